Source: an optimization exercise on an open RTL-to-GDS flow (aim: small area and a short achievable clock period). Production flows keep margins and buffers that such runs may drop. RTL that was checked went through simulation tests only; none was proved equivalent to the original. The runs stand in the order in which they began. Some may have run side by side, so a run need not build on the results above it, and the first need not be the original design. Some runs may be left out. An edit can pass the tests and still lose a function that they never use. Function not checked in runs 3 to 9: the RTL went through the layout flow alone. In runs 12 to 15 and 17 to 21 the design's own scripts or RTL, not TritonCTS, make the clock network. No driver is modelled on the clock port, so clock power and skew are understated where the tree is cut down; a real chip needs a root buffer or a tree. Power figures rest on the tool's default switching activity, not on a simulated workload.

## design/flow/constraint.sdc

```tcl
create_clock -name core_clock -period 3.5 [get_ports {clk}]
set_input_delay 0.7000 -clock core_clock [delete_from_list [all_inputs] [get_ports {clk}]]
set_output_delay 0.7000 -clock core_clock [all_outputs]
set_load 0.01 [all_outputs]
```

## design/flow/design.v

```verilog
package mcu_pkg;
    typedef logic [28-1:0]       inst_t;
    typedef logic [12-1:0]       addr_t;
    typedef logic [(12 + 2)-1:0]        ptr_t;
    typedef logic [64-1:0]       data_t;
    typedef logic [6-1:0] upc_t;
    typedef logic [14-1:0]      uinst_t;
    typedef logic [11-1:0]       loop_t;
    typedef enum logic [1:0] {
        ST_IDLE,
        ST_FETCH,
        ST_DECODE,
        ST_EXEC
    } ctrl_state_t;
endpackage
module inst_decoder (
    input  logic                clk,
    input  logic                rstn,
    input  mcu_pkg::inst_t      inst,
    input  logic                inst_valid,
    input  mcu_pkg::data_t      table_data,
    input  logic                done,
    output mcu_pkg::addr_t      table_addr,
    output logic                table_en,
    output mcu_pkg::ptr_t       a_start,
    output mcu_pkg::ptr_t       b_start,
    output mcu_pkg::ptr_t       c_start,
    output mcu_pkg::ptr_t       d_start,
    output logic                ptr_load,
    output logic [3:0]          wen_sel,
    output logic [2:0]          opcode,
    output mcu_pkg::loop_t      loop_0,
    output mcu_pkg::loop_t      loop_1,
    output logic                exec,
    output logic                macs_signal
);
    mcu_pkg::ctrl_state_t state, next_state;
    mcu_pkg::inst_t       inst_reg;
    logic [2:0]           dec_cnt;
    logic                 dec_last;
    assign opcode   = inst_reg[27:25];
    assign dec_last = (state == mcu_pkg::ST_DECODE) && (dec_cnt == 3'(6 - 1));
    assign ptr_load = dec_last;    
    assign exec     = (state == mcu_pkg::ST_EXEC);
    always_ff @(posedge clk or negedge rstn) begin
        if (!rstn) begin
            state <= mcu_pkg::ST_IDLE;
        end else begin
            state <= next_state;
        end
    end
    always_comb begin
        next_state = state;
        case (state)
            mcu_pkg::ST_IDLE:   next_state = mcu_pkg::ST_FETCH;
            mcu_pkg::ST_FETCH:  if (inst_valid) next_state = mcu_pkg::ST_DECODE;
            mcu_pkg::ST_DECODE: if (dec_last) next_state = mcu_pkg::ST_EXEC;
            mcu_pkg::ST_EXEC:   if (done) next_state = mcu_pkg::ST_IDLE;
            default:            next_state = mcu_pkg::ST_IDLE;
        endcase
    end
    always_ff @(posedge clk or negedge rstn) begin
        if (!rstn) begin
            inst_reg <= '0;
            dec_cnt  <= '0;
        end else begin
            if (state == mcu_pkg::ST_IDLE) begin
                inst_reg <= '0;
            end else if (state == mcu_pkg::ST_FETCH && inst_valid) begin
                inst_reg <= inst;
            end
            dec_cnt <= (state == mcu_pkg::ST_DECODE) ? dec_cnt + 3'd1 : 3'd0;
        end
    end
    always_ff @(posedge clk or negedge rstn) begin
        if (!rstn) begin
            table_addr <= '0;
            table_en   <= 1'b0;
            a_start    <= '0;
            b_start    <= '0;
            c_start    <= '0;
            d_start    <= '0;
            wen_sel    <= '0;
        end else if (state == mcu_pkg::ST_IDLE) begin
            table_addr <= '0;
            table_en   <= 1'b0;
            a_start    <= '0;
            b_start    <= '0;
            c_start    <= '0;
            d_start    <= '0;
            wen_sel    <= '0;
        end else if (state == mcu_pkg::ST_DECODE) begin
            case (dec_cnt)
                3'd0: begin
                    table_addr <= mcu_pkg::addr_t'(inst_reg[24:21]);
                    table_en   <= 1'b1;
                end
                3'd1: table_addr <= mcu_pkg::addr_t'(inst_reg[20:17]);
                3'd2: begin
                    table_addr <= mcu_pkg::addr_t'(inst_reg[16:13]);
                    a_start    <= table_data[(12 + 2)-1:0];
                end
                3'd3: begin
                    b_start  <= table_data[(12 + 2)-1:0];
                    table_en <= 1'b0;
                end
                3'd4: begin
                    c_start <= table_data[(12 + 2)-1:0];
                    d_start <= {table_data[(12 + 2)-1], ~table_data[12],
                                table_data[12-1:0]};   
                end
                3'd5: wen_sel <= 4'b0001 << d_start[(12 + 2)-1:12];
                default: ;
            endcase
        end
    end
    always_ff @(posedge clk or negedge rstn) begin
        if (!rstn) begin
            loop_0      <= '0;
            loop_1      <= '0;
            macs_signal <= 1'b0;
        end else if (state == mcu_pkg::ST_IDLE) begin
            loop_0      <= '0;
            loop_1      <= '0;
            macs_signal <= 1'b0;
        end else if (state == mcu_pkg::ST_DECODE && dec_cnt == 3'd0 && opcode == 3'b100) begin
            loop_0      <= mcu_pkg::loop_t'(inst_reg[11:6]);    
            loop_1      <= mcu_pkg::loop_t'(2);
            macs_signal <= inst_reg[12];
        end
    end
endmodule
module uinst_rom (
    input  logic              clk,
    input  mcu_pkg::upc_t     upc,
    output mcu_pkg::uinst_t   uinst
);
    mcu_pkg::uinst_t word;
    always_comb begin
        word = '0;
        case (upc)
            0: word[0] = 1'b1;    
            4: word[1] = 1'b1;
            4 + 1: word[2] = 1'b1;
            4 + 2: begin
                word[5]    = 1'b1;
                word[7]  = 1'b1;
                word[8]  = 1'b1;
                word[4] = 1'b1;
            end
            4 + 3: begin
                word[6]    = 1'b1;    
                word[9]  = 1'b1;
                word[10]  = 1'b1;
                word[3] = 1'b1;
            end
            4 + 4: word[0] = 1'b1;
            default: word = '0;
        endcase
    end
    always_ff @(posedge clk) begin
        uinst <= word;
    end
endmodule
module useq (
    input  logic              clk,
    input  logic              rstn,
    input  logic              exec,
    input  logic [2:0]        opcode,
    input  mcu_pkg::loop_t    loop_0,
    input  mcu_pkg::loop_t    loop_1,
    input  mcu_pkg::uinst_t   uinst,
    output mcu_pkg::upc_t     upc,
    output logic              inc_a,
    output logic              inc_b,
    output logic              inc_c,
    output logic              inc_d,
    output logic              mac_en,
    output logic              mem_wen,
    output logic              done
);
    logic            exec_q;
    logic            start;
    logic            run;        
    mcu_pkg::upc_t   cur_pc;     
    mcu_pkg::upc_t   loop_start [2];
    mcu_pkg::loop_t  loop_rem [2];
    mcu_pkg::loop_t  loop_cnt [2];
    logic [1:0]      mark;
    logic [1:0]      take;
    assign start       = exec & ~exec_q;
    assign loop_cnt[0] = loop_0;
    assign loop_cnt[1] = loop_1;
    assign mark        = {uinst[2], uinst[1]} & {2{run}};
    assign take[1]     = run & uinst[4] & (loop_rem[1] != '0);
    assign take[0]     = run & uinst[3] & (loop_rem[0] != '0) & ~take[1];
    always_comb begin
        if (start) begin
            upc = (opcode == 3'b100) ? mcu_pkg::upc_t'(4) : '0;
        end else if (!run) begin
            upc = cur_pc;
        end else if (take[1]) begin
            upc = loop_start[1];
        end else if (take[0]) begin
            upc = loop_start[0];
        end else begin
            upc = cur_pc + 1'b1;
        end
    end
    always_ff @(posedge clk or negedge rstn) begin
        if (!rstn) begin
            exec_q <= 1'b0;
            run    <= 1'b0;
            cur_pc <= '0;
            for (int k = 0; k < 2; k++) begin
                loop_start[k] <= '0;
                loop_rem[k]   <= '0;
            end
        end else begin
            exec_q <= exec;
            run    <= start | (run & ~done);
            cur_pc <= upc;
            for (int k = 0; k < 2; k++) begin
                if (mark[k]) begin
                    loop_start[k] <= cur_pc + 1'b1;    
                    loop_rem[k]   <= loop_cnt[k] - 1'b1;
                end else if (take[k]) begin
                    loop_rem[k] <= loop_rem[k] - 1'b1;
                end
            end
        end
    end
    assign inc_a   = run & uinst[7];
    assign inc_b   = run & uinst[8];
    assign inc_c   = run & uinst[9];
    assign inc_d   = run & uinst[10];
    assign mac_en  = run & uinst[5];
    assign mem_wen = run & uinst[6];
    assign done    = run & uinst[0];
endmodule
module agu (
    input  logic            clk,
    input  logic            rstn,
    input  logic            ptr_load,
    input  mcu_pkg::ptr_t   a_start,
    input  mcu_pkg::ptr_t   b_start,
    input  mcu_pkg::ptr_t   c_start,
    input  mcu_pkg::ptr_t   d_start,
    input  logic            inc_a,
    input  logic            inc_b,
    input  logic            inc_c,
    input  logic            inc_d,
    output mcu_pkg::ptr_t   a_ptr,
    output mcu_pkg::ptr_t   b_ptr,
    output mcu_pkg::ptr_t   c_ptr,
    output mcu_pkg::ptr_t   d_ptr
);
    mcu_pkg::ptr_t start_v [4];
    mcu_pkg::ptr_t ptr_q [4];
    logic [3:0]    inc;
    assign start_v[0] = a_start;
    assign start_v[1] = b_start;
    assign start_v[2] = c_start;
    assign start_v[3] = d_start;
    assign inc        = {inc_d, inc_c, inc_b, inc_a};
    always_ff @(posedge clk or negedge rstn) begin
        if (!rstn) begin
            for (int k = 0; k < 4; k++) ptr_q[k] <= '0;
        end else begin
            for (int k = 0; k < 4; k++) begin
                if (ptr_load) begin
                    ptr_q[k] <= start_v[k];
                end else if (inc[k]) begin
                    ptr_q[k][12-1:0] <= ptr_q[k][12-1:0] + 1'b1;   
                end
            end
        end
    end
    assign a_ptr = ptr_q[0];
    assign b_ptr = ptr_q[1];
    assign c_ptr = ptr_q[2];
    assign d_ptr = ptr_q[3];
endmodule
module mem_bus (
    input  mcu_pkg::addr_t  table_addr,
    input  logic            table_en,
    input  mcu_pkg::ptr_t   a_ptr,
    input  mcu_pkg::ptr_t   b_ptr,
    input  mcu_pkg::ptr_t   c_ptr,
    input  mcu_pkg::ptr_t   d_ptr,
    input  mcu_pkg::data_t  rd_data_0,
    input  mcu_pkg::data_t  rd_data_1,
    input  mcu_pkg::data_t  rd_data_2,
    input  mcu_pkg::data_t  rd_data_3,
    output mcu_pkg::addr_t  mem_addr_0,
    output mcu_pkg::addr_t  mem_addr_1,
    output mcu_pkg::addr_t  mem_addr_2,
    output mcu_pkg::addr_t  mem_addr_3,
    output mcu_pkg::data_t  a_data,
    output mcu_pkg::data_t  b_data,
    output mcu_pkg::data_t  c_data
);
    mcu_pkg::ptr_t  ptr_v [4];
    mcu_pkg::addr_t addr_v [4];
    mcu_pkg::data_t rd_v [4];
    assign ptr_v[0] = a_ptr;
    assign ptr_v[1] = b_ptr;
    assign ptr_v[2] = c_ptr;
    assign ptr_v[3] = d_ptr;
    assign rd_v[0]  = rd_data_0;
    assign rd_v[1]  = rd_data_1;
    assign rd_v[2]  = rd_data_2;
    assign rd_v[3]  = rd_data_3;
    always_comb begin
        for (int p = 0; p < 4; p++) begin
            addr_v[p] = '0;
            for (int s = 0; s < 4; s++) begin
                if (ptr_v[s][(12 + 2)-1:12] == 2'(p)) begin
                    addr_v[p] = ptr_v[s][12-1:0];
                end
            end
        end
        if (table_en) addr_v[0] = table_addr;    
    end
    assign mem_addr_0 = addr_v[0];
    assign mem_addr_1 = addr_v[1];
    assign mem_addr_2 = addr_v[2];
    assign mem_addr_3 = addr_v[3];
    assign a_data = rd_v[a_ptr[(12 + 2)-1:12]];
    assign b_data = rd_v[b_ptr[(12 + 2)-1:12]];
    assign c_data = rd_v[c_ptr[(12 + 2)-1:12]];
endmodule
module matrix_ctrl (
    input  logic            clk,
    input  logic            rstn,
    input  mcu_pkg::inst_t  inst,
    input  logic            inst_valid,
    input  mcu_pkg::data_t  mem_rd_data_0,
    input  mcu_pkg::data_t  mem_rd_data_1,
    input  mcu_pkg::data_t  mem_rd_data_2,
    input  mcu_pkg::data_t  mem_rd_data_3,
    output mcu_pkg::addr_t  mem_addr_0,
    output mcu_pkg::addr_t  mem_addr_1,
    output mcu_pkg::addr_t  mem_addr_2,
    output mcu_pkg::addr_t  mem_addr_3,
    output logic            mem_wr_en_0,
    output logic            mem_wr_en_1,
    output logic            mem_wr_en_2,
    output logic            mem_wr_en_3,
    output mcu_pkg::data_t  a_data,
    output mcu_pkg::data_t  b_data,
    output mcu_pkg::data_t  c_data,
    output logic            macs_en,
    output logic            macs_signal,
    output logic            finish
);
    mcu_pkg::addr_t  table_addr;
    logic            table_en;
    mcu_pkg::ptr_t   a_start, b_start, c_start, d_start;
    mcu_pkg::ptr_t   a_ptr, b_ptr, c_ptr, d_ptr;
    logic            ptr_load;
    logic [3:0]      wen_sel;
    logic [2:0]      opcode;
    mcu_pkg::loop_t  loop_0, loop_1;
    logic            exec;
    mcu_pkg::upc_t   upc;
    mcu_pkg::uinst_t uinst;
    logic            inc_a, inc_b, inc_c, inc_d;
    logic            mem_wen;
    assign mem_wr_en_0 = mem_wen & wen_sel[0];
    assign mem_wr_en_1 = mem_wen & wen_sel[1];
    assign mem_wr_en_2 = mem_wen & wen_sel[2];
    assign mem_wr_en_3 = mem_wen & wen_sel[3];
    inst_decoder inst_decoder_inst (
        .clk(clk), .rstn(rstn), .inst(inst), .inst_valid(inst_valid),
        .table_data(mem_rd_data_0), .done(finish),
        .table_addr(table_addr), .table_en(table_en),
        .a_start(a_start), .b_start(b_start), .c_start(c_start), .d_start(d_start),
        .ptr_load(ptr_load), .wen_sel(wen_sel), .opcode(opcode),
        .loop_0(loop_0), .loop_1(loop_1), .exec(exec), .macs_signal(macs_signal)
    );
    useq useq_inst (
        .clk(clk), .rstn(rstn), .exec(exec), .opcode(opcode),
        .loop_0(loop_0), .loop_1(loop_1), .uinst(uinst), .upc(upc),
        .inc_a(inc_a), .inc_b(inc_b), .inc_c(inc_c), .inc_d(inc_d),
        .mac_en(macs_en), .mem_wen(mem_wen), .done(finish)
    );
    uinst_rom uinst_rom_inst (
        .clk(clk), .upc(upc), .uinst(uinst)
    );
    agu agu_inst (
        .clk(clk), .rstn(rstn), .ptr_load(ptr_load),
        .a_start(a_start), .b_start(b_start), .c_start(c_start), .d_start(d_start),
        .inc_a(inc_a), .inc_b(inc_b), .inc_c(inc_c), .inc_d(inc_d),
        .a_ptr(a_ptr), .b_ptr(b_ptr), .c_ptr(c_ptr), .d_ptr(d_ptr)
    );
    mem_bus mem_bus_inst (
        .table_addr(table_addr), .table_en(table_en),
        .a_ptr(a_ptr), .b_ptr(b_ptr), .c_ptr(c_ptr), .d_ptr(d_ptr),
        .rd_data_0(mem_rd_data_0), .rd_data_1(mem_rd_data_1),
        .rd_data_2(mem_rd_data_2), .rd_data_3(mem_rd_data_3),
        .mem_addr_0(mem_addr_0), .mem_addr_1(mem_addr_1),
        .mem_addr_2(mem_addr_2), .mem_addr_3(mem_addr_3),
        .a_data(a_data), .b_data(b_data), .c_data(c_data)
    );
endmodule
```

## design/flow/run.sh

```bash
#!/bin/bash
# synth_recipe.tcl (not shown) runs the flow's synth.tcl, then flattens the netlist and writes it again
# the make line also repeats each setting of config.mk as NAME=value (left out here)
make -C /OpenROAD-flow-scripts/flow DESIGN_CONFIG=/design/flow/config.mk WORK_HOME=/design/flow/orfs CLKGATE_MAP_FILE= SYNTH_SCRIPT=/design/flow/synth_recipe.tcl finish
```

## design/flow/config.mk

```make
export PLATFORM = sky130hd
export DESIGN_NAME = matrix_ctrl
export DESIGN_NICKNAME = matrix_ctrl
export VERILOG_FILES = /design/flow/design.v
export SDC_FILE = /design/flow/constraint.sdc
export NUM_CORES = 4
export LEC_CHECK = 0
export CAP_MARGIN = 20
export CORE_MARGIN = 2
export CORE_UTILIZATION = 40
export PLACE_DENSITY = 0.6
export SETUP_SLACK_MARGIN = 1.0
export SLEW_MARGIN = 20
```

==> results.yml, run 1 <==
outcome:
  run_status: "finished clean"
drt:
  drt_iter0_drc: 1724
  first_pass_iters: 5
  drcViolationCount: 0
  num_vias: 16400
  vias_per_cell: 6.22
  antenna_left: 0
  drt_wl_total_um: 86200
  wire_per_inst_um: 32.7
yosys:
  synth_edf_count: 0
  synth_comb_area_leader: "multiplexers"
  ys_async_sr_fraction_pct: 97.4
  synth_cell_types: 63
  syn_area_per_cell_um2: 10.3
  yosysSeqAreaShare_pct: 31.6
  synthMuxAreaShare_pct: 30.5
  ys.flop_type: "dfrtp_1"
  synth_simple_gate_area_share_pct: 14.2
  syn_nets: 1749
  synth_warnings: 13
  synth-seq-cells: 189
  synth-xor-area-share_pct: 3.53
  synth-adder-area-share_pct: 1.34
  synth_area_um2: 14900
  synth_compound_area_share_pct: 14.7
  syn_inst: 1446
layout:
  areaGrowthSynthToFinish_pct: 61.1
  multi_input_area_um2: 10100
  drive_gt1_share_pct: 37.6
  post-route-util_pct: 65.5
  layout_commonest_cell: "clkdlybuf4s50_1"
  largest_register_ffs: 55
  stdcell_count: 2640
  num-nets-final: 2410
  layout_common_cells: "clkdlybuf4s50_1, nand2_1, mux4_2, dfrtp_1, buf_4"
  register_area_um2: 4730
  fillers: 3020
global_routing:
  grt_use_met3_pct: 18.0
  use_met1_pct: 47.7
  grt_pass1_wl_um: 114000
  track_usage_pct: 42.4
  grt_pass1_vias: 15300
  grtUsageMet2_pct: 67.1
  gr-total-overflow: 0
  busiest_layer: "met2"
  grt_max_degree: 56
  grt_antenna_before_repair: 71
floorplanning:
  start_util_pct: 40.7
  die_height_um: 197
  io_pins: 534
  fp-row-count: 70
  coreArea_um2: 36600
  die_area_um2: 38800
  die_x_um: 197
power_and_ir_drop:
  leakagePower_nw: 10.2
  p_seq_share_pct: 32.7
  power_mw: 10.4
  ir_drop_v: 0.000439
  power.switching_mw: 4.23
  p_per_area_nw_per_um2: 434
  pwr-share-comb_pct: 47.8
  switching_share_pct: 40.6
  clkPwrFrac_pct: 19.5
  p_int_mw: 6.18
sta:
  holdWs_ns: 0.181
  fin_setup_tns_ns: 0
  clock_skew_ns: 0.0105
  slew_headroom_pct: 28.9
  setup_viol: 0
  rsz0062_at_grt: "yes"
  tightest_slew_ns: 1.06
  fmax_mhz: 340
  hold_viol_final: 0
  period_minus_slack_ns: 2.94
  period_share_pct: 84.1
  maxSlewViolCount: 0
worst_setup_path:
  critical_path_peak_fanout: 5
  worstReg2RegEnd: "uinst_rom_inst.uinst[0]"
  timing.rr.start: "useq_inst.loop_rem[0][6]"
  end_kind: "primary output"
  arrival_ns: 2.24
  required_ns: 2.80
  regToRegSetupSlack_ns: 1.04
  worstRegToRegCells: 7
  start_kind: "flop"
  crit_type: "reg -> out"
placement:
  placedCellCount: 2370
  gp_congestion: 0.982
  port_buffers: 527
  hpwl_um: 62000
clocking:
  clk_path_buf_depth: 2
  cts_max_level: 4
  cts.sinks: 189
  cts_buffers: 17
  cts_hold_buf: 0
  clkLatencyLatePin_ns: 0.45
  cts_tree: "built"
  clockRootBuffer: "clkbuf_16"
  path_clk_slew_ns: 0.08
flow_run:
  maxCapViolCount: 0
hold_path:
  hp-class: "in -> async"
[final cells by class]
type / instances / share of cell area [%]
sequential: 189 / 19.7
inverter: 33 / 0.537
antenna: 52 / 0.542
clock inverter: 9 / 0.412
tap: 468 / 2.44
multi-input combinational: 1096 / 42.0
timing repair buffer: 770 / 32.3
clock buffer: 23 / 2.08
[worst max-delay path: stages, from the launching register on]
cell and delay, ns:
dfrtp_4 0.50, buf_4 0.16, clkbuf_16 0.15, bufbuf_16 0.27, buf_4 0.13, mux4_2 0.42
buf_2 0.17
[worst max path at each step]
stage	startpoint	end	slack, ns	depth (start not counted)
2_1_floorplan	agu_inst.ptr_q[0][12]	mem_addr_2[10]	1.13	6
3_3_place_gp	mem_rd_data_0[11]	a_data[11]	0.26	3
3_5_place_dp	mem_rd_data_0[11]	a_data[11]	0.27	3
4_1_cts	agu_inst.ptr_q[1][13]	mem_addr_2[11]	0.52	7
5_1_grt	agu_inst.ptr_q[2][12]	mem_addr_0[4]	0.46	9
6_report	agu_inst.ptr_q[2][12]	c_data[19]	0.56	6
[cell families (layout without fill, tap and decap cells)]
logic type,Yosys count,in the layout
AND/OR/NAND/NOR,465,465
AO/OA/AOI/OAI,343,343
adder cells (fa/ha/maj),16,16
XOR/XNOR,60,60
multiplexers,212,212
other,0,52
buffers and inverters,161,835
flip-flops,189,189
[routing by layer]
metal | part of all wire, % | vias up
met5 | 0.20 | -
met4 | 6.6 | 24
met3 | 13 | 255
met2 | 46 | 1106
met1 | 34 | 8145
li1 | - | 6890
[Yosys cell counts (3+ instances only)]
library cell | number | area [µm²]
nor2b_1 | 11 | 68.8
or4_1 | 3 | 22.5
nor3b_1 | 6 | 45.0
a22oi_1 | 41 | 308
and3_1 | 16 | 100
dfxtp_1 | 5 | 100
or4_4 | 3 | 33.8
xor2_1 | 30 | 263
nor2_1 | 119 | 447
nand2b_1 | 14 | 87.6
a22o_1 | 34 | 298
mux2_2 | 9 | 101
nor3_1 | 26 | 130
buf_1 | 25 | 93.8
a31oi_1 | 6 | 37.5
a221oi_1 | 12 | 105
clkbuf_1 | 98 | 368
and2_1 | 9 | 56.3
a311oi_1 | 5 | 43.8
dfrtp_1 | 184 | 4600
inv_1 | 32 | 120
nand4_1 | 12 | 75.1
mux4_2 | 192 | 4320
xnor2_1 | 30 | 263
nand3_1 | 11 | 55.1
o211ai_1 | 3 | 22.5
or3_1 | 12 | 75.1
o31ai_4 | 3 | 63.8
nand2_1 | 208 | 781
o21ai_0 | 75 | 375
mux2i_1 | 11 | 110
nor4_1 | 4 | 25.0
ha_1 | 16 | 200
buf_2 | 5 | 25.0
a211oi_1 | 4 | 30.0
a21oi_1 | 133 | 666
o31ai_1 | 6 | 45.0
[power groups by stage]
stage / logic [mW] / clock network (mW) / registers (mW)
after floorplan: 2.60 / 0 / 3.11
after global placement: 4.35 / 0 / 3.36
after detailed placement: 4.39 / 0 / 3.38
after CTS: 4.47 / 2.04 / 3.36
after global routing: 5.28 / 2.11 / 3.47
final: 4.97 / 2.03 / 3.40
[metrics by stage]
step	instance area, µm²	setup WS, ns
after global routing	24000	0.462
final	24000	0.556
after global placement	20800	0.260
after CTS	22600	0.517
after floorplan	14900	1.13
after detailed placement	20800	0.265
[timing repair]
item | 4_1_cts | 5_1_grt
gates resized for setup | 560 | 616
endpoints found under the setup margin | 255 | 266
setup buffers | 59 | 96
pin swaps | 19 | 37
gates cloned | 19 | 12
==> run 2, diff against run 1 <==
==> design/flow/design.v (replaced) <==
package mcu_pkg;
    typedef logic [28-1:0]       inst_t;
    typedef logic [12-1:0]       addr_t;
    typedef logic [(12 + 2)-1:0]        ptr_t;
    typedef logic [64-1:0]       data_t;
    typedef logic [6-1:0] upc_t;
    typedef logic [14-1:0]      uinst_t;
    typedef logic [11-1:0]       loop_t;
    typedef enum logic [1:0] {
        ST_IDLE,
        ST_FETCH,
        ST_DECODE,
        ST_EXEC
    } ctrl_state_t;
endpackage
module matrix_ctrl (
    input  logic            clk,
    input  logic            rstn,
    input  mcu_pkg::inst_t  inst,
    input  logic            inst_valid,
    input  mcu_pkg::data_t  mem_rd_data_0,
    input  mcu_pkg::data_t  mem_rd_data_1,
    input  mcu_pkg::data_t  mem_rd_data_2,
    input  mcu_pkg::data_t  mem_rd_data_3,
    output mcu_pkg::addr_t  mem_addr_0,
    output mcu_pkg::addr_t  mem_addr_1,
    output mcu_pkg::addr_t  mem_addr_2,
    output mcu_pkg::addr_t  mem_addr_3,
    output logic            mem_wr_en_0,
    output logic            mem_wr_en_1,
    output logic            mem_wr_en_2,
    output logic            mem_wr_en_3,
    output mcu_pkg::data_t  a_data,
    output mcu_pkg::data_t  b_data,
    output mcu_pkg::data_t  c_data,
    output logic            macs_en,
    output logic            macs_signal,
    output logic            finish
);
    localparam logic [3:0] S_IDLE  = 4'd0,
                           S_FETCH = 4'd1,
                           S_D0    = 4'd2,
                           S_D1    = 4'd3,
                           S_D2    = 4'd4,
                           S_D3    = 4'd5,
                           S_D4    = 4'd6,
                           S_D5    = 4'd7,
                           S_E0    = 4'd8,
                           S_MARK0 = 4'd9,
                           S_MARK1 = 4'd10,
                           S_MAC0  = 4'd11,
                           S_MAC1  = 4'd12,
                           S_WEN   = 4'd13,
                           S_DONE  = 4'd14;
    logic [3:0]  state, next_state;
    logic [13:0] a_q, b_q, c_q;           
    logic [13:0] s1, s2, s3;              
    logic [11:0] idx;                     
    logic        is_mac, sign_q;          
    logic [10:0] cnt;                     
    logic        msig;
    wire st_fetch = (state == S_FETCH);
    wire st_d0    = (state == S_D0);
    wire st_d1    = (state == S_D1);
    wire st_d2    = (state == S_D2);
    wire st_d3    = (state == S_D3);
    wire st_d5    = (state == S_D5);
    wire st_idle  = (state == S_IDLE);
    wire st_mac   = (state == S_MAC0) | (state == S_MAC1);
    wire st_wen   = (state == S_WEN);
    wire last     = (cnt == 11'd1);
    always_comb begin
        case (state)
            S_IDLE:  next_state = S_FETCH;
            S_FETCH: next_state = inst_valid ? S_D0 : S_FETCH;
            S_D0:    next_state = S_D1;
            S_D1:    next_state = S_D2;
            S_D2:    next_state = S_D3;
            S_D3:    next_state = S_D4;
            S_D4:    next_state = S_D5;
            S_D5:    next_state = S_E0;
            S_E0:    next_state = is_mac ? S_MARK0 : S_DONE;
            S_MARK0: next_state = S_MARK1;
            S_MARK1: next_state = S_MAC0;
            S_MAC0:  next_state = S_MAC1;
            S_MAC1:  next_state = S_WEN;
            S_WEN:   next_state = last ? S_DONE : S_MARK1;
            default: next_state = S_IDLE;
        endcase
    end
    always_ff @(posedge clk or negedge rstn) begin
        if (!rstn) begin
            state <= S_IDLE;
            msig  <= 1'b0;
            a_q   <= '0;
            b_q   <= '0;
            c_q   <= '0;
        end else begin
            state <= next_state;
            if (st_idle) msig <= 1'b0;
            else if (st_d0) msig <= is_mac & sign_q;
            if (st_d5) begin
                a_q <= s3;
                b_q <= s2;
                c_q <= s1;
            end else begin
                if (st_mac) begin
                    a_q[11:0] <= a_q[11:0] + 1'b1;
                    b_q[11:0] <= b_q[11:0] + 1'b1;
                end
                if (st_wen) c_q[11:0] <= c_q[11:0] + 1'b1;
            end
        end
    end
    always_ff @(posedge clk) begin
        s1 <= mem_rd_data_0[13:0];
        s2 <= s1;
        s3 <= s2;
        if (st_fetch) begin
            idx    <= inst[24:13];
            is_mac <= (inst[27:25] == 3'b100);
            sign_q <= inst[12];
            cnt    <= {5'd0, inst[11:6]};
        end else if (st_wen) begin
            cnt <= cnt - 1'b1;
        end
    end
    assign macs_signal = msig;
    assign macs_en     = st_mac;
    assign finish      = (state == S_DONE);
    wire [1:0] d_bank = {c_q[13], ~c_q[12]};
    assign mem_wr_en_0 = st_wen & (d_bank == 2'd0);
    assign mem_wr_en_1 = st_wen & (d_bank == 2'd1);
    assign mem_wr_en_2 = st_wen & (d_bank == 2'd2);
    assign mem_wr_en_3 = st_wen & (d_bank == 2'd3);
    logic [11:0] port_addr [4];
    always_comb begin
        for (int p = 0; p < 4; p++) begin
            if (c_q[13] == p[1])                port_addr[p] = c_q[11:0];
            else if (b_q[13:12] == 2'(p))       port_addr[p] = b_q[11:0];
            else if (a_q[13:12] == 2'(p))       port_addr[p] = a_q[11:0];
            else                                port_addr[p] = 12'd0;
        end
    end
    wire table_en = st_d1 | st_d2 | st_d3;
    wire [3:0] table_idx = st_d1 ? idx[11:8] : st_d2 ? idx[7:4] : idx[3:0];
    assign mem_addr_0 = table_en ? {8'd0, table_idx} : port_addr[0];
    assign mem_addr_1 = port_addr[1];
    assign mem_addr_2 = port_addr[2];
    assign mem_addr_3 = port_addr[3];
    mcu_pkg::data_t rd [4];
    assign rd[0] = mem_rd_data_0;
    assign rd[1] = mem_rd_data_1;
    assign rd[2] = mem_rd_data_2;
    assign rd[3] = mem_rd_data_3;
    assign a_data = rd[a_q[13:12]];
    assign b_data = rd[b_q[13:12]];
    assign c_data = rd[c_q[13:12]];
endmodule
==> run 2 against run 1 <==
Compared with the run above: still clean; clock power decreased by 9%; cell area decreased by 23%; critical path depth increased by 1; core utilization increased by 11 points; first-iteration DRC count decreased by 9.1%; sequential power decreased by 22%; register-to-register slack improved by 0.13 ns; power increased by 91%; synthesized cell count decreased by 43%; combinational power increased to 3.1 times the previous value; non-clock buffer count decreased by 50.
==> results.yml, run 2 <==
clocking:
  clockRootBuffer: "clkbuf_16"
  cts_max_level: 4
  clk_path_buf_depth: 2
  path_clk_slew_ns: 0.06
  cts.sinks: 114
  clkLatencyLatePin_ns: 0.42
  cts_buffers: 17
  cts_tree: "built"
drt:
  vias_per_cell: 6.42
  highest_layer: "met5"
  antenna_left: 0
  num_vias: 11700
  drt_iter0_drc: 1567
  met1_length_um: 21000
  first_pass_iters: 6
  met2_length_um: 26500
  wire_per_inst_um: 32.6
  drt_wl_total_um: 59400
  wl_met3_um: 9630
  drcViolationCount: 0
yosys:
  syn_inst: 824
  synth_area_um2: 9920
  ys_async_sr_fraction_pct: 41.2
  synth_commonest_cells: "mux4_2, nor2_1, nand2_1"
  yosysSeqAreaShare_pct: 27.4
  synth.area.top_cells: "mux4_2, dfrtp_1, dfxtp_1, edfxtp_1, nor2_1"
  syn_nets: 1116
  yosysTopAreaCellShare_pct: 43.6
  synth-seq-cells: 114
  syn_area_per_cell_um2: 12.0
  synth_edf_count: 20
  synth_area_leader_cell: "mux4_2"
  ys.flop_type: "dfxtp_1"
  synthMostInstantiatedCell: "mux4_2"
  synth_cell_types: 50
  synth_warnings: 3
layout:
  layout_common_cells: "clkdlybuf4s50_1, buf_6, mux4_2, nor2_1, buf_4"
  fillers: 1638
  layout_commonest_cell: "clkdlybuf4s50_1"
  multi_input_area_um2: 7190
  post-route-util_pct: 76.3
  drive_gt1_share_pct: 49.4
  areaGrowthSynthToFinish_pct: 87.0
  register_area_um2: 2750
  stdcell_count: 1825
  num-nets-final: 1766
worst_setup_path:
  required_ns: 2.80
  cp_slowest_cell: "dfrtp_4"
  slowest_delay_ns: 0.51
  regToRegSetupSlack_ns: 1.17
  worstRegToRegCells: 5
  start_kind: "flop"
  crit_buf_inv: 3
  worstReg2RegEnd: "b_q[3]"
  critical_path_peak_fanout: 6
  timing.rr.start: "state[3]"
  cp_top_family: "buffers and inverters"
  cp_cell_sequence: "buf_6 -> nor2b_4 -> nor3b_2 -> buf_4 -> nand2_1 -> a31oi_2 -> buf_2"
  crit_type: "reg -> out"
  arrival_ns: 2.16
  end_kind: "primary output"
sta:
  rsz0062_at_grt: "yes"
  maxSlewViolCount: 0
  hold_viol_final: 0
  slew_headroom_pct: 33.5
  period_share_pct: 81.6
  setup_slack_ns: 0.643
  setup_viol: 0
  fin_setup_tns_ns: 0
  clock_skew_ns: 0.0107
  fmax_mhz: 350
  tightest_slew_ns: 0.992
  period_minus_slack_ns: 2.86
  holdWs_ns: 0.347
global_routing:
  grt_max_degree: 46
  track_usage_pct: 43.0
  grt_pass1_vias: 11200
  grt_antenna_before_repair: 19
  grt_pass1_wl_um: 79300
  gr-total-overflow: 0
placement:
  port_buffers: 527
  gp_congestion: 0.963
  dp_slack_ns: 0.447
  hpwl_um: 40100
  placedCellCount: 1626
floorplanning:
  die_height_um: 162
  fp-row-count: 57
  coreArea_um2: 24300
  die_area_um2: 26100
  io_pins: 534
  die_x_um: 162
  start_util_pct: 40.8
hold_path:
  whs_path_depth: 0
  hp-class: "reg -> reg"
  min_from: "s2[9]"
  holdPathEnd: "s3[9]"
power_and_ir_drop:
  p_per_area_nw_per_um2: 1070
  ir_drop_v: 0.000637
  leakagePower_nw: 7.43
outcome:
  run_status: "finished clean"
flow_run:
  maxCapViolCount: 0
run 2: cell types whose count changed after synthesis, moves of 26 or more:
cell and change:
clkbuf_1 -64, o21ai_0 -65, buf_2 +36, a21oi_1 -94
nand2_1 -128, a22oi_1 -40, a22o_1 -34, dfrtp_1 -137
inv_1 -26, dfxtp_1 +42, nor2_1 -28
run 2: per-stage QoR:
step / power (mW) / area, µm²
6_report: 19.9 / 18600
2_1_floorplan: 8.37 / 9920
3_5_place_dp: 14.3 / 15600
4_1_cts: 17.9 / 17500
5_1_grt: 20.5 / 18500
3_3_place_gp: 14.3 / 15600
run 2: what timing repair did:
| action | in CTS | in global routing |
|---|---|---|
| cloned | 15 | 5 |
| endpoints found under the setup margin | 246 | 245 |
| pin swaps | 41 | 39 |
| setup buffers | 98 | 35 |
| hold buffers | 0 | 0 |
| gates resized for setup | 1181 | 226 |
run 2: cell type report:
type | count | share of cell area [%]
timing repair buffer | 720 | 40.5
multi-input combinational | 614 | 38.8
sequential | 114 | 14.8
clock buffer | 25 | 2.90
tap | 324 | 2.18
clock inverter | 7 | 0.499
antenna | 14 | 0.189
inverter | 7 | 0.169
run 2: cell families after synthesis:
group | share of synthesized area [%]
compound gates | 7.92
xor+xnor | 3.44
fa+ha+maj | 0.630
buf+inv | 4.22
flops | 27.4
mux | 44.7
simple gates | 11.7
run 2: worst max-delay path by stage:
stage	from	endpoint	slack [ns]	cells past startpoint
2_1_floorplan	a_q[12]	mem_addr_0[5]	1.19	6
3_3_place_gp	a_q[12]	a_data[48]	0.43	3
3_5_place_dp	a_q[12]	a_data[14]	0.45	3
4_1_cts	b_q[13]	b_data[35]	0.72	3
5_1_grt	b_q[12]	mem_addr_1[4]	0.62	7
6_report	b_q[12]	mem_addr_1[4]	0.64	7
run 2: routing by layer:
metal / up-vias / GRT usage [%]
met4: 10 / 13.5
met2: 993 / 62.7
met1: 5889 / 57.2
met3: 180 / 19.9
li1: 4651 / -
met5: - / 0
run 2: power by group:
group | switching (mW) | total, mW | internal, mW
sequential | 0.848 | 2.65 | 1.80
clock | 0.634 | 1.84 | 1.21
combinational | 7.19 | 15.4 | 8.25
==> run 3, diff against run 2 <==
--- a/design/flow/design.v
+++ b/design/flow/design.v
@@ -53,7 +53,8 @@
                            S_WEN   = 4'd13,
                            S_DONE  = 4'd14;
     logic [3:0]  state, next_state;
-    logic [13:0] a_q, b_q, c_q;           
+    logic [11:0] a_q, b_q, c_q;           
+    logic [3:0]  a_oh, b_oh, c_oh;        
     logic [13:0] s1, s2, s3;              
     logic [11:0] idx;                     
     logic        is_mac, sign_q;          
@@ -95,20 +96,26 @@
             a_q   <= '0;
             b_q   <= '0;
             c_q   <= '0;
+            a_oh  <= 4'b0001;
+            b_oh  <= 4'b0001;
+            c_oh  <= 4'b0001;
         end else begin
             state <= next_state;
             if (st_idle) msig <= 1'b0;
             else if (st_d0) msig <= is_mac & sign_q;
             if (st_d5) begin
-                a_q <= s3;
-                b_q <= s2;
-                c_q <= s1;
+                a_q  <= s3[11:0];
+                b_q  <= s2[11:0];
+                c_q  <= s1[11:0];
+                a_oh <= 4'b0001 << s3[13:12];
+                b_oh <= 4'b0001 << s2[13:12];
+                c_oh <= 4'b0001 << s1[13:12];
             end else begin
                 if (st_mac) begin
-                    a_q[11:0] <= a_q[11:0] + 1'b1;
-                    b_q[11:0] <= b_q[11:0] + 1'b1;
+                    a_q <= a_q + 1'b1;
+                    b_q <= b_q + 1'b1;
                 end
-                if (st_wen) c_q[11:0] <= c_q[11:0] + 1'b1;
+                if (st_wen) c_q <= c_q + 1'b1;
             end
         end
     end
@@ -128,18 +135,18 @@
     assign macs_signal = msig;
     assign macs_en     = st_mac;
     assign finish      = (state == S_DONE);
-    wire [1:0] d_bank = {c_q[13], ~c_q[12]};
-    assign mem_wr_en_0 = st_wen & (d_bank == 2'd0);
-    assign mem_wr_en_1 = st_wen & (d_bank == 2'd1);
-    assign mem_wr_en_2 = st_wen & (d_bank == 2'd2);
-    assign mem_wr_en_3 = st_wen & (d_bank == 2'd3);
+    assign mem_wr_en_0 = st_wen & c_oh[1];
+    assign mem_wr_en_1 = st_wen & c_oh[0];
+    assign mem_wr_en_2 = st_wen & c_oh[3];
+    assign mem_wr_en_3 = st_wen & c_oh[2];
+    wire c_hi = c_oh[2] | c_oh[3];
     logic [11:0] port_addr [4];
     always_comb begin
         for (int p = 0; p < 4; p++) begin
-            if (c_q[13] == p[1])                port_addr[p] = c_q[11:0];
-            else if (b_q[13:12] == 2'(p))       port_addr[p] = b_q[11:0];
-            else if (a_q[13:12] == 2'(p))       port_addr[p] = a_q[11:0];
-            else                                port_addr[p] = 12'd0;
+            if (c_hi == p[1])   port_addr[p] = c_q;
+            else if (b_oh[p])   port_addr[p] = b_q;
+            else if (a_oh[p])   port_addr[p] = a_q;
+            else                port_addr[p] = 12'd0;
         end
     end
     wire table_en = st_d1 | st_d2 | st_d3;
@@ -148,12 +155,15 @@
     assign mem_addr_1 = port_addr[1];
     assign mem_addr_2 = port_addr[2];
     assign mem_addr_3 = port_addr[3];
-    mcu_pkg::data_t rd [4];
-    assign rd[0] = mem_rd_data_0;
-    assign rd[1] = mem_rd_data_1;
-    assign rd[2] = mem_rd_data_2;
-    assign rd[3] = mem_rd_data_3;
-    assign a_data = rd[a_q[13:12]];
-    assign b_data = rd[b_q[13:12]];
-    assign c_data = rd[c_q[13:12]];
+    always_comb begin
+        a_data = '0;
+        b_data = '0;
+        c_data = '0;
+        a_data = ({64{a_oh[0]}} & mem_rd_data_0) | ({64{a_oh[1]}} & mem_rd_data_1) |
+                 ({64{a_oh[2]}} & mem_rd_data_2) | ({64{a_oh[3]}} & mem_rd_data_3);
+        b_data = ({64{b_oh[0]}} & mem_rd_data_0) | ({64{b_oh[1]}} & mem_rd_data_1) |
+                 ({64{b_oh[2]}} & mem_rd_data_2) | ({64{b_oh[3]}} & mem_rd_data_3);
+        c_data = ({64{c_oh[0]}} & mem_rd_data_0) | ({64{c_oh[1]}} & mem_rd_data_1) |
+                 ({64{c_oh[2]}} & mem_rd_data_2) | ({64{c_oh[3]}} & mem_rd_data_3);
+    end
 endmodule
==> design/flow/flow/run.sh (new file) <==
#!/bin/bash
# Standard layout, with the port buffers made of buf_1 cells instead of the
# delay buffers buffer_ports picks by default.
export BUFFER_PORTS_ARGS="-buffer_cell sky130_fd_sc_hd__buf_1"
bash standard.sh > standard.log 2>&1
==> design/flow/standard.sh (new file) <==
#!/bin/bash
# synth_recipe.tcl (not shown) runs the flow's synth.tcl, then flattens the netlist and writes it again
# the make line also repeats each setting of config.mk as NAME=value (left out here)
make -C /OpenROAD-flow-scripts/flow DESIGN_CONFIG=/design/flow/config.mk WORK_HOME=/design/flow/orfs CLKGATE_MAP_FILE= SYNTH_SCRIPT=/design/flow/synth_recipe.tcl "${@:-finish}"
--- a/design/flow/config.mk
+++ b/design/flow/config.mk
@@ -9,5 +9,5 @@
 export CORE_MARGIN = 2
 export CORE_UTILIZATION = 40
 export PLACE_DENSITY = 0.6
-export SETUP_SLACK_MARGIN = 1.0
+export SETUP_SLACK_MARGIN = 0.0
 export SLEW_MARGIN = 20
removed: design/flow/run.sh
==> run 3 against run 2 <==
Compared with the run above: still clean; clock skew shrank 0.00064 ns; clock power is essentially flat; setup slack worse by 0.32 ns; worst hold slack lost 0.055 ns; die area decreased by 1.5%; count of clock-buffer cells in the layout is 7 lower; sequential power increased by 19%; synthesized cell count increased by 64%; synthesized area decreased by 1.5%; global-route usage down 3.0 points; largest cell class is now multi-input combinational cells; largest power group unchanged.
==> results.yml, run 3 <==
floorplanning:
  die_height_um: 160
  start_util_pct: 40.4
  die_area_um2: 25700
  fp-row-count: 57
  die_x_um: 160
  io_pins: 534
  coreArea_um2: 24200
drt:
  drt_iter0_drc: 1726
  drt_wl_total_um: 53600
  num_vias: 13200
  drcViolationCount: 0
  wire_per_inst_um: 24.8
  antenna_left: 0
  vias_per_cell: 6.08
  first_pass_iters: 6
clocking:
  cts_max_level: 4
  cts_hold_buf: 0
  cts_tree: "built"
  clkLatencyLatePin_ns: 0.42
  cts_resized: 0
  path_clk_slew_ns: 0.06
  cts_buffers: 17
  clockRootBuffer: "clkbuf_16"
  clk_path_buf_depth: 2
  postCtsSetupRepairBufs: 0
  cts.sinks: 120
global_routing:
  track_usage_pct: 40.0
  grt_antenna_before_repair: 47
  grt_pass1_wl_um: 77800
  grt_pass1_vias: 12100
  grt_max_degree: 97
  gr-total-overflow: 0
sta:
  period_minus_slack_ns: 3.18
  fin_setup_tns_ns: 0
  hold_viol_final: 0
  slew_headroom_pct: 37.8
  maxSlewViolCount: 0
  rsz0062_at_grt: "no"
  period_share_pct: 90.7
  clock_skew_ns: 0.0101
  fmax_mhz: 315
  tightest_slew_ns: 0.933
  setup_viol: 0
flow_run:
  maxCapViolCount: 0
power_and_ir_drop:
  leakagePower_nw: 4.80
  p_per_area_nw_per_um2: 1080
  ir_drop_v: 0.000525
layout:
  fillers: 2565
  multi_input_area_um2: 6330
  layout_commonest_cell: "buf_1"
  drive_gt1_share_pct: 4.34
  register_area_um2: 2890
  layout_common_cells: "buf_1, a22oi_1, nand2_1, nor2_1, a21oi_1"
  areaGrowthSynthToFinish_pct: 29.4
  num-nets-final: 2077
  post-route-util_pct: 52.3
yosys:
  synth_area_um2: 9770
  synth_area_leader_cell: "a22oi_1"
  synth_cell_types: 47
  synth_warnings: 2
  ys_async_sr_fraction_pct: 44.2
  synthMostInstantiatedCell: "a22oi_1"
  syn_nets: 1647
  synth-seq-cells: 120
  synth_commonest_cells: "a22oi_1, nand2_1, nor2_1"
  syn_inst: 1355
  ys.flop_type: "dfrtp_1"
  yosysTopAreaCellShare_pct: 29.5
  synth.area.top_cells: "a22oi_1, dfrtp_1, nand2_1, dfxtp_1, edfxtp_1"
  syn_area_per_cell_um2: 7.21
  yosysSeqAreaShare_pct: 29.4
  synth_edf_count: 20
worst_setup_path:
  required_ns: 2.80
  timing.rr.start: "state[2]"
  arrival_ns: 2.48
  cp_top_family: "simple AND/OR/NAND/NOR gates"
  crit_buf_inv: 1
  critical_path_peak_fanout: 17
  cp_slowest_cell: "dfrtp_1"
  crit_type: "reg -> out"
  startpoint: "state[2]"
  start_kind: "flop"
  end_kind: "primary output"
  cp_cell_sequence: "nor4b_2 -> mux2i_1 -> nand2_1 -> o211ai_1 -> o31ai_1 -> buf_1"
  slowest_delay_ns: 0.65
hold_path:
  hp-class: "in -> async"
outcome:
  run_status: "finished clean"
placement:
  hpwl_um: 39800
  gp_congestion: 0.984
  port_buffers: 527
## run 3: cell types whose count changed in the layout (fill, tap and decap cells not counted), moves of 66 or more
cell | previous run | this run
buf_2 | 67 | 1
buf_1 | 0 | 526
nand2_1 | 65 | 285
a22oi_1 | 1 | 384
clkdlybuf4s50_1 | 231 | 0
a21oi_1 | 38 | 108
buf_6 | 212 | 0
mux4_2 | 192 | 0
## run 3: area by class of cell
cell class	count	share of cell area [%]
Antenna cell	43	0.851
Clock buffer	18	3.39
Clock inverter	14	1.44
Inverter	6	0.178
Multi-Input combinational cell	1086	50.1
Sequential cell	120	22.9
Tap cell	324	3.21
Timing Repair Buffer	554	18.0
## run 3: report_power, final
part / internal (mW) / switching, mW
Clock: 1.18 / 0.649
Combinational: 2.98 / 5.63
Sequential: 1.89 / 1.27
## run 3: worst paths after layout
check                      cells after the start  slack [ns]            end
setup / recovery                               6        0.32  mem_addr_0[0]
hold / removal                                 1        0.29           msig
setup reg to reg                               6        1.05         b_q[8]
hold reg to reg                                0        0.35          s3[2]
max in group asynchronous                      2        2.29        a_oh[0]
min in group core_clock                        0        0.35          s3[2]
## run 3: cell families after synthesis
kind of cell             count (synthesis)  share of synthesized area (%)
AO/OA/AOI/OAI                          543                           38.5
multiplexers                             6                          0.615
AND/OR/NAND/NOR                        491                           21.3
adder cells (fa/ha/maj)                  5                          0.640
flip-flops                             120                           29.4
buffers and inverters                  149                           5.90
XOR/XNOR                                41                           3.67
## run 3: metrics by stage
stage / instances / hold slack (ns) / power (mW) / setup WS, ns / instance area [µm²]
finish: 2165 / 0.292 / 13.6 / 0.325 / 12600
global route: 2160 / 0.318 / 14.4 / 0.154 / 12600
CTS: 2122 / 0.288 / 13.4 / 0.335 / 12500
detailed placement: 2090 / 0.337 / 11.5 / 0.799 / 11900
global placement: 2090 / 0.338 / 11.5 / 0.869 / 11900
floorplan: 1355 / 0.331 / 8.02 / 1.23 / 9770
## run 3: routing by layer
layer | GRT usage [%] | share of wire, % | wire (µm) | up-vias
li1 | - | - | - | 5948
met1 | 45.7 | 36 | 19200 | 6123
met2 | 65.0 | 48 | 25600 | 918
met3 | 8.37 | 8.4 | 4500 | 177
met4 | 32.3 | 7.9 | 4250 | 2
met5 | 0 | 0.021 | 11 | -
==> run 4, diff against run 3 <==
--- a/design/flow/design.v
+++ b/design/flow/design.v
@@ -54,10 +54,10 @@
                            S_DONE  = 4'd14;
     logic [3:0]  state, next_state;
     logic [11:0] a_q, b_q, c_q;           
-    logic [3:0]  a_oh, b_oh, c_oh;        
+    logic [3:0]  a_n, b_n, c_n;           
     logic [13:0] s1, s2, s3;              
     logic [11:0] idx;                     
-    logic        is_mac, sign_q;          
+    logic        is_mac;                  
     logic [10:0] cnt;                     
     logic        msig;
     wire st_fetch = (state == S_FETCH);
@@ -96,20 +96,20 @@
             a_q   <= '0;
             b_q   <= '0;
             c_q   <= '0;
-            a_oh  <= 4'b0001;
-            b_oh  <= 4'b0001;
-            c_oh  <= 4'b0001;
+            a_n   <= 4'b1110;
+            b_n   <= 4'b1110;
+            c_n   <= 4'b1110;
         end else begin
             state <= next_state;
             if (st_idle) msig <= 1'b0;
-            else if (st_d0) msig <= is_mac & sign_q;
+            else if (st_fetch && inst_valid) msig <= (inst[27:25] == 3'b100) & inst[12];
             if (st_d5) begin
                 a_q  <= s3[11:0];
                 b_q  <= s2[11:0];
                 c_q  <= s1[11:0];
-                a_oh <= 4'b0001 << s3[13:12];
-                b_oh <= 4'b0001 << s2[13:12];
-                c_oh <= 4'b0001 << s1[13:12];
+                a_n  <= ~(4'b0001 << s3[13:12]);
+                b_n  <= ~(4'b0001 << s2[13:12]);
+                c_n  <= ~(4'b0001 << s1[13:12]);
             end else begin
                 if (st_mac) begin
                     a_q <= a_q + 1'b1;
@@ -126,15 +126,17 @@
         if (st_fetch) begin
             idx    <= inst[24:13];
             is_mac <= (inst[27:25] == 3'b100);
-            sign_q <= inst[12];
             cnt    <= {5'd0, inst[11:6]};
         end else if (st_wen) begin
             cnt <= cnt - 1'b1;
         end
     end
-    assign macs_signal = msig;
+    assign macs_signal = msig & ~st_d0;    
     assign macs_en     = st_mac;
     assign finish      = (state == S_DONE);
+    wire [3:0] a_oh = ~a_n;
+    wire [3:0] b_oh = ~b_n;
+    wire [3:0] c_oh = ~c_n;
     assign mem_wr_en_0 = st_wen & c_oh[1];
     assign mem_wr_en_1 = st_wen & c_oh[0];
     assign mem_wr_en_2 = st_wen & c_oh[3];
@@ -155,15 +157,10 @@
     assign mem_addr_1 = port_addr[1];
     assign mem_addr_2 = port_addr[2];
     assign mem_addr_3 = port_addr[3];
-    always_comb begin
-        a_data = '0;
-        b_data = '0;
-        c_data = '0;
-        a_data = ({64{a_oh[0]}} & mem_rd_data_0) | ({64{a_oh[1]}} & mem_rd_data_1) |
-                 ({64{a_oh[2]}} & mem_rd_data_2) | ({64{a_oh[3]}} & mem_rd_data_3);
-        b_data = ({64{b_oh[0]}} & mem_rd_data_0) | ({64{b_oh[1]}} & mem_rd_data_1) |
-                 ({64{b_oh[2]}} & mem_rd_data_2) | ({64{b_oh[3]}} & mem_rd_data_3);
-        c_data = ({64{c_oh[0]}} & mem_rd_data_0) | ({64{c_oh[1]}} & mem_rd_data_1) |
-                 ({64{c_oh[2]}} & mem_rd_data_2) | ({64{c_oh[3]}} & mem_rd_data_3);
-    end
+    assign a_data = (mem_rd_data_0 | {64{a_n[0]}}) & (mem_rd_data_1 | {64{a_n[1]}}) &
+                    (mem_rd_data_2 | {64{a_n[2]}}) & (mem_rd_data_3 | {64{a_n[3]}});
+    assign b_data = (mem_rd_data_0 | {64{b_n[0]}}) & (mem_rd_data_1 | {64{b_n[1]}}) &
+                    (mem_rd_data_2 | {64{b_n[2]}}) & (mem_rd_data_3 | {64{b_n[3]}});
+    assign c_data = (mem_rd_data_0 | {64{c_n[0]}}) & (mem_rd_data_1 | {64{c_n[1]}}) &
+                    (mem_rd_data_2 | {64{c_n[2]}}) & (mem_rd_data_3 | {64{c_n[3]}});
 endmodule
==> run 4 against run 3 <==
Compared with the run above: clock skew about the same; worst hold slack gained 0.056 ns; sequential share of layout area is 0.29 points higher; critical path depth shrank 2; first-iteration DRC count rose by 7.5%; synthesized area decreased by 2.6%; wire length increased by 4.0%; critical path type unchanged.
==> results.yml, run 4 <==
placement:
  gp_congestion: 0.961
  placedCellCount: 2085
  dp_slack_ns: 0.883
  port_buffers: 527
  hpwl_um: 41700
  dpl-instance-area_um2: 11700
clocking:
  clockRootBuffer: "clkbuf_16"
  cts_buffers: 17
  clkLatencyLatePin_ns: 0.43
  cts_tree: "built"
  cts.sinks: 119
  cts_resized: 0
  clk_path_buf_depth: 2
  path_clk_slew_ns: 0.05
  cts_max_level: 4
  postCtsSetupRepairBufs: 0
  cts_hold_buf: 0
worst_setup_path:
  crit_type: "reg -> out"
  slowest_delay_ns: 0.64
  start_kind: "flop"
  startpoint: "c_n[2]"
  cp_cell_sequence: "buf_4 -> o22ai_1 -> nor2_1 -> buf_1"
  required_ns: 2.80
  cp-endpoint: "c_data[34]"
  critical_path_peak_fanout: 60
  regToRegSetupSlack_ns: 1.11
  arrival_ns: 2.42
  end_kind: "primary output"
  timing.rr.start: "state[0]"
  worstRegToRegCells: 4
  cp_slowest_cell: "buf_4"
  worstReg2RegEnd: "state[2]"
sta:
  period_share_pct: 89.2
  period_minus_slack_ns: 3.12
  rsz0062_at_grt: "no"
  fmax_mhz: 320
  fin_setup_tns_ns: 0
  holdWs_ns: 0.348
  setup_slack_ns: 0.379
  maxSlewViolCount: 0
  clock_skew_ns: 0.0102
  tightest_slew_ns: 0.956
  hold_viol_final: 0
  slew_headroom_pct: 36.2
  setup_viol: 0
floorplanning:
  coreArea_um2: 23400
  die_area_um2: 25000
  start_util_pct: 40.7
  io_pins: 534
  die_height_um: 158
  fp-row-count: 56
  die_x_um: 158
global_routing:
  grt_antenna_before_repair: 55
  grt_max_degree: 78
  track_usage_pct: 41.7
  grt_pass1_wl_um: 76500
  grt_pass1_vias: 12100
  gr-total-overflow: 0
yosys:
  syn_inst: 1351
  yosysSeqAreaShare_pct: 29.9
  yosysTopAreaCellShare_pct: 25.5
  ys_async_sr_fraction_pct: 44.5
  ys.flop_type: "dfxtp_1"
  synth_warnings: 2
  synth_commonest_cells: "o22ai_1, nor2_1, o21ai_0"
  synth_area_um2: 9520
  synth-seq-cells: 119
  syn_nets: 1643
  synth_area_leader_cell: "o22ai_1"
  synth_cell_types: 61
  synth_edf_count: 19
  syn_area_per_cell_um2: 7.05
  synth.area.top_cells: "o22ai_1, dfrtp_1, nor2_1, dfxtp_1, o21ai_0"
  synthMostInstantiatedCell: "o22ai_1"
outcome:
  run_status: "finished clean"
layout:
  layout_common_cells: "buf_1, o22ai_1, nor2_1, o21ai_0, nand2_1"
  areaGrowthSynthToFinish_pct: 30.2
  stdcell_count: 2163
  num-nets-final: 2077
  stdcell_area_um2: 12400
  drive_gt1_share_pct: 5.06
  post-route-util_pct: 52.9
  fillers: 2506
  layout_commonest_cell: "buf_1"
drt:
  drt_wl_total_um: 55800
  antenna_left: 0
  first_pass_iters: 6
  num_vias: 13700
  drt_iter0_drc: 1856
  drcViolationCount: 0
  wire_per_inst_um: 25.8
  vias_per_cell: 6.32
hold_path:
  hp-class: "reg -> reg"
power_and_ir_drop:
  ir_drop_v: 0.000519
  power_mw: 13.7
  p_per_area_nw_per_um2: 1100
  leakagePower_nw: 4.09
flow_run:
  maxCapViolCount: 0
==> run 4: worst min path at each step <==
stage                 from      to  slack [ns]  cells after the start
floorplan            s1[0]   s2[0]        0.33                      0
global placement     s2[8]   s3[8]        0.34                      0
detailed placement   s2[4]   s3[4]        0.34                      0
CTS                 s2[11]  s3[11]        0.35                      0
global route         s2[1]   s3[1]        0.35                      0
finish               s2[4]   s3[4]        0.35                      0
==> run 4: kinds of logic (layout without fill, tap and decap cells) <==
logic type | count (synthesis) | count (layout) | synth area share [%]
AO/OA/AOI/OAI | 629 | 629 | 41.0
AND/OR/NAND/NOR | 391 | 391 | 18.1
buffers and inverters | 174 | 621 | 7.15
flip-flops | 119 | 119 | 29.9
XOR/XNOR | 25 | 25 | 2.30
multiplexers | 8 | 8 | 0.854
adder cells (fa/ha/maj) | 5 | 5 | 0.657
other | 0 | 46 | 0
==> run 4: where the power goes <==
part	switching, mW	internal [mW]	total (mW)
clock	0.659	1.03	1.69
sequential	1.26	1.89	3.14
combinational	5.78	3.04	8.83
total	7.70	5.96	13.7
==> run 4: layer usage <==
metal / routed length, µm / global-route usage [%] / vias to the layer above / share of wire (%)
met5: 26 / 0 / - / 0.047
met4: 4490 / 36.3 / 6 / 8.0
met3: 5490 / 10.7 / 211 / 9.9
met2: 25700 / 64.7 / 971 / 46
met1: 20000 / 47.9 / 6392 / 36
li1: - / - / 6098 / -
==> run 4: worst max-delay path, delay by kind of cell, from the launching register on <==
family,cells,cell delay [ns]
AOI/OAI and AO/OA,1,0.23
buffers and inverters,2,0.83
DFF,1,0.62
and+or+nand+nor,1,0.28
==> run 4: layout make-up <==
type	instances	area [µm²]	share of cell area [%]
Multi-Input combinational cell	1058	5990	48.3
Sequential cell	119	2870	23.2
Timing Repair Buffer	561	2330	18.8
Clock buffer	23	510	4.12
Tap cell	319	399	3.22
Antenna cell	46	115	0.929
Inverter	28	105	0.848
Clock inverter	9	65.1	0.525
==> run 5, diff against run 4 <==
--- a/design/flow/design.v
+++ b/design/flow/design.v
@@ -54,12 +54,13 @@
                            S_DONE  = 4'd14;
     logic [3:0]  state, next_state;
     logic [11:0] a_q, b_q, c_q;           
-    logic [3:0]  a_n, b_n, c_n;           
+    logic [3:0]  a_oh, b_oh, c_oh;        
     logic [13:0] s1, s2, s3;              
     logic [11:0] idx;                     
     logic        is_mac;                  
     logic [10:0] cnt;                     
     logic        msig;
+    logic        ten;                     
     wire st_fetch = (state == S_FETCH);
     wire st_d0    = (state == S_D0);
     wire st_d1    = (state == S_D1);
@@ -93,23 +94,25 @@
         if (!rstn) begin
             state <= S_IDLE;
             msig  <= 1'b0;
+            ten   <= 1'b0;
             a_q   <= '0;
             b_q   <= '0;
             c_q   <= '0;
-            a_n   <= 4'b1110;
-            b_n   <= 4'b1110;
-            c_n   <= 4'b1110;
+            a_oh  <= 4'b0001;
+            b_oh  <= 4'b0001;
+            c_oh  <= 4'b0001;
         end else begin
             state <= next_state;
+            ten   <= st_d0 | st_d1 | st_d2;
             if (st_idle) msig <= 1'b0;
             else if (st_fetch && inst_valid) msig <= (inst[27:25] == 3'b100) & inst[12];
             if (st_d5) begin
                 a_q  <= s3[11:0];
                 b_q  <= s2[11:0];
                 c_q  <= s1[11:0];
-                a_n  <= ~(4'b0001 << s3[13:12]);
-                b_n  <= ~(4'b0001 << s2[13:12]);
-                c_n  <= ~(4'b0001 << s1[13:12]);
+                a_oh <= 4'b0001 << s3[13:12];
+                b_oh <= 4'b0001 << s2[13:12];
+                c_oh <= 4'b0001 << s1[13:12];
             end else begin
                 if (st_mac) begin
                     a_q <= a_q + 1'b1;
@@ -123,8 +126,9 @@
         s1 <= mem_rd_data_0[13:0];
         s2 <= s1;
         s3 <= s2;
+        if (st_fetch) idx <= inst[24:13];
+        else if (ten) idx <= {idx[7:0], 4'd0};    
         if (st_fetch) begin
-            idx    <= inst[24:13];
             is_mac <= (inst[27:25] == 3'b100);
             cnt    <= {5'd0, inst[11:6]};
         end else if (st_wen) begin
@@ -134,9 +138,9 @@
     assign macs_signal = msig & ~st_d0;    
     assign macs_en     = st_mac;
     assign finish      = (state == S_DONE);
-    wire [3:0] a_oh = ~a_n;
-    wire [3:0] b_oh = ~b_n;
-    wire [3:0] c_oh = ~c_n;
+    wire [3:0] a_n = ~a_oh;
+    wire [3:0] b_n = ~b_oh;
+    wire [3:0] c_n = ~c_oh;
     assign mem_wr_en_0 = st_wen & c_oh[1];
     assign mem_wr_en_1 = st_wen & c_oh[0];
     assign mem_wr_en_2 = st_wen & c_oh[3];
@@ -151,9 +155,7 @@
             else                port_addr[p] = 12'd0;
         end
     end
-    wire table_en = st_d1 | st_d2 | st_d3;
-    wire [3:0] table_idx = st_d1 ? idx[11:8] : st_d2 ? idx[7:4] : idx[3:0];
-    assign mem_addr_0 = table_en ? {8'd0, table_idx} : port_addr[0];
+    assign mem_addr_0 = ten ? {8'd0, idx[11:8]} : port_addr[0];
     assign mem_addr_1 = port_addr[1];
     assign mem_addr_2 = port_addr[2];
     assign mem_addr_3 = port_addr[3];
--- a/design/flow/config.mk
+++ b/design/flow/config.mk
@@ -9,5 +9,5 @@
 export CORE_MARGIN = 2
 export CORE_UTILIZATION = 40
 export PLACE_DENSITY = 0.6
-export SETUP_SLACK_MARGIN = 0.0
+export SETUP_SLACK_MARGIN = 1.4
 export SLEW_MARGIN = 20
==> run 5 against run 4 <==
Compared with the run above: the flow now stops in global routing (5_1_grt); synthesized cell count is 6.1% lower; synthesized area is 0.28% higher.
==> results.yml, run 5 <==
global_routing:
  gr-total-overflow: 25
  grt_max_degree: 66
  track_usage_pct: 71.5
yosys:
  synthMostInstantiatedCell: "a221oi_1"
  synth_cell_types: 53
  synth_warnings: 2
  synth_commonest_cells: "a221oi_1, o22ai_1, inv_1"
  syn_nets: 1561
  synth.area.top_cells: "a221oi_1, dfrtp_1, o22ai_1, dfxtp_1, edfxtp_1"
  synth_area_um2: 9540
  synth_area_leader_cell: "a221oi_1"
  syn_inst: 1269
  ys_async_sr_fraction_pct: 45.0
  synth_edf_count: 19
  syn_area_per_cell_um2: 7.52
  ys.flop_type: "dfrtp_1"
  yosysSeqAreaShare_pct: 30.0
  yosysTopAreaCellShare_pct: 18.8
  synth-seq-cells: 120
placement:
  hpwl_um: 41400
  placedCellCount: 2000
  port_buffers: 527
  gp_congestion: 1.02
floorplanning:
  start_util_pct: 40.7
  die_x_um: 158
  io_pins: 534
  fp-row-count: 56
  die_height_um: 158
outcome:
  run_status: "stopped before the end"
  haltStage: "global routing (5_1_grt)"
  tool.error: "[ERROR GRT-0232] Routing congestion too high. Check the congestion heatmap in the GUI."
clocking:
  clockRootBuffer: "clkbuf_16"
  cts_buffers: 17
  cts_max_level: 4
  clk_path_buf_depth: 2
  cts.sinks: 120
==> run 5: cells by family after synthesis <==
group	after synthesis	share of synthesized area [%]
adders and majority gates	5	0.655
buffers and inverters	286	11.8
AOI/OAI and AO/OA	541	39.6
DFF	120	30.0
muxes	11	1.26
xor gates and xnor gates	38	3.49
and+or+nand+nor	268	13.1
==> run 5: repair_timing <==
action	in CTS
gates resized for setup	592
pin swaps	91
hold buffers	0
setup endpoints to repair	276
cloned	38
setup buffers	98
hold endpoints to repair	0
==> run 5: worst max-delay path by stage <==
stage | start | cells after the start | to
after CTS | a_oh[0] | 6 | mem_addr_0[0]
after floorplan | b_oh[0] | 5 | b_data[14]
after detailed placement | b_oh[0] | 5 | b_data[13]
after global placement | b_oh[0] | 5 | b_data[13]
==> run 5: power groups by stage <==
stage,Combinational (mW),Clock [mW],Sequential [mW]
after detailed placement,7.60,0,3.16
after CTS,12.5,1.82,2.75
after floorplan,5.40,0,2.22
after global placement,7.57,0,3.14
==> run 5: per-stage QoR <==
step	setup slack, ns	hold slack, ns	util (%)	cell area [µm²]
3_3_place_gp	0.823	0.335	49.8	11700
3_5_place_dp	0.814	0.338	49.8	11700
2_1_floorplan	1.35	0.331	-	9580
4_1_cts	0.940	0.262	70.6	16600
==> run 5: metal layers <==
metal | global-route usage, % | GRT overflow
met5 | 19.9 | 0
met4 | 76.0 | 6
met3 | 48.9 | 2
met2 | 87.4 | 14
met1 | 74.9 | 3
==> run 6, diff against run 5 <==
--- a/design/flow/design.v
+++ b/design/flow/design.v
@@ -57,7 +57,6 @@
     logic [3:0]  a_oh, b_oh, c_oh;        
     logic [13:0] s1, s2, s3;              
     logic [11:0] idx;                     
-    logic        is_mac;                  
     logic [10:0] cnt;                     
     logic        msig;
     logic        ten;                     
@@ -81,7 +80,7 @@
             S_D3:    next_state = S_D4;
             S_D4:    next_state = S_D5;
             S_D5:    next_state = S_E0;
-            S_E0:    next_state = is_mac ? S_MARK0 : S_DONE;
+            S_E0:    next_state = cnt[10] ? S_DONE : S_MARK0;
             S_MARK0: next_state = S_MARK1;
             S_MARK1: next_state = S_MAC0;
             S_MAC0:  next_state = S_MAC1;
@@ -129,8 +128,7 @@
         if (st_fetch) idx <= inst[24:13];
         else if (ten) idx <= {idx[7:0], 4'd0};    
         if (st_fetch) begin
-            is_mac <= (inst[27:25] == 3'b100);
-            cnt    <= {5'd0, inst[11:6]};
+            cnt    <= {inst[27:25] != 3'b100, 4'd0, inst[11:6]};
         end else if (st_wen) begin
             cnt <= cnt - 1'b1;
         end
--- a/design/flow/config.mk
+++ b/design/flow/config.mk
@@ -8,6 +8,8 @@
 export CAP_MARGIN = 20
 export CORE_MARGIN = 2
 export CORE_UTILIZATION = 40
+export CTS_CLUSTER_DIAMETER = 150
+export CTS_CLUSTER_SIZE = 40
 export PLACE_DENSITY = 0.6
-export SETUP_SLACK_MARGIN = 1.4
+export SETUP_SLACK_MARGIN = 1.25
 export SLEW_MARGIN = 20
==> run 6 against run 5 <==
Compared with the run above: the run again fails in global routing (5_1_grt); synthesized cell count shrank 0.32%; synthesized area is 1.3% lower.
==> results.yml, run 6 <==
yosys:
  synth_area_um2: 9420
  synth_area_leader_cell: "a221oi_1"
  synth_warnings: 2
  yosysTopAreaCellShare_pct: 19.0
  ys.flop_type: "dfrtp_1"
  synthMostInstantiatedCell: "a221oi_1"
  syn_inst: 1265
  synth_edf_count: 19
  synth_cell_types: 53
  yosysSeqAreaShare_pct: 30.2
  syn_area_per_cell_um2: 7.45
  syn_nets: 1557
  ys_async_sr_fraction_pct: 45.4
  synth.area.top_cells: "a221oi_1, dfrtp_1, o22ai_1, dfxtp_1, edfxtp_1"
  synth_commonest_cells: "a221oi_1, o22ai_1, inv_1"
  synth-seq-cells: 119
floorplanning:
  die_height_um: 157
  start_util_pct: 40.4
  die_x_um: 157
  io_pins: 534
  fp-row-count: 56
placement:
  hpwl_um: 43500
  gp_congestion: 1.01
  port_buffers: 527
clocking:
  cts_buffers: 17
  cts_max_level: 4
  clockRootBuffer: "clkbuf_16"
  cts.sinks: 119
  clk_path_buf_depth: 2
outcome:
  haltStage: "global routing (5_1_grt)"
  tool.error: "[ERROR GRT-0232] Routing congestion too high. Check the congestion heatmap in the GUI."
  run_status: "stopped before the end"
global_routing:
  grt_max_degree: 37
  gr-total-overflow: 5
  track_usage_pct: 70.9
==> run 6: changes by cell type after synthesis, moves of 8 or more <==
cell	before	now
nand2_1	88	107
xnor2_1	23	9
nand3_1	21	32
xor2_1	15	25
and2_1	3	12
buf_1	16	25
nor2_1	84	75
buf_2	12	4
mux2_2	8	0
==> run 6: timing repair <==
action / CTS
hold endpoints to repair: 0
setup buffers: 97
hold buffers: 0
gates resized for setup: 838
pin swaps: 124
gates cloned: 47
setup endpoints to repair: 248
==> run 6: cells by family after synthesis <==
group	share of synthesized area (%)
flip-flops	30.2
multiplexers	0.212
XOR/XNOR	3.16
adder cells (fa/ha/maj)	0.770
buffers and inverters	11.0
AND/OR/NAND/NOR	14.0
AO/OA/AOI/OAI	40.6
==> run 6: through the flow <==
| stage | std cells | utilization (%) | setup slack (ns) | area (µm²) |
|---|---|---|---|---|
| floorplan | 1265 | - | 1.30 | 9420 |
| global placement | 2006 | 49.8 | 0.773 | 11600 |
| detailed placement | 2006 | 49.8 | 0.805 | 11600 |
| CTS | 2182 | 77.8 | 0.833 | 18200 |
==> run 6: how the worst min path moves through the flow <==
stage | from | endpoint | slack [ns] | depth (start not counted)
after floorplan | s1[0] | s2[0] | 0.33 | 0
after global placement | s1[9] | s2[9] | 0.34 | 0
after detailed placement | s2[7] | s3[7] | 0.34 | 0
after CTS | s2[2] | s3[2] | 0.35 | 0
==> run 6: metal layers <==
layer  GRT usage, %  overflow
met1           71.2         1
met2           88.2         0
met3           51.3         0
met4           75.0         4
met5           24.2         0
==> run 6: power by group through the flow <==
stage               Combinational [mW]  Sequential (mW)  Clock, mW
floorplan                         5.74             2.22          0
global placement                  8.39             3.18          0
detailed placement                8.40             3.18          0
CTS                               15.8             2.73       1.80
==> run 7, diff against run 6 <==
--- a/design/flow/config.mk
+++ b/design/flow/config.mk
@@ -8,8 +8,6 @@
 export CAP_MARGIN = 20
 export CORE_MARGIN = 2
 export CORE_UTILIZATION = 40
-export CTS_CLUSTER_DIAMETER = 150
-export CTS_CLUSTER_SIZE = 40
 export PLACE_DENSITY = 0.6
 export SETUP_SLACK_MARGIN = 1.25
 export SLEW_MARGIN = 20
==> run 7 against run 6 <==
Compared with the run above: the flow again stops in global routing (5_1_grt); synthesized cell count did not move; synthesized area stayed put.
==> results.yml, run 7 <==
outcome:
  run_status: "stopped before the end"
  haltStage: "global routing (5_1_grt)"
  tool.error: "[ERROR GRT-0232] Routing congestion too high. Check the congestion heatmap in the GUI."
floorplanning:
  io_pins: 534
  die_x_um: 157
  fp-row-count: 56
  start_util_pct: 40.4
  die_height_um: 157
yosys:
  synthMostInstantiatedCell: "a221oi_1"
  synth-seq-cells: 119
  yosysTopAreaCellShare_pct: 19.0
  syn_inst: 1265
  synth_area_um2: 9420
  synth.area.top_cells: "a221oi_1, dfrtp_1, o22ai_1, dfxtp_1, edfxtp_1"
  synth_area_leader_cell: "a221oi_1"
  ys.flop_type: "dfrtp_1"
  yosysSeqAreaShare_pct: 30.2
  synth_warnings: 2
  syn_nets: 1557
  synth_cell_types: 53
  synth_edf_count: 19
  ys_async_sr_fraction_pct: 45.4
  syn_area_per_cell_um2: 7.45
  synth_commonest_cells: "a221oi_1, o22ai_1, inv_1"
placement:
  port_buffers: 527
  hpwl_um: 43500
  dpl-instance-area_um2: 11600
  dp_slack_ns: 0.805
  gp_congestion: 1.01
clocking:
  cts_max_level: 4
  cts_buffers: 17
  cts_hold_buf: 0
  cts.sinks: 119
  clockRootBuffer: "clkbuf_16"
  clk_path_buf_depth: 2
global_routing:
  grt_max_degree: 37
  track_usage_pct: 70.9
  gr-total-overflow: 5
run 7: stage by stage:
step                utilization (%)  power (mW)  instances  hold slack [ns]
floorplan                         -        7.96       1265            0.331
global placement               49.8        11.6       2006            0.336
detailed placement             49.8        11.6       2006            0.336
CTS                            77.8        20.3       2182            0.348
run 7: logic make-up after synthesis:
family	share of synthesized area, %
adder cells (fa/ha/maj)	0.770
flip-flops	30.2
XOR/XNOR	3.16
AO/OA/AOI/OAI	40.6
buffers and inverters	11.0
AND/OR/NAND/NOR	14.0
multiplexers	0.212
run 7: worst max path at each step:
stage / cells past startpoint / slack [ns] / startpoint / endpoint
after floorplan: 5 / 1.30 / b_oh[1] / b_data[47]
after global placement: 5 / 0.77 / a_oh[1] / a_data[3]
after detailed placement: 5 / 0.81 / a_oh[1] / a_data[3]
after CTS: 6 / 0.83 / b_oh[0] / mem_addr_0[3]
run 7: what timing repair did:
action | 4_1_cts
pin swaps | 124
setup buffers | 97
cloned | 47
setup endpoints to repair | 248
gates resized for setup | 838
hold endpoints to repair | 0
run 7: routing by layer:
| layer | track usage, % | overflow |
|---|---|---|
| met1 | 71.2 | 1 |
| met2 | 88.2 | 0 |
| met3 | 51.3 | 0 |
| met4 | 75.0 | 4 |
| met5 | 24.2 | 0 |
run 7: power by group through the flow:
stage	Sequential, mW	Combinational, mW	Clock [mW]
2_1_floorplan	2.22	5.74	0
4_1_cts	2.73	15.8	1.80
3_5_place_dp	3.18	8.40	0
3_3_place_gp	3.18	8.39	0
==> run 8, diff against run 7 <==
--- a/design/flow/design.v
+++ b/design/flow/design.v
@@ -60,6 +60,7 @@
     logic [10:0] cnt;                     
     logic        msig;
     logic        ten;                     
+    logic        mac_q, wen_q, done_q;    
     wire st_fetch = (state == S_FETCH);
     wire st_d0    = (state == S_D0);
     wire st_d1    = (state == S_D1);
@@ -67,8 +68,8 @@
     wire st_d3    = (state == S_D3);
     wire st_d5    = (state == S_D5);
     wire st_idle  = (state == S_IDLE);
-    wire st_mac   = (state == S_MAC0) | (state == S_MAC1);
-    wire st_wen   = (state == S_WEN);
+    wire st_mac   = mac_q;
+    wire st_wen   = wen_q;
     wire last     = (cnt == 11'd1);
     always_comb begin
         case (state)
@@ -94,6 +95,9 @@
             state <= S_IDLE;
             msig  <= 1'b0;
             ten   <= 1'b0;
+            mac_q <= 1'b0;
+            wen_q <= 1'b0;
+            done_q <= 1'b0;
             a_q   <= '0;
             b_q   <= '0;
             c_q   <= '0;
@@ -103,6 +107,9 @@
         end else begin
             state <= next_state;
             ten   <= st_d0 | st_d1 | st_d2;
+            mac_q <= (next_state == S_MAC0) | (next_state == S_MAC1);
+            wen_q <= (next_state == S_WEN);
+            done_q <= (next_state == S_DONE);
             if (st_idle) msig <= 1'b0;
             else if (st_fetch && inst_valid) msig <= (inst[27:25] == 3'b100) & inst[12];
             if (st_d5) begin
@@ -135,7 +142,7 @@
     end
     assign macs_signal = msig & ~st_d0;    
     assign macs_en     = st_mac;
-    assign finish      = (state == S_DONE);
+    assign finish      = done_q;
     wire [3:0] a_n = ~a_oh;
     wire [3:0] b_n = ~b_oh;
     wire [3:0] c_n = ~c_oh;
@@ -143,17 +150,24 @@
     assign mem_wr_en_1 = st_wen & c_oh[0];
     assign mem_wr_en_2 = st_wen & c_oh[3];
     assign mem_wr_en_3 = st_wen & c_oh[2];
-    wire c_hi = c_oh[2] | c_oh[3];
+    wire c_lo = c_oh[0] | c_oh[1];
+    logic [3:0] sel_c, sel_b, sel_a;
+    always_comb begin
+        for (int p = 0; p < 4; p++) begin
+            sel_c[p] = (p < 2) ? c_lo : ~c_lo;
+            sel_b[p] = ~sel_c[p] & b_oh[p];
+            sel_a[p] = ~sel_c[p] & ~b_oh[p] & a_oh[p];
+        end
+    end
+    wire [3:0] gate0 = {3'b111, ~ten};
     logic [11:0] port_addr [4];
     always_comb begin
-        for (int p = 0; p < 4; p++) begin
-            if (c_hi == p[1])   port_addr[p] = c_q;
-            else if (b_oh[p])   port_addr[p] = b_q;
-            else if (a_oh[p])   port_addr[p] = a_q;
-            else                port_addr[p] = 12'd0;
-        end
+        for (int p = 0; p < 4; p++)
+            port_addr[p] = ({12{sel_c[p] & gate0[p]}} & c_q) |
+                           ({12{sel_b[p] & gate0[p]}} & b_q) |
+                           ({12{sel_a[p] & gate0[p]}} & a_q);
     end
-    assign mem_addr_0 = ten ? {8'd0, idx[11:8]} : port_addr[0];
+    assign mem_addr_0 = port_addr[0] | {8'd0, {4{ten}} & idx[11:8]};
     assign mem_addr_1 = port_addr[1];
     assign mem_addr_2 = port_addr[2];
     assign mem_addr_3 = port_addr[3];
--- a/design/flow/config.mk
+++ b/design/flow/config.mk
@@ -9,5 +9,5 @@
 export CORE_MARGIN = 2
 export CORE_UTILIZATION = 40
 export PLACE_DENSITY = 0.6
-export SETUP_SLACK_MARGIN = 1.25
+export SETUP_SLACK_MARGIN = 1.15
 export SLEW_MARGIN = 20
==> run 8 against run 7 <==
Compared with the run above: synthesized cell count up 1.5%; now clean on timing, DRC and antenna; synthesized area rose by 3.2%.
==> results.yml, run 8 <==
outcome:
  run_status: "finished clean"
worst_setup_path:
  startpoint: "c_oh[1]"
  crit_type: "reg -> out"
  start_kind: "flop"
  cp_slowest_cell: "a221oi_2"
  slowest_delay_ns: 0.49
  crit_buf_inv: 6
  cp_top_family: "buffers and inverters"
  end_kind: "primary output"
  timing.rr.start: "state[1]"
  regToRegSetupSlack_ns: 1.26
  critical_path_peak_fanout: 8
  cp_cell_sequence: "buf_6 -> buf_12 -> buf_8 -> inv_8 -> buf_12 -> o22ai_4 -> a221oi_2 -> buf_4"
  critPathMostFrequentCell: "buf_12"
  arrival_ns: 2.35
  required_ns: 2.80
floorplanning:
  die_height_um: 160
  start_util_pct: 40.3
  die_area_um2: 25600
  die_x_um: 160
  coreArea_um2: 24100
  fp-row-count: 57
  io_pins: 534
clocking:
  clockRootBuffer: "clkbuf_16"
  clkLatencyLatePin_ns: 0.44
  cts_buffers: 17
  cts_tree: "built"
  cts.sinks: 122
  cts_max_level: 4
  clk_path_buf_depth: 2
  path_clk_slew_ns: 0.05
placement:
  dp_slack_ns: 0.830
  placedCellCount: 2023
  dpl-instance-area_um2: 11900
  port_buffers: 527
  hpwl_um: 39500
  gp_congestion: 0.913
sta:
  tightest_slew_ns: 0.997
  rsz0062_at_grt: "yes"
  clock_skew_ns: 0.0108
  slew_headroom_pct: 33.5
  fin_setup_tns_ns: 0
  period_share_pct: 87.1
  setup_viol: 0
  period_minus_slack_ns: 3.05
  maxSlewViolCount: 0
  holdWs_ns: 0.356
  hold_viol_final: 0
  setup_slack_ns: 0.453
  fmax_mhz: 328
hold_path:
  min_from: "s1[4]"
  hp-class: "reg -> reg"
yosys:
  ys.flop_type: "dfrtp_1"
  synth_area_leader_cell: "a221oi_1"
  synth.area.top_cells: "a221oi_1, dfrtp_1, o22ai_1, dfxtp_1, edfxtp_1"
  synthMostInstantiatedCell: "o22ai_1"
  synth_cell_types: 51
  yosysSeqAreaShare_pct: 30.0
  synth_edf_count: 19
  synth_area_um2: 9720
  syn_nets: 1576
  syn_inst: 1284
  yosysTopAreaCellShare_pct: 17.3
  synth-seq-cells: 122
  syn_area_per_cell_um2: 7.57
  synth_commonest_cells: "o22ai_1, a221oi_1, inv_1"
  ys_async_sr_fraction_pct: 46.7
  synth_warnings: 2
power_and_ir_drop:
  p_int_mw: 12.6
  clkPwrFrac_pct: 7.4
  ir_drop_v: 0.000774
  pwr-share-comb_pct: 81.1
  power.switching_mw: 13.5
  p_seq_share_pct: 11.5
  switching_share_pct: 51.8
  leakagePower_nw: 7.72
  p_per_area_nw_per_um2: 1280
  power_mw: 26.1
drt:
  drt_wl_total_um: 85200
  num_vias: 17100
  vias_per_cell: 7.53
  antenna_left: 0
  first_pass_iters: 15
  drcViolationCount: 0
  drt_iter0_drc: 3750
  wire_per_inst_um: 37.6
flow_run:
  maxCapViolCount: 0
layout:
  post-route-util_pct: 85.0
  stdcell_area_um2: 20500
  drive_gt1_share_pct: 49.7
  layout_commonest_cell: "buf_1"
  stdcell_count: 2267
  layout_common_cells: "buf_1, buf_2, a221oi_2, o22ai_4, inv_1"
  areaGrowthSynthToFinish_pct: 111
  num-nets-final: 2174
global_routing:
  gr-total-overflow: 0
  grt_max_degree: 47
  track_usage_pct: 53.8
  grt_antenna_before_repair: 43
  grt_pass1_wl_um: 100000
  grt_pass1_vias: 15100
-- run 8: cell type report --
class | instances | area, µm²
Antenna cell | 48 | 120
Clock inverter | 4 | 73.8
Fill cell | 1244 | 3620
Clock buffer | 28 | 559
Timing Repair Buffer | 708 | 5710
Multi-Input combinational cell | 877 | 9790
Tap cell | 324 | 405
Inverter | 146 | 649
Sequential cell | 122 | 2950
Timing Repair inverter | 10 | 228
-- run 8: per-layer routing --
layer  global-route usage, %  vias to the layer above  routed length (µm)
met2                    79.4                     2085               33700
li1                        -                     6251                   -
met5                       0                        -                 357
met1                    56.9                     7759               24600
met4                    57.7                       19               12500
met3                    20.1                      958               13900
-- run 8: logic make-up (layout without fill, tap and decap cells) --
family / Yosys count / in the layout / share of synthesized area [%]
other cells: 0 / 48 / 0
mux: 3 / 3 / 0.309
flops: 122 / 122 / 30.0
fa+ha+maj: 5 / 5 / 0.643
xor+xnor: 42 / 42 / 3.78
buf+inv: 285 / 896 / 11.9
simple gates: 287 / 287 / 14.6
compound gates: 540 / 540 / 38.7
-- run 8: power groups by stage --
stage               combinational [mW]  sequential [mW]  clock [mW]
detailed placement                9.22             3.15           0
global placement                  9.21             3.16           0
floorplan                         6.39             2.30           0
finish                            21.2             3.01        1.93
CTS                               16.4             2.87        1.87
global route                      21.4             3.04        1.97
-- run 8: repair_timing --
item	in CTS	in global routing
hold buffers	0	0
setup buffers	76	33
setup endpoints to repair	245	255
pin swaps	86	69
gates cloned	45	10
gates resized for setup	759	433
-- run 8: path summary, 6_finish.rpt --
| kind | to | depth (start not counted) |
|---|---|---|
| worst max-delay path | c_data[32] | 8 |
| min in group asynchronous | c_q[5] | 1 |
| worst min register to register | s2[4] | 0 |
| worst max register to register | cnt[1] | 4 |
| worst min-delay path | s2[4] | 0 |
| max in group asynchronous | b_q[0] | 2 |
==> run 9, diff against run 8 <==
--- a/design/flow/config.mk
+++ b/design/flow/config.mk
@@ -9,5 +9,5 @@
 export CORE_MARGIN = 2
 export CORE_UTILIZATION = 40
 export PLACE_DENSITY = 0.6
-export SETUP_SLACK_MARGIN = 1.15
+export SETUP_SLACK_MARGIN = 0.0
 export SLEW_MARGIN = 20
==> run 9 against run 8 <==
Compared with the run above: via count is 22% lower; clock skew is 0.0017 ns lower; largest cell class unchanged; register-to-register slack worse by 0.02 ns.
==> results.yml, run 9 <==
placement:
  gp_congestion: 0.913
  port_buffers: 527
  hpwl_um: 39500
  dp_slack_ns: 0.830
sta:
  maxSlewViolCount: 0
  rsz0062_at_grt: "no"
  period_minus_slack_ns: 3.20
  setup_viol: 0
  fmax_mhz: 312
  clock_skew_ns: 0.00911
  period_share_pct: 91.5
  setup_slack_ns: 0.299
  holdWs_ns: 0.352
  fin_setup_tns_ns: 0
  hold_viol_final: 0
  slew_headroom_pct: 27.3
  tightest_slew_ns: 1.09
clocking:
  postCtsSetupRepairBufs: 0
  cts_buffers: 17
  cts_hold_buf: 0
  cts.sinks: 122
  clkLatencyLatePin_ns: 0.42
  cts_tree: "built"
  clockRootBuffer: "clkbuf_16"
  clk_path_buf_depth: 2
  cts_resized: 0
  path_clk_slew_ns: 0.06
  cts_max_level: 4
yosys:
  synth_comb_area_leader: "compound AO/OA/AOI/OAI gates"
  syn_area_per_cell_um2: 7.57
  synth-adder-area-share_pct: 0.643
  yosysTopAreaCellShare_pct: 17.3
  ys_async_sr_fraction_pct: 46.7
  synth-seq-cells: 122
  synth_area_um2: 9720
  synth_area_leader_cell: "a221oi_1"
  synth-xor-area-share_pct: 3.78
  synth_cell_types: 51
  synthMostInstantiatedCell: "o22ai_1"
  syn_inst: 1284
  yosysSeqAreaShare_pct: 30.0
  ys.flop_type: "dfrtp_1"
  synth.area.top_cells: "a221oi_1, dfrtp_1, o22ai_1, dfxtp_1, edfxtp_1"
  synth_edf_count: 19
  synth_warnings: 2
  synth_simple_gate_area_share_pct: 14.6
  synth_compound_area_share_pct: 38.7
  synthMuxAreaShare_pct: 0.309
  syn_nets: 1576
  synth_commonest_cells: "o22ai_1, a221oi_1, inv_1"
layout:
  drive_gt1_share_pct: 5.02
  areaGrowthSynthToFinish_pct: 29.6
  fillers: 2589
  layout_commonest_cell: "buf_1"
  num-nets-final: 2011
  layout_common_cells: "buf_1, o22ai_1, a221oi_1, inv_1, a21oi_1"
worst_setup_path:
  startpoint: "c_oh[0]"
  crit_type: "reg -> out"
  arrival_ns: 2.50
  end_kind: "primary output"
  start_kind: "flop"
  critical_path_peak_fanout: 39
  timing.rr.start: "state[1]"
  required_ns: 2.80
drt:
  antenna_left: 0
  num_vias: 13400
  drt_wl_total_um: 53900
  drt_iter0_drc: 1862
  vias_per_cell: 6.38
  drcViolationCount: 0
  first_pass_iters: 8
  wire_per_inst_um: 25.7
global_routing:
  grt_max_degree: 65
  grt_antenna_before_repair: 44
  grt_pass1_vias: 12400
  grt_pass1_wl_um: 77200
  track_usage_pct: 40.0
  gr-total-overflow: 0
floorplanning:
  io_pins: 534
  fp-row-count: 57
  die_x_um: 160
  die_area_um2: 25600
  die_height_um: 160
  start_util_pct: 40.3
  coreArea_um2: 24100
hold_path:
  min_from: "s2[6]"
  hp-class: "reg -> reg"
flow_run:
  maxCapViolCount: 0
outcome:
  run_status: "finished clean"
power_and_ir_drop:
  power_mw: 14.5
  ir_drop_v: 0.000602
  p_per_area_nw_per_um2: 1150
  leakagePower_nw: 4.70
-- run 9: cell types whose count changed in the layout (fill, tap and decap cells not counted), moves of 31 or more --
cell      previous run  this run
buf_6               51         1
buf_12              48        12
buf_2              202         0
buf_1              284       526
o22ai_4            155         0
buf_16              47         0
a221oi_1             9       192
o22ai_2             37         0
a221oi_2           174         0
o22ai_1              2       194
a21oi_1             72       103
-- run 9: logic make-up (layout without fill, tap and decap cells) --
family | after synthesis | count (layout)
compound gates | 540 | 540
xor+xnor | 42 | 42
fa+ha+maj | 5 | 5
buf+inv | 285 | 733
flops | 122 | 122
mux | 3 | 3
other cells | 0 | 40
simple gates | 287 | 287
-- run 9: metrics by stage --
step / instance area, µm² / cells / util [%]
6_report: 12600 / 2096 / 52.3
5_1_grt: 12600 / 2091 / 52.2
4_1_cts: 12500 / 2055 / 51.8
3_5_place_dp: 11900 / 2023 / 49.2
3_3_place_gp: 11900 / 2023 / 49.2
2_1_floorplan: 9720 / 1284 / -
-- run 9: layout make-up --
class	count	area, µm²	area share (%)
multi-input combinational	877	5640	44.8
sequential	122	2930	23.3
timing repair buffer	555	2340	18.6
clock buffer	28	559	4.44
inverter	146	548	4.35
tap	324	405	3.22
antenna	40	100	0.794
clock inverter	4	73.8	0.586
-- run 9: final timing paths --
check                                  end  slack, ns  cells past startpoint
worst max-delay path            c_data[36]       0.30                      4
worst min-delay path                 s3[6]       0.35                      0
worst max register to register      idx[5]       1.24                      3
worst min register to register       s3[6]       0.35                      0
max in group asynchronous           b_q[5]       2.33                      2
min in group asynchronous           c_q[4]       0.41                      1
-- run 9: worst max-delay path: stages, from the launching register on --
cell and delay [ns]:
dfstp_2 0.38, inv_2 0.64, o22ai_1 0.22, a221oi_1 0.54
buf_1 0.26
-- run 9: layer usage --
| layer | track usage [%] | wire length [µm] |
|---|---|---|
| met1 | 44.1 | 18400 |
| met3 | 8.47 | 5290 |
| met4 | 35.0 | 3970 |
| met5 | 0 | 28 |
| met2 | 65.5 | 26200 |
-- run 9: report_power, final --
part	switching, mW	internal [mW]	total [mW]
combinational	6.14	3.36	9.50
sequential	1.21	1.97	3.18
clock	0.636	1.23	1.87
total	7.99	6.56	14.5
==> run 10, diff against run 9 <==
==> design/flow/design.v (replaced) <==
package mcu_pkg;
    typedef logic [28-1:0]       inst_t;
    typedef logic [12-1:0]       addr_t;
    typedef logic [(12 + 2)-1:0]        ptr_t;
    typedef logic [64-1:0]       data_t;
    typedef logic [6-1:0] upc_t;
    typedef logic [14-1:0]      uinst_t;
    typedef logic [11-1:0]       loop_t;
    typedef enum logic [1:0] {
        ST_IDLE,
        ST_FETCH,
        ST_DECODE,
        ST_EXEC
    } ctrl_state_t;
endpackage
module matrix_ctrl (
    input  logic            clk,
    input  logic            rstn,
    input  mcu_pkg::inst_t  inst,
    input  logic            inst_valid,
    input  mcu_pkg::data_t  mem_rd_data_0,
    input  mcu_pkg::data_t  mem_rd_data_1,
    input  mcu_pkg::data_t  mem_rd_data_2,
    input  mcu_pkg::data_t  mem_rd_data_3,
    output mcu_pkg::addr_t  mem_addr_0,
    output mcu_pkg::addr_t  mem_addr_1,
    output mcu_pkg::addr_t  mem_addr_2,
    output mcu_pkg::addr_t  mem_addr_3,
    output logic            mem_wr_en_0,
    output logic            mem_wr_en_1,
    output logic            mem_wr_en_2,
    output logic            mem_wr_en_3,
    output mcu_pkg::data_t  a_data,
    output mcu_pkg::data_t  b_data,
    output mcu_pkg::data_t  c_data,
    output logic            macs_en,
    output logic            macs_signal,
    output logic            finish
);
    localparam logic [3:0] S_IDLE  = 4'd0,
                           S_FETCH = 4'd1,
                           S_D0    = 4'd2,
                           S_D1    = 4'd3,
                           S_D2    = 4'd4,
                           S_D3    = 4'd5,
                           S_D4    = 4'd6,
                           S_D5    = 4'd7,
                           S_E0    = 4'd8,
                           S_MARK0 = 4'd9,
                           S_MARK1 = 4'd10,
                           S_MAC0  = 4'd11,
                           S_MAC1  = 4'd12,
                           S_WEN   = 4'd13,
                           S_DONE  = 4'd14;
    logic [3:0]  state, next_state;
    logic [11:0] a_q, b_q, c_q;           
    logic [3:0]  a_x, b_x, c_x;           
    logic        hc;                      
    logic        nc0;                     
    logic [3:0]  rb, ra;                  
    logic [13:0] s1, s2, s3;              
    logic [11:0] idx;                     
    logic [10:0] cnt;                     
    logic        msig;
    logic        ten;                     
    logic        mac_q, wen_q, done_q;    
    wire st_fetch = (state == S_FETCH);
    wire st_d0    = (state == S_D0);
    wire st_d1    = (state == S_D1);
    wire st_d2    = (state == S_D2);
    wire st_d5    = (state == S_D5);
    wire st_idle  = (state == S_IDLE);
    wire last     = (cnt == 11'd1);
    always_comb begin
        case (state)
            S_IDLE:  next_state = S_FETCH;
            S_FETCH: next_state = inst_valid ? S_D0 : S_FETCH;
            S_D0:    next_state = S_D1;
            S_D1:    next_state = S_D2;
            S_D2:    next_state = S_D3;
            S_D3:    next_state = S_D4;
            S_D4:    next_state = S_D5;
            S_D5:    next_state = S_E0;
            S_E0:    next_state = cnt[10] ? S_DONE : S_MARK0;
            S_MARK0: next_state = S_MARK1;
            S_MARK1: next_state = S_MAC0;
            S_MAC0:  next_state = S_MAC1;
            S_MAC1:  next_state = S_WEN;
            S_WEN:   next_state = last ? S_DONE : S_MARK1;
            default: next_state = S_IDLE;
        endcase
    end
    wire [3:0] a_oh_n = st_d5 ? (4'b0001 << s3[13:12]) : (a_x ^ 4'b0001);
    wire [3:0] b_oh_n = st_d5 ? (4'b0001 << s2[13:12]) : (b_x ^ 4'b0001);
    wire [3:0] c_oh_n = st_d5 ? (4'b0001 << s1[13:12]) : (c_x ^ 4'b0001);
    wire       ten_n  = st_d0 | st_d1 | st_d2;
    wire       hc_n   = c_oh_n[2] | c_oh_n[3];
    logic [3:0] rb_n, ra_n;
    always_comb begin
        for (int p = 0; p < 4; p++) begin
            rb_n[p] = (hc_n == p[1]) ? 1'b0 : b_oh_n[p];
            ra_n[p] = (hc_n == p[1]) ? 1'b0 : (a_oh_n[p] & ~b_oh_n[p]);
        end
        rb_n[0] = rb_n[0] & ~ten_n;
        ra_n[0] = ra_n[0] & ~ten_n;
    end
    always_ff @(posedge clk or negedge rstn) begin
        if (!rstn) begin
            state  <= S_IDLE;
            msig   <= 1'b0;
            ten    <= 1'b0;
            mac_q  <= 1'b0;
            wen_q  <= 1'b0;
            done_q <= 1'b0;
            a_q    <= '0;
            b_q    <= '0;
            c_q    <= '0;
            a_x    <= '0;
            b_x    <= '0;
            c_x    <= '0;
            hc     <= 1'b0;
            nc0    <= 1'b0;
            rb     <= '0;
            ra     <= '0;
        end else begin
            state  <= next_state;
            ten    <= ten_n;
            mac_q  <= (next_state == S_MAC0) | (next_state == S_MAC1);
            wen_q  <= (next_state == S_WEN);
            done_q <= (next_state == S_DONE);
            if (st_idle) msig <= 1'b0;
            else if (st_fetch && inst_valid) msig <= (inst[27:25] == 3'b100) & inst[12];
            a_x    <= a_oh_n ^ 4'b0001;
            b_x    <= b_oh_n ^ 4'b0001;
            c_x    <= c_oh_n ^ 4'b0001;
            hc     <= hc_n;
            nc0    <= hc_n | ten_n;
            rb     <= rb_n;
            ra     <= ra_n;
            if (st_d5) begin
                a_q <= s3[11:0];
                b_q <= s2[11:0];
                c_q <= s1[11:0];
            end else begin
                if (mac_q) begin
                    a_q <= a_q + 1'b1;
                    b_q <= b_q + 1'b1;
                end
                if (wen_q) c_q <= c_q + 1'b1;
            end
        end
    end
    always_ff @(posedge clk) begin
        s1 <= mem_rd_data_0[13:0];
        s2 <= s1;
        s3 <= s2;
        if (st_fetch) idx <= inst[24:13];
        else if (ten) idx <= {idx[7:0], 4'd0};    
        if (st_fetch) begin
            cnt <= {inst[27:25] != 3'b100, 4'd0, inst[11:6]};
        end else if (wen_q) begin
            cnt <= cnt - 1'b1;
        end
    end
    assign macs_signal = msig & ~st_d0;    
    assign macs_en     = mac_q;
    assign finish      = done_q;
    wire [3:0] a_oh = a_x ^ 4'b0001;
    wire [3:0] b_oh = b_x ^ 4'b0001;
    wire [3:0] c_oh = c_x ^ 4'b0001;
    assign mem_wr_en_0 = wen_q & c_oh[1];
    assign mem_wr_en_1 = wen_q & c_oh[0];
    assign mem_wr_en_2 = wen_q & c_oh[3];
    assign mem_wr_en_3 = wen_q & c_oh[2];
    assign mem_addr_0 = ({12{~nc0}} & c_q) | ({12{rb[0]}} & b_q) | ({12{ra[0]}} & a_q) |
                        {8'd0, {4{ten}} & idx[11:8]};
    assign mem_addr_1 = ({12{~hc}} & c_q) | ({12{rb[1]}} & b_q) | ({12{ra[1]}} & a_q);
    assign mem_addr_2 = ({12{hc}} & c_q) | ({12{rb[2]}} & b_q) | ({12{ra[2]}} & a_q);
    assign mem_addr_3 = ({12{hc}} & c_q) | ({12{rb[3]}} & b_q) | ({12{ra[3]}} & a_q);
    assign a_data = ({64{a_oh[0]}} & mem_rd_data_0) | ({64{a_oh[1]}} & mem_rd_data_1) |
                    ({64{a_oh[2]}} & mem_rd_data_2) | ({64{a_oh[3]}} & mem_rd_data_3);
    assign b_data = ({64{b_oh[0]}} & mem_rd_data_0) | ({64{b_oh[1]}} & mem_rd_data_1) |
                    ({64{b_oh[2]}} & mem_rd_data_2) | ({64{b_oh[3]}} & mem_rd_data_3);
    assign c_data = ({64{c_oh[0]}} & mem_rd_data_0) | ({64{c_oh[1]}} & mem_rd_data_1) |
                    ({64{c_oh[2]}} & mem_rd_data_2) | ({64{c_oh[3]}} & mem_rd_data_3);
endmodule
==> run 10 against run 9 <==
Compared with the run above: power shrank 8.3%; global-route usage grew 1.2 points; clock skew grew 0.0016 ns; non-clock buffer count shrank 1; synthesized area grew 4.6%; core utilization shrank 0.57 points; count of clock-buffer cells in the layout shrank 11; worst hold slack lost 0.0032 ns; maximum frequency grew 7.6%; combinational power shrank 16%; setup slack gained 0.23 ns; synthesized cell count grew 6.0%.
==> results.yml, run 10 <==
placement:
  hpwl_um: 43800
  gp_congestion: 1.01
  dpl-instance-area_um2: 12300
  port_buffers: 527
  placedCellCount: 2114
floorplanning:
  start_util_pct: 40.5
  die_x_um: 163
  coreArea_um2: 25100
  die_height_um: 163
  fp-row-count: 58
  die_area_um2: 26700
  io_pins: 534
layout:
  layout_common_cells: "buf_1, nand2_1, o21ai_0, a221o_1, inv_1"
  register_area_um2: 3190
  drive_gt1_share_pct: 4.52
  fillers: 2663
  num-nets-final: 2095
  stdcell_count: 2180
  multi_input_area_um2: 6110
  stdcell_area_um2: 13000
  layout_commonest_cell: "buf_1"
  areaGrowthSynthToFinish_pct: 27.7
clocking:
  clk_path_buf_depth: 2
  postCtsSetupRepairBufs: 0
  cts_max_level: 4
  path_clk_slew_ns: 0.06
  clkLatencyLatePin_ns: 0.42
  cts_hold_buf: 0
  cts_buffers: 17
  cts.sinks: 132
  clockRootBuffer: "clkbuf_16"
  cts_resized: 0
  cts_tree: "built"
yosys:
  synth_edf_count: 19
  syn_inst: 1361
  synthMostInstantiatedCell: "nand2_1"
  synth_commonest_cells: "nand2_1, o21ai_0, a221o_1"
  ys.flop_type: "dfrtp_1"
  synth_area_leader_cell: "a221o_1"
  yosysTopAreaCellShare_pct: 19.3
  yosysSeqAreaShare_pct: 31.1
  synth_cell_types: 51
  synth_warnings: 1
  synth_area_um2: 10200
  syn_area_per_cell_um2: 7.47
  synth.area.top_cells: "a221o_1, dfrtp_1, o21ai_0, nand2_1, dfxtp_1"
  ys_async_sr_fraction_pct: 50.8
  syn_nets: 1653
  synth-seq-cells: 132
drt:
  drt_wl_total_um: 57600
  wire_per_inst_um: 26.4
  num_vias: 13400
  first_pass_iters: 6
  drt_iter0_drc: 1858
  antenna_left: 0
  vias_per_cell: 6.13
  drcViolationCount: 0
worst_setup_path:
  start_kind: "flop"
  regToRegSetupSlack_ns: 1.21
  crit_type: "reg -> out"
  timing.rr.start: "state[1]"
  cp_top_family: "compound AO/OA/AOI/OAI gates"
  required_ns: 2.80
  crit_buf_inv: 1
  arrival_ns: 2.27
  worstRegToRegCells: 3
  end_kind: "primary output"
  cp_slowest_cell: "dfrtp_2"
  cp_cell_sequence: "o21ai_0 -> a221o_1 -> buf_1"
  slowest_delay_ns: 0.84
  worstReg2RegEnd: "cnt[0]"
  critical_path_peak_fanout: 30
power_and_ir_drop:
  leakagePower_nw: 4.94
  p_per_area_nw_per_um2: 1030
  ir_drop_v: 0.000472
sta:
  setup_viol: 0
  slew_headroom_pct: 31.4
  rsz0062_at_grt: "no"
  period_minus_slack_ns: 2.97
  period_share_pct: 85.0
  hold_viol_final: 0
  fmax_mhz: 336
  maxSlewViolCount: 0
  fin_setup_tns_ns: 0
  tightest_slew_ns: 1.03
  clock_skew_ns: 0.0107
global_routing:
  gr-total-overflow: 0
  grt_antenna_before_repair: 40
  grt_max_degree: 68
  track_usage_pct: 41.2
  grt_pass1_vias: 12000
  grt_pass1_wl_um: 80300
hold_path:
  holdPathEnd: "s3[7]"
  min_from: "s2[7]"
  hp-class: "reg -> reg"
  whs_path_depth: 0
outcome:
  run_status: "finished clean"
flow_run:
  maxCapViolCount: 0
## run 10: changes by cell type after synthesis, sizes merged, moves of 49 or more
cell and delta:
a21oi -67, nand2 +185, a221o +192, a221oi -192
inv -49, o22ai -193, o21ai +212
## run 10: layout make-up
class / instances / share of cell area (%)
Clock inverter: 15 / 1.01
Antenna cell: 34 / 0.655
Inverter: 97 / 2.80
Clock buffer: 17 / 3.28
Tap cell: 330 / 3.18
Sequential cell: 132 / 24.5
Timing Repair Buffer: 554 / 17.5
Multi-Input combinational cell: 1001 / 47.1
## run 10: worst max-delay path by stage
stage               from         end  slack [ns]  cells past startpoint
finish              flop  c_data[63]        0.53                      3
global route        flop  c_data[63]        0.52                      3
CTS                 flop  c_data[16]        0.63                      4
detailed placement  flop  c_data[16]        1.09                      4
global placement    flop  c_data[16]        1.09                      4
floorplan           flop  c_data[15]        1.59                      4
## run 10: through the flow
stage / power, mW / setup slack [ns] / hold slack (ns) / utilization (%)
2_1_floorplan: 8.07 / 1.59 / 0.331 / -
3_3_place_gp: 11.4 / 1.09 / 0.334 / 49.2
3_5_place_dp: 11.4 / 1.09 / 0.335 / 49.2
4_1_cts: 13.1 / 0.628 / 0.350 / 51.4
5_1_grt: 14.1 / 0.522 / 0.347 / 51.6
6_report: 13.3 / 0.525 / 0.349 / 51.7
## run 10: cells by family after synthesis
| kind of cell | count (synthesis) | share of synthesized area, % |
|---|---|---|
| buf+inv | 228 | 8.73 |
| fa+ha+maj | 5 | 0.615 |
| flops | 132 | 31.1 |
| mux | 4 | 0.517 |
| xor+xnor | 42 | 3.62 |
| simple gates | 428 | 18.5 |
| compound gates | 522 | 36.9 |
## run 10: where the power goes
part	total, mW	internal, mW	switching [mW]	leakage [nW]
registers	3.63	2.10	1.53	1.36
logic	8.01	3.06	4.95	3.32
clock network	1.70	0.979	0.720	0.266
## run 10: layer usage
layer / global-route usage, % / part of all wire [%] / vias to the layer above
met3: 14.1 / 12 / 151
li1: - / - / 5929
met1: 53.8 / 39 / 6332
met5: 0 / 0.050 / -
met4: 22.1 / 4.4 / 6
met2: 59.6 / 44 / 955
==> run 11, diff against run 10 <==
--- a/design/flow/config.mk
+++ b/design/flow/config.mk
@@ -9,5 +9,5 @@
 export CORE_MARGIN = 2
 export CORE_UTILIZATION = 40
 export PLACE_DENSITY = 0.6
-export SETUP_SLACK_MARGIN = 0.0
+export SETUP_SLACK_MARGIN = 1.2
 export SLEW_MARGIN = 20
==> run 11 against run 10 <==
Compared with the run above: setup slack gained 0.38 ns; power grew 25%; critical endpoint is now a_data[49]; largest cell class unchanged; clock power is essentially flat; maximum frequency grew 15%; count of clock-buffer cells in the layout is the same; synthesized cell count is the same; global-route usage grew 3.2 points; still clean; sequential power shrank about 10%; core utilization grew 11 points; non-clock buffer count grew 68; first-iteration DRC count grew 24%.
==> results.yml, run 11 <==
drt:
  met2_length_um: 28200
  highest_layer: "met5"
  first_pass_iters: 8
  wl_met3_um: 8510
  antenna_left: 0
  num_vias: 14400
  met1_length_um: 24100
  drt_wl_total_um: 65600
  wire_per_inst_um: 29.2
  drcViolationCount: 0
  drt_iter0_drc: 2308
  vias_per_cell: 6.41
yosys:
  syn_area_per_cell_um2: 7.47
  yosysSeqAreaShare_pct: 31.1
  synth-seq-cells: 132
  synth.area.top_cells: "a221o_1, dfrtp_1, o21ai_0, nand2_1, dfxtp_1"
  ys_async_sr_fraction_pct: 50.8
  synth_area_um2: 10200
  ys.flop_type: "dfrtp_1"
  yosysTopAreaCellShare_pct: 19.3
  synth_commonest_cells: "nand2_1, o21ai_0, a221o_1"
  synth_area_leader_cell: "a221o_1"
  synth_cell_types: 51
  synthMostInstantiatedCell: "nand2_1"
  syn_nets: 1653
  synth_edf_count: 19
  synth_warnings: 1
  syn_inst: 1361
worst_setup_path:
  critical_path_peak_fanout: 25
  cp_top_family: "flip-flops"
  regToRegSetupSlack_ns: 1.40
  end_kind: "primary output"
  crit_type: "reg -> out"
  worstReg2RegEnd: "idx[4]"
  cp_cell_sequence: "buf_16 -> o21ai_0 -> a221o_1 -> clkbuf_2"
  start_kind: "flop"
  slowest_delay_ns: 0.55
  required_ns: 2.80
  cp_slowest_cell: "dfrtp_4"
  worstRegToRegCells: 4
  crit_buf_inv: 2
  timing.rr.start: "state[3]"
  arrival_ns: 1.89
sta:
  setup_slack_ns: 0.905
  fin_setup_tns_ns: 0
  clock_skew_ns: 0.00925
  rsz0062_at_grt: "yes"
  hold_viol_final: 0
  period_share_pct: 74.1
  setup_viol: 0
  period_minus_slack_ns: 2.59
  tightest_slew_ns: 0.850
  maxSlewViolCount: 0
  slew_headroom_pct: 43.3
  fmax_mhz: 385
  holdWs_ns: 0.349
global_routing:
  grt_pass1_wl_um: 85800
  grt_max_degree: 50
  gr-total-overflow: 0
  grt_antenna_before_repair: 45
  grt_pass1_vias: 12500
  track_usage_pct: 44.3
placement:
  dp_slack_ns: 1.09
  port_buffers: 527
  placedCellCount: 2114
  hpwl_um: 43800
  gp_congestion: 1.01
clocking:
  cts.sinks: 132
  cts_tree: "built"
  cts_hold_buf: 0
  path_clk_slew_ns: 0.06
  clk_path_buf_depth: 2
  clockRootBuffer: "clkbuf_16"
  cts_max_level: 4
  clkLatencyLatePin_ns: 0.43
  cts_buffers: 17
power_and_ir_drop:
  leakagePower_nw: 6.70
  power_mw: 16.6
  ir_drop_v: 0.000471
  p_per_area_nw_per_um2: 1060
floorplanning:
  start_util_pct: 40.5
  die_height_um: 163
  die_x_um: 163
  die_area_um2: 26700
  io_pins: 534
  fp-row-count: 58
  coreArea_um2: 25100
layout:
  multi_input_area_um2: 7040
  stdcell_count: 2249
  drive_gt1_share_pct: 27.3
  num-nets-final: 2163
  layout_commonest_cell: "buf_1"
  fillers: 2369
  areaGrowthSynthToFinish_pct: 53.9
  layout_common_cells: "buf_1, a221o_1, nand2_1, o21ai_0, buf_2"
  register_area_um2: 3230
hold_path:
  min_from: "s2[7]"
  holdPathEnd: "s3[7]"
  hp-class: "reg -> reg"
  whs_path_depth: 0
flow_run:
  maxCapViolCount: 0
outcome:
  run_status: "finished clean"
[run 11: cell counts after synthesis]
No cell type changed its count.
[run 11: timing repair]
action | in CTS | in global routing
pin swaps | 21 | 32
cloned | 10 | 15
setup endpoints to repair | 237 | 236
gates resized for setup | 142 | 635
setup buffers | 35 | 8
[run 11: how the worst max path moves through the flow]
stage | startpoint | endpoint | slack (ns) | cells after the start
finish | a_x[0] | a_data[49] | 0.91 | 4
global route | c_x[1] | c_data[37] | 0.88 | 6
detailed placement | flop | c_data[16] | 1.09 | 4
global placement | flop | c_data[16] | 1.09 | 4
CTS | c_x[1] | c_data[63] | 0.98 | 5
floorplan | flop | c_data[15] | 1.59 | 4
[run 11: final cells by class]
type                       instances  area share [%]
antenna                           35           0.560
clock buffer                      17            2.72
clock inverter                    15           0.839
inverter                          97            2.33
multi-input combinational       1001            45.0
sequential                       132            20.6
tap                              330            2.64
timing repair buffer             622            25.3
[run 11: through the flow]
stage,utilization [%],instance area (µm²)
after global placement,49.2,12300
after CTS,55.3,13900
after floorplan,-,10200
after detailed placement,49.2,12300
final,62.3,15700
after global routing,62.3,15600
[run 11: routing by layer]
metal  GRT usage [%]  vias up
li1                -     6087
met1            56.6     6823
met2            65.1     1211
met3            15.0      286
met4            25.5       16
met5               0        -
[run 11: kinds of logic (layout without fill, tap and decap cells)]
group	Yosys count	after routing	share of synthesized area, %
flip-flops	132	132	31.1
XOR/XNOR	42	42	3.62
adder cells (fa/ha/maj)	5	5	0.615
other	0	35	0
buffers and inverters	228	751	8.73
AND/OR/NAND/NOR	428	428	18.5
multiplexers	4	4	0.517
AO/OA/AOI/OAI	522	522	36.9
[run 11: where the power goes]
group	leakage, nW	switching [mW]	total, mW	internal [mW]
clock	0.266	0.729	1.71	0.979
sequential	1.34	1.10	3.25	2.16
combinational	5.10	6.65	11.7	5.01
==> run 12, diff against run 11 <==
--- a/design/flow/design.v
+++ b/design/flow/design.v
@@ -177,10 +177,13 @@
     assign mem_addr_1 = ({12{~hc}} & c_q) | ({12{rb[1]}} & b_q) | ({12{ra[1]}} & a_q);
     assign mem_addr_2 = ({12{hc}} & c_q) | ({12{rb[2]}} & b_q) | ({12{ra[2]}} & a_q);
     assign mem_addr_3 = ({12{hc}} & c_q) | ({12{rb[3]}} & b_q) | ({12{ra[3]}} & a_q);
-    assign a_data = ({64{a_oh[0]}} & mem_rd_data_0) | ({64{a_oh[1]}} & mem_rd_data_1) |
-                    ({64{a_oh[2]}} & mem_rd_data_2) | ({64{a_oh[3]}} & mem_rd_data_3);
-    assign b_data = ({64{b_oh[0]}} & mem_rd_data_0) | ({64{b_oh[1]}} & mem_rd_data_1) |
-                    ({64{b_oh[2]}} & mem_rd_data_2) | ({64{b_oh[3]}} & mem_rd_data_3);
-    assign c_data = ({64{c_oh[0]}} & mem_rd_data_0) | ({64{c_oh[1]}} & mem_rd_data_1) |
-                    ({64{c_oh[2]}} & mem_rd_data_2) | ({64{c_oh[3]}} & mem_rd_data_3);
+    wire [3:0] a_n = ~a_oh;
+    wire [3:0] b_n = ~b_oh;
+    wire [3:0] c_n = ~c_oh;
+    assign a_data = (mem_rd_data_0 | {64{a_n[0]}}) & (mem_rd_data_1 | {64{a_n[1]}}) &
+                    (mem_rd_data_2 | {64{a_n[2]}}) & (mem_rd_data_3 | {64{a_n[3]}});
+    assign b_data = (mem_rd_data_0 | {64{b_n[0]}}) & (mem_rd_data_1 | {64{b_n[1]}}) &
+                    (mem_rd_data_2 | {64{b_n[2]}}) & (mem_rd_data_3 | {64{b_n[3]}});
+    assign c_data = (mem_rd_data_0 | {64{c_n[0]}}) & (mem_rd_data_1 | {64{c_n[1]}}) &
+                    (mem_rd_data_2 | {64{c_n[2]}}) & (mem_rd_data_3 | {64{c_n[3]}});
 endmodule
==> design/flow/flow/run.sh (replaced) <==
#!/bin/bash
# Standard layout with two changes:
#  * port buffers are buf_1 cells instead of the delay buffers buffer_ports
#    picks by default;
#  * the clock tree is four buf_16 fed by the clock port, each driving two
#    buf_16 that each drive
#    one eighth of the flip-flops (flow/mycts.tcl), in place of
#    the CTS H-tree, followed by the usual post-CTS timing repair.
set -e
here=$(pwd)
export BUFFER_PORTS_ARGS="-buffer_cell sky130_fd_sc_hd__buf_1"
bash standard.sh place > standard_place.log 2>&1
export RES=$here/orfs/results/sky130hd/matrix_ctrl/base
export NROOT=4
export NLEAF=8
export CLKROOT_CELL=sky130_fd_sc_hd__buf_16
export CLKBUF_CELL=sky130_fd_sc_hd__buf_16
export MY_SETUP_MARGIN=${MY_SETUP_MARGIN:-1.1}
export MY_TNS_END=${MY_TNS_END:-100}
openroad -no_init -exit flow/mycts.tcl > mycts.log 2>&1
bash standard.sh finish > standard_finish.log 2>&1
==> design/flow/flow/mycts.tcl (new file) <==
# A shallow clock tree: NROOT buffers fed straight from the clock port, each
# feeding leaf buffers over nearby flip-flops, then the post-CTS timing repair.
set res $::env(RES)
set pdir /OpenROAD-flow-scripts/flow/platforms/sky130hd
read_lef $pdir/lef/sky130_fd_sc_hd.tlef
read_lef $pdir/lef/sky130_fd_sc_hd_merged.lef
read_liberty $pdir/lib/sky130_fd_sc_hd__tt_025C_1v80.lib
read_db $res/3_place.odb
read_sdc $res/3_place.sdc
source $pdir/setRC.tcl
set_dont_use [get_lib_cells {*probe* *lpflow*}]

set block [ord::get_db_block]
set clknet [$block findNet clk]
set sinks {}
foreach it [$clknet getITerms] {
  set inst [$it getInst]
  set bb [$inst getBBox]
  lappend sinks [list [expr {([$bb xMin]+[$bb xMax])/2}] [expr {([$bb yMin]+[$bb yMax])/2}] [$inst getName] [[$it getMTerm] getName]]
}
set n [llength $sinks]
puts "clock sinks: $n"
# recursive bisection of the sinks into NLEAF groups (a power of two),
# cutting each group across its longer side
proc bisect {g depth} {
  if {$depth == 0} { return [list $g] }
  set xs {}; set ys {}
  foreach s $g { lappend xs [lindex $s 0]; lappend ys [lindex $s 1] }
  set xs [lsort -integer $xs]; set ys [lsort -integer $ys]
  set dx [expr {[lindex $xs end] - [lindex $xs 0]}]
  set dy [expr {[lindex $ys end] - [lindex $ys 0]}]
  set idx [expr {$dx >= $dy ? 0 : 1}]
  set srt [lsort -integer -index $idx $g]
  set h [expr {[llength $srt] / 2}]
  return [concat [bisect [lrange $srt 0 [expr {$h-1}]] [expr {$depth-1}]] \
                 [bisect [lrange $srt $h end] [expr {$depth-1}]]]
}
# NROOT buffers fed by the clock port, each over one part of the sinks; with
# NLEAF above NROOT, each root feeds NLEAF/NROOT leaf buffers over sub-parts
proc log2 {n} { return [expr {int(log($n)/log(2) + 0.5)}] }
set root_master [[ord::get_db] findMaster $::env(CLKROOT_CELL)]
set leaf_master [[ord::get_db] findMaster $::env(CLKBUF_CELL)]
proc add_buf {master name innet sinks} {
  global block
  set buf [odb::dbInst_create $block $master $name]
  set net [odb::dbNet_create $block net_$name]
  $net setSigType CLOCK
  [$buf findITerm A] connect $innet
  [$buf findITerm X] connect $net
  set sxs 0; set sys 0
  foreach s $sinks {
    lassign $s x y iname pin
    set it [[$block findInst $iname] findITerm $pin]
    $it disconnect
    $it connect $net
    set sxs [expr {$sxs + $x}]; set sys [expr {$sys + $y}]
  }
  set cx [expr {$sxs / [llength $sinks]}]
  set cy [expr {$sys / [llength $sinks]}]
  $buf setLocation $cx $cy
  $buf setPlacementStatus PLACED
  puts "$name: [llength $sinks] sinks at $cx $cy"
  return [list $net $cx $cy]
}
set nroot $::env(NROOT)
set nleaf $::env(NLEAF)
set k 0
foreach rg [bisect $sinks [log2 $nroot]] {
  if {$nleaf <= $nroot} {
    add_buf $root_master clkbuf_root_$k $clknet $rg
  } else {
    # make the root first with the group's sinks, then move them to leaves
    set r [add_buf $root_master clkbuf_root_$k $clknet $rg]
    set rnet [lindex $r 0]
    set j 0
    foreach lg [bisect $rg [log2 [expr {$nleaf / $nroot}]]] {
      add_buf $leaf_master clkbuf_leaf_${k}_$j $rnet $lg
      incr j
    }
  }
  incr k
}
$clknet setSigType CLOCK
set_propagated_clock [all_clocks]
set_placement_padding -global -left 0 -right 0
detailed_placement
estimate_parasitics -placement
report_clock_min_period
report_worst_slack -max
set rt_args [list -setup_margin $::env(MY_SETUP_MARGIN) -hold_margin 0 -repair_tns $::env(MY_TNS_END) -verbose]
if {[info exists ::env(MY_SEQUENCE)] && $::env(MY_SEQUENCE) != ""} { lappend rt_args -sequence $::env(MY_SEQUENCE) }
repair_timing {*}$rt_args
detailed_placement
check_placement -verbose
estimate_parasitics -placement
report_worst_slack -max
report_worst_slack -min
report_design_area
write_db $res/4_1_cts.odb
file copy -force $res/4_1_cts.odb $res/4_cts.odb
write_sdc $res/4_cts.sdc
--- a/design/flow/config.mk
+++ b/design/flow/config.mk
@@ -9,5 +9,5 @@
 export CORE_MARGIN = 2
 export CORE_UTILIZATION = 40
 export PLACE_DENSITY = 0.6
-export SETUP_SLACK_MARGIN = 1.2
+export SETUP_SLACK_MARGIN = 0.0
 export SLEW_MARGIN = 20
==> run 12 against run 11 <==
Compared with the run above: core utilization down 8.6 points; synthesized cell count is 9.6% lower; clock skew is 0.0018 ns higher; clock power decreased by 25%; flip-flop and latch count unchanged; final cell count fell by 7.9%; combinational power down 24%; critical endpoint is now b_data[51]; highest routed layer unchanged.
==> results.yml, run 12 <==
sta:
  clock_skew_ns: 0.0110
  slew_headroom_pct: 44.6
  hold_viol_final: 0
  tightest_slew_ns: 0.830
  period_minus_slack_ns: 2.65
  fin_setup_tns_ns: 0
  holdWs_ns: 0.352
  fmax_mhz: 377
  setup_viol: 0
  period_share_pct: 75.7
  maxSlewViolCount: 0
  rsz0062_at_grt: "no"
flow_run:
  maxCapViolCount: 0
yosys:
  synthMostInstantiatedCell: "o22ai_1"
  ys_async_sr_fraction_pct: 50.8
  syn_nets: 1523
  synth_edf_count: 19
  yosysSeqAreaShare_pct: 32.5
  syn_area_per_cell_um2: 7.91
  synth_area_leader_cell: "a221oi_1"
  synth_warnings: 1
  yosysTopAreaCellShare_pct: 17.3
  syn_inst: 1231
  ys.flop_type: "dfrtp_1"
  synth_commonest_cells: "o22ai_1, a221oi_1, inv_1"
  synth.area.top_cells: "a221oi_1, dfrtp_1, o22ai_1, dfxtp_1, inv_1"
  synth_cell_types: 52
  synth-seq-cells: 132
  synth_area_um2: 9740
power_and_ir_drop:
  switching_share_pct: 54.0
  clkPwrFrac_pct: 9.5
  p_per_area_nw_per_um2: 1040
  power_mw: 13.5
  p_int_mw: 6.21
  ir_drop_v: 0.000399
  p_seq_share_pct: 24.4
  power.switching_mw: 7.30
  pwr-share-comb_pct: 66.1
  leakagePower_nw: 5.03
worst_setup_path:
  critical_path_peak_fanout: 3
  crit_type: "in -> out"
  critPathMostFrequentCell: "buf_1"
  start_kind: "input port"
  slowest_delay_ns: 0.55
  end_kind: "primary output"
  cp_slowest_cell: "a221oi_2"
  cp_cell_sequence: "buf_1 -> inv_1 -> a221oi_2 -> buf_1"
  required_ns: 2.80
  arrival_ns: 1.95
placement:
  hpwl_um: 47100
  placedCellCount: 2000
  gp_congestion: 1.09
  port_buffers: 527
drt:
  vias_per_cell: 6.65
  drt_iter0_drc: 2400
  first_pass_iters: 7
  drt_wl_total_um: 61300
  num_vias: 13800
  wire_per_inst_um: 29.6
  antenna_left: 0
  drcViolationCount: 0
layout:
  post-route-util_pct: 53.7
  drive_gt1_share_pct: 9.36
  num-nets-final: 2015
  stdcell_count: 2072
  areaGrowthSynthToFinish_pct: 32.9
  layout_commonest_cell: "buf_1"
  layout_common_cells: "buf_1, o22ai_1, a221oi_1, inv_1, nand2_1"
  fillers: 2527
floorplanning:
  fp-row-count: 57
  start_util_pct: 40.4
  coreArea_um2: 24100
  die_x_um: 160
  die_height_um: 160
  io_pins: 534
  die_area_um2: 25600
global_routing:
  track_usage_pct: 45.1
  grt_max_degree: 75
  grt_antenna_before_repair: 34
  grt_pass1_vias: 12500
  gr-total-overflow: 0
  grt_pass1_wl_um: 86200
clocking:
  path_clk_slew_ns: 0.07
  clkLatencyLatePin_ns: 0.24
hold_path:
  hp-class: "reg -> reg"
outcome:
  run_status: "finished clean"
## run 12: per-stage QoR
| stage | setup slack (ns) | instance area (µm²) |
|---|---|---|
| final | 0.850 | 12900 |
| after global routing | 0.915 | 12900 |
| after detailed placement | 0.893 | 12000 |
| after global placement | 0.889 | 12000 |
| after floorplan | 1.54 | 9740 |
## run 12: cell families (layout without fill, tap and decap cells)
logic type	count (synthesis)	count (layout)	synth area share (%)
AOI/OAI and AO/OA	523	523	38.8
xor gates and xnor gates	41	41	3.69
adders and majority gates	5	5	0.643
buffers and inverters	292	782	11.8
DFF	132	132	32.5
muxes	4	4	0.540
other	0	27	0
and+or+nand+nor	234	234	11.9
## run 12: final cells by class
| class | instances | area [µm²] | share of cell area (%) |
|---|---|---|---|
| flip-flops and latches | 132 | 3200 | 24.7 |
| plain buffers | 12 | 330 | 2.55 |
| diodes | 27 | 67.6 | 0.522 |
| well taps | 324 | 405 | 3.13 |
| repair buffers | 604 | 2690 | 20.8 |
| repair inverters | 2 | 13.8 | 0.106 |
| multi-input cells | 807 | 5600 | 43.2 |
| inverters | 164 | 642 | 4.96 |
## run 12: power groups by stage
stage,sequential (mW),combinational (mW),clock [mW]
detailed placement,3.42,7.83,0
finish,3.29,8.93,1.29
global placement,3.41,7.83,0
global route,3.36,9.39,1.36
floorplan,2.45,5.49,0
## run 12: critical path, delay by kind of cell
family / cells / cell delay, ns
AOI/OAI and AO/OA: 1 / 0.55
buffers and inverters: 3 / 0.69
## run 12: final timing paths
kind / start / to / depth (start not counted) / slack, ns
max in group asynchronous: rstn / c_q[6] / 3 / 2.11
min in group asynchronous: rstn / b_q[3] / 1 / 0.43
hold reg to reg: s2[11] / s3[11] / 0 / 0.35
hold / removal: s2[11] / s3[11] / 0 / 0.35
setup / recovery: mem_rd_data_3[51] / b_data[51] / 4 / 0.85
setup reg to reg: state[1] / idx[2] / 4 / 1.22
## run 12: routing by layer
layer  wire length [µm]  GRT usage [%]
met5                 26              0
met4               3890           22.6
met3               8120           12.3
met2              26000           67.6
met1              23200           59.9
==> run 13, diff against run 12 <==
--- a/design/flow/design.v
+++ b/design/flow/design.v
@@ -177,13 +177,10 @@
     assign mem_addr_1 = ({12{~hc}} & c_q) | ({12{rb[1]}} & b_q) | ({12{ra[1]}} & a_q);
     assign mem_addr_2 = ({12{hc}} & c_q) | ({12{rb[2]}} & b_q) | ({12{ra[2]}} & a_q);
     assign mem_addr_3 = ({12{hc}} & c_q) | ({12{rb[3]}} & b_q) | ({12{ra[3]}} & a_q);
-    wire [3:0] a_n = ~a_oh;
-    wire [3:0] b_n = ~b_oh;
-    wire [3:0] c_n = ~c_oh;
-    assign a_data = (mem_rd_data_0 | {64{a_n[0]}}) & (mem_rd_data_1 | {64{a_n[1]}}) &
-                    (mem_rd_data_2 | {64{a_n[2]}}) & (mem_rd_data_3 | {64{a_n[3]}});
-    assign b_data = (mem_rd_data_0 | {64{b_n[0]}}) & (mem_rd_data_1 | {64{b_n[1]}}) &
-                    (mem_rd_data_2 | {64{b_n[2]}}) & (mem_rd_data_3 | {64{b_n[3]}});
-    assign c_data = (mem_rd_data_0 | {64{c_n[0]}}) & (mem_rd_data_1 | {64{c_n[1]}}) &
-                    (mem_rd_data_2 | {64{c_n[2]}}) & (mem_rd_data_3 | {64{c_n[3]}});
+    assign a_data = ({64{a_oh[0]}} & mem_rd_data_0) | ({64{a_oh[1]}} & mem_rd_data_1) |
+                    ({64{a_oh[2]}} & mem_rd_data_2) | ({64{a_oh[3]}} & mem_rd_data_3);
+    assign b_data = ({64{b_oh[0]}} & mem_rd_data_0) | ({64{b_oh[1]}} & mem_rd_data_1) |
+                    ({64{b_oh[2]}} & mem_rd_data_2) | ({64{b_oh[3]}} & mem_rd_data_3);
+    assign c_data = ({64{c_oh[0]}} & mem_rd_data_0) | ({64{c_oh[1]}} & mem_rd_data_1) |
+                    ({64{c_oh[2]}} & mem_rd_data_2) | ({64{c_oh[3]}} & mem_rd_data_3);
 endmodule
==> run 13 against run 12 <==
Compared with the run above: die area increased by 4.3%; cell area increased by 0.22%; still clean; worst hold slack got worse by 0.0059 ns; combinational power decreased by 3.4%; sequential power increased by 2%; first-iteration DRC count decreased by 21%; setup slack improved by 0.18 ns; final cell count increased by 4.8%; wire length decreased by 3.7%; flip-flop and latch count unchanged; register-to-register slack improved by 0.03 ns.
==> results.yml, run 13 <==
floorplanning:
  coreArea_um2: 25100
  start_util_pct: 40.5
  io_pins: 534
  fp-row-count: 58
  die_area_um2: 26700
  die_height_um: 163
  die_x_um: 163
sta:
  setup_viol: 0
  maxSlewViolCount: 0
  fmax_mhz: 406
  holdWs_ns: 0.346
  slew_headroom_pct: 43.7
  hold_viol_final: 0
  clock_skew_ns: 0.0153
  period_minus_slack_ns: 2.47
  period_share_pct: 70.5
  fin_setup_tns_ns: 0
  tightest_slew_ns: 0.844
  rsz0062_at_grt: "no"
yosys:
  synth_area_leader_cell: "a221o_1"
  syn_area_per_cell_um2: 7.47
  synth_cell_types: 51
  synth_warnings: 1
  synth-seq-cells: 132
  synth_area_um2: 10200
  yosysTopAreaCellShare_pct: 19.3
  syn_nets: 1653
  synthMostInstantiatedCell: "nand2_1"
  syn_inst: 1361
  synth_commonest_cells: "nand2_1, o21ai_0, a221o_1"
  ys.flop_type: "dfrtp_1"
  yosysSeqAreaShare_pct: 31.1
  synth.area.top_cells: "a221o_1, dfrtp_1, o21ai_0, nand2_1, dfxtp_1"
  synth_edf_count: 19
  ys_async_sr_fraction_pct: 50.8
layout:
  areaGrowthSynthToFinish_pct: 27.6
  layout_common_cells: "buf_1, nand2_1, o21ai_0, a221o_1, inv_1"
  layout_commonest_cell: "buf_1"
  num-nets-final: 2103
  drive_gt1_share_pct: 4.31
worst_setup_path:
  regToRegSetupSlack_ns: 1.25
  timing.rr.start: "state[1]"
  required_ns: 2.80
  worstReg2RegEnd: "cnt[0]"
  crit_type: "reg -> out"
  critical_path_peak_fanout: 36
  cp_slowest_cell: "buf_4"
  cp_cell_sequence: "buf_4 -> nand2_1 -> o21ai_0 -> a221o_1 -> buf_1"
  worstRegToRegCells: 3
  start_kind: "flop"
  end_kind: "primary output"
  slowest_delay_ns: 0.43
  arrival_ns: 1.77
hold_path:
  whs_path_depth: 0
  min_from: "s1[10]"
  holdPathEnd: "s2[10]"
  hp-class: "reg -> reg"
power_and_ir_drop:
  ir_drop_v: 0.000443
  p_per_area_nw_per_um2: 1020
  leakagePower_nw: 4.92
  power_mw: 13.3
placement:
  hpwl_um: 43800
  port_buffers: 527
  gp_congestion: 1.01
drt:
  vias_per_cell: 6.18
  first_pass_iters: 7
  drt_wl_total_um: 59000
  antenna_left: 0
  drcViolationCount: 0
  drt_iter0_drc: 1891
  wire_per_inst_um: 27.2
  num_vias: 13400
global_routing:
  grt_max_degree: 55
  grt_antenna_before_repair: 36
  gr-total-overflow: 0
  grt_pass1_vias: 12200
  track_usage_pct: 41.7
  grt_pass1_wl_um: 82300
outcome:
  run_status: "finished clean"
clocking:
  clkLatencyLatePin_ns: 0.24
  path_clk_slew_ns: 0.08
flow_run:
  maxCapViolCount: 0
[run 13: cell types whose count changed after synthesis, sizes merged, moves of 3 or more]
cell    previous run  this run
a221o              4       196
a221oi           192         0
buf               51        35
clkbuf            77        96
inv              164        97
nand2             92       284
o21ai             44       236
o22ai            193         1
xnor2             29        32
[run 13: how the worst max path moves through the flow]
stage | end | slack, ns | cells past startpoint | from
detailed placement | c_data[16] | 1.09 | 4 | flop
global placement | c_data[16] | 1.09 | 4 | flop
floorplan | c_data[15] | 1.59 | 4 | flop
finish | a_data[49] | 1.03 | 5 | a_x[1]
global route | a_data[54] | 1.00 | 5 | a_x[1]
[run 13: area by class of cell]
| type | count | area (µm²) |
|---|---|---|
| timing repair buffer | 567 | 2460 |
| buffer | 12 | 330 |
| tap | 330 | 413 |
| inverter | 97 | 364 |
| multi-input combinational | 1001 | 6110 |
| antenna | 32 | 80.1 |
| fill | 2656 | 12100 |
| sequential | 132 | 3210 |
[run 13: kinds of logic after synthesis]
kind of cell	count (synthesis)	share of synthesized area (%)
buffers and inverters	228	8.73
adders and majority gates	5	0.615
muxes	4	0.517
and+or+nand+nor	428	18.5
AOI/OAI and AO/OA	522	36.9
xor gates and xnor gates	42	3.62
DFF	132	31.1
[run 13: layer usage]
layer	global-route usage (%)	share of wire, %	vias to the layer above
met2	60.8	44	955
met1	55.1	39	6382
met3	12.5	12	142
met4	22.5	4.8	8
met5	0	0.092	-
li1	-	-	5937
[run 13: power by group]
group / switching (mW) / internal, mW / total (mW)
combinational: 5.40 / 3.23 / 8.63
sequential: 1.23 / 2.13 / 3.37
clock: 0.536 / 0.763 / 1.30
[run 13: worst max-delay path: cells and delay by family (launching register included)]
family,cells,cell delay (ns)
buffers and inverters,2,0.62
DFF,1,0.41
and+or+nand+nor,1,0.10
AOI/OAI and AO/OA,2,0.38
[run 13: stage by stage]
stage	cells	util [%]	setup slack, ns	instance area, µm²
floorplan	1361	-	1.59	10200
global placement	2114	49.2	1.09	12300
detailed placement	2114	49.2	1.09	12300
global route	2163	51.6	1.00	13000
finish	2171	51.7	1.03	13000
==> run 14, diff against run 13 <==
--- a/design/flow/flow/run.sh
+++ b/design/flow/flow/run.sh
@@ -1,5 +1,6 @@
 #!/bin/bash
-# Standard layout with two changes:
+# Standard layout with three changes:
+#  * the pins of each data bit are kept together (flow/pins.tcl);
 #  * port buffers are buf_1 cells instead of the delay buffers buffer_ports
 #    picks by default;
 #  * the clock tree is four buf_16 fed by the clock port, each driving two
@@ -9,6 +10,7 @@
 set -e
 here=$(pwd)
 export BUFFER_PORTS_ARGS="-buffer_cell sky130_fd_sc_hd__buf_1"
+export PRE_IO_PLACEMENT_TCL=$here/flow/pins.tcl
 bash standard.sh place > standard_place.log 2>&1
 export RES=$here/orfs/results/sky130hd/matrix_ctrl/base
 export NROOT=4
==> design/flow/flow/pins.tcl (new file) <==
# Keep each bit's read-data inputs next to its operand outputs, so that the
# operand multiplexer of each bit sits by its own pins.
for {set i 0} {$i < 64} {incr i} {
  set_io_pin_constraint -group -order -pin_names [list \
    "mem_rd_data_0\[$i\]" "a_data\[$i\]" "mem_rd_data_1\[$i\]" "b_data\[$i\]" \
    "mem_rd_data_2\[$i\]" "c_data\[$i\]" "mem_rd_data_3\[$i\]"]
}
==> run 14 against run 13 <==
Compared with the run above: clock skew fell by 0.0080 ns; flip-flop and latch count unchanged; critical path depth decreased by 2; wire length shrank 31%; combinational power is 12% lower; power down 6.0%; die area unchanged; final cell count down 2.2%; sequential power rose by 7.1%.
==> results.yml, run 14 <==
outcome:
  run_status: "finished clean"
global_routing:
  grt_max_degree: 49
  grt_use_met3_pct: 2.56
  grtUsageMet2_pct: 46.2
  grt_pass1_vias: 11600
  grt_pass1_wl_um: 60300
  gr-total-overflow: 0
  grt_antenna_before_repair: 0
  track_usage_pct: 27.8
  use_met1_pct: 39.2
  busiest_layer: "met2"
placement:
  gp_congestion: 0.879
  dp_slack_ns: 1.10
  port_buffers: 527
  hpwl_um: 29100
power_and_ir_drop:
  p_int_mw: 6.00
  pwr-share-comb_pct: 60.9
  power.switching_mw: 6.50
  ir_drop_v: 0.000438
  clkPwrFrac_pct: 10.2
  switching_share_pct: 52.0
  p_seq_share_pct: 28.9
  p_per_area_nw_per_um2: 978
  leakagePower_nw: 4.84
yosys:
  syn_area_per_cell_um2: 7.47
  syn_nets: 1653
  synth_edf_count: 19
  synth_area_leader_cell: "a221o_1"
  ys_async_sr_fraction_pct: 50.8
  ys.flop_type: "dfrtp_1"
  synthMostInstantiatedCell: "nand2_1"
  synth.area.top_cells: "a221o_1, dfrtp_1, o21ai_0, nand2_1, dfxtp_1"
  yosysTopAreaCellShare_pct: 19.3
  synth-seq-cells: 132
  yosysSeqAreaShare_pct: 31.1
  synth_area_um2: 10200
  syn_inst: 1361
  synth_warnings: 1
  synth_commonest_cells: "nand2_1, o21ai_0, a221o_1"
  synth_cell_types: 51
drt:
  num_vias: 12600
  antenna_left: 0
  vias_per_cell: 5.93
  drt_wl_total_um: 41000
  drt_iter0_drc: 1400
  wire_per_inst_um: 19.3
  drcViolationCount: 0
  first_pass_iters: 6
floorplanning:
  die_area_um2: 26700
  coreArea_um2: 25100
  io_pins: 534
  fp-row-count: 58
  die_x_um: 163
  start_util_pct: 40.5
  die_height_um: 163
worst_setup_path:
  crit_type: "reg -> out"
  crit_buf_inv: 2
  cp_cell_sequence: "buf_12 -> a221o_1 -> buf_1"
  slowest_delay_ns: 0.63
  start_kind: "flop"
  cp_top_family: "flip-flops"
  critical_path_peak_fanout: 40
  worstRegToRegCells: 3
  cp_slowest_cell: "dfrtp_2"
  timing.rr.start: "state[1]"
  required_ns: 2.80
  arrival_ns: 1.75
  worstReg2RegEnd: "idx[2]"
  regToRegSetupSlack_ns: 1.17
  end_kind: "primary output"
layout:
  drive_gt1_share_pct: 3.51
  diodes: 0
  layout_common_cells: "buf_1, nand2_1, o21ai_0, a221o_1, inv_1"
  multi_input_area_um2: 6110
  fillers: 2536
  num-nets-final: 2088
  layout_commonest_cell: "buf_1"
  areaGrowthSynthToFinish_pct: 25.6
  register_area_um2: 3210
sta:
  tightest_slew_ns: 0.727
  clock_skew_ns: 0.00737
  period_minus_slack_ns: 2.45
  fin_setup_tns_ns: 0
  maxSlewViolCount: 0
  slew_headroom_pct: 51.6
  period_share_pct: 70.1
  fmax_mhz: 408
  setup_slack_ns: 1.05
  hold_viol_final: 0
  setup_viol: 0
  rsz0062_at_grt: "no"
hold_path:
  whs_path_depth: 0
  hp-class: "reg -> reg"
  holdPathEnd: "s3[8]"
  min_from: "s2[8]"
flow_run:
  maxCapViolCount: 0
clocking:
  clkLatencyLatePin_ns: 0.23
  path_clk_slew_ns: 0.07
run 14: cell counts after synthesis:
Identical to the previous run, type by type.
run 14: per-stage QoR:
| stage | power (mW) | utilization (%) | std cells | hold WS [ns] | instance area, µm² |
|---|---|---|---|---|---|
| finish | 12.5 | 50.9 | 2124 | 0.346 | 12800 |
| global route | 13.4 | 50.9 | 2124 | 0.357 | 12800 |
| detailed placement | 10.9 | 49.2 | 2107 | 0.337 | 12300 |
| global placement | 10.9 | 49.2 | 2107 | 0.334 | 12300 |
| floorplan | 8.07 | - | 1361 | 0.331 | 10200 |
run 14: final cells by class:
class                      instances  area share (%)
multi-input combinational       1001            47.9
sequential                       132            25.1
timing repair buffer             552            18.3
tap                              330            3.23
inverter                          97            2.85
buffer                            12            2.59
run 14: how the worst max path moves through the flow:
stage / start / end / slack [ns] / depth (start not counted)
floorplan: flop / c_data[15] / 1.59 / 4
global placement: b_x[2] / b_data[36] / 1.11 / 3
detailed placement: b_x[2] / b_data[10] / 1.10 / 3
global route: state[1] / idx[7] / 0.98 / 3
finish: a_x[2] / a_data[46] / 1.05 / 3
run 14: power by group through the flow:
stage | Clock [mW] | Combinational, mW | Sequential (mW)
3_5_place_dp | 0 | 7.30 | 3.64
6_report | 1.27 | 7.61 | 3.61
5_1_grt | 1.38 | 8.28 | 3.71
3_3_place_gp | 0 | 7.27 | 3.61
2_1_floorplan | 0 | 5.63 | 2.44
run 14: routing by layer:
metal / routed length, µm / share of wire [%] / up-vias
li1: - / - / 5853
met1: 17800 / 43 / 6031
met2: 19300 / 47 / 654
met3: 3270 / 8.0 / 48
met4: 661 / 1.6 / 0
met5: 0 / 0 / -
run 14: logic make-up after synthesis:
| family | share of synthesized area [%] |
|---|---|
| xor+xnor | 3.62 |
| mux | 0.517 |
| compound gates | 36.9 |
| buf+inv | 8.73 |
| flops | 31.1 |
| fa+ha+maj | 0.615 |
| simple gates | 18.5 |
run 14: worst register-to-register path, delay by kind of cell, from the launching register on:
family	cells	cell delay (ns)
AND/OR/NAND/NOR	3	1.40
flip-flops	1	0.57
==> run 15, diff against run 14 <==
--- a/design/flow/design.v
+++ b/design/flow/design.v
@@ -54,7 +54,7 @@
                            S_DONE  = 4'd14;
     logic [3:0]  state, next_state;
     logic [11:0] a_q, b_q, c_q;           
-    logic [3:0]  a_x, b_x, c_x;           
+    logic [3:0]  a_n, b_n, c_n;           
     logic        hc;                      
     logic        nc0;                     
     logic [3:0]  rb, ra;                  
@@ -90,9 +90,9 @@
             default: next_state = S_IDLE;
         endcase
     end
-    wire [3:0] a_oh_n = st_d5 ? (4'b0001 << s3[13:12]) : (a_x ^ 4'b0001);
-    wire [3:0] b_oh_n = st_d5 ? (4'b0001 << s2[13:12]) : (b_x ^ 4'b0001);
-    wire [3:0] c_oh_n = st_d5 ? (4'b0001 << s1[13:12]) : (c_x ^ 4'b0001);
+    wire [3:0] a_oh_n = st_d5 ? (4'b0001 << s3[13:12]) : ~a_n;
+    wire [3:0] b_oh_n = st_d5 ? (4'b0001 << s2[13:12]) : ~b_n;
+    wire [3:0] c_oh_n = st_d5 ? (4'b0001 << s1[13:12]) : ~c_n;
     wire       ten_n  = st_d0 | st_d1 | st_d2;
     wire       hc_n   = c_oh_n[2] | c_oh_n[3];
     logic [3:0] rb_n, ra_n;
@@ -115,9 +115,9 @@
             a_q    <= '0;
             b_q    <= '0;
             c_q    <= '0;
-            a_x    <= '0;
-            b_x    <= '0;
-            c_x    <= '0;
+            a_n    <= 4'b1110;
+            b_n    <= 4'b1110;
+            c_n    <= 4'b1110;
             hc     <= 1'b0;
             nc0    <= 1'b0;
             rb     <= '0;
@@ -130,9 +130,9 @@
             done_q <= (next_state == S_DONE);
             if (st_idle) msig <= 1'b0;
             else if (st_fetch && inst_valid) msig <= (inst[27:25] == 3'b100) & inst[12];
-            a_x    <= a_oh_n ^ 4'b0001;
-            b_x    <= b_oh_n ^ 4'b0001;
-            c_x    <= c_oh_n ^ 4'b0001;
+            a_n    <= ~a_oh_n;
+            b_n    <= ~b_oh_n;
+            c_n    <= ~c_oh_n;
             hc     <= hc_n;
             nc0    <= hc_n | ten_n;
             rb     <= rb_n;
@@ -165,9 +165,7 @@
     assign macs_signal = msig & ~st_d0;    
     assign macs_en     = mac_q;
     assign finish      = done_q;
-    wire [3:0] a_oh = a_x ^ 4'b0001;
-    wire [3:0] b_oh = b_x ^ 4'b0001;
-    wire [3:0] c_oh = c_x ^ 4'b0001;
+    wire [3:0] c_oh = ~c_n;
     assign mem_wr_en_0 = wen_q & c_oh[1];
     assign mem_wr_en_1 = wen_q & c_oh[0];
     assign mem_wr_en_2 = wen_q & c_oh[3];
@@ -177,10 +175,10 @@
     assign mem_addr_1 = ({12{~hc}} & c_q) | ({12{rb[1]}} & b_q) | ({12{ra[1]}} & a_q);
     assign mem_addr_2 = ({12{hc}} & c_q) | ({12{rb[2]}} & b_q) | ({12{ra[2]}} & a_q);
     assign mem_addr_3 = ({12{hc}} & c_q) | ({12{rb[3]}} & b_q) | ({12{ra[3]}} & a_q);
-    assign a_data = ({64{a_oh[0]}} & mem_rd_data_0) | ({64{a_oh[1]}} & mem_rd_data_1) |
-                    ({64{a_oh[2]}} & mem_rd_data_2) | ({64{a_oh[3]}} & mem_rd_data_3);
-    assign b_data = ({64{b_oh[0]}} & mem_rd_data_0) | ({64{b_oh[1]}} & mem_rd_data_1) |
-                    ({64{b_oh[2]}} & mem_rd_data_2) | ({64{b_oh[3]}} & mem_rd_data_3);
-    assign c_data = ({64{c_oh[0]}} & mem_rd_data_0) | ({64{c_oh[1]}} & mem_rd_data_1) |
-                    ({64{c_oh[2]}} & mem_rd_data_2) | ({64{c_oh[3]}} & mem_rd_data_3);
+    assign a_data = (mem_rd_data_0 | {64{a_n[0]}}) & (mem_rd_data_1 | {64{a_n[1]}}) &
+                    (mem_rd_data_2 | {64{a_n[2]}}) & (mem_rd_data_3 | {64{a_n[3]}});
+    assign b_data = (mem_rd_data_0 | {64{b_n[0]}}) & (mem_rd_data_1 | {64{b_n[1]}}) &
+                    (mem_rd_data_2 | {64{b_n[2]}}) & (mem_rd_data_3 | {64{b_n[3]}});
+    assign c_data = (mem_rd_data_0 | {64{c_n[0]}}) & (mem_rd_data_1 | {64{c_n[1]}}) &
+                    (mem_rd_data_2 | {64{c_n[2]}}) & (mem_rd_data_3 | {64{c_n[3]}});
 endmodule
==> run 15 against run 14 <==
Compared with the run above: register-to-register slack better by 0.04 ns; wire length barely moved; final cell count shrank 3.6%; still clean on timing, DRC and antenna; first-iteration DRC count is 1.8% lower; largest power group unchanged; maximum frequency rose by 1.9%; critical endpoint is now a_data[49].
==> results.yml, run 15 <==
global_routing:
  busiest_layer: "met2"
  track_usage_pct: 30.5
  use_met1_pct: 45.4
  grt_use_met3_pct: 3.11
  gr-total-overflow: 0
  grt_antenna_before_repair: 0
  grt_max_degree: 52
  grt_pass1_vias: 11300
  grtUsageMet2_pct: 47.4
  grt_pass1_wl_um: 60800
drt:
  num_vias: 12500
  antenna_left: 0
  wire_per_inst_um: 20.0
  vias_per_cell: 6.09
  drt_wl_total_um: 41000
  drt_iter0_drc: 1375
  first_pass_iters: 8
  drcViolationCount: 0
yosys:
  syn_area_per_cell_um2: 7.33
  synth-xor-area-share_pct: 3.82
  syn_nets: 1574
  synth_commonest_cells: "o22ai_1, nor2_1, nand2_1"
  synth.area.top_cells: "o22ai_1, dfrtp_1, dfxtp_1, nor2_1, edfxtp_1"
  yosysSeqAreaShare_pct: 33.8
  synth_area_leader_cell: "o22ai_1"
  yosysTopAreaCellShare_pct: 25.6
  synth_warnings: 1
  synth_comb_area_leader: "compound AO/OA/AOI/OAI gates"
  synth_compound_area_share_pct: 35.5
  synth_simple_gate_area_share_pct: 18.6
  synth-seq-cells: 132
  ys_async_sr_fraction_pct: 50.8
  synth_cell_types: 52
  ys.flop_type: "dfrtp_1"
  synth_area_um2: 9400
  synth-adder-area-share_pct: 0.666
  synth_edf_count: 19
  synthMostInstantiatedCell: "o22ai_1"
  synthMuxAreaShare_pct: 0.320
  syn_inst: 1282
placement:
  port_buffers: 527
  dp_slack_ns: 1.07
  gp_congestion: 0.910
  dpl-instance-area_um2: 11600
  hpwl_um: 28900
sta:
  clock_skew_ns: 0.0170
  period_share_pct: 68.8
  maxSlewViolCount: 0
  tightest_slew_ns: 0.821
  fmax_mhz: 415
  hold_viol_final: 0
  setup_slack_ns: 1.09
  rsz0062_at_grt: "no"
  setup_viol: 0
  slew_headroom_pct: 45.3
  period_minus_slack_ns: 2.41
  fin_setup_tns_ns: 0
worst_setup_path:
  start_kind: "flop"
  critical_path_peak_fanout: 34
  cp_cell_sequence: "buf_12 -> o22ai_1 -> nor2_1 -> buf_1"
  crit_buf_inv: 2
  end_kind: "primary output"
  slowest_delay_ns: 0.78
  crit_type: "reg -> out"
  required_ns: 2.80
  cp_top_family: "flip-flops"
  arrival_ns: 1.71
  cp_slowest_cell: "dfstp_4"
power_and_ir_drop:
  p_per_area_nw_per_um2: 1030
  ir_drop_v: 0.000421
  clkPwrFrac_pct: 10.3
  switching_share_pct: 53.6
  leakagePower_nw: 4.19
  p_int_mw: 5.73
  pwr-share-comb_pct: 63.3
  p_seq_share_pct: 26.4
  power.switching_mw: 6.61
floorplanning:
  fp-row-count: 56
  die_height_um: 157
  io_pins: 534
  die_x_um: 157
  die_area_um2: 24700
  coreArea_um2: 23300
  start_util_pct: 40.4
layout:
  stdcell_area_um2: 12000
  fillers: 2399
  layout_commonest_cell: "buf_1"
  post-route-util_pct: 51.6
  drive_gt1_share_pct: 4.34
  diodes: 0
  layout_common_cells: "buf_1, o22ai_1, nor2_1, nand2_1, o21ai_0"
  areaGrowthSynthToFinish_pct: 27.8
  num-nets-final: 2023
clocking:
  path_clk_slew_ns: 0.07
  clkLatencyLatePin_ns: 0.24
hold_path:
  hp-class: "reg -> reg"
outcome:
  run_status: "finished clean"
flow_run:
  maxCapViolCount: 0
## run 15: cell type report
class,count,area (µm²),area share (%)
multi-input combinational,984,5540,46.1
sequential,132,3200,26.7
timing repair buffer,563,2400,20.0
tap,319,399,3.32
buffer,12,330,2.75
inverter,38,143,1.19
## run 15: path summary, 6_finish.rpt
path | from | endpoint | slack [ns] | cells past startpoint
max | a_n[2] | a_data[49] | 1.09 | 4
min | s2[11] | s3[11] | 0.35 | 0
max reg2reg | state[1] | cnt[0] | 1.21 | 4
min reg2reg | s2[11] | s3[11] | 0.35 | 0
max in group asynchronous | rstn | a_n[3] | 2.17 | 2
min in group asynchronous | rstn | msig | 0.52 | 1
## run 15: cells by family (layout without fill, tap and decap cells)
group / count (synthesis) / count (layout)
DFF: 132 / 132
xor gates and xnor gates: 41 / 41
muxes: 3 / 3
AOI/OAI and AO/OA: 526 / 526
buffers and inverters: 166 / 613
adders and majority gates: 5 / 5
and+or+nand+nor: 409 / 409
## run 15: layer usage
| layer | vias to the layer above | wire (µm) |
|---|---|---|
| met5 | - | 0 |
| met4 | 0 | 877 |
| met3 | 97 | 4100 |
| met2 | 827 | 18200 |
| met1 | 5789 | 17800 |
| li1 | 5759 | - |
## run 15: power groups by stage
| stage | clock network, mW | registers (mW) | logic [mW] |
|---|---|---|---|
| final | 1.28 | 3.25 | 7.81 |
| after global routing | 1.36 | 3.33 | 8.52 |
| after detailed placement | 0 | 3.31 | 7.51 |
| after global placement | 0 | 3.28 | 7.45 |
| after floorplan | 0 | 2.44 | 5.28 |
## run 15: per-stage QoR
step | power [mW] | hold WS [ns] | instances
after floorplan | 7.73 | 0.331 | 1282
after global placement | 10.7 | 0.334 | 2031
after detailed placement | 10.8 | 0.336 | 2031
after global routing | 13.2 | 0.358 | 2048
final | 12.3 | 0.349 | 2048
==> run 16, diff against run 15 <==
--- a/design/flow/config.mk
+++ b/design/flow/config.mk
@@ -7,7 +7,7 @@
 export LEC_CHECK = 0
 export CAP_MARGIN = 20
 export CORE_MARGIN = 2
-export CORE_UTILIZATION = 40
-export PLACE_DENSITY = 0.6
+export CORE_UTILIZATION = 50
+export PLACE_DENSITY = 0.65
 export SETUP_SLACK_MARGIN = 0.0
 export SLEW_MARGIN = 20
==> run 16 against run 15 <==
Compared with the run above: synthesized area did not move; the flow now stops in I/O pin placement (3_2_place_iop); synthesized cell count is the same.
==> results.yml, run 16 <==
outcome:
  run_status: "stopped before the end"
  tool.error: "[ERROR PPL-0024] Number of IO pins (534) exceeds maximum number of available positions (504). Increase the die perimeter from 564.38um to 726.24um."
  haltStage: "I/O pin placement (3_2_place_iop)"
yosys:
  synth_edf_count: 19
  synth_area_um2: 9400
  syn_area_per_cell_um2: 7.33
  yosysSeqAreaShare_pct: 33.8
  synth.area.top_cells: "o22ai_1, dfrtp_1, dfxtp_1, nor2_1, edfxtp_1"
  synth_warnings: 1
  synth-seq-cells: 132
  synth_cell_types: 52
  syn_nets: 1574
  yosysTopAreaCellShare_pct: 25.6
  synthMostInstantiatedCell: "o22ai_1"
  synth_area_leader_cell: "o22ai_1"
  synth_commonest_cells: "o22ai_1, nor2_1, nand2_1"
  ys.flop_type: "dfrtp_1"
  ys_async_sr_fraction_pct: 50.8
  syn_inst: 1282
floorplanning:
  die_height_um: 141
  fp-row-count: 50
  start_util_pct: 50.6
  die_x_um: 141
-- run 16: cell families after synthesis --
group                    count (synthesis)  share of synthesized area, %
AO/OA/AOI/OAI                          526                          35.5
AND/OR/NAND/NOR                        409                          18.6
buffers and inverters                  166                          7.27
flip-flops                             132                          33.8
XOR/XNOR                                41                          3.82
adder cells (fa/ha/maj)                  5                         0.666
multiplexers                             3                         0.320
==> run 17, diff against run 16 <==
--- a/design/flow/flow/run.sh
+++ b/design/flow/flow/run.sh
@@ -17,7 +17,7 @@
 export NLEAF=8
 export CLKROOT_CELL=sky130_fd_sc_hd__buf_16
 export CLKBUF_CELL=sky130_fd_sc_hd__buf_16
-export MY_SETUP_MARGIN=${MY_SETUP_MARGIN:-1.1}
+export MY_SETUP_MARGIN=${MY_SETUP_MARGIN:-1.25}
 export MY_TNS_END=${MY_TNS_END:-100}
 openroad -no_init -exit flow/mycts.tcl > mycts.log 2>&1
 bash standard.sh finish > standard_finish.log 2>&1
--- a/design/flow/config.mk
+++ b/design/flow/config.mk
@@ -7,7 +7,7 @@
 export LEC_CHECK = 0
 export CAP_MARGIN = 20
 export CORE_MARGIN = 2
-export CORE_UTILIZATION = 50
-export PLACE_DENSITY = 0.65
+export CORE_UTILIZATION = 40
+export PLACE_DENSITY = 0.6
 export SETUP_SLACK_MARGIN = 0.0
 export SLEW_MARGIN = 20
==> run 17 against run 16 <==
Compared with the run above: synthesized area did not move; now clean on timing, DRC and antenna; synthesized cell count stayed put.
==> results.yml, run 17 <==
outcome:
  run_status: "finished clean"
floorplanning:
  io_pins: 534
  start_util_pct: 40.4
  fp-row-count: 56
  die_height_um: 157
  die_area_um2: 24700
  coreArea_um2: 23300
  die_x_um: 157
clocking:
  clkLatencyLatePin_ns: 0.24
  path_clk_slew_ns: 0.07
yosys:
  syn_area_per_cell_um2: 7.33
  synth_area_um2: 9400
  synth.area.top_cells: "o22ai_1, dfrtp_1, dfxtp_1, nor2_1, edfxtp_1"
  synth_cell_types: 52
  synth_area_leader_cell: "o22ai_1"
  synth_warnings: 1
  synthMostInstantiatedCell: "o22ai_1"
  syn_nets: 1574
  synth-seq-cells: 132
  yosysTopAreaCellShare_pct: 25.6
  ys.flop_type: "dfrtp_1"
  yosysSeqAreaShare_pct: 33.8
  synth_edf_count: 19
  synth_commonest_cells: "o22ai_1, nor2_1, nand2_1"
  ys_async_sr_fraction_pct: 50.8
  syn_inst: 1282
power_and_ir_drop:
  power.switching_mw: 6.81
  p_seq_share_pct: 24.9
  p_per_area_nw_per_um2: 1040
  pwr-share-comb_pct: 65.2
  clkPwrFrac_pct: 9.9
  ir_drop_v: 0.000416
  p_int_mw: 6.04
  leakagePower_nw: 4.38
  switching_share_pct: 53.0
drt:
  drt_wl_total_um: 42800
  first_pass_iters: 8
  wire_per_inst_um: 20.7
  vias_per_cell: 6.09
  num_vias: 12600
  drt_iter0_drc: 1451
  drcViolationCount: 0
  antenna_left: 0
sta:
  fin_setup_tns_ns: 0
  setup_viol: 0
  clock_skew_ns: 0.0160
  rsz0062_at_grt: "no"
  period_share_pct: 65.8
  fmax_mhz: 434
  tightest_slew_ns: 0.773
  hold_viol_final: 0
  period_minus_slack_ns: 2.30
  slew_headroom_pct: 48.5
  maxSlewViolCount: 0
layout:
  areaGrowthSynthToFinish_pct: 31.5
  layout_common_cells: "buf_1, o22ai_1, nor2_1, nand2_1, o21ai_0"
  layout_commonest_cell: "buf_1"
  fillers: 2355
  num-nets-final: 2043
  diodes: 0
  drive_gt1_share_pct: 6.00
  stdcell_area_um2: 12400
hold_path:
  hp-class: "reg -> reg"
placement:
  port_buffers: 527
  dpl-instance-area_um2: 11600
  hpwl_um: 28900
  gp_congestion: 0.910
worst_setup_path:
  critical_path_peak_fanout: 36
  arrival_ns: 1.60
  end_kind: "primary output"
  start_kind: "flop"
  cp_cell_sequence: "a222oi_1 -> inv_1 -> buf_1"
  crit_type: "reg -> out"
  cp_slowest_cell: "dfrtp_4"
  slowest_delay_ns: 0.62
  required_ns: 2.80
global_routing:
  grt_pass1_wl_um: 63000
  gr-total-overflow: 0
  track_usage_pct: 32.0
  grt_max_degree: 52
  grt_pass1_vias: 11400
  grt_antenna_before_repair: 0
flow_run:
  maxCapViolCount: 0
[run 17: cell counts after synthesis]
Identical to the previous run, type by type.
[run 17: final cells by class]
| cell class | instances | area [µm²] | share of cell area [%] |
|---|---|---|---|
| well taps | 319 | 399 | 3.23 |
| multi-input cells | 984 | 5540 | 44.8 |
| flip-flops and latches | 132 | 3210 | 26.0 |
| repair buffers | 583 | 2730 | 22.1 |
| plain buffers | 12 | 330 | 2.67 |
| inverters | 38 | 143 | 1.15 |
[run 17: path summary, 6_finish.rpt]
path                           from            end  slack, ns  depth (start not counted)
max in group asynchronous      rstn         a_n[3]       2.15                          2
max reg2reg                state[1]         idx[4]       1.22                          3
min in group asynchronous      rstn           msig       0.53                          1
max                              hc  mem_addr_3[7]       1.20                          3
min reg2reg                  s2[11]         s3[11]       0.35                          0
min                          s2[11]         s3[11]       0.35                          0
[run 17: cell families (layout without fill, tap and decap cells)]
| kind of cell | Yosys count | after routing | synth area share (%) |
|---|---|---|---|
| xor+xnor | 41 | 41 | 3.82 |
| simple gates | 409 | 409 | 18.6 |
| flops | 132 | 132 | 33.8 |
| compound gates | 526 | 526 | 35.5 |
| buf+inv | 166 | 633 | 7.27 |
| mux | 3 | 3 | 0.320 |
| fa+ha+maj | 5 | 5 | 0.666 |
[run 17: layer usage]
| metal | global-route usage (%) | vias up | share of wire, % |
|---|---|---|---|
| li1 | - | 5807 | - |
| met2 | 49.4 | 788 | 44 |
| met1 | 47.6 | 5908 | 44 |
| met5 | 0 | - | 0 |
| met4 | 7.58 | 0 | 2.2 |
| met3 | 3.85 | 96 | 10 |
[run 17: power groups by stage]
stage	registers (mW)	logic, mW	clock network [mW]
2_1_floorplan	2.44	5.28	0
3_3_place_gp	3.28	7.45	0
3_5_place_dp	3.31	7.51	0
5_1_grt	3.27	9.08	1.36
6_report	3.20	8.38	1.27
[run 17: metrics by stage]
step | worst slack (ns) | hold WS (ns) | power (mW) | std cells | utilization (%)
floorplan | 1.42 | 0.331 | 7.73 | 1282 | -
global placement | 1.10 | 0.334 | 10.7 | 2031 | 49.9
detailed placement | 1.07 | 0.336 | 10.8 | 2031 | 49.9
global route | 1.02 | 0.358 | 13.7 | 2068 | 53.1
finish | 1.20 | 0.351 | 12.9 | 2068 | 53.1
[run 17: critical path: cells and delay by family (launching register included)]
kind,cells,cell delay (ns)
buf+inv,2,0.22
flops,1,0.62
compound gates,1,0.51
==> run 18, diff against run 17 <==
--- a/design/flow/config.mk
+++ b/design/flow/config.mk
@@ -5,6 +5,7 @@
 export SDC_FILE = /design/flow/constraint.sdc
 export NUM_CORES = 4
 export LEC_CHECK = 0
+export ABC_CLOCK_PERIOD_IN_PS = 1500
 export CAP_MARGIN = 20
 export CORE_MARGIN = 2
 export CORE_UTILIZATION = 40
==> run 18 against run 17 <==
Compared with the run above: sequential power about the same; maximum frequency did not move; final cell count did not move; global-route usage did not move; synthesized cell count unchanged; clock power hardly changed; highest routed layer unchanged.
==> results.yml, run 18 <==
sta:
  period_minus_slack_ns: 2.30
  setup_slack_ns: 1.20
  rsz0062_at_grt: "no"
  fmax_mhz: 434
  hold_viol_final: 0
  holdWs_ns: 0.351
  clock_skew_ns: 0.0160
  slew_headroom_pct: 48.5
  period_share_pct: 65.8
  fin_setup_tns_ns: 0
  maxSlewViolCount: 0
  setup_viol: 0
  tightest_slew_ns: 0.773
layout:
  diodes: 0
  layout_common_cells: "buf_1, o22ai_1, nor2_1, nand2_1, o21ai_0"
  num-nets-final: 2043
  drive_gt1_share_pct: 6.00
  areaGrowthSynthToFinish_pct: 31.5
  layout_commonest_cell: "buf_1"
yosys:
  synth_cell_types: 52
  synth-seq-cells: 132
  synth_area_um2: 9400
  synthMuxAreaShare_pct: 0.320
  synth_area_leader_cell: "o22ai_1"
  synthMostInstantiatedCell: "o22ai_1"
  yosysSeqAreaShare_pct: 33.8
  synth_edf_count: 19
  synth_warnings: 1
  synth.area.top_cells: "o22ai_1, dfrtp_1, dfxtp_1, nor2_1, edfxtp_1"
  synth_simple_gate_area_share_pct: 18.6
  synth_comb_area_leader: "compound AO/OA/AOI/OAI gates"
  synth-xor-area-share_pct: 3.82
  synth_compound_area_share_pct: 35.5
  syn_nets: 1574
  syn_inst: 1282
  synth-adder-area-share_pct: 0.666
  yosysTopAreaCellShare_pct: 25.6
  syn_area_per_cell_um2: 7.33
  synth_commonest_cells: "o22ai_1, nor2_1, nand2_1"
  ys.flop_type: "dfrtp_1"
  ys_async_sr_fraction_pct: 50.8
worst_setup_path:
  required_ns: 2.80
  worstRegToRegCells: 3
  timing.rr.start: "state[1]"
  start_kind: "flop"
  arrival_ns: 1.60
  end_kind: "primary output"
  worstReg2RegEnd: "idx[4]"
  critical_path_peak_fanout: 36
  crit_type: "reg -> out"
  regToRegSetupSlack_ns: 1.22
floorplanning:
  die_area_um2: 24700
  start_util_pct: 40.4
  die_height_um: 157
  fp-row-count: 56
  die_x_um: 157
  coreArea_um2: 23300
  io_pins: 534
flow_run:
  maxCapViolCount: 0
drt:
  antenna_left: 0
  first_pass_iters: 8
  wire_per_inst_um: 20.7
  drt_iter0_drc: 1451
  drt_wl_total_um: 42800
  drcViolationCount: 0
  vias_per_cell: 6.09
  num_vias: 12600
placement:
  gp_congestion: 0.910
  dp_slack_ns: 1.07
  hpwl_um: 28900
  port_buffers: 527
power_and_ir_drop:
  leakagePower_nw: 4.38
  p_per_area_nw_per_um2: 1040
  power_mw: 12.9
  ir_drop_v: 0.000416
hold_path:
  min_from: "s2[11]"
  holdPathEnd: "s3[11]"
  hp-class: "reg -> reg"
  whs_path_depth: 0
global_routing:
  gr-total-overflow: 0
  grt_max_degree: 52
  grt_pass1_vias: 11400
  grt_pass1_wl_um: 63000
  track_usage_pct: 32.0
  grt_antenna_before_repair: 0
clocking:
  path_clk_slew_ns: 0.07
  clkLatencyLatePin_ns: 0.24
outcome:
  run_status: "finished clean"
-- run 18: logic make-up (layout without fill, tap and decap cells) --
kind of cell	after synthesis	count (layout)
multiplexers	3	3
buffers and inverters	166	633
XOR/XNOR	41	41
AO/OA/AOI/OAI	526	526
AND/OR/NAND/NOR	409	409
adder cells (fa/ha/maj)	5	5
flip-flops	132	132
-- run 18: power by group --
part	switching [mW]	total, mW	internal [mW]	leakage [nW]
sequential	1.06	3.20	2.14	1.39
clock	0.513	1.27	0.761	0.152
combinational	5.24	8.38	3.13	2.84
total	6.81	12.9	6.04	4.38
-- run 18: worst max path at each step --
stage / startpoint / to / cells after the start
6_report: hc / mem_addr_3[7] / 3
5_1_grt: state[1] / idx[7] / 3
3_5_place_dp: b_n[3] / b_data[60] / 4
3_3_place_gp: b_n[3] / b_data[4] / 4
2_1_floorplan: a_n[1] / a_data[10] / 4
-- run 18: through the flow --
step	instance area [µm²]	util [%]	instances
detailed placement	11600	49.9	2031
floorplan	9400	-	1282
global route	12400	53.1	2068
global placement	11600	49.9	2031
finish	12400	53.1	2068
-- run 18: cell type report --
cell class | instances | area, µm²
inverters | 38 | 143
well taps | 319 | 399
repair buffers | 583 | 2730
multi-input cells | 984 | 5540
fillers | 2355 | 10900
flip-flops and latches | 132 | 3210
plain buffers | 12 | 330
-- run 18: worst max-delay path, cell delays in order (launching register included) --
cell	delay, ns
dfrtp_4	0.62
a222oi_1	0.51
inv_1	0.08
buf_1	0.14
-- run 18: per-layer routing --
layer  share of wire, %  GRT usage [%]  vias up
li1                   -              -     5807
met1                 44           47.6     5908
met2                 44           49.4      788
met3                 10           3.85       96
met4                2.2           7.58        0
met5                  0              0        -
==> run 19, diff against run 18 <==
==> design/flow/config.mk (replaced) <==
export PLATFORM = sky130hd
export DESIGN_NAME = matrix_ctrl
export DESIGN_NICKNAME = matrix_ctrl
export VERILOG_FILES = /design/flow/design.v
export SDC_FILE = /design/flow/constraint.sdc
export NUM_CORES = 4
export LEC_CHECK = 0
export CAP_MARGIN = 20
export CORE_MARGIN = 2
export CORE_UTILIZATION = 40
export PLACE_DENSITY = 0.8
export SETUP_SLACK_MARGIN = 0.0
export SLEW_MARGIN = 20
==> run 19 against run 18 <==
Compared with the run above: still clean on timing, DRC and antenna; clock skew is 0.0085 ns lower; die area stayed put; maximum frequency is 0.40% lower; critical path depth stayed put; register-to-register slack better by 0.05 ns; worst hold slack better by 0.0044 ns; via count is 2.5% higher; sequential share of layout area is 0.33 points higher; setup slack worse by 0.0093 ns; clock power hardly changed; synthesized cell count stayed put; critical path type unchanged; critical endpoint is now mem_addr_1[8].
==> results.yml, run 19 <==
outcome:
  run_status: "finished clean"
floorplanning:
  coreArea_um2: 23300
  start_util_pct: 40.4
  die_height_um: 157
  io_pins: 534
  die_area_um2: 24700
  die_x_um: 157
  fp-row-count: 56
global_routing:
  track_usage_pct: 29.1
  use_met1_pct: 38.5
  grt_use_met3_pct: 6.33
  busiest_layer: "met2"
  grt_pass1_vias: 11400
  gr-total-overflow: 0
  grtUsageMet2_pct: 45.9
  grt_antenna_before_repair: 0
  grt_max_degree: 68
  grt_pass1_wl_um: 58100
yosys:
  synth_area_leader_cell: "o22ai_1"
  yosysSeqAreaShare_pct: 33.8
  syn_nets: 1574
  synth_area_um2: 9400
  yosysTopAreaCellShare_pct: 25.6
  ys.flop_type: "dfrtp_1"
  syn_inst: 1282
  ys_async_sr_fraction_pct: 50.8
  synth_edf_count: 19
  synth.area.top_cells: "o22ai_1, dfrtp_1, dfxtp_1, nor2_1, edfxtp_1"
  synth_commonest_cells: "o22ai_1, nor2_1, nand2_1"
  synth_warnings: 1
  synth-seq-cells: 132
  syn_area_per_cell_um2: 7.33
  synthMostInstantiatedCell: "o22ai_1"
  synth_cell_types: 52
layout:
  fillers: 2208
  register_area_um2: 3210
  drive_gt1_share_pct: 4.67
  diodes: 0
  post-route-util_pct: 52.4
  layout_common_cells: "buf_1, o22ai_1, nor2_1, nand2_1, o21ai_0"
  multi_input_area_um2: 5540
  layout_commonest_cell: "buf_1"
  areaGrowthSynthToFinish_pct: 29.8
  num-nets-final: 2028
hold_path:
  min_from: "s2[8]"
  whs_path_depth: 0
  hp-class: "reg -> reg"
  holdPathEnd: "s3[8]"
placement:
  port_buffers: 527
  gp_congestion: 0.924
  hpwl_um: 26100
  dp_slack_ns: 1.02
drt:
  vias_per_cell: 6.29
  num_vias: 12900
  drt_wl_total_um: 40100
  wire_per_inst_um: 19.5
  drt_iter0_drc: 1682
  first_pass_iters: 9
  antenna_left: 0
  drcViolationCount: 0
power_and_ir_drop:
  clkPwrFrac_pct: 10.2
  ir_drop_v: 0.000546
  leakagePower_nw: 4.27
  p_seq_share_pct: 25.3
  p_int_mw: 5.92
  pwr-share-comb_pct: 64.6
  p_per_area_nw_per_um2: 1030
  power_mw: 12.6
  power.switching_mw: 6.69
  switching_share_pct: 53.1
worst_setup_path:
  slowest_delay_ns: 0.74
  cp_cell_sequence: "a22oi_1 -> o21ai_0 -> buf_1"
  crit_buf_inv: 1
  arrival_ns: 1.61
  timing.rr.start: "state[1]"
  crit_type: "reg -> out"
  worstReg2RegEnd: "cnt[5]"
  cp_top_family: "flip-flops"
  regToRegSetupSlack_ns: 1.27
  end_kind: "primary output"
  cp_slowest_cell: "dfrtp_1"
  required_ns: 2.80
  start_kind: "flop"
  critical_path_peak_fanout: 12
  worstRegToRegCells: 4
clocking:
  path_clk_slew_ns: 0.07
  clkLatencyLatePin_ns: 0.23
sta:
  slew_headroom_pct: 43.4
  period_minus_slack_ns: 2.31
  setup_viol: 0
  rsz0062_at_grt: "no"
  maxSlewViolCount: 0
  setup_slack_ns: 1.19
  hold_viol_final: 0
  period_share_pct: 66.1
  fin_setup_tns_ns: 0
  tightest_slew_ns: 0.850
  clock_skew_ns: 0.00746
  holdWs_ns: 0.355
  fmax_mhz: 432
flow_run:
  maxCapViolCount: 0
## run 19: cells by family (layout without fill, tap and decap cells)
family	after synthesis	after routing	synth area share [%]
fa+ha+maj	5	5	0.666
xor+xnor	41	41	3.82
flops	132	132	33.8
simple gates	409	409	18.6
mux	3	3	0.320
compound gates	526	526	35.5
buf+inv	166	618	7.27
## run 19: power groups by stage
| stage | combinational [mW] | sequential [mW] | clock (mW) |
|---|---|---|---|
| floorplan | 5.28 | 2.44 | 0 |
| global placement | 7.04 | 3.41 | 0 |
| detailed placement | 7.14 | 3.44 | 0 |
| global route | 8.79 | 3.24 | 1.36 |
| finish | 8.14 | 3.18 | 1.28 |
## run 19: stage by stage
step / cells / area, µm²
6_report: 2053 / 12200
5_1_grt: 2053 / 12200
3_5_place_dp: 2020 / 11500
3_3_place_gp: 2020 / 11500
2_1_floorplan: 1282 / 9400
## run 19: worst register-to-register path, delay by kind of cell, from the launching register on
| kind | cells | cell delay, ns |
|---|---|---|
| simple gates | 3 | 1.36 |
| flops | 1 | 0.56 |
| compound gates | 1 | 0.12 |
## run 19: layout make-up
type | count | share of cell area [%]
timing repair buffer | 568 | 21.1
buffer | 12 | 2.71
tap | 319 | 3.27
inverter | 38 | 1.17
sequential | 132 | 26.3
multi-input combinational | 984 | 45.4
## run 19: routing by layer
layer | wire length [µm] | part of all wire [%]
met5 | 0 | 0
met4 | 1660 | 4.2
met3 | 5260 | 13
met2 | 18100 | 45
met1 | 15000 | 37
## run 19: how the worst max path moves through the flow
stage,startpoint,endpoint,slack (ns),depth (start not counted)
2_1_floorplan,a_n[1],a_data[10],1.42,4
3_3_place_gp,a_n[2],a_data[36],1.01,4
3_5_place_dp,b_n[2],b_data[38],1.02,4
5_1_grt,state[1],cnt[5],1.10,4
6_report,rb[1],mem_addr_1[8],1.19,3
==> run 20, diff against run 19 <==
==> design/flow/flow/run.sh (replaced) <==
#!/bin/bash
# Standard layout with three changes:
#  * the pins of each data bit are kept together (flow/pins.tcl);
#  * port buffers are buf_1 cells instead of the delay buffers buffer_ports
#    picks by default;
#  * the clock tree is four buf_8 fed by the clock port, each driving two
#    buf_8 that each drive
#    one eighth of the flip-flops (flow/mycts.tcl), in place of
#    the CTS H-tree, followed by the usual post-CTS timing repair.
set -e
here=$(pwd)
export BUFFER_PORTS_ARGS="-buffer_cell sky130_fd_sc_hd__buf_1"
export PRE_IO_PLACEMENT_TCL=$here/flow/pins.tcl
bash standard.sh place > standard_place.log 2>&1
export RES=$here/orfs/results/sky130hd/matrix_ctrl/base
export NROOT=4
export NLEAF=8
export CLKROOT_CELL=sky130_fd_sc_hd__buf_8
export CLKBUF_CELL=sky130_fd_sc_hd__buf_8
export MY_SETUP_MARGIN=${MY_SETUP_MARGIN:-1.25}
export MY_TNS_END=${MY_TNS_END:-100}
openroad -no_init -exit flow/mycts.tcl > mycts.log 2>&1
bash standard.sh finish > standard_finish.log 2>&1
==> run 20 against run 19 <==
Compared with the run above: core utilization is 0.61 points lower; clock power is 34% lower; maximum frequency is 2.3% lower; still clean; final cell count hardly changed; synthesized cell count stayed put; power is 3.4% lower; via count is 0.14% higher; combinational power hardly changed; global-route usage is 0.19 points lower.
==> results.yml, run 20 <==
outcome:
  run_status: "finished clean"
yosys:
  synth_commonest_cells: "o22ai_1, nor2_1, nand2_1"
  synthMostInstantiatedCell: "o22ai_1"
  ys.flop_type: "dfrtp_1"
  synth_cell_types: 52
  synth.area.top_cells: "o22ai_1, dfrtp_1, dfxtp_1, nor2_1, edfxtp_1"
  syn_nets: 1574
  synth_area_um2: 9400
  ys_async_sr_fraction_pct: 50.8
  synth_edf_count: 19
  synth-seq-cells: 132
  synth_warnings: 1
  syn_inst: 1282
  synth_area_leader_cell: "o22ai_1"
  syn_area_per_cell_um2: 7.33
  yosysSeqAreaShare_pct: 33.8
  yosysTopAreaCellShare_pct: 25.6
sta:
  tightest_slew_ns: 0.862
  setup_slack_ns: 1.13
  period_minus_slack_ns: 2.37
  fin_setup_tns_ns: 0
  period_share_pct: 67.6
  setup_viol: 0
  slew_headroom_pct: 42.6
  fmax_mhz: 422
  hold_viol_final: 0
  maxSlewViolCount: 0
  rsz0062_at_grt: "no"
  clock_skew_ns: 0.0121
hold_path:
  hp-class: "reg -> reg"
worst_setup_path:
  critical_path_peak_fanout: 19
  arrival_ns: 1.67
  end_kind: "primary output"
  start_kind: "flop"
  required_ns: 2.80
  crit_type: "reg -> out"
global_routing:
  grt_max_degree: 68
  grt_pass1_vias: 11300
  grt_pass1_wl_um: 57700
  gr-total-overflow: 0
  track_usage_pct: 28.9
  grt_antenna_before_repair: 0
flow_run:
  maxCapViolCount: 0
power_and_ir_drop:
  p_per_area_nw_per_um2: 1010
  leakagePower_nw: 4.21
  power_mw: 12.2
  ir_drop_v: 0.000506
placement:
  port_buffers: 527
  dp_slack_ns: 1.02
  hpwl_um: 26100
  gp_congestion: 0.924
drt:
  wire_per_inst_um: 19.4
  drt_iter0_drc: 1624
  num_vias: 12900
  wl_met3_um: 5610
  antenna_left: 0
  drt_wl_total_um: 39900
  vias_per_cell: 6.29
  first_pass_iters: 9
  met2_length_um: 18200
  drcViolationCount: 0
  highest_layer: "met4"
  met1_length_um: 14700
layout:
  diodes: 0
  fillers: 2244
  num-nets-final: 2029
  layout_commonest_cell: "buf_1"
  layout_common_cells: "buf_1, o22ai_1, nor2_1, nand2_1, o21ai_0"
  drive_gt1_share_pct: 4.73
  areaGrowthSynthToFinish_pct: 28.3
floorplanning:
  start_util_pct: 40.4
  coreArea_um2: 23300
  die_area_um2: 24700
  die_x_um: 157
  fp-row-count: 56
  io_pins: 534
  die_height_um: 157
clocking:
  path_clk_slew_ns: 0.09
  clkLatencyLatePin_ns: 0.23
[run 20: cell counts after synthesis]
Identical to the previous run, type by type.
[run 20: power by group]
| group | internal, mW | total, mW | switching (mW) | leakage [nW] |
|---|---|---|---|---|
| registers | 2.14 | 3.18 | 1.04 | 1.40 |
| logic | 3.02 | 8.16 | 5.14 | 2.73 |
| clock network | 0.381 | 0.842 | 0.461 | 0.0890 |
[run 20: per-layer routing]
metal	vias up	GRT usage, %
met5	-	0
met4	0	11.2
met3	182	6.06
met2	1106	45.7
met1	5850	38.8
li1	5788	-
[run 20: cell type report]
type,instances,area [µm²],share of cell area [%]
Timing Repair Buffer,569,2580,21.4
Sequential cell,132,3210,26.6
Inverter,38,143,1.18
Multi-Input combinational cell,984,5540,45.9
Tap cell,319,399,3.31
Buffer,12,180,1.49
[run 20: cell families (layout without fill, tap and decap cells)]
family                   count (synthesis)  count (layout)  synth area share [%]
AO/OA/AOI/OAI                          526             526                  35.5
multiplexers                             3               3                 0.320
flip-flops                             132             132                  33.8
buffers and inverters                  166             619                  7.27
adder cells (fa/ha/maj)                  5               5                 0.666
XOR/XNOR                                41              41                  3.82
AND/OR/NAND/NOR                        409             409                  18.6
[run 20: path summary, 6_finish.rpt]
check	from	to	slack, ns	cells past startpoint
max	hc	mem_addr_3[7]	1.13	3
min	s2[0]	s3[0]	0.35	0
max reg2reg	state[0]	rb[0]	1.28	6
min reg2reg	s2[0]	s3[0]	0.35	0
max in group asynchronous	rstn	a_n[0]	2.18	2
min in group asynchronous	rstn	c_q[6]	0.66	2
[run 20: stage by stage]
step	cell area (µm²)	hold slack [ns]	cells	utilization, %
floorplan	9400	0.331	1282	-
global placement	11500	0.335	2020	49.5
detailed placement	11500	0.339	2020	49.5
global route	12100	0.366	2054	51.8
finish	12100	0.352	2054	51.8
[run 20: critical path: stages, from the launching register on]
cell	delay (ns)
dfrtp_4	0.60
a222oi_1	0.61
inv_1	0.08
buf_1	0.14
==> run 21, diff against run 20 <==
==> design/flow/flow/run.sh (replaced) <==
#!/bin/bash
# Standard layout with three changes:
#  * the pins of each data bit are kept together (flow/pins.tcl);
#  * port buffers are buf_1 cells instead of the delay buffers buffer_ports
#    picks by default;
#  * the clock tree is four buf_16 fed by the clock port, each driving two
#    buf_16 that each drive
#    one eighth of the flip-flops (flow/mycts.tcl), in place of
#    the CTS H-tree, followed by the usual post-CTS timing repair.
set -e
here=$(pwd)
export BUFFER_PORTS_ARGS="-buffer_cell sky130_fd_sc_hd__buf_1"
export PRE_IO_PLACEMENT_TCL=$here/flow/pins.tcl
bash standard.sh place > standard_place.log 2>&1
export RES=$here/orfs/results/sky130hd/matrix_ctrl/base
export NROOT=4
export NLEAF=8
export CLKROOT_CELL=sky130_fd_sc_hd__buf_16
export CLKBUF_CELL=sky130_fd_sc_hd__buf_16
export MY_SETUP_MARGIN=${MY_SETUP_MARGIN:-1.25}
export MY_TNS_END=${MY_TNS_END:-100}
openroad -no_init -exit flow/mycts.tcl > mycts.log 2>&1
bash standard.sh finish > standard_finish.log 2>&1
--- a/design/flow/flow/pins.tcl
+++ b/design/flow/flow/pins.tcl
@@ -5,3 +5,9 @@
     "mem_rd_data_0\[$i\]" "a_data\[$i\]" "mem_rd_data_1\[$i\]" "b_data\[$i\]" \
     "mem_rd_data_2\[$i\]" "c_data\[$i\]" "mem_rd_data_3\[$i\]"]
 }
+# The four port addresses of each bit share their sources (bit j of the a, b
+# and c pointers), so keep them together too.
+for {set j 0} {$j < 12} {incr j} {
+  set_io_pin_constraint -group -order -pin_names [list \
+    "mem_addr_0\[$j\]" "mem_addr_1\[$j\]" "mem_addr_2\[$j\]" "mem_addr_3\[$j\]"]
+}
==> run 21 against run 20 <==
Compared with the run above: synthesized area is the same; power increased by 3.6%; combinational power is 0.6% lower; critical path type unchanged.
==> results.yml, run 21 <==
drt:
  drt_wl_total_um: 40300
  first_pass_iters: 6
  num_vias: 12900
  drcViolationCount: 0
  antenna_left: 0
  drt_iter0_drc: 1826
  wire_per_inst_um: 19.7
  vias_per_cell: 6.30
yosys:
  synth.area.top_cells: "o22ai_1, dfrtp_1, dfxtp_1, nor2_1, edfxtp_1"
  synth_area_leader_cell: "o22ai_1"
  synth_cell_types: 52
  ys.flop_type: "dfrtp_1"
  yosysSeqAreaShare_pct: 33.8
  syn_inst: 1282
  synth_area_um2: 9400
  synth_warnings: 1
  syn_nets: 1574
  syn_area_per_cell_um2: 7.33
  synth_edf_count: 19
  yosysTopAreaCellShare_pct: 25.6
  ys_async_sr_fraction_pct: 50.8
  synth_commonest_cells: "o22ai_1, nor2_1, nand2_1"
  synthMostInstantiatedCell: "o22ai_1"
  synth-seq-cells: 132
worst_setup_path:
  cp_cell_sequence: "a222oi_1 -> inv_1 -> buf_1"
  start_kind: "flop"
  slowest_delay_ns: 0.62
  required_ns: 2.80
  critical_path_peak_fanout: 12
  end_kind: "primary output"
  crit_type: "reg -> out"
  arrival_ns: 1.72
  cp_slowest_cell: "dfrtp_1"
sta:
  hold_viol_final: 0
  setup_viol: 0
  tightest_slew_ns: 0.942
  fmax_mhz: 414
  rsz0062_at_grt: "no"
  setup_slack_ns: 1.08
  fin_setup_tns_ns: 0
  slew_headroom_pct: 37.2
  period_minus_slack_ns: 2.42
  maxSlewViolCount: 0
  period_share_pct: 69.0
  clock_skew_ns: 0.00813
global_routing:
  grt_pass1_wl_um: 58800
  grt_antenna_before_repair: 0
  gr-total-overflow: 0
  grt_max_degree: 41
  track_usage_pct: 29.3
  grt_pass1_vias: 11600
layout:
  layout_commonest_cell: "buf_1"
  areaGrowthSynthToFinish_pct: 29.9
  register_area_um2: 3220
  multi_input_area_um2: 5540
  post-route-util_pct: 52.5
  layout_common_cells: "buf_1, o22ai_1, nor2_1, nand2_1, o21ai_0"
  num-nets-final: 2025
  drive_gt1_share_pct: 4.45
  fillers: 2235
  diodes: 0
floorplanning:
  start_util_pct: 40.4
  die_x_um: 157
  coreArea_um2: 23300
  fp-row-count: 56
  die_height_um: 157
  die_area_um2: 24700
  io_pins: 534
power_and_ir_drop:
  ir_drop_v: 0.000507
  power_mw: 12.6
  leakagePower_nw: 4.27
  p_per_area_nw_per_um2: 1030
clocking:
  clkLatencyLatePin_ns: 0.23
  path_clk_slew_ns: 0.07
placement:
  hpwl_um: 26300
  port_buffers: 527
  gp_congestion: 0.883
  dp_slack_ns: 1.03
outcome:
  run_status: "finished clean"
hold_path:
  hp-class: "reg -> reg"
flow_run:
  maxCapViolCount: 0
[run 21: area by class of cell]
class                           instances  area share (%)
Buffer                                 12            2.71
Inverter                               38            1.17
Multi-Input combinational cell        984            45.4
Timing Repair Buffer                  565            21.1
Sequential cell                       132            26.4
Tap cell                              319            3.27
[run 21: worst paths after layout]
check                          from            end  slack, ns  cells past startpoint
max in group asynchronous      rstn         c_n[2]       2.12                      2
min                           s2[4]          s3[4]       0.35                      0
max reg2reg                state[0]          ra[0]       1.24                      5
min reg2reg                   s2[4]          s3[4]       0.35                      0
max                           rb[3]  mem_addr_3[8]       1.08                      3
min in group asynchronous      rstn         c_q[4]       0.61                      1
[run 21: cell families (layout without fill, tap and decap cells)]
| group | after synthesis | count (layout) | share of synthesized area (%) |
|---|---|---|---|
| buf+inv | 166 | 615 | 7.27 |
| simple gates | 409 | 409 | 18.6 |
| compound gates | 526 | 526 | 35.5 |
| fa+ha+maj | 5 | 5 | 0.666 |
| xor+xnor | 41 | 41 | 3.82 |
| mux | 3 | 3 | 0.320 |
| flops | 132 | 132 | 33.8 |
[run 21: power by group]
| group | total, mW | switching [mW] | internal [mW] | leakage [nW] |
|---|---|---|---|---|
| Sequential | 3.23 | 1.08 | 2.15 | 1.40 |
| Combinational | 8.11 | 5.10 | 3.01 | 2.72 |
| Clock | 1.27 | 0.511 | 0.762 | 0.152 |
| Total | 12.6 | 6.69 | 5.92 | 4.27 |
[run 21: worst max-delay path: cells and delay by family, from the launching register on]
kind | cells | cell delay [ns]
buffers and inverters | 2 | 0.27
AO/OA/AOI/OAI | 1 | 0.59
flip-flops | 1 | 0.62
[run 21: per-stage QoR]
stage	area (µm²)	cells	hold slack [ns]
final	12200	2050	0.354
after detailed placement	11500	2019	0.336
after global placement	11500	2019	0.332
after floorplan	9400	1282	0.331
after global routing	12200	2050	0.355
[run 21: routing by layer]
layer  global-route usage [%]  part of all wire [%]
met4                     11.8                   3.7
met1                     39.2                    38
met3                     3.74                    12
met2                     48.1                    46
met5                        0                     0

-- static timing again, ports no longer ideal --
Ports are ideal in the flow. The routed layouts listed here were re-timed in OpenROAD. Step 1: set_driving_cell puts a clkbuf_16 on clk and a buf_2 on each other input, an assumption about the parent block. Step 2 also shifts input and output timing later by t, the mid clock arrival at the registers, as if the neighbouring blocks saw the same clock. Slacks: no drivers / after step 1 / after step 2; pairs: no drivers / after step 1.
run	t, ns	setup WS [ns]	hold WS [ns]	worst setup path after step 2	worst slew at a driven data input, ns
run 1	0.500	0.556 / 0.503 / 0.705	0.181 / 0.170 / 0.459	input to output	0.28
run 2	0.463	0.643 / 0.592 / 0.656	0.347 / 0.347 / 0.347	input to output	0.20
run 3	0.466	0.325 / 0.278 / 0.743	0.292 / 0.270 / 0.350	register to output	0.16
run 4	0.466	0.379 / 0.335 / 0.800	0.348 / 0.348 / 0.348	register to output	0.20
run 8	0.490	0.453 / 0.397 / 0.774	0.356 / 0.356 / 0.356	input to output	0.30
run 9	0.467	0.299 / 0.249 / 0.716	0.352 / 0.352 / 0.352	register to output	0.14
run 10	0.469	0.525 / 0.476 / 0.945	0.349 / 0.349 / 0.349	register to output	0.25
run 11	0.473	0.905 / 0.856 / 1.043	0.349 / 0.344 / 0.349	input to output	0.25
run 12	0.350	0.850 / 0.823 / 0.823	0.352 / 0.333 / 0.352	input to output	0.20
run 13	0.349	1.034 / 0.922 / 1.068	0.346 / 0.346 / 0.346	input to output	0.23
run 14	0.346	1.047 / 0.929 / 1.169	0.346 / 0.346 / 0.346	register to register	0.06
run 15	0.351	1.092 / 0.975 / 1.208	0.349 / 0.349 / 0.349	register to register	0.06
run 17	0.351	1.197 / 1.079 / 1.222	0.351 / 0.351 / 0.351	register to register	0.06
run 18	0.351	1.197 / 1.079 / 1.222	0.351 / 0.351 / 0.351	register to register	0.06
run 19	0.341	1.187 / 1.077 / 1.268	0.355 / 0.355 / 0.355	register to register	0.05
run 20	0.314	1.133 / 1.043 / 1.276	0.352 / 0.352 / 0.352	register to register	0.04
run 21	0.333	1.084 / 0.979 / 1.240	0.354 / 0.354 / 0.354	register to register	0.06
After both steps every run listed still meets setup and hold. The setup slack of run 12, which loses most, moves by -0.027 ns with the drivers and by -0.027 ns with both steps.
